What follows belongs to an exercise in optimizing a design on an open flow for small area, a short achievable clock period and few clock cycles per item; a production flow would make more cautious choices.
Function was checked by simulation only, so behaviour that the tests miss may differ from the original.
Runs are listed by start time; runs that overlapped did not see each other's results, and the first one shown may already differ from the original design.
Some runs may be left out. An edit can pass the tests and still lose a function that they never use.
Power and IR drop assume default switching activity.

==> flow/design.v <==
package conv_pkg;
    parameter int KERNEL_SIZE_DEF = 3;
    parameter int ROW_WIDTH_DEF = 8;
    parameter int IN_CHANNELS_DEF = 2;
    parameter int OUT_CHANNELS_DEF = 2;
    parameter int WEIGHT_Q_SHIFT_DEF = 4;
    parameter int VALUE_BITS = 8;
    parameter int WEIGHT_BITS = 8;
    typedef logic [7:0] value_t;
    typedef logic [7:0] weight_t;
    typedef logic [3:0] tag_t;
    typedef logic [19:0] acc_t;
endpackage
`timescale 1ns/10ps
import conv_pkg::*;
module line_window_buffer #(
    parameter int KERNEL_SIZE = KERNEL_SIZE_DEF,
    parameter int ROW_WIDTH = ROW_WIDTH_DEF,
    parameter int IN_CHANNELS = IN_CHANNELS_DEF,
    localparam int OUT_WIDTH = ROW_WIDTH - KERNEL_SIZE + 1,
    localparam int COL_W = (OUT_WIDTH > 1) ? $clog2(OUT_WIDTH) : 1,
    localparam int ROW_BITS = ROW_WIDTH * IN_CHANNELS * VALUE_BITS,
    localparam int WIN_BITS = KERNEL_SIZE * KERNEL_SIZE * IN_CHANNELS * VALUE_BITS
) (
    input  logic                clock_i,
    input  logic                reset_i,
    input  logic [ROW_BITS-1:0] row_i,
    input  logic                shift_row_i,
    input  logic [COL_W-1:0]    col_sel_i,
    output logic [WIN_BITS-1:0] window_o
);
    localparam int VB = VALUE_BITS;
    logic [ROW_BITS-1:0] rows_q [KERNEL_SIZE];
    always_ff @(posedge clock_i) begin
        if (reset_i) begin
            for (int r = 0; r < KERNEL_SIZE; r++) begin
                rows_q[r] <= '0;
            end
        end else if (shift_row_i) begin
            for (int r = 0; r < KERNEL_SIZE - 1; r++) begin
                rows_q[r] <= rows_q[r + 1];
            end
            rows_q[KERNEL_SIZE - 1] <= row_i;
        end
    end
    always_comb begin
        window_o = '0;
        for (int col = 0; col < OUT_WIDTH; col++) begin
            if (int'(col_sel_i) == col) begin
                for (int kr = 0; kr < KERNEL_SIZE; kr++) begin
                    for (int kc = 0; kc < KERNEL_SIZE; kc++) begin
                        for (int ch = 0; ch < IN_CHANNELS; ch++) begin
                            window_o[((kr * KERNEL_SIZE + kc) * IN_CHANNELS + ch)*VB +: VB] =
                                rows_q[kr][((col + kc) * IN_CHANNELS + ch)*VB +: VB];
                        end
                    end
                end
            end
        end
    end
endmodule
`timescale 1ns/10ps
import conv_pkg::*;
module conv_mac #(
    parameter int KERNEL_SIZE = KERNEL_SIZE_DEF,
    parameter int ROW_WIDTH = ROW_WIDTH_DEF,
    parameter int IN_CHANNELS = IN_CHANNELS_DEF,
    parameter int OUT_CHANNELS = OUT_CHANNELS_DEF,
    parameter int WEIGHT_Q_SHIFT = WEIGHT_Q_SHIFT_DEF,
    localparam int OUT_WIDTH = ROW_WIDTH - KERNEL_SIZE + 1,
    localparam int COL_W = (OUT_WIDTH > 1) ? $clog2(OUT_WIDTH) : 1,
    localparam int OC_W = (OUT_CHANNELS > 1) ? $clog2(OUT_CHANNELS) : 1,
    localparam int TAPS = IN_CHANNELS * KERNEL_SIZE * KERNEL_SIZE,
    localparam int WT_BITS = OUT_CHANNELS * TAPS * WEIGHT_BITS,
    localparam int WIN_BITS = TAPS * VALUE_BITS
) (
    input  logic                clock_i,
    input  logic                reset_i,
    input  logic [WT_BITS-1:0]  weights_i,
    input  logic [WIN_BITS-1:0] window_i,
    input  logic                issue_i,
    input  logic [OC_W-1:0]     oc_sel_i,
    input  logic [COL_W-1:0]    col_i,
    output logic [7:0]          result_o,
    output logic                result_valid_o,
    output logic [OC_W-1:0]     result_oc_o,
    output logic [COL_W-1:0]    result_col_o
);
    localparam int VB = VALUE_BITS;
    localparam int WB = WEIGHT_BITS;
    logic [19:0] acc;
    logic [TAPS*WB-1:0] wset;
    always_comb begin
        wset = '0;
        for (int oc = 0; oc < OUT_CHANNELS; oc++) begin
            if (int'(oc_sel_i) == oc) begin
                wset = weights_i[oc*TAPS*WB +: TAPS*WB];
            end
        end
    end
    always_comb begin
        int w_idx;
        int p_idx;
        logic [7:0] w;
        logic [7:0] p;
        acc = '0;
        for (int ic = 0; ic < IN_CHANNELS; ic++) begin
            for (int kr = 0; kr < KERNEL_SIZE; kr++) begin
                for (int kc = 0; kc < KERNEL_SIZE; kc++) begin
                    w_idx = (ic * KERNEL_SIZE + kr) * KERNEL_SIZE + kc;
                    p_idx = (kr * KERNEL_SIZE + kc) * IN_CHANNELS + ic;
                    w = wset[w_idx*WB +: WB];
                    p = window_i[p_idx*VB +: VB];
                    acc = acc + ((20'(w) * 20'(p)) >> WEIGHT_Q_SHIFT);
                end
            end
        end
    end
    always_ff @(posedge clock_i) begin
        if (reset_i) begin
            result_valid_o <= 1'b0;
        end else begin
            result_valid_o <= issue_i;
        end
        result_o <= acc[7:0];
        result_oc_o <= oc_sel_i;
        result_col_o <= col_i;
    end
endmodule
`timescale 1ns/10ps
import conv_pkg::*;
module conv_sequencer #(
    parameter int KERNEL_SIZE = KERNEL_SIZE_DEF,
    parameter int ROW_WIDTH = ROW_WIDTH_DEF,
    parameter int OUT_CHANNELS = OUT_CHANNELS_DEF,
    localparam int OUT_WIDTH = ROW_WIDTH - KERNEL_SIZE + 1,
    localparam int COL_W = (OUT_WIDTH > 1) ? $clog2(OUT_WIDTH) : 1,
    localparam int OC_W = (OUT_CHANNELS > 1) ? $clog2(OUT_CHANNELS) : 1
) (
    input  logic             clock_i,
    input  logic             reset_i,
    input  logic             in_row_valid_i,
    input  logic             in_row_last_i,
    input  logic [3:0]       in_row_tag_i,
    input  logic             result_valid_i,
    input  logic             out_busy_i,
    output logic             in_row_accept_o,
    output logic             shift_row_o,
    output logic [COL_W-1:0] col_sel_o,
    output logic [OC_W-1:0]  oc_sel_o,
    output logic             issue_o,
    output logic             row_done_o,
    output logic             row_last_o,
    output logic [3:0]       row_tag_o
);
    localparam int CNT_W = $clog2(KERNEL_SIZE + 1);
    typedef enum logic [1:0] {
        WAIT_ROW,
        SWEEP,
        DRAIN,
        HOLD
    } state_t;
    state_t state_q;
    state_t state_d;
    logic [CNT_W-1:0] row_count_q;
    logic [COL_W-1:0] col_q;
    logic [OC_W-1:0]  oc_q;
    logic             row_done_q;
    logic             row_last_q;
    logic [3:0]      row_tag_q;
    logic accept;
    logic window_full;
    logic sweep_end;
    assign accept = (state_q == WAIT_ROW) && in_row_valid_i && !out_busy_i;
    assign window_full = row_count_q >= CNT_W'(KERNEL_SIZE - 1);
    assign sweep_end = (col_q == COL_W'(OUT_WIDTH - 1)) && (oc_q == OC_W'(OUT_CHANNELS - 1));
    assign in_row_accept_o = accept;
    assign shift_row_o = accept;
    assign issue_o = (state_q == SWEEP);
    assign col_sel_o = col_q;
    assign oc_sel_o = oc_q;
    assign row_done_o = row_done_q;
    assign row_last_o = row_last_q;
    assign row_tag_o = row_tag_q;
    always_comb begin
        state_d = state_q;
        case (state_q)
            WAIT_ROW: begin
                if (accept && window_full) begin
                    state_d = SWEEP;
                end
            end
            SWEEP: begin
                if (sweep_end) begin
                    state_d = DRAIN;
                end
            end
            DRAIN: begin
                if (result_valid_i) begin
                    state_d = HOLD;
                end
            end
            HOLD: begin
                if (!row_done_q && !out_busy_i) begin
                    state_d = WAIT_ROW;
                end
            end
            default: state_d = WAIT_ROW;
        endcase
    end
    always_ff @(posedge clock_i) begin
        if (reset_i) begin
            state_q <= WAIT_ROW;
            row_count_q <= '0;
            col_q <= '0;
            oc_q <= '0;
            row_done_q <= 1'b0;
            row_last_q <= 1'b0;
        end else begin
            state_q <= state_d;
            row_done_q <= (state_q == DRAIN) && result_valid_i;
            if (accept) begin
                row_last_q <= in_row_last_i;
                col_q <= '0;
                oc_q <= '0;
                if (in_row_last_i) begin
                    row_count_q <= '0;
                end else if (row_count_q != CNT_W'(KERNEL_SIZE)) begin
                    row_count_q <= row_count_q + 1'b1;
                end
            end
            if (state_q == SWEEP) begin
                if (oc_q == OC_W'(OUT_CHANNELS - 1)) begin
                    oc_q <= '0;
                    col_q <= col_q + 1'b1;
                end else begin
                    oc_q <= oc_q + 1'b1;
                end
            end
        end
        if (accept) begin
            row_tag_q <= in_row_tag_i;
        end
    end
endmodule
`timescale 1ns/10ps
import conv_pkg::*;
module output_row_buffer #(
    parameter int ROW_WIDTH = ROW_WIDTH_DEF,
    parameter int KERNEL_SIZE = KERNEL_SIZE_DEF,
    parameter int OUT_CHANNELS = OUT_CHANNELS_DEF,
    localparam int OUT_WIDTH = ROW_WIDTH - KERNEL_SIZE + 1,
    localparam int COL_W = (OUT_WIDTH > 1) ? $clog2(OUT_WIDTH) : 1,
    localparam int OC_W = (OUT_CHANNELS > 1) ? $clog2(OUT_CHANNELS) : 1,
    localparam int OUT_BITS = OUT_WIDTH * OUT_CHANNELS * VALUE_BITS
) (
    input  logic                clock_i,
    input  logic                reset_i,
    input  logic [7:0]          result_i,
    input  logic                result_valid_i,
    input  logic [OC_W-1:0]     result_oc_i,
    input  logic [COL_W-1:0]    result_col_i,
    input  logic                row_done_i,
    input  logic                row_last_i,
    input  logic [3:0]          row_tag_i,
    input  logic                out_row_accept_i,
    output logic [OUT_BITS-1:0] out_row_o,
    output logic                out_row_valid_o,
    output logic                out_row_last_o,
    output logic [3:0]          out_row_tag_o,
    output logic                busy_o
);
    localparam int VB = VALUE_BITS;
    logic [OUT_BITS-1:0] row_q;
    logic                valid_q;
    logic                last_q;
    logic [3:0]         tag_q;
    assign out_row_o = row_q;
    assign out_row_valid_o = valid_q;
    assign out_row_last_o = last_q;
    assign out_row_tag_o = tag_q;
    assign busy_o = valid_q;
    always_ff @(posedge clock_i) begin
        for (int col = 0; col < OUT_WIDTH; col++) begin
            for (int oc = 0; oc < OUT_CHANNELS; oc++) begin
                if (result_valid_i && int'(result_col_i) == col && int'(result_oc_i) == oc) begin
                    row_q[(col * OUT_CHANNELS + oc)*VB +: VB] <= result_i;
                end
            end
        end
        if (row_done_i) begin
            tag_q <= row_tag_i;
        end
    end
    always_ff @(posedge clock_i) begin
        if (reset_i) begin
            valid_q <= 1'b0;
            last_q <= 1'b0;
        end else if (row_done_i) begin
            valid_q <= 1'b1;
            last_q <= row_last_i;
        end else if (valid_q && out_row_accept_i) begin
            valid_q <= 1'b0;
            last_q <= 1'b0;
        end
    end
endmodule
`timescale 1ns/10ps
import conv_pkg::*;
module conv_row_layer #(
    parameter int KERNEL_SIZE = KERNEL_SIZE_DEF,
    parameter int ROW_WIDTH = ROW_WIDTH_DEF,
    parameter int IN_CHANNELS = IN_CHANNELS_DEF,
    parameter int OUT_CHANNELS = OUT_CHANNELS_DEF,
    parameter int WEIGHT_Q_SHIFT = WEIGHT_Q_SHIFT_DEF,
    localparam int OUT_WIDTH = ROW_WIDTH - KERNEL_SIZE + 1,
    localparam int WT_BITS = OUT_CHANNELS * IN_CHANNELS * KERNEL_SIZE * KERNEL_SIZE
                             * WEIGHT_BITS,
    localparam int ROW_BITS = ROW_WIDTH * IN_CHANNELS * VALUE_BITS,
    localparam int OUT_BITS = OUT_WIDTH * OUT_CHANNELS * VALUE_BITS
) (
    input  logic                clock_i,
    input  logic                reset_i,
    input  logic [WT_BITS-1:0]  weights_i,
    input  logic [ROW_BITS-1:0] in_row_i,
    input  logic                in_row_valid_i,
    input  logic                in_row_last_i,
    input  logic [3:0]          in_row_tag_i,
    output logic                in_row_accept_o,
    output logic [OUT_BITS-1:0] out_row_o,
    output logic                out_row_valid_o,
    output logic                out_row_last_o,
    output logic [3:0]          out_row_tag_o,
    input  logic                out_row_accept_i
);
    localparam int COL_W = (OUT_WIDTH > 1) ? $clog2(OUT_WIDTH) : 1;
    localparam int OC_W = (OUT_CHANNELS > 1) ? $clog2(OUT_CHANNELS) : 1;
    localparam int WIN_BITS = KERNEL_SIZE * KERNEL_SIZE * IN_CHANNELS * VALUE_BITS;
    logic                shift_row;
    logic [COL_W-1:0]    col_sel;
    logic [WIN_BITS-1:0] window;
    logic [OC_W-1:0]     oc_sel;
    logic                issue;
    logic [7:0]         result;
    logic                result_valid;
    logic [OC_W-1:0]     result_oc;
    logic [COL_W-1:0]    result_col;
    logic                row_done;
    logic                row_last;
    logic [3:0]         row_tag;
    logic                busy;
    line_window_buffer #(
        .KERNEL_SIZE(KERNEL_SIZE), .ROW_WIDTH(ROW_WIDTH), .IN_CHANNELS(IN_CHANNELS)
    ) line_window_buffer_i (
        .clock_i(clock_i), .reset_i(reset_i), .row_i(in_row_i), .shift_row_i(shift_row),
        .col_sel_i(col_sel), .window_o(window)
    );
    conv_mac #(
        .KERNEL_SIZE(KERNEL_SIZE), .ROW_WIDTH(ROW_WIDTH), .IN_CHANNELS(IN_CHANNELS),
        .OUT_CHANNELS(OUT_CHANNELS), .WEIGHT_Q_SHIFT(WEIGHT_Q_SHIFT)
    ) conv_mac_i (
        .clock_i(clock_i), .reset_i(reset_i), .weights_i(weights_i), .window_i(window),
        .issue_i(issue), .oc_sel_i(oc_sel), .col_i(col_sel), .result_o(result),
        .result_valid_o(result_valid), .result_oc_o(result_oc), .result_col_o(result_col)
    );
    conv_sequencer #(
        .KERNEL_SIZE(KERNEL_SIZE), .ROW_WIDTH(ROW_WIDTH), .OUT_CHANNELS(OUT_CHANNELS)
    ) conv_sequencer_i (
        .clock_i(clock_i), .reset_i(reset_i), .in_row_valid_i(in_row_valid_i),
        .in_row_last_i(in_row_last_i), .in_row_tag_i(in_row_tag_i),
        .result_valid_i(result_valid), .out_busy_i(busy), .in_row_accept_o(in_row_accept_o),
        .shift_row_o(shift_row), .col_sel_o(col_sel), .oc_sel_o(oc_sel), .issue_o(issue),
        .row_done_o(row_done), .row_last_o(row_last), .row_tag_o(row_tag)
    );
    output_row_buffer #(
        .ROW_WIDTH(ROW_WIDTH), .KERNEL_SIZE(KERNEL_SIZE), .OUT_CHANNELS(OUT_CHANNELS)
    ) output_row_buffer_i (
        .clock_i(clock_i), .reset_i(reset_i), .result_i(result),
        .result_valid_i(result_valid), .result_oc_i(result_oc), .result_col_i(result_col),
        .row_done_i(row_done), .row_last_i(row_last), .row_tag_i(row_tag),
        .out_row_accept_i(out_row_accept_i), .out_row_o(out_row_o),
        .out_row_valid_o(out_row_valid_o), .out_row_last_o(out_row_last_o),
        .out_row_tag_o(out_row_tag_o), .busy_o(busy)
    );
endmodule
==> flow/run.sh <==
#!/bin/bash
# synth_recipe.tcl (not shown) runs the flow's synth.tcl, then flattens the netlist and writes it again
# the make line also repeats each setting of config.mk as NAME=value (left out here)
make -C /OpenROAD-flow-scripts/flow DESIGN_CONFIG=/design/flow/config.mk WORK_HOME=/design/flow/orfs CLKGATE_MAP_FILE= SYNTH_SCRIPT=/design/flow/synth_recipe.tcl finish
==> flow/config.mk <==
export PLATFORM = sky130hd
export DESIGN_NAME = conv_row_layer
export DESIGN_NICKNAME = conv_row_layer
export VERILOG_FILES = /design/flow/design.v
export SDC_FILE = /design/flow/constraint.sdc
export NUM_CORES = 4
export LEC_CHECK = 0
export CAP_MARGIN = 20
export CORE_MARGIN = 2
export CORE_UTILIZATION = 40
export SLEW_MARGIN = 20
==> flow/constraint.sdc <==
create_clock -name core_clock -period 13.0 [get_ports {clock_i}]
set_input_delay 2.6000 -clock core_clock [delete_from_list [all_inputs] [get_ports {clock_i}]]
set_output_delay 2.6000 -clock core_clock [all_outputs]
set_load 0.01 [all_outputs]
==> flow_results.org, run 1 <==
** Clock network
- Number of setup buffers added after CTS :: 0
- Counting along the longest clock path gives a buffer depth of 3.
- The clock tree synthesis step divided the H-tree into 2 levels.
- TritonCTS built the clock tree.
- At the later pin of the worst-skew pair, clock insertion delay measures 0.67 ns.
- Post-CTS Resized :: 0
- Clock Root Buffer :: sky130_fd_sc_hd__clkbuf_16
- Clock-pin slew was measured on the worst setup and hold paths at 0.07 ns.
- The tree built by TritonCTS fans out to 513 sinks.
- In this run, CTS created clock tree buffers numbering 55.
- In this run, post-CTS hold repair placed 0 buffers.

** STA
- Setup violations, final :: 0
- Final worst clock skew :: 0.04015 ns
- Max Slew Vio Count :: 0
- The worst path in the final design needs a cycle of 12.17 ns, including I/O delays and setup.
- Achievable Freq :: 82.15 MHz
- Setup repair after global routing missed its margin :: no
- Final clock period utilization by the worst path :: 0.9364
- Across all hold checks on the routed design, the worst slack comes to 0.4152 ns.
- Measured against its own limit, the worst slew margin works out to 0.2227.
- The final number of hold-violating endpoints was 0.
- The worst path meets setup with 0.8271 ns of slack.
- For the pin with the worst max-slew slack, the measured transition is 1.158 ns.
- Summed over all failing endpoints, the final setup total negative slack is 0 ns.

** Layout
- For this run, the number of standard cells in the final layout without fillers is 9,294.
- In the final layout, the share of cells above drive strength 1 is 0.08526.
- In the final design database the tool counted 8,824 nets.
- Relative to the synthesized area, the layout overhead comes to 17.48%.

** Critical path
- The largest single stage delay on the critical path is 0.75 ns.
- In this run the critical register-to-register path is captured at conv_mac_i.result_o[7].
- In this run the critical register-to-register path is launched from conv_sequencer_i.col_q[0].
- STA classifies the critical path endpoint as a flop.
- Along the worst path, the maximum fanout reaches 28.
- The most critical setup path has its startpoint at conv_sequencer_i.col_q[0].
- At the worst endpoint, the arrival time is 12.71 ns.
- Worst reg2reg path depth :: 37
- Worst Setup Start Kind :: flop
- Critical Setup Path Class :: reg2reg
- At the worst endpoint, the required time is 13.53 ns.
- In this design, the critical path's most frequently occurring cell is sky130_fd_sc_hd__fa_1.
- End point of the critical path :: conv_mac_i.result_o[7]
- Worst R2R Setup Slack :: 0.83 ns
- Worst-path cell with the longest stage delay :: sky130_fd_sc_hd__nor2b_4

** Synth
- In this run, synthesis produced a sequential element count of 513.
- For this run, the register share of the synthesized area comes to 0.1995.
- Of the post-synthesis cell area, the dominant cell type holds 0.2320.
- The synthesized design contains 104 enable-type register cells.
- Yosys printed 5 warnings.
- Post-synthesis async set-or-reset flop share :: 0
- Net count of the mapped netlist :: 8,319
- Yosys mapped the design onto 85 distinct sky130hd cell types.
- The cell area that synthesis handed to floorplanning was 56,700 um^2.
- Dividing the synthesized area by the synthesized cell count gives 8.276 um^2.
- Yosys attributes the largest share of cell area to sky130_fd_sc_hd__fa_1 23%, sky130_fd_sc_hd__dfxtp_1 14%, sky130_fd_sc_hd__ha_1 8.5%.
- The largest total area in the synthesized netlist belongs to sky130_fd_sc_hd__fa_1.
- For this run, the leading register cell type out of synthesis is sky130_fd_sc_hd__dfxtp_1.
- Synthesis produced a netlist whose cell count is 6,852.

** Floorplanning
- FP Rows :: 138
- Area of the core :: 141,100 um^2
- Die Y :: 380.5 um
- Die Outline Area :: 144,800 um^2
- The die is 380.5 um wide.
- Initial core utilization :: 0.4020
- During I/O placement, the number of pins put on the boundary was 528.

** Placed design
- At the end of routability-driven placement, the weighted congestion stood at 0.9758.
- In this run, placement finished with an instance count of 9,190.
- At the placement stage, the worst setup path has a slack of 0.3206 ns.
- Port Buffers :: 527
- DP Wirelength :: 175.2 mm

** Flow run
- Across the run, the number of max-cap violations was 0.

** Route
- The detailed router finished its first iteration with 5,623 violations.
- Wires add up to 217.8 mm.
- In the routed layout, each cell is associated on average with a via count of 5.448.
- Average routed wire per standard cell :: 23.43 um
- Remaining antenna violation count after routing :: 0
- Before antenna repair, the detailed router went through 6 iterations.
- Post-route DRC :: 0
- For this block, the via count after detailed routing is 50,640.

** Global route
- Initial antenna violation count :: 9
- Global-route total usage across every layer :: 0.2956
- Entering global routing, the biggest net connects 210 pins.
- Wire length of the first global-routing pass :: 322.8 mm
- The via count of the first global-routing pass came to 49,190.
- Overflow left after global routing :: 0

** Hold path
- Worst min-delay path class :: reg2reg

** Pwr
- VDD sags by at most 1.968 mV.
- Summed over all cells, the static leakage comes to 28.40 nW.
- The design draws 20.40 mW.
- Power spread over the standard cell area amounts to 306.2 nW/um^2.

** Run status
- The flow ran to the end and the layout has no timing, DRC or antenna violations.
-- per-stage QoR --
stage	util	area, um^2
3_5_place_dp	0.4594	64800
6_report	0.4722	66620
4_1_cts	0.4721	66590
5_1_grt	0.4722	66610
3_3_place_gp	0.4593	64790
2_1_floorplan	-	56700
-- Yosys cell counts (all sizes together) (7+ instances only) --
master     n
o21bai    23
xnor2    207
o22ai     20
o21ai    195
a21o      30
nor3b     18
dfxtp    409
inv      975
nor2b     46
or3       14
a21oi    579
clkbuf   193
o21a      27
nor3      18
a2111o     7
or2      211
and3      13
a311oi    10
a22oi     16
fa       657
a21boi    27
nand3     27
a221oi   107
o311ai    40
nor4      10
o211a      7
nand2    981
nand3b    52
o211ai    55
buf      126
xor2      63
o41ai      8
o221ai     8
mux2i    149
and3b     13
a2bb2oi   16
nand2b    47
o31ai     10
a211oi    12
edfxtp   104
nor2     877
ha       385
xnor3     15
-- placed cells by master, fill, tap and decap left out, types with 27 or more instances in the layout --
| master | count |
|---|---|
| sky130_fd_sc_hd__a21oi_1 | 573 |
| sky130_fd_sc_hd__or2_2 | 210 |
| sky130_fd_sc_hd__xor2_1 | 63 |
| sky130_fd_sc_hd__inv_1 | 973 |
| sky130_fd_sc_hd__edfxtp_1 | 104 |
| sky130_fd_sc_hd__buf_4 | 231 |
| sky130_fd_sc_hd__o311ai_0 | 34 |
| sky130_fd_sc_hd__a21o_1 | 30 |
| sky130_fd_sc_hd__nor2b_1 | 43 |
| sky130_fd_sc_hd__nand3_1 | 27 |
| sky130_fd_sc_hd__clkdlybuf4s50_1 | 526 |
| sky130_fd_sc_hd__dfxtp_1 | 407 |
| sky130_fd_sc_hd__nand2_1 | 979 |
| sky130_fd_sc_hd__a221oi_1 | 104 |
| sky130_fd_sc_hd__o21ai_0 | 153 |
| sky130_fd_sc_hd__ha_1 | 381 |
| sky130_fd_sc_hd__mux2i_1 | 148 |
| sky130_fd_sc_hd__xnor2_1 | 206 |
| sky130_fd_sc_hd__nor2_1 | 873 |
| sky130_fd_sc_hd__clkbuf_16 | 56 |
| sky130_fd_sc_hd__nand2b_1 | 46 |
| sky130_fd_sc_hd__fa_1 | 657 |
| sky130_fd_sc_hd__nand3b_1 | 52 |
| sky130_fd_sc_hd__o21a_1 | 27 |
| sky130_fd_sc_hd__o211ai_1 | 55 |
| sky130_fd_sc_hd__o21ai_1 | 30 |
-- power by group --
group	internal (mW)	leakage (nW)	switching (mW)
Combinational	7.69	23.3	8.88
Sequential	1.91	4.27	0.310
Clock	0.873	0.880	0.732
Total	10.5	28.4	9.92
-- cell families (layout without fill, tap and decap cells) --
kind of cell    count (synthesis)  count (layout)  synth area share
compound gates               1232            1232            0.1393
xor+xnor                      285             285           0.04779
fa+ha+maj                    1042            1042            0.3169
buf+inv                      1294            1843           0.09265
flops                         513             513            0.1995
mux                           151             151           0.02677
other cells                     0               3                 0
simple gates                 2335            2335            0.1772
-- sequential cells by signal, summed over array words and instances (netlist names) --
signal                        cells
line_window_buffer_i.rows_q     384
output_row_buffer_i.row_q        96
conv_mac_i.result_o               8
conv_sequencer_i.row_tag_q        4
output_row_buffer_i.tag_q         4
conv_mac_i.result_col_o           3
conv_sequencer_i.col_q            3
conv_sequencer_i.row_count_q      2
conv_sequencer_i.state_q          2
conv_mac_i.result_oc_o            1
conv_mac_i.result_valid_o         1
conv_sequencer_i.oc_q             1
conv_sequencer_i.row_done_q       1
conv_sequencer_i.row_last_q       1
output_row_buffer_i.last_q        1
output_row_buffer_i.valid_q       1
-- cell type report --
| class | instances | area [um^2] |
|---|---|---|
| clock buffers | 71 | 1518 |
| fillers | 13940 | 74450 |
| multi-input cells | 5045 | 40280 |
| clock inverters | 30 | 270.3 |
| repair buffers | 767 | 7194 |
| diodes | 3 | 7.507 |
| inverters | 975 | 3667 |
| flip-flops and latches | 513 | 11320 |
| well taps | 1890 | 2365 |
-- worst min-delay path by stage --
stage	slack, ns	cells past startpoint	end	start
floorplan	0.33	0	conv_mac_i.result_col_o[2]	conv_sequencer_i.col_q[2]
global placement	0.40	0	output_row_buffer_i.tag_q[2]	conv_sequencer_i.row_tag_q[2]
detailed placement	0.40	0	output_row_buffer_i.tag_q[3]	conv_sequencer_i.row_tag_q[3]
CTS	0.42	0	output_row_buffer_i.tag_q[2]	conv_sequencer_i.row_tag_q[2]
global route	0.43	0	output_row_buffer_i.tag_q[2]	conv_sequencer_i.row_tag_q[2]
finish	0.42	0	output_row_buffer_i.tag_q[3]	conv_sequencer_i.row_tag_q[3]
-- worst max-delay path: cells and delay by family, from the launching register on --
family	cells	cell delay, ns
AO/OA/AOI/OAI	7	1.60
buffers and inverters	5	0.66
XOR/XNOR	11	2.65
adder cells (fa/ha/maj)	12	5.59
AND/OR/NAND/NOR	2	1.15
flip-flops	1	0.37
-- layer usage --
metal | track usage | routed length (um) | up-vias
met5 | 0 | 25 | -
li1 | - | - | 23060
met1 | 0.4101 | 92950 | 25080
met3 | 0.06488 | 20690 | 310
met2 | 0.4504 | 94750 | 2188
met4 | 0.1086 | 9355 | 4
Testbench counts, summed over its fixed seeds: cycles 10,828, rows 628.
==> run 2: changes to the inputs <==
==> flow/design.v (replaced) <==
package conv_pkg;
    parameter int KERNEL_SIZE_DEF = 3;
    parameter int ROW_WIDTH_DEF = 8;
    parameter int IN_CHANNELS_DEF = 2;
    parameter int OUT_CHANNELS_DEF = 2;
    parameter int WEIGHT_Q_SHIFT_DEF = 4;
    parameter int VALUE_BITS = 8;
    parameter int WEIGHT_BITS = 8;
    typedef logic [7:0] value_t;
    typedef logic [7:0] weight_t;
    typedef logic [3:0] tag_t;
    typedef logic [19:0] acc_t;
endpackage
`timescale 1ns/10ps
import conv_pkg::*;
module line_window_buffer (
    input  logic         clock_i,
    input  logic [127:0] row_i,
    input  logic         load_i,
    input  logic         spare_load_i,
    input  logic         spare_use_i,
    input  logic         shift_i,
    output logic [127:0] row0_o,
    output logic [127:0] row1_o,
    output logic [127:0] row2_o
);
    logic [127:0] row0_q;
    logic [127:0] row1_q;
    logic [127:0] row2_q;
    logic [127:0] spare_q;
    always_ff @(posedge clock_i) begin
        if (shift_i) begin
            row0_q <= row1_q;
            row1_q <= spare_use_i ? spare_q : row2_q;
        end
        if (load_i) begin
            row2_q <= row_i;
        end
        if (spare_load_i) begin
            spare_q <= row_i;
        end
    end
    assign row0_o = row0_q;
    assign row1_o = row1_q;
    assign row2_o = row2_q;
endmodule
`timescale 1ns/10ps
import conv_pkg::*;
module conv_fa (
    input  logic a_i,
    input  logic b_i,
    input  logic c_i,
    output logic s_o,
    output logic c_o
);
    assign s_o = a_i ^ b_i ^ c_i;
    assign c_o = (a_i & b_i) | (a_i & c_i) | (b_i & c_i);
endmodule
module conv_ha (
    input  logic a_i,
    input  logic b_i,
    output logic s_o,
    output logic c_o
);
    assign s_o = a_i ^ b_i;
    assign c_o = a_i & b_i;
endmodule
module conv_tap (
    input  logic [11:0] sel_i,
    input  logic [7:0]  w_i,
    input  logic [9:0]  w3_i,
    output logic [28:0] ppn_o
);
    logic [9:0] m [4];
    logic [9:0] w1;
    logic [9:0] w2;
    assign w1 = {2'b00, w_i};
    assign w2 = {1'b0, w_i, 1'b0};
    for (genvar d = 0; d < 4; d++) begin : g_digit
        assign m[d] = ({10{sel_i[3*d]}} & w1) | ({10{sel_i[3*d+1]}} & w2)
                    | ({10{sel_i[3*d+2]}} & w3_i);
    end
    assign ppn_o = ~{
        (m[0][3] & m[1][1]) | ((m[0][3] | m[1][1]) & m[0][2] & m[1][0]),
        m[3][5:0], m[2][7:0], m[1][9:2], m[0][9:4]
    };
endmodule
module conv_dot (
    input  logic         clock_i,
    input  logic [215:0] sel_i,
    input  logic [143:0] w_i,
    input  logic [179:0] w3_i,
    output logic [7:0]   result_o
);
    logic [521:0] ppn;
    logic [475:0] s;
    logic [417:0] k;
    logic [103:0] cut_q;
    for (genvar t = 0; t < 18; t++) begin : g_tap
        conv_tap tap_i (
            .sel_i(sel_i[12*t +: 12]), .w_i(w_i[8*t +: 8]), .w3_i(w3_i[10*t +: 10]),
            .ppn_o(ppn[29*t +: 29])
        );
    end
    assign s[0] = ~(ppn[0] ^ ppn[29]);
    assign k[0] = ppn[0] | ppn[29];
    conv_fa fa1 (.a_i(ppn[58]), .b_i(ppn[87]), .c_i(ppn[116]), .s_o(s[1]), .c_o(k[1]));
    conv_fa fa2 (.a_i(ppn[145]), .b_i(ppn[174]), .c_i(ppn[203]), .s_o(s[2]), .c_o(k[2]));
    conv_fa fa3 (.a_i(ppn[232]), .b_i(ppn[261]), .c_i(ppn[290]), .s_o(s[3]), .c_o(k[3]));
    conv_fa fa4 (.a_i(ppn[319]), .b_i(ppn[348]), .c_i(ppn[377]), .s_o(s[4]), .c_o(k[4]));
    conv_fa fa5 (.a_i(ppn[2]), .b_i(ppn[31]), .c_i(ppn[60]), .s_o(s[5]), .c_o(k[5]));
    conv_fa fa6 (.a_i(ppn[89]), .b_i(ppn[118]), .c_i(ppn[147]), .s_o(s[6]), .c_o(k[6]));
    conv_fa fa7 (.a_i(ppn[176]), .b_i(ppn[205]), .c_i(ppn[234]), .s_o(s[7]), .c_o(k[7]));
    conv_fa fa8 (.a_i(ppn[263]), .b_i(ppn[292]), .c_i(ppn[321]), .s_o(s[8]), .c_o(k[8]));
    conv_ha ha9 (.a_i(ppn[350]), .b_i(ppn[379]), .s_o(s[9]), .c_o(k[9]));
    assign s[10] = ~(ppn[3] ^ ppn[32]);
    assign k[10] = ppn[3] | ppn[32];
    conv_fa fa10 (.a_i(ppn[61]), .b_i(ppn[90]), .c_i(ppn[119]), .s_o(s[11]), .c_o(k[11]));
    conv_fa fa11 (.a_i(ppn[148]), .b_i(ppn[177]), .c_i(ppn[206]), .s_o(s[12]), .c_o(k[12]));
    conv_fa fa12 (.a_i(ppn[235]), .b_i(ppn[264]), .c_i(ppn[293]), .s_o(s[13]), .c_o(k[13]));
    conv_fa fa13 (.a_i(ppn[322]), .b_i(ppn[351]), .c_i(ppn[380]), .s_o(s[14]), .c_o(k[14]));
    conv_fa fa14 (.a_i(ppn[409]), .b_i(ppn[438]), .c_i(ppn[467]), .s_o(s[15]), .c_o(k[15]));
    conv_fa fa15 (.a_i(ppn[496]), .b_i(ppn[9]), .c_i(ppn[38]), .s_o(s[16]), .c_o(k[16]));
    conv_ha ha16 (.a_i(ppn[67]), .b_i(ppn[96]), .s_o(s[17]), .c_o(k[17]));
    conv_fa fa17 (.a_i(ppn[4]), .b_i(ppn[33]), .c_i(ppn[62]), .s_o(s[18]), .c_o(k[18]));
    conv_fa fa18 (.a_i(ppn[91]), .b_i(ppn[120]), .c_i(ppn[149]), .s_o(s[19]), .c_o(k[19]));
    conv_fa fa19 (.a_i(ppn[178]), .b_i(ppn[207]), .c_i(ppn[236]), .s_o(s[20]), .c_o(k[20]));
    conv_fa fa20 (.a_i(ppn[265]), .b_i(ppn[294]), .c_i(ppn[323]), .s_o(s[21]), .c_o(k[21]));
    conv_fa fa21 (.a_i(ppn[352]), .b_i(ppn[381]), .c_i(ppn[410]), .s_o(s[22]), .c_o(k[22]));
    conv_fa fa22 (.a_i(ppn[439]), .b_i(ppn[468]), .c_i(ppn[497]), .s_o(s[23]), .c_o(k[23]));
    conv_fa fa23 (.a_i(ppn[10]), .b_i(ppn[39]), .c_i(ppn[68]), .s_o(s[24]), .c_o(k[24]));
    conv_fa fa24 (.a_i(ppn[97]), .b_i(ppn[126]), .c_i(ppn[155]), .s_o(s[25]), .c_o(k[25]));
    conv_ha ha25 (.a_i(ppn[184]), .b_i(ppn[213]), .s_o(s[26]), .c_o(k[26]));
    assign s[27] = ~(ppn[5] ^ ppn[34]);
    assign k[27] = ppn[5] | ppn[34];
    conv_fa fa26 (.a_i(ppn[63]), .b_i(ppn[92]), .c_i(ppn[121]), .s_o(s[28]), .c_o(k[28]));
    conv_fa fa27 (.a_i(ppn[150]), .b_i(ppn[179]), .c_i(ppn[208]), .s_o(s[29]), .c_o(k[29]));
    conv_fa fa28 (.a_i(ppn[237]), .b_i(ppn[266]), .c_i(ppn[295]), .s_o(s[30]), .c_o(k[30]));
    conv_fa fa29 (.a_i(ppn[324]), .b_i(ppn[353]), .c_i(ppn[382]), .s_o(s[31]), .c_o(k[31]));
    conv_fa fa30 (.a_i(ppn[411]), .b_i(ppn[440]), .c_i(ppn[469]), .s_o(s[32]), .c_o(k[32]));
    conv_fa fa31 (.a_i(ppn[498]), .b_i(ppn[11]), .c_i(ppn[40]), .s_o(s[33]), .c_o(k[33]));
    conv_fa fa32 (.a_i(ppn[69]), .b_i(ppn[98]), .c_i(ppn[127]), .s_o(s[34]), .c_o(k[34]));
    conv_fa fa33 (.a_i(ppn[156]), .b_i(ppn[185]), .c_i(ppn[214]), .s_o(s[35]), .c_o(k[35]));
    conv_ha ha34 (.a_i(ppn[243]), .b_i(ppn[272]), .s_o(s[36]), .c_o(k[36]));
    assign s[37] = ~(ppn[12] ^ ppn[41]);
    assign k[37] = ppn[12] | ppn[41];
    conv_fa fa35 (.a_i(ppn[406]), .b_i(ppn[435]), .c_i(ppn[464]), .s_o(s[38]), .c_o(k[38]));
    conv_fa fa36 (.a_i(ppn[493]), .b_i(ppn[6]), .c_i(ppn[35]), .s_o(s[39]), .c_o(k[39]));
    conv_fa fa37 (.a_i(ppn[64]), .b_i(ppn[93]), .c_i(ppn[122]), .s_o(s[40]), .c_o(k[40]));
    conv_fa fa38 (.a_i(ppn[151]), .b_i(ppn[180]), .c_i(ppn[209]), .s_o(s[41]), .c_o(k[41]));
    conv_fa fa39 (.a_i(ppn[238]), .b_i(ppn[267]), .c_i(ppn[296]), .s_o(s[42]), .c_o(k[42]));
    conv_fa fa40 (.a_i(ppn[325]), .b_i(ppn[354]), .c_i(ppn[383]), .s_o(s[43]), .c_o(k[43]));
    conv_fa fa41 (.a_i(ppn[412]), .b_i(ppn[441]), .c_i(ppn[470]), .s_o(s[44]), .c_o(k[44]));
    conv_fa fa42 (.a_i(ppn[499]), .b_i(ppn[14]), .c_i(ppn[43]), .s_o(s[45]), .c_o(k[45]));
    conv_fa fa43 (.a_i(ppn[72]), .b_i(ppn[101]), .c_i(ppn[130]), .s_o(s[46]), .c_o(k[46]));
    conv_fa fa44 (.a_i(ppn[159]), .b_i(ppn[188]), .c_i(ppn[217]), .s_o(s[47]), .c_o(k[47]));
    conv_ha ha45 (.a_i(ppn[246]), .b_i(ppn[275]), .s_o(s[48]), .c_o(k[48]));
    assign s[49] = ~(ppn[1] ^ ppn[30]);
    assign k[49] = ppn[1] | ppn[30];
    conv_fa fa46 (.a_i(ppn[59]), .b_i(ppn[88]), .c_i(ppn[117]), .s_o(s[50]), .c_o(k[50]));
    conv_fa fa47 (.a_i(ppn[146]), .b_i(ppn[175]), .c_i(ppn[204]), .s_o(s[51]), .c_o(k[51]));
    conv_fa fa48 (.a_i(ppn[233]), .b_i(ppn[262]), .c_i(ppn[291]), .s_o(s[52]), .c_o(k[52]));
    conv_fa fa49 (.a_i(ppn[320]), .b_i(ppn[349]), .c_i(ppn[378]), .s_o(s[53]), .c_o(k[53]));
    conv_fa fa50 (.a_i(ppn[407]), .b_i(ppn[436]), .c_i(ppn[465]), .s_o(s[54]), .c_o(k[54]));
    conv_fa fa51 (.a_i(ppn[494]), .b_i(ppn[7]), .c_i(ppn[36]), .s_o(s[55]), .c_o(k[55]));
    conv_fa fa52 (.a_i(ppn[65]), .b_i(ppn[94]), .c_i(ppn[123]), .s_o(s[56]), .c_o(k[56]));
    conv_fa fa53 (.a_i(ppn[152]), .b_i(ppn[181]), .c_i(ppn[210]), .s_o(s[57]), .c_o(k[57]));
    conv_fa fa54 (.a_i(ppn[239]), .b_i(ppn[268]), .c_i(ppn[297]), .s_o(s[58]), .c_o(k[58]));
    conv_fa fa55 (.a_i(ppn[326]), .b_i(ppn[355]), .c_i(ppn[384]), .s_o(s[59]), .c_o(k[59]));
    conv_fa fa56 (.a_i(ppn[413]), .b_i(ppn[442]), .c_i(ppn[471]), .s_o(s[60]), .c_o(k[60]));
    conv_fa fa57 (.a_i(ppn[500]), .b_i(ppn[15]), .c_i(ppn[44]), .s_o(s[61]), .c_o(k[61]));
    conv_fa fa58 (.a_i(ppn[73]), .b_i(ppn[102]), .c_i(ppn[131]), .s_o(s[62]), .c_o(k[62]));
    conv_ha ha59 (.a_i(ppn[160]), .b_i(ppn[189]), .s_o(s[63]), .c_o(k[63]));
    conv_fa fa60 (.a_i(ppn[408]), .b_i(ppn[437]), .c_i(ppn[466]), .s_o(s[64]), .c_o(k[64]));
    conv_fa fa61 (.a_i(ppn[495]), .b_i(ppn[8]), .c_i(ppn[37]), .s_o(s[65]), .c_o(k[65]));
    conv_fa fa62 (.a_i(ppn[66]), .b_i(ppn[95]), .c_i(ppn[124]), .s_o(s[66]), .c_o(k[66]));
    conv_fa fa63 (.a_i(ppn[153]), .b_i(ppn[182]), .c_i(ppn[211]), .s_o(s[67]), .c_o(k[67]));
    conv_fa fa64 (.a_i(ppn[240]), .b_i(ppn[269]), .c_i(ppn[298]), .s_o(s[68]), .c_o(k[68]));
    conv_fa fa65 (.a_i(ppn[327]), .b_i(ppn[356]), .c_i(ppn[385]), .s_o(s[69]), .c_o(k[69]));
    conv_fa fa66 (.a_i(ppn[414]), .b_i(ppn[443]), .c_i(ppn[472]), .s_o(s[70]), .c_o(k[70]));
    conv_fa fa67 (.a_i(ppn[501]), .b_i(ppn[16]), .c_i(ppn[45]), .s_o(s[71]), .c_o(k[71]));
    conv_fa fa68 (.a_i(ppn[74]), .b_i(ppn[103]), .c_i(ppn[132]), .s_o(s[72]), .c_o(k[72]));
    conv_fa fa69 (.a_i(ppn[161]), .b_i(ppn[190]), .c_i(ppn[219]), .s_o(s[73]), .c_o(k[73]));
    conv_fa fa70 (.a_i(ppn[248]), .b_i(ppn[277]), .c_i(ppn[306]), .s_o(s[74]), .c_o(k[74]));
    conv_fa fa71 (.a_i(ppn[335]), .b_i(ppn[364]), .c_i(ppn[393]), .s_o(s[75]), .c_o(k[75]));
    conv_fa fa72 (.a_i(ppn[422]), .b_i(ppn[451]), .c_i(ppn[480]), .s_o(s[76]), .c_o(k[76]));
    conv_fa fa73 (.a_i(ppn[509]), .b_i(ppn[22]), .c_i(ppn[51]), .s_o(s[77]), .c_o(k[77]));
    conv_fa fa74 (.a_i(ppn[80]), .b_i(ppn[109]), .c_i(ppn[138]), .s_o(s[78]), .c_o(k[78]));
    conv_fa fa75 (.a_i(ppn[167]), .b_i(ppn[196]), .c_i(ppn[225]), .s_o(s[79]), .c_o(k[79]));
    conv_fa fa76 (.a_i(ppn[254]), .b_i(ppn[283]), .c_i(ppn[312]), .s_o(s[80]), .c_o(k[80]));
    conv_fa fa77 (.a_i(ppn[341]), .b_i(ppn[370]), .c_i(ppn[399]), .s_o(s[81]), .c_o(k[81]));
    conv_fa fa78 (.a_i(ppn[125]), .b_i(ppn[154]), .c_i(ppn[183]), .s_o(s[82]), .c_o(k[82]));
    conv_fa fa79 (.a_i(ppn[212]), .b_i(ppn[241]), .c_i(ppn[270]), .s_o(s[83]), .c_o(k[83]));
    conv_fa fa80 (.a_i(ppn[299]), .b_i(ppn[328]), .c_i(ppn[357]), .s_o(s[84]), .c_o(k[84]));
    conv_fa fa81 (.a_i(ppn[386]), .b_i(ppn[415]), .c_i(ppn[444]), .s_o(s[85]), .c_o(k[85]));
    conv_fa fa82 (.a_i(ppn[473]), .b_i(ppn[502]), .c_i(ppn[17]), .s_o(s[86]), .c_o(k[86]));
    conv_fa fa83 (.a_i(ppn[46]), .b_i(ppn[75]), .c_i(ppn[104]), .s_o(s[87]), .c_o(k[87]));
    conv_fa fa84 (.a_i(ppn[133]), .b_i(ppn[162]), .c_i(ppn[191]), .s_o(s[88]), .c_o(k[88]));
    conv_fa fa85 (.a_i(ppn[220]), .b_i(ppn[249]), .c_i(ppn[278]), .s_o(s[89]), .c_o(k[89]));
    conv_fa fa86 (.a_i(ppn[307]), .b_i(ppn[336]), .c_i(ppn[365]), .s_o(s[90]), .c_o(k[90]));
    conv_fa fa87 (.a_i(ppn[394]), .b_i(ppn[423]), .c_i(ppn[452]), .s_o(s[91]), .c_o(k[91]));
    conv_fa fa88 (.a_i(ppn[481]), .b_i(ppn[510]), .c_i(ppn[23]), .s_o(s[92]), .c_o(k[92]));
    conv_fa fa89 (.a_i(ppn[52]), .b_i(ppn[81]), .c_i(ppn[110]), .s_o(s[93]), .c_o(k[93]));
    conv_fa fa90 (.a_i(ppn[139]), .b_i(ppn[168]), .c_i(ppn[197]), .s_o(s[94]), .c_o(k[94]));
    conv_fa fa91 (.a_i(ppn[226]), .b_i(ppn[255]), .c_i(ppn[284]), .s_o(s[95]), .c_o(k[95]));
    conv_fa fa92 (.a_i(ppn[313]), .b_i(ppn[342]), .c_i(ppn[371]), .s_o(s[96]), .c_o(k[96]));
    conv_fa fa93 (.a_i(ppn[400]), .b_i(ppn[429]), .c_i(ppn[458]), .s_o(s[97]), .c_o(k[97]));
    conv_fa fa94 (.a_i(ppn[487]), .b_i(ppn[516]), .c_i(s[10]), .s_o(s[98]), .c_o(k[98]));
    conv_fa fa95 (.a_i(s[11]), .b_i(s[12]), .c_i(s[13]), .s_o(s[99]), .c_o(k[99]));
    conv_fa fa96 (.a_i(s[14]), .b_i(s[15]), .c_i(s[16]), .s_o(s[100]), .c_o(k[100]));
    conv_ha ha97 (.a_i(s[17]), .b_i(k[5]), .s_o(s[101]), .c_o(k[101]));
    conv_fa fa98 (.a_i(ppn[242]), .b_i(ppn[271]), .c_i(ppn[300]), .s_o(s[102]), .c_o(k[102]));
    conv_fa fa99 (.a_i(ppn[329]), .b_i(ppn[358]), .c_i(ppn[387]), .s_o(s[103]), .c_o(k[103]));
    conv_fa fa100 (.a_i(ppn[416]), .b_i(ppn[445]), .c_i(ppn[474]), .s_o(s[104]), .c_o(k[104]));
    conv_fa fa101 (.a_i(ppn[503]), .b_i(ppn[18]), .c_i(ppn[47]), .s_o(s[105]), .c_o(k[105]));
    conv_fa fa102 (.a_i(ppn[76]), .b_i(ppn[105]), .c_i(ppn[134]), .s_o(s[106]), .c_o(k[106]));
    conv_fa fa103 (.a_i(ppn[163]), .b_i(ppn[192]), .c_i(ppn[221]), .s_o(s[107]), .c_o(k[107]));
    conv_fa fa104 (.a_i(ppn[250]), .b_i(ppn[279]), .c_i(ppn[308]), .s_o(s[108]), .c_o(k[108]));
    conv_fa fa105 (.a_i(ppn[337]), .b_i(ppn[366]), .c_i(ppn[395]), .s_o(s[109]), .c_o(k[109]));
    conv_fa fa106 (.a_i(ppn[424]), .b_i(ppn[453]), .c_i(ppn[482]), .s_o(s[110]), .c_o(k[110]));
    conv_fa fa107 (.a_i(ppn[511]), .b_i(ppn[24]), .c_i(ppn[53]), .s_o(s[111]), .c_o(k[111]));
    conv_fa fa108 (.a_i(ppn[82]), .b_i(ppn[111]), .c_i(ppn[140]), .s_o(s[112]), .c_o(k[112]));
    conv_fa fa109 (.a_i(ppn[169]), .b_i(ppn[198]), .c_i(ppn[227]), .s_o(s[113]), .c_o(k[113]));
    conv_fa fa110 (.a_i(ppn[256]), .b_i(ppn[285]), .c_i(ppn[314]), .s_o(s[114]), .c_o(k[114]));
    conv_fa fa111 (.a_i(ppn[343]), .b_i(ppn[372]), .c_i(ppn[401]), .s_o(s[115]), .c_o(k[115]));
    conv_fa fa112 (.a_i(ppn[430]), .b_i(ppn[459]), .c_i(ppn[488]), .s_o(s[116]), .c_o(k[116]));
    conv_fa fa113 (.a_i(ppn[517]), .b_i(s[18]), .c_i(s[19]), .s_o(s[117]), .c_o(k[117]));
    conv_fa fa114 (.a_i(s[20]), .b_i(s[21]), .c_i(s[22]), .s_o(s[118]), .c_o(k[118]));
    conv_fa fa115 (.a_i(s[23]), .b_i(s[24]), .c_i(s[25]), .s_o(s[119]), .c_o(k[119]));
    conv_fa fa116 (.a_i(s[26]), .b_i(k[10]), .c_i(k[11]), .s_o(s[120]), .c_o(k[120]));
    conv_fa fa117 (.a_i(k[12]), .b_i(k[13]), .c_i(k[14]), .s_o(s[121]), .c_o(k[121]));
    conv_ha ha118 (.a_i(k[15]), .b_i(k[16]), .s_o(s[122]), .c_o(k[122]));
    conv_fa fa119 (.a_i(ppn[301]), .b_i(ppn[330]), .c_i(ppn[359]), .s_o(s[123]), .c_o(k[123]));
    conv_fa fa120 (.a_i(ppn[388]), .b_i(ppn[417]), .c_i(ppn[446]), .s_o(s[124]), .c_o(k[124]));
    conv_fa fa121 (.a_i(ppn[475]), .b_i(ppn[504]), .c_i(ppn[19]), .s_o(s[125]), .c_o(k[125]));
    conv_fa fa122 (.a_i(ppn[48]), .b_i(ppn[77]), .c_i(ppn[106]), .s_o(s[126]), .c_o(k[126]));
    conv_fa fa123 (.a_i(ppn[135]), .b_i(ppn[164]), .c_i(ppn[193]), .s_o(s[127]), .c_o(k[127]));
    conv_fa fa124 (.a_i(ppn[222]), .b_i(ppn[251]), .c_i(ppn[280]), .s_o(s[128]), .c_o(k[128]));
    conv_fa fa125 (.a_i(ppn[309]), .b_i(ppn[338]), .c_i(ppn[367]), .s_o(s[129]), .c_o(k[129]));
    conv_fa fa126 (.a_i(ppn[396]), .b_i(ppn[425]), .c_i(ppn[454]), .s_o(s[130]), .c_o(k[130]));
    conv_fa fa127 (.a_i(ppn[483]), .b_i(ppn[512]), .c_i(ppn[25]), .s_o(s[131]), .c_o(k[131]));
    conv_fa fa128 (.a_i(ppn[54]), .b_i(ppn[83]), .c_i(ppn[112]), .s_o(s[132]), .c_o(k[132]));
    conv_fa fa129 (.a_i(ppn[141]), .b_i(ppn[170]), .c_i(ppn[199]), .s_o(s[133]), .c_o(k[133]));
    conv_fa fa130 (.a_i(ppn[228]), .b_i(ppn[257]), .c_i(ppn[286]), .s_o(s[134]), .c_o(k[134]));
    conv_fa fa131 (.a_i(ppn[315]), .b_i(ppn[344]), .c_i(ppn[373]), .s_o(s[135]), .c_o(k[135]));
    conv_fa fa132 (.a_i(ppn[402]), .b_i(ppn[431]), .c_i(ppn[460]), .s_o(s[136]), .c_o(k[136]));
    conv_fa fa133 (.a_i(ppn[489]), .b_i(ppn[518]), .c_i(s[27]), .s_o(s[137]), .c_o(k[137]));
    conv_fa fa134 (.a_i(s[28]), .b_i(s[29]), .c_i(s[30]), .s_o(s[138]), .c_o(k[138]));
    conv_fa fa135 (.a_i(s[31]), .b_i(s[32]), .c_i(s[33]), .s_o(s[139]), .c_o(k[139]));
    conv_fa fa136 (.a_i(s[34]), .b_i(s[35]), .c_i(s[36]), .s_o(s[140]), .c_o(k[140]));
    conv_fa fa137 (.a_i(k[18]), .b_i(k[19]), .c_i(k[20]), .s_o(s[141]), .c_o(k[141]));
    conv_fa fa138 (.a_i(k[21]), .b_i(k[22]), .c_i(k[23]), .s_o(s[142]), .c_o(k[142]));
    conv_fa fa139 (.a_i(k[24]), .b_i(k[25]), .c_i(k[26]), .s_o(s[143]), .c_o(k[143]));
    conv_fa fa140 (.a_i(ppn[70]), .b_i(ppn[99]), .c_i(ppn[128]), .s_o(s[144]), .c_o(k[144]));
    conv_fa fa141 (.a_i(ppn[157]), .b_i(ppn[186]), .c_i(ppn[215]), .s_o(s[145]), .c_o(k[145]));
    conv_fa fa142 (.a_i(ppn[244]), .b_i(ppn[273]), .c_i(ppn[302]), .s_o(s[146]), .c_o(k[146]));
    conv_fa fa143 (.a_i(ppn[331]), .b_i(ppn[360]), .c_i(ppn[389]), .s_o(s[147]), .c_o(k[147]));
    conv_fa fa144 (.a_i(ppn[418]), .b_i(ppn[447]), .c_i(ppn[476]), .s_o(s[148]), .c_o(k[148]));
    conv_fa fa145 (.a_i(ppn[505]), .b_i(ppn[20]), .c_i(ppn[49]), .s_o(s[149]), .c_o(k[149]));
    conv_fa fa146 (.a_i(ppn[78]), .b_i(ppn[107]), .c_i(ppn[136]), .s_o(s[150]), .c_o(k[150]));
    conv_fa fa147 (.a_i(ppn[165]), .b_i(ppn[194]), .c_i(ppn[223]), .s_o(s[151]), .c_o(k[151]));
    conv_fa fa148 (.a_i(ppn[252]), .b_i(ppn[281]), .c_i(ppn[310]), .s_o(s[152]), .c_o(k[152]));
    conv_fa fa149 (.a_i(ppn[339]), .b_i(ppn[368]), .c_i(ppn[397]), .s_o(s[153]), .c_o(k[153]));
    conv_fa fa150 (.a_i(ppn[426]), .b_i(ppn[455]), .c_i(ppn[484]), .s_o(s[154]), .c_o(k[154]));
    conv_fa fa151 (.a_i(ppn[513]), .b_i(ppn[26]), .c_i(ppn[55]), .s_o(s[155]), .c_o(k[155]));
    conv_fa fa152 (.a_i(ppn[84]), .b_i(ppn[113]), .c_i(ppn[142]), .s_o(s[156]), .c_o(k[156]));
    conv_fa fa153 (.a_i(ppn[171]), .b_i(ppn[200]), .c_i(ppn[229]), .s_o(s[157]), .c_o(k[157]));
    conv_fa fa154 (.a_i(ppn[258]), .b_i(ppn[287]), .c_i(ppn[316]), .s_o(s[158]), .c_o(k[158]));
    conv_fa fa155 (.a_i(ppn[345]), .b_i(ppn[374]), .c_i(ppn[403]), .s_o(s[159]), .c_o(k[159]));
    conv_fa fa156 (.a_i(ppn[432]), .b_i(ppn[461]), .c_i(ppn[490]), .s_o(s[160]), .c_o(k[160]));
    conv_fa fa157 (.a_i(ppn[519]), .b_i(s[37]), .c_i(k[27]), .s_o(s[161]), .c_o(k[161]));
    conv_fa fa158 (.a_i(k[28]), .b_i(k[29]), .c_i(k[30]), .s_o(s[162]), .c_o(k[162]));
    conv_fa fa159 (.a_i(k[31]), .b_i(k[32]), .c_i(k[33]), .s_o(s[163]), .c_o(k[163]));
    conv_fa fa160 (.a_i(k[34]), .b_i(k[35]), .c_i(k[36]), .s_o(s[164]), .c_o(k[164]));
    assign s[165] = 1'b1 ^ ppn[13] ^ ppn[42];
    assign s[166] = ppn[71] ^ ppn[100] ^ ppn[129];
    assign s[167] = ppn[158] ^ ppn[187] ^ ppn[216];
    assign s[168] = ppn[245] ^ ppn[274] ^ ppn[303];
    assign s[169] = ppn[332] ^ ppn[361] ^ ppn[390];
    assign s[170] = ppn[419] ^ ppn[448] ^ ppn[477];
    assign s[171] = ppn[506] ^ ppn[21] ^ ppn[50];
    assign s[172] = ppn[79] ^ ppn[108] ^ ppn[137];
    assign s[173] = ppn[166] ^ ppn[195] ^ ppn[224];
    assign s[174] = ppn[253] ^ ppn[282] ^ ppn[311];
    assign s[175] = ppn[340] ^ ppn[369] ^ ppn[398];
    assign s[176] = ppn[427] ^ ppn[456] ^ ppn[485];
    assign s[177] = ppn[514] ^ ppn[27] ^ ppn[56];
    assign s[178] = ppn[85] ^ ppn[114] ^ ppn[143];
    assign s[179] = ppn[172] ^ ppn[201] ^ ppn[230];
    assign s[180] = ppn[259] ^ ppn[288] ^ ppn[317];
    assign s[181] = ppn[346] ^ ppn[375] ^ ppn[404];
    assign s[182] = ppn[433] ^ ppn[462];
    conv_fa fa161 (.a_i(ppn[304]), .b_i(ppn[333]), .c_i(ppn[362]), .s_o(s[183]), .c_o(k[165]));
    conv_fa fa162 (.a_i(ppn[391]), .b_i(ppn[420]), .c_i(ppn[449]), .s_o(s[184]), .c_o(k[166]));
    conv_fa fa163 (.a_i(ppn[478]), .b_i(ppn[507]), .c_i(ppn[28]), .s_o(s[185]), .c_o(k[167]));
    conv_fa fa164 (.a_i(ppn[57]), .b_i(ppn[86]), .c_i(ppn[115]), .s_o(s[186]), .c_o(k[168]));
    conv_fa fa165 (.a_i(ppn[144]), .b_i(ppn[173]), .c_i(ppn[202]), .s_o(s[187]), .c_o(k[169]));
    conv_fa fa166 (.a_i(ppn[231]), .b_i(ppn[260]), .c_i(ppn[289]), .s_o(s[188]), .c_o(k[170]));
    conv_fa fa167 (.a_i(ppn[318]), .b_i(ppn[347]), .c_i(ppn[376]), .s_o(s[189]), .c_o(k[171]));
    conv_fa fa168 (.a_i(ppn[218]), .b_i(ppn[247]), .c_i(ppn[276]), .s_o(s[190]), .c_o(k[172]));
    conv_fa fa169 (.a_i(ppn[305]), .b_i(ppn[334]), .c_i(ppn[363]), .s_o(s[191]), .c_o(k[173]));
    conv_fa fa170 (.a_i(ppn[392]), .b_i(ppn[421]), .c_i(ppn[450]), .s_o(s[192]), .c_o(k[174]));
    conv_fa fa171 (.a_i(ppn[479]), .b_i(ppn[508]), .c_i(k[0]), .s_o(s[193]), .c_o(k[175]));
    conv_fa fa172 (.a_i(k[1]), .b_i(k[2]), .c_i(k[3]), .s_o(s[194]), .c_o(k[176]));
    conv_fa fa173 (.a_i(k[4]), .b_i(s[49]), .c_i(s[50]), .s_o(s[195]), .c_o(k[177]));
    conv_fa fa174 (.a_i(s[51]), .b_i(s[52]), .c_i(s[53]), .s_o(s[196]), .c_o(k[178]));
    conv_fa fa175 (.a_i(s[54]), .b_i(s[55]), .c_i(s[56]), .s_o(s[197]), .c_o(k[179]));
    conv_fa fa176 (.a_i(s[57]), .b_i(s[58]), .c_i(s[59]), .s_o(s[198]), .c_o(k[180]));
    conv_fa fa177 (.a_i(s[60]), .b_i(s[61]), .c_i(s[62]), .s_o(s[199]), .c_o(k[181]));
    conv_ha ha178 (.a_i(s[63]), .b_i(k[38]), .s_o(s[200]), .c_o(k[182]));
    conv_fa fa179 (.a_i(ppn[428]), .b_i(ppn[457]), .c_i(ppn[486]), .s_o(s[201]), .c_o(k[183]));
    conv_fa fa180 (.a_i(ppn[515]), .b_i(s[5]), .c_i(s[6]), .s_o(s[202]), .c_o(k[184]));
    conv_fa fa181 (.a_i(s[7]), .b_i(s[8]), .c_i(s[9]), .s_o(s[203]), .c_o(k[185]));
    conv_fa fa182 (.a_i(s[64]), .b_i(s[65]), .c_i(s[66]), .s_o(s[204]), .c_o(k[186]));
    conv_fa fa183 (.a_i(s[67]), .b_i(s[68]), .c_i(s[69]), .s_o(s[205]), .c_o(k[187]));
    conv_fa fa184 (.a_i(s[70]), .b_i(s[71]), .c_i(s[72]), .s_o(s[206]), .c_o(k[188]));
    conv_fa fa185 (.a_i(s[73]), .b_i(s[74]), .c_i(s[75]), .s_o(s[207]), .c_o(k[189]));
    conv_fa fa186 (.a_i(s[76]), .b_i(s[77]), .c_i(s[78]), .s_o(s[208]), .c_o(k[190]));
    conv_fa fa187 (.a_i(s[79]), .b_i(s[80]), .c_i(s[81]), .s_o(s[209]), .c_o(k[191]));
    conv_fa fa188 (.a_i(k[49]), .b_i(k[50]), .c_i(k[51]), .s_o(s[210]), .c_o(k[192]));
    conv_fa fa189 (.a_i(k[52]), .b_i(k[53]), .c_i(k[54]), .s_o(s[211]), .c_o(k[193]));
    conv_fa fa190 (.a_i(k[55]), .b_i(k[56]), .c_i(k[57]), .s_o(s[212]), .c_o(k[194]));
    conv_ha ha191 (.a_i(k[58]), .b_i(k[59]), .s_o(s[213]), .c_o(k[195]));
    conv_fa fa192 (.a_i(k[6]), .b_i(k[7]), .c_i(k[8]), .s_o(s[214]), .c_o(k[196]));
    conv_fa fa193 (.a_i(k[9]), .b_i(s[82]), .c_i(s[83]), .s_o(s[215]), .c_o(k[197]));
    conv_fa fa194 (.a_i(s[84]), .b_i(s[85]), .c_i(s[86]), .s_o(s[216]), .c_o(k[198]));
    conv_fa fa195 (.a_i(s[87]), .b_i(s[88]), .c_i(s[89]), .s_o(s[217]), .c_o(k[199]));
    conv_fa fa196 (.a_i(s[90]), .b_i(s[91]), .c_i(s[92]), .s_o(s[218]), .c_o(k[200]));
    conv_fa fa197 (.a_i(s[93]), .b_i(s[94]), .c_i(s[95]), .s_o(s[219]), .c_o(k[201]));
    conv_fa fa198 (.a_i(s[96]), .b_i(s[97]), .c_i(s[98]), .s_o(s[220]), .c_o(k[202]));
    conv_fa fa199 (.a_i(s[99]), .b_i(s[100]), .c_i(s[101]), .s_o(s[221]), .c_o(k[203]));
    conv_fa fa200 (.a_i(k[64]), .b_i(k[65]), .c_i(k[66]), .s_o(s[222]), .c_o(k[204]));
    conv_fa fa201 (.a_i(k[67]), .b_i(k[68]), .c_i(k[69]), .s_o(s[223]), .c_o(k[205]));
    conv_fa fa202 (.a_i(k[70]), .b_i(k[71]), .c_i(k[72]), .s_o(s[224]), .c_o(k[206]));
    conv_fa fa203 (.a_i(k[73]), .b_i(k[74]), .c_i(k[75]), .s_o(s[225]), .c_o(k[207]));
    conv_fa fa204 (.a_i(k[76]), .b_i(k[77]), .c_i(k[78]), .s_o(s[226]), .c_o(k[208]));
    conv_ha ha205 (.a_i(k[79]), .b_i(k[80]), .s_o(s[227]), .c_o(k[209]));
    conv_fa fa206 (.a_i(k[17]), .b_i(s[102]), .c_i(s[103]), .s_o(s[228]), .c_o(k[210]));
    conv_fa fa207 (.a_i(s[104]), .b_i(s[105]), .c_i(s[106]), .s_o(s[229]), .c_o(k[211]));
    conv_fa fa208 (.a_i(s[107]), .b_i(s[108]), .c_i(s[109]), .s_o(s[230]), .c_o(k[212]));
    conv_fa fa209 (.a_i(s[110]), .b_i(s[111]), .c_i(s[112]), .s_o(s[231]), .c_o(k[213]));
    conv_fa fa210 (.a_i(s[113]), .b_i(s[114]), .c_i(s[115]), .s_o(s[232]), .c_o(k[214]));
    conv_fa fa211 (.a_i(s[116]), .b_i(s[117]), .c_i(s[118]), .s_o(s[233]), .c_o(k[215]));
    conv_fa fa212 (.a_i(s[119]), .b_i(s[120]), .c_i(s[121]), .s_o(s[234]), .c_o(k[216]));
    conv_fa fa213 (.a_i(s[122]), .b_i(k[82]), .c_i(k[83]), .s_o(s[235]), .c_o(k[217]));
    conv_fa fa214 (.a_i(k[84]), .b_i(k[85]), .c_i(k[86]), .s_o(s[236]), .c_o(k[218]));
    conv_fa fa215 (.a_i(k[87]), .b_i(k[88]), .c_i(k[89]), .s_o(s[237]), .c_o(k[219]));
    conv_fa fa216 (.a_i(k[90]), .b_i(k[91]), .c_i(k[92]), .s_o(s[238]), .c_o(k[220]));
    conv_fa fa217 (.a_i(k[93]), .b_i(k[94]), .c_i(k[95]), .s_o(s[239]), .c_o(k[221]));
    conv_fa fa218 (.a_i(k[96]), .b_i(k[97]), .c_i(k[98]), .s_o(s[240]), .c_o(k[222]));
    conv_fa fa219 (.a_i(k[99]), .b_i(k[100]), .c_i(k[101]), .s_o(s[241]), .c_o(k[223]));
    conv_fa fa220 (.a_i(s[123]), .b_i(s[124]), .c_i(s[125]), .s_o(s[242]), .c_o(k[224]));
    conv_fa fa221 (.a_i(s[126]), .b_i(s[127]), .c_i(s[128]), .s_o(s[243]), .c_o(k[225]));
    conv_fa fa222 (.a_i(s[129]), .b_i(s[130]), .c_i(s[131]), .s_o(s[244]), .c_o(k[226]));
    conv_fa fa223 (.a_i(s[132]), .b_i(s[133]), .c_i(s[134]), .s_o(s[245]), .c_o(k[227]));
    conv_fa fa224 (.a_i(s[135]), .b_i(s[136]), .c_i(s[137]), .s_o(s[246]), .c_o(k[228]));
    conv_fa fa225 (.a_i(s[138]), .b_i(s[139]), .c_i(s[140]), .s_o(s[247]), .c_o(k[229]));
    conv_fa fa226 (.a_i(s[141]), .b_i(s[142]), .c_i(s[143]), .s_o(s[248]), .c_o(k[230]));
    conv_fa fa227 (.a_i(k[102]), .b_i(k[103]), .c_i(k[104]), .s_o(s[249]), .c_o(k[231]));
    conv_fa fa228 (.a_i(k[105]), .b_i(k[106]), .c_i(k[107]), .s_o(s[250]), .c_o(k[232]));
    conv_fa fa229 (.a_i(k[108]), .b_i(k[109]), .c_i(k[110]), .s_o(s[251]), .c_o(k[233]));
    conv_fa fa230 (.a_i(k[111]), .b_i(k[112]), .c_i(k[113]), .s_o(s[252]), .c_o(k[234]));
    conv_fa fa231 (.a_i(k[114]), .b_i(k[115]), .c_i(k[116]), .s_o(s[253]), .c_o(k[235]));
    conv_fa fa232 (.a_i(k[117]), .b_i(k[118]), .c_i(k[119]), .s_o(s[254]), .c_o(k[236]));
    conv_fa fa233 (.a_i(k[120]), .b_i(k[121]), .c_i(k[122]), .s_o(s[255]), .c_o(k[237]));
    conv_fa fa234 (.a_i(s[144]), .b_i(s[145]), .c_i(s[146]), .s_o(s[256]), .c_o(k[238]));
    conv_fa fa235 (.a_i(s[147]), .b_i(s[148]), .c_i(s[149]), .s_o(s[257]), .c_o(k[239]));
    conv_fa fa236 (.a_i(s[150]), .b_i(s[151]), .c_i(s[152]), .s_o(s[258]), .c_o(k[240]));
    conv_fa fa237 (.a_i(s[153]), .b_i(s[154]), .c_i(s[155]), .s_o(s[259]), .c_o(k[241]));
    conv_fa fa238 (.a_i(s[156]), .b_i(s[157]), .c_i(s[158]), .s_o(s[260]), .c_o(k[242]));
    conv_fa fa239 (.a_i(s[159]), .b_i(s[160]), .c_i(s[161]), .s_o(s[261]), .c_o(k[243]));
    conv_fa fa240 (.a_i(s[162]), .b_i(s[163]), .c_i(s[164]), .s_o(s[262]), .c_o(k[244]));
    conv_fa fa241 (.a_i(k[123]), .b_i(k[124]), .c_i(k[125]), .s_o(s[263]), .c_o(k[245]));
    conv_fa fa242 (.a_i(k[126]), .b_i(k[127]), .c_i(k[128]), .s_o(s[264]), .c_o(k[246]));
    conv_fa fa243 (.a_i(k[129]), .b_i(k[130]), .c_i(k[131]), .s_o(s[265]), .c_o(k[247]));
    conv_fa fa244 (.a_i(k[132]), .b_i(k[133]), .c_i(k[134]), .s_o(s[266]), .c_o(k[248]));
    conv_fa fa245 (.a_i(k[135]), .b_i(k[136]), .c_i(k[137]), .s_o(s[267]), .c_o(k[249]));
    conv_fa fa246 (.a_i(k[138]), .b_i(k[139]), .c_i(k[140]), .s_o(s[268]), .c_o(k[250]));
    conv_fa fa247 (.a_i(k[141]), .b_i(k[142]), .c_i(k[143]), .s_o(s[269]), .c_o(k[251]));
    assign s[270] = ppn[491] ^ ppn[520] ^ k[37];
    assign s[271] = s[165] ^ s[166] ^ s[167];
    assign s[272] = s[168] ^ s[169] ^ s[170];
    assign s[273] = s[171] ^ s[172] ^ s[173];
    assign s[274] = s[174] ^ s[175] ^ s[176];
    assign s[275] = s[177] ^ s[178] ^ s[179];
    assign s[276] = s[180] ^ s[181] ^ s[182];
    assign s[277] = k[144] ^ k[145] ^ k[146];
    assign s[278] = k[147] ^ k[148] ^ k[149];
    assign s[279] = k[150] ^ k[151] ^ k[152];
    assign s[280] = k[153] ^ k[154] ^ k[155];
    assign s[281] = k[156] ^ k[157] ^ k[158];
    assign s[282] = k[159] ^ k[160] ^ k[161];
    assign s[283] = k[162] ^ k[163] ^ k[164];
    conv_fa fa248 (.a_i(ppn[405]), .b_i(ppn[434]), .c_i(ppn[463]), .s_o(s[284]), .c_o(k[252]));
    conv_fa fa249 (.a_i(ppn[492]), .b_i(ppn[521]), .c_i(s[0]), .s_o(s[285]), .c_o(k[253]));
    conv_fa fa250 (.a_i(s[1]), .b_i(s[2]), .c_i(s[3]), .s_o(s[286]), .c_o(k[254]));
    conv_fa fa251 (.a_i(s[4]), .b_i(s[38]), .c_i(s[39]), .s_o(s[287]), .c_o(k[255]));
    conv_ha ha252 (.a_i(s[40]), .b_i(s[41]), .s_o(s[288]), .c_o(k[256]));
    conv_fa fa253 (.a_i(k[39]), .b_i(k[40]), .c_i(k[41]), .s_o(s[289]), .c_o(k[257]));
    conv_fa fa254 (.a_i(k[42]), .b_i(k[43]), .c_i(k[44]), .s_o(s[290]), .c_o(k[258]));
    conv_fa fa255 (.a_i(k[45]), .b_i(k[46]), .c_i(k[47]), .s_o(s[291]), .c_o(k[259]));
    conv_fa fa256 (.a_i(k[48]), .b_i(s[190]), .c_i(s[191]), .s_o(s[292]), .c_o(k[260]));
    conv_fa fa257 (.a_i(s[192]), .b_i(s[193]), .c_i(s[194]), .s_o(s[293]), .c_o(k[261]));
    conv_fa fa258 (.a_i(s[195]), .b_i(s[196]), .c_i(s[197]), .s_o(s[294]), .c_o(k[262]));
    conv_fa fa259 (.a_i(s[198]), .b_i(s[199]), .c_i(s[200]), .s_o(s[295]), .c_o(k[263]));
    conv_fa fa260 (.a_i(k[60]), .b_i(k[61]), .c_i(k[62]), .s_o(s[296]), .c_o(k[264]));
    conv_fa fa261 (.a_i(k[63]), .b_i(s[201]), .c_i(s[202]), .s_o(s[297]), .c_o(k[265]));
    conv_fa fa262 (.a_i(s[203]), .b_i(s[204]), .c_i(s[205]), .s_o(s[298]), .c_o(k[266]));
    conv_fa fa263 (.a_i(s[206]), .b_i(s[207]), .c_i(s[208]), .s_o(s[299]), .c_o(k[267]));
    conv_fa fa264 (.a_i(s[209]), .b_i(s[210]), .c_i(s[211]), .s_o(s[300]), .c_o(k[268]));
    conv_fa fa265 (.a_i(s[212]), .b_i(s[213]), .c_i(k[172]), .s_o(s[301]), .c_o(k[269]));
    conv_fa fa266 (.a_i(k[173]), .b_i(k[174]), .c_i(k[175]), .s_o(s[302]), .c_o(k[270]));
    conv_fa fa267 (.a_i(k[176]), .b_i(k[177]), .c_i(k[178]), .s_o(s[303]), .c_o(k[271]));
    conv_fa fa268 (.a_i(k[81]), .b_i(s[214]), .c_i(s[215]), .s_o(s[304]), .c_o(k[272]));
    conv_fa fa269 (.a_i(s[216]), .b_i(s[217]), .c_i(s[218]), .s_o(s[305]), .c_o(k[273]));
    conv_fa fa270 (.a_i(s[219]), .b_i(s[220]), .c_i(s[221]), .s_o(s[306]), .c_o(k[274]));
    conv_fa fa271 (.a_i(s[222]), .b_i(s[223]), .c_i(s[224]), .s_o(s[307]), .c_o(k[275]));
    conv_fa fa272 (.a_i(s[225]), .b_i(s[226]), .c_i(s[227]), .s_o(s[308]), .c_o(k[276]));
    conv_fa fa273 (.a_i(k[183]), .b_i(k[184]), .c_i(k[185]), .s_o(s[309]), .c_o(k[277]));
    conv_fa fa274 (.a_i(k[186]), .b_i(k[187]), .c_i(k[188]), .s_o(s[310]), .c_o(k[278]));
    conv_fa fa275 (.a_i(k[189]), .b_i(k[190]), .c_i(k[191]), .s_o(s[311]), .c_o(k[279]));
    conv_ha ha276 (.a_i(k[192]), .b_i(k[193]), .s_o(s[312]), .c_o(k[280]));
    conv_fa fa277 (.a_i(s[228]), .b_i(s[229]), .c_i(s[230]), .s_o(s[313]), .c_o(k[281]));
    conv_fa fa278 (.a_i(s[231]), .b_i(s[232]), .c_i(s[233]), .s_o(s[314]), .c_o(k[282]));
    conv_fa fa279 (.a_i(s[234]), .b_i(s[235]), .c_i(s[236]), .s_o(s[315]), .c_o(k[283]));
    conv_fa fa280 (.a_i(s[237]), .b_i(s[238]), .c_i(s[239]), .s_o(s[316]), .c_o(k[284]));
    conv_fa fa281 (.a_i(s[240]), .b_i(s[241]), .c_i(k[196]), .s_o(s[317]), .c_o(k[285]));
    conv_fa fa282 (.a_i(k[197]), .b_i(k[198]), .c_i(k[199]), .s_o(s[318]), .c_o(k[286]));
    conv_fa fa283 (.a_i(k[200]), .b_i(k[201]), .c_i(k[202]), .s_o(s[319]), .c_o(k[287]));
    conv_fa fa284 (.a_i(k[203]), .b_i(k[204]), .c_i(k[205]), .s_o(s[320]), .c_o(k[288]));
    conv_fa fa285 (.a_i(k[206]), .b_i(k[207]), .c_i(k[208]), .s_o(s[321]), .c_o(k[289]));
    conv_fa fa286 (.a_i(s[242]), .b_i(s[243]), .c_i(s[244]), .s_o(s[322]), .c_o(k[290]));
    conv_fa fa287 (.a_i(s[245]), .b_i(s[246]), .c_i(s[247]), .s_o(s[323]), .c_o(k[291]));
    conv_fa fa288 (.a_i(s[248]), .b_i(s[249]), .c_i(s[250]), .s_o(s[324]), .c_o(k[292]));
    conv_fa fa289 (.a_i(s[251]), .b_i(s[252]), .c_i(s[253]), .s_o(s[325]), .c_o(k[293]));
    conv_fa fa290 (.a_i(s[254]), .b_i(s[255]), .c_i(k[210]), .s_o(s[326]), .c_o(k[294]));
    conv_fa fa291 (.a_i(k[211]), .b_i(k[212]), .c_i(k[213]), .s_o(s[327]), .c_o(k[295]));
    conv_fa fa292 (.a_i(k[214]), .b_i(k[215]), .c_i(k[216]), .s_o(s[328]), .c_o(k[296]));
    conv_fa fa293 (.a_i(k[217]), .b_i(k[218]), .c_i(k[219]), .s_o(s[329]), .c_o(k[297]));
    conv_fa fa294 (.a_i(k[220]), .b_i(k[221]), .c_i(k[222]), .s_o(s[330]), .c_o(k[298]));
    conv_fa fa295 (.a_i(s[256]), .b_i(s[257]), .c_i(s[258]), .s_o(s[331]), .c_o(k[299]));
    conv_fa fa296 (.a_i(s[259]), .b_i(s[260]), .c_i(s[261]), .s_o(s[332]), .c_o(k[300]));
    conv_fa fa297 (.a_i(s[262]), .b_i(s[263]), .c_i(s[264]), .s_o(s[333]), .c_o(k[301]));
    conv_fa fa298 (.a_i(s[265]), .b_i(s[266]), .c_i(s[267]), .s_o(s[334]), .c_o(k[302]));
    conv_fa fa299 (.a_i(s[268]), .b_i(s[269]), .c_i(k[224]), .s_o(s[335]), .c_o(k[303]));
    conv_fa fa300 (.a_i(k[225]), .b_i(k[226]), .c_i(k[227]), .s_o(s[336]), .c_o(k[304]));
    conv_fa fa301 (.a_i(k[228]), .b_i(k[229]), .c_i(k[230]), .s_o(s[337]), .c_o(k[305]));
    conv_fa fa302 (.a_i(k[231]), .b_i(k[232]), .c_i(k[233]), .s_o(s[338]), .c_o(k[306]));
    conv_fa fa303 (.a_i(k[234]), .b_i(k[235]), .c_i(k[236]), .s_o(s[339]), .c_o(k[307]));
    assign s[340] = s[270] ^ s[271] ^ s[272];
    assign s[341] = s[273] ^ s[274] ^ s[275];
    assign s[342] = s[276] ^ s[277] ^ s[278];
    assign s[343] = s[279] ^ s[280] ^ s[281];
    assign s[344] = s[282] ^ s[283] ^ k[238];
    assign s[345] = k[239] ^ k[240] ^ k[241];
    assign s[346] = k[242] ^ k[243] ^ k[244];
    assign s[347] = k[245] ^ k[246] ^ k[247];
    assign s[348] = k[248] ^ k[249] ^ k[250];
    conv_fa fa304 (.a_i(s[42]), .b_i(s[43]), .c_i(s[44]), .s_o(s[349]), .c_o(k[308]));
    conv_fa fa305 (.a_i(s[45]), .b_i(s[46]), .c_i(s[47]), .s_o(s[350]), .c_o(k[309]));
    conv_fa fa306 (.a_i(s[48]), .b_i(s[183]), .c_i(s[184]), .s_o(s[351]), .c_o(k[310]));
    conv_fa fa307 (.a_i(k[165]), .b_i(k[166]), .c_i(k[167]), .s_o(s[352]), .c_o(k[311]));
    conv_fa fa308 (.a_i(k[168]), .b_i(k[169]), .c_i(k[170]), .s_o(s[353]), .c_o(k[312]));
    conv_fa fa309 (.a_i(k[171]), .b_i(s[289]), .c_i(s[290]), .s_o(s[354]), .c_o(k[313]));
    conv_fa fa310 (.a_i(s[291]), .b_i(s[292]), .c_i(s[293]), .s_o(s[355]), .c_o(k[314]));
    conv_ha ha311 (.a_i(s[294]), .b_i(s[295]), .s_o(s[356]), .c_o(k[315]));
    conv_fa fa312 (.a_i(k[179]), .b_i(k[180]), .c_i(k[181]), .s_o(s[357]), .c_o(k[316]));
    conv_fa fa313 (.a_i(k[182]), .b_i(s[296]), .c_i(s[297]), .s_o(s[358]), .c_o(k[317]));
    conv_fa fa314 (.a_i(s[298]), .b_i(s[299]), .c_i(s[300]), .s_o(s[359]), .c_o(k[318]));
    conv_fa fa315 (.a_i(s[301]), .b_i(s[302]), .c_i(s[303]), .s_o(s[360]), .c_o(k[319]));
    conv_fa fa316 (.a_i(k[257]), .b_i(k[258]), .c_i(k[259]), .s_o(s[361]), .c_o(k[320]));
    conv_ha ha317 (.a_i(k[260]), .b_i(k[261]), .s_o(s[362]), .c_o(k[321]));
    conv_fa fa318 (.a_i(k[194]), .b_i(k[195]), .c_i(s[304]), .s_o(s[363]), .c_o(k[322]));
    conv_fa fa319 (.a_i(s[305]), .b_i(s[306]), .c_i(s[307]), .s_o(s[364]), .c_o(k[323]));
    conv_fa fa320 (.a_i(s[308]), .b_i(s[309]), .c_i(s[310]), .s_o(s[365]), .c_o(k[324]));
    conv_fa fa321 (.a_i(s[311]), .b_i(s[312]), .c_i(k[264]), .s_o(s[366]), .c_o(k[325]));
    conv_fa fa322 (.a_i(k[265]), .b_i(k[266]), .c_i(k[267]), .s_o(s[367]), .c_o(k[326]));
    conv_fa fa323 (.a_i(k[268]), .b_i(k[269]), .c_i(k[270]), .s_o(s[368]), .c_o(k[327]));
    conv_fa fa324 (.a_i(k[209]), .b_i(s[313]), .c_i(s[314]), .s_o(s[369]), .c_o(k[328]));
    conv_fa fa325 (.a_i(s[315]), .b_i(s[316]), .c_i(s[317]), .s_o(s[370]), .c_o(k[329]));
    conv_fa fa326 (.a_i(s[318]), .b_i(s[319]), .c_i(s[320]), .s_o(s[371]), .c_o(k[330]));
    conv_fa fa327 (.a_i(s[321]), .b_i(k[272]), .c_i(k[273]), .s_o(s[372]), .c_o(k[331]));
    conv_fa fa328 (.a_i(k[274]), .b_i(k[275]), .c_i(k[276]), .s_o(s[373]), .c_o(k[332]));
    conv_fa fa329 (.a_i(k[277]), .b_i(k[278]), .c_i(k[279]), .s_o(s[374]), .c_o(k[333]));
    conv_fa fa330 (.a_i(k[223]), .b_i(s[322]), .c_i(s[323]), .s_o(s[375]), .c_o(k[334]));
    conv_fa fa331 (.a_i(s[324]), .b_i(s[325]), .c_i(s[326]), .s_o(s[376]), .c_o(k[335]));
    conv_fa fa332 (.a_i(s[327]), .b_i(s[328]), .c_i(s[329]), .s_o(s[377]), .c_o(k[336]));
    conv_fa fa333 (.a_i(s[330]), .b_i(k[281]), .c_i(k[282]), .s_o(s[378]), .c_o(k[337]));
    conv_fa fa334 (.a_i(k[283]), .b_i(k[284]), .c_i(k[285]), .s_o(s[379]), .c_o(k[338]));
    conv_fa fa335 (.a_i(k[286]), .b_i(k[287]), .c_i(k[288]), .s_o(s[380]), .c_o(k[339]));
    conv_fa fa336 (.a_i(k[237]), .b_i(s[331]), .c_i(s[332]), .s_o(s[381]), .c_o(k[340]));
    conv_fa fa337 (.a_i(s[333]), .b_i(s[334]), .c_i(s[335]), .s_o(s[382]), .c_o(k[341]));
    conv_fa fa338 (.a_i(s[336]), .b_i(s[337]), .c_i(s[338]), .s_o(s[383]), .c_o(k[342]));
    conv_fa fa339 (.a_i(s[339]), .b_i(k[290]), .c_i(k[291]), .s_o(s[384]), .c_o(k[343]));
    conv_fa fa340 (.a_i(k[292]), .b_i(k[293]), .c_i(k[294]), .s_o(s[385]), .c_o(k[344]));
    conv_fa fa341 (.a_i(k[295]), .b_i(k[296]), .c_i(k[297]), .s_o(s[386]), .c_o(k[345]));
    assign s[387] = k[251] ^ s[340] ^ s[341];
    assign s[388] = s[342] ^ s[343] ^ s[344];
    assign s[389] = s[345] ^ s[346] ^ s[347];
    assign s[390] = s[348] ^ k[299] ^ k[300];
    assign s[391] = k[301] ^ k[302] ^ k[303];
    assign s[392] = k[304] ^ k[305] ^ k[306];
    always_ff @(posedge clock_i) begin
        cut_q <= {k[345], k[344], k[343], k[342], k[341], k[340], s[392], s[391], s[390], s[389], s[388], s[387], k[307], k[339], k[338], k[337], k[336], k[335], k[334], s[386], s[385], s[384], s[383], s[382], s[381], k[298], k[333], k[332], k[331], k[330], k[329], k[328], s[380], s[379], s[378], s[377], s[376], s[375], k[289], k[327], k[326], k[325], k[324], k[323], k[322], s[374], s[373], s[372], s[371], s[370], s[369], k[280], k[321], k[320], k[319], k[318], k[317], k[316], s[368], s[367], s[366], s[365], s[364], s[363], k[271], k[315], k[314], k[313], k[312], k[311], s[362], s[361], s[360], s[359], s[358], s[357], k[263], k[262], k[310], k[309], k[308], s[356], s[355], s[354], s[353], s[352], k[256], k[255], k[254], k[253], k[252], s[351], s[350], s[349], s[288], s[287], s[286], s[285], s[284], s[189], s[188], s[187], s[186], s[185]};
    end
    conv_fa fa342 (.a_i(cut_q[0]), .b_i(cut_q[1]), .c_i(cut_q[2]), .s_o(s[393]), .c_o(k[346]));
    conv_fa fa343 (.a_i(cut_q[3]), .b_i(cut_q[4]), .c_i(cut_q[5]), .s_o(s[394]), .c_o(k[347]));
    conv_fa fa344 (.a_i(cut_q[13]), .b_i(cut_q[14]), .c_i(cut_q[15]), .s_o(s[395]), .c_o(k[348]));
    conv_fa fa345 (.a_i(cut_q[16]), .b_i(cut_q[17]), .c_i(cut_q[18]), .s_o(s[396]), .c_o(k[349]));
    conv_fa fa346 (.a_i(cut_q[19]), .b_i(cut_q[20]), .c_i(cut_q[21]), .s_o(s[397]), .c_o(k[350]));
    conv_fa fa347 (.a_i(cut_q[26]), .b_i(cut_q[27]), .c_i(cut_q[28]), .s_o(s[398]), .c_o(k[351]));
    conv_fa fa348 (.a_i(cut_q[29]), .b_i(cut_q[30]), .c_i(cut_q[31]), .s_o(s[399]), .c_o(k[352]));
    conv_fa fa349 (.a_i(cut_q[32]), .b_i(cut_q[33]), .c_i(cut_q[34]), .s_o(s[400]), .c_o(k[353]));
    conv_ha ha350 (.a_i(cut_q[35]), .b_i(cut_q[36]), .s_o(s[401]), .c_o(k[354]));
    conv_fa fa351 (.a_i(cut_q[39]), .b_i(cut_q[40]), .c_i(cut_q[41]), .s_o(s[402]), .c_o(k[355]));
    conv_fa fa352 (.a_i(cut_q[42]), .b_i(cut_q[43]), .c_i(cut_q[44]), .s_o(s[403]), .c_o(k[356]));
    conv_fa fa353 (.a_i(cut_q[45]), .b_i(cut_q[46]), .c_i(cut_q[47]), .s_o(s[404]), .c_o(k[357]));
    conv_fa fa354 (.a_i(cut_q[48]), .b_i(cut_q[49]), .c_i(cut_q[50]), .s_o(s[405]), .c_o(k[358]));
    conv_fa fa355 (.a_i(cut_q[52]), .b_i(cut_q[53]), .c_i(cut_q[54]), .s_o(s[406]), .c_o(k[359]));
    conv_fa fa356 (.a_i(cut_q[55]), .b_i(cut_q[56]), .c_i(cut_q[57]), .s_o(s[407]), .c_o(k[360]));
    conv_fa fa357 (.a_i(cut_q[58]), .b_i(cut_q[59]), .c_i(cut_q[60]), .s_o(s[408]), .c_o(k[361]));
    conv_fa fa358 (.a_i(cut_q[61]), .b_i(cut_q[62]), .c_i(cut_q[63]), .s_o(s[409]), .c_o(k[362]));
    conv_fa fa359 (.a_i(cut_q[65]), .b_i(cut_q[66]), .c_i(cut_q[67]), .s_o(s[410]), .c_o(k[363]));
    conv_fa fa360 (.a_i(cut_q[68]), .b_i(cut_q[69]), .c_i(cut_q[70]), .s_o(s[411]), .c_o(k[364]));
    conv_fa fa361 (.a_i(cut_q[71]), .b_i(cut_q[72]), .c_i(cut_q[73]), .s_o(s[412]), .c_o(k[365]));
    conv_fa fa362 (.a_i(cut_q[74]), .b_i(cut_q[75]), .c_i(cut_q[76]), .s_o(s[413]), .c_o(k[366]));
    conv_fa fa363 (.a_i(cut_q[78]), .b_i(cut_q[79]), .c_i(cut_q[80]), .s_o(s[414]), .c_o(k[367]));
    conv_fa fa364 (.a_i(cut_q[81]), .b_i(cut_q[82]), .c_i(cut_q[83]), .s_o(s[415]), .c_o(k[368]));
    conv_fa fa365 (.a_i(cut_q[84]), .b_i(cut_q[85]), .c_i(cut_q[86]), .s_o(s[416]), .c_o(k[369]));
    conv_fa fa366 (.a_i(cut_q[87]), .b_i(cut_q[88]), .c_i(cut_q[89]), .s_o(s[417]), .c_o(k[370]));
    assign s[418] = cut_q[91] ^ cut_q[92] ^ cut_q[93];
    assign s[419] = cut_q[94] ^ cut_q[95] ^ cut_q[96];
    assign s[420] = cut_q[97] ^ cut_q[98] ^ cut_q[99];
    assign s[421] = cut_q[100] ^ cut_q[101] ^ cut_q[102];
    conv_fa fa367 (.a_i(cut_q[6]), .b_i(cut_q[7]), .c_i(cut_q[8]), .s_o(s[422]), .c_o(k[371]));
    conv_ha ha368 (.a_i(cut_q[9]), .b_i(cut_q[10]), .s_o(s[423]), .c_o(k[372]));
    conv_fa fa369 (.a_i(cut_q[22]), .b_i(cut_q[23]), .c_i(cut_q[24]), .s_o(s[424]), .c_o(k[373]));
    conv_fa fa370 (.a_i(cut_q[25]), .b_i(s[395]), .c_i(s[396]), .s_o(s[425]), .c_o(k[374]));
    conv_ha ha371 (.a_i(s[397]), .b_i(k[346]), .s_o(s[426]), .c_o(k[375]));
    conv_fa fa372 (.a_i(cut_q[37]), .b_i(cut_q[38]), .c_i(s[398]), .s_o(s[427]), .c_o(k[376]));
    conv_fa fa373 (.a_i(s[399]), .b_i(s[400]), .c_i(s[401]), .s_o(s[428]), .c_o(k[377]));
    conv_fa fa374 (.a_i(k[348]), .b_i(k[349]), .c_i(k[350]), .s_o(s[429]), .c_o(k[378]));
    conv_fa fa375 (.a_i(cut_q[51]), .b_i(s[402]), .c_i(s[403]), .s_o(s[430]), .c_o(k[379]));
    conv_fa fa376 (.a_i(s[404]), .b_i(s[405]), .c_i(k[351]), .s_o(s[431]), .c_o(k[380]));
    conv_fa fa377 (.a_i(k[352]), .b_i(k[353]), .c_i(k[354]), .s_o(s[432]), .c_o(k[381]));
    conv_fa fa378 (.a_i(cut_q[64]), .b_i(s[406]), .c_i(s[407]), .s_o(s[433]), .c_o(k[382]));
    conv_fa fa379 (.a_i(s[408]), .b_i(s[409]), .c_i(k[355]), .s_o(s[434]), .c_o(k[383]));
    conv_fa fa380 (.a_i(k[356]), .b_i(k[357]), .c_i(k[358]), .s_o(s[435]), .c_o(k[384]));
    conv_fa fa381 (.a_i(cut_q[77]), .b_i(s[410]), .c_i(s[411]), .s_o(s[436]), .c_o(k[385]));
    conv_fa fa382 (.a_i(s[412]), .b_i(s[413]), .c_i(k[359]), .s_o(s[437]), .c_o(k[386]));
    conv_fa fa383 (.a_i(k[360]), .b_i(k[361]), .c_i(k[362]), .s_o(s[438]), .c_o(k[387]));
    conv_fa fa384 (.a_i(cut_q[90]), .b_i(s[414]), .c_i(s[415]), .s_o(s[439]), .c_o(k[388]));
    conv_fa fa385 (.a_i(s[416]), .b_i(s[417]), .c_i(k[363]), .s_o(s[440]), .c_o(k[389]));
    conv_fa fa386 (.a_i(k[364]), .b_i(k[365]), .c_i(k[366]), .s_o(s[441]), .c_o(k[390]));
    assign s[442] = cut_q[103] ^ s[418] ^ s[419];
    assign s[443] = s[420] ^ s[421] ^ k[367];
    assign s[444] = k[368] ^ k[369] ^ k[370];
    conv_fa fa387 (.a_i(cut_q[11]), .b_i(cut_q[12]), .c_i(s[393]), .s_o(s[445]), .c_o(k[391]));
    conv_fa fa388 (.a_i(k[347]), .b_i(s[424]), .c_i(s[425]), .s_o(s[446]), .c_o(k[392]));
    conv_ha ha389 (.a_i(s[426]), .b_i(k[371]), .s_o(s[447]), .c_o(k[393]));
    conv_fa fa390 (.a_i(s[427]), .b_i(s[428]), .c_i(s[429]), .s_o(s[448]), .c_o(k[394]));
    conv_fa fa391 (.a_i(k[373]), .b_i(k[374]), .c_i(k[375]), .s_o(s[449]), .c_o(k[395]));
    conv_fa fa392 (.a_i(s[430]), .b_i(s[431]), .c_i(s[432]), .s_o(s[450]), .c_o(k[396]));
    conv_fa fa393 (.a_i(k[376]), .b_i(k[377]), .c_i(k[378]), .s_o(s[451]), .c_o(k[397]));
    conv_fa fa394 (.a_i(s[433]), .b_i(s[434]), .c_i(s[435]), .s_o(s[452]), .c_o(k[398]));
    conv_fa fa395 (.a_i(k[379]), .b_i(k[380]), .c_i(k[381]), .s_o(s[453]), .c_o(k[399]));
    conv_fa fa396 (.a_i(s[436]), .b_i(s[437]), .c_i(s[438]), .s_o(s[454]), .c_o(k[400]));
    conv_fa fa397 (.a_i(k[382]), .b_i(k[383]), .c_i(k[384]), .s_o(s[455]), .c_o(k[401]));
    conv_fa fa398 (.a_i(s[439]), .b_i(s[440]), .c_i(s[441]), .s_o(s[456]), .c_o(k[402]));
    conv_fa fa399 (.a_i(k[385]), .b_i(k[386]), .c_i(k[387]), .s_o(s[457]), .c_o(k[403]));
    assign s[458] = s[442] ^ s[443] ^ s[444];
    assign s[459] = k[388] ^ k[389] ^ k[390];
    conv_ha ha400 (.a_i(s[394]), .b_i(s[422]), .s_o(s[460]), .c_o(k[404]));
    conv_fa fa401 (.a_i(k[372]), .b_i(s[446]), .c_i(s[447]), .s_o(s[461]), .c_o(k[405]));
    conv_fa fa402 (.a_i(s[448]), .b_i(s[449]), .c_i(k[392]), .s_o(s[462]), .c_o(k[406]));
    conv_fa fa403 (.a_i(s[450]), .b_i(s[451]), .c_i(k[394]), .s_o(s[463]), .c_o(k[407]));
    conv_fa fa404 (.a_i(s[452]), .b_i(s[453]), .c_i(k[396]), .s_o(s[464]), .c_o(k[408]));
    conv_fa fa405 (.a_i(s[454]), .b_i(s[455]), .c_i(k[398]), .s_o(s[465]), .c_o(k[409]));
    conv_fa fa406 (.a_i(s[456]), .b_i(s[457]), .c_i(k[400]), .s_o(s[466]), .c_o(k[410]));
    assign s[467] = s[458] ^ s[459] ^ k[402];
    conv_ha ha407 (.a_i(s[423]), .b_i(s[445]), .s_o(s[468]), .c_o(k[411]));
    conv_fa fa408 (.a_i(k[391]), .b_i(s[461]), .c_i(k[404]), .s_o(s[469]), .c_o(k[412]));
    conv_fa fa409 (.a_i(k[393]), .b_i(s[462]), .c_i(k[405]), .s_o(s[470]), .c_o(k[413]));
    conv_fa fa410 (.a_i(k[395]), .b_i(s[463]), .c_i(k[406]), .s_o(s[471]), .c_o(k[414]));
    conv_fa fa411 (.a_i(k[397]), .b_i(s[464]), .c_i(k[407]), .s_o(s[472]), .c_o(k[415]));
    conv_fa fa412 (.a_i(k[399]), .b_i(s[465]), .c_i(k[408]), .s_o(s[473]), .c_o(k[416]));
    conv_fa fa413 (.a_i(k[401]), .b_i(s[466]), .c_i(k[409]), .s_o(s[474]), .c_o(k[417]));
    assign s[475] = k[403] ^ s[467] ^ k[410];
    assign result_o = ~({s[475], s[474], s[473], s[472], s[471], s[470], s[469], s[460]} + {k[417], k[416], k[415], k[414], k[413], k[412], k[411], s[468]});
endmodule
module conv_mac (
    input  logic         clock_i,
    input  logic [127:0] row0_i,
    input  logic [127:0] row1_i,
    input  logic [127:0] row2_i,
    input  logic [143:0] w_i,
    input  logic [179:0] w3_i,
    output logic [47:0]  result_o
);
    logic [127:0] rows [3];
    logic [191:0] sel [3];
    assign rows[0] = row0_i;
    assign rows[1] = row1_i;
    assign rows[2] = row2_i;
    for (genvar kr = 0; kr < 3; kr++) begin : g_dec
        for (genvar i = 0; i < 64; i++) begin : g_digit
            assign sel[kr][3*i] = rows[kr][2*i] & !rows[kr][2*i+1];
            assign sel[kr][3*i+1] = !rows[kr][2*i] & rows[kr][2*i+1];
            assign sel[kr][3*i+2] = rows[kr][2*i] & rows[kr][2*i+1];
        end
    end
    for (genvar c = 0; c < 6; c++) begin : g_col
        logic [215:0] tsel;
        for (genvar ic = 0; ic < 2; ic++) begin : g_ic
            for (genvar kr = 0; kr < 3; kr++) begin : g_kr
                for (genvar kc = 0; kc < 3; kc++) begin : g_kc
                    assign tsel[12*((ic*3 + kr)*3 + kc) +: 12] =
                        sel[kr][12*((c + kc)*2 + ic) +: 12];
                end
            end
        end
        conv_dot dot_i (
            .clock_i(clock_i), .sel_i(tsel), .w_i(w_i),
            .w3_i(w3_i), .result_o(result_o[8*c +: 8])
        );
    end
endmodule
`timescale 1ns/10ps
import conv_pkg::*;
module conv_sequencer (
    input  logic       clock_i,
    input  logic       reset_i,
    input  logic       in_row_valid_i,
    input  logic       in_row_last_i,
    input  logic [3:0] in_row_tag_i,
    input  logic       stall_i,
    input  logic       stall_next_i,
    output logic       in_row_accept_o,
    output logic       load_o,
    output logic       spare_load_o,
    output logic       spare_use_o,
    output logic       shift_o,
    output logic       oc0_o,
    output logic       oc1_o,
    output logic       next_oc1_o,
    output logic       row_last_o,
    output logic [3:0] row_tag_o
);
    logic       accept_q;
    logic       load_q;
    logic       spare_load_q;
    logic       spare_full_q;
    logic       nsel_q;
    logic       got_q;
    logic       prod_q;
    logic       oc1_q;
    logic [1:0] img_q;
    logic       last_q;
    logic [3:0] tag_q;
    logic take;
    logic got_d;
    logic prod_d;
    logic oc0_d;
    logic oc1_d;
    logic [1:0] img_d;
    assign oc0_o = got_q && prod_q;
    assign oc1_o = oc1_q;
    assign take = accept_q && in_row_valid_i;
    assign in_row_accept_o = accept_q;
    assign load_o = load_q;
    assign spare_load_o = spare_load_q;
    assign spare_use_o = spare_full_q;
    assign shift_o = !stall_i && ((got_q && !prod_q) || oc1_q);
    assign next_oc1_o = nsel_q;
    assign row_last_o = last_q;
    assign row_tag_o = tag_q;
    assign got_d = stall_i ? got_q : take;
    assign prod_d = take ? (img_q == 2'd2) : prod_q;
    assign oc0_d = got_d && prod_d;
    assign oc1_d = stall_i ? oc1_q : oc0_o;
    assign img_d = !take ? img_q : (in_row_last_i ? 2'd0 : ((img_q == 2'd2) ? 2'd2 : img_q + 2'd1));
    always_ff @(posedge clock_i) begin
        if (reset_i) begin
            accept_q <= 1'b1;
            load_q <= 1'b1;
            spare_load_q <= 1'b0;
            spare_full_q <= 1'b0;
            nsel_q <= 1'b0;
            got_q <= 1'b0;
            prod_q <= 1'b0;
            oc1_q <= 1'b0;
            img_q <= 2'd0;
        end else begin
            accept_q <= (!oc0_d || (img_d == 2'd0)) && !stall_next_i;
            spare_load_q <= oc0_d;
            spare_full_q <= stall_i ? spare_full_q : (oc0_o && take);
            load_q <= !oc0_d && !(stall_next_i && got_d);
            nsel_q <= stall_next_i ? oc1_d : oc0_d;
            got_q <= got_d;
            prod_q <= prod_d;
            oc1_q <= oc1_d;
            img_q <= img_d;
        end
        if (accept_q && (img_q == 2'd2)) begin
            last_q <= in_row_last_i;
            tag_q <= in_row_tag_i;
        end
    end
endmodule
`timescale 1ns/10ps
import conv_pkg::*;
module output_row_buffer (
    input  logic        clock_i,
    input  logic        reset_i,
    input  logic [47:0] result_i,
    input  logic        res_oc0_i,
    input  logic        res_oc1_i,
    input  logic        res_oc1_next_i,
    input  logic        row_last_i,
    input  logic [3:0]  row_tag_i,
    input  logic        out_row_accept_i,
    output logic [95:0] out_row_o,
    output logic        out_row_valid_o,
    output logic        out_row_last_o,
    output logic [3:0]  out_row_tag_o,
    output logic        stall_o,
    output logic        stall_next_o
);
    logic [47:0] hold0_q;
    logic [47:0] hold1_q;
    logic [95:0] row_q;
    logic        valid_q;
    logic        valid_d;
    logic        pend_q;
    logic        pend_d;
    logic        last_q;
    logic [3:0]  tag_q;
    logic        write;
    logic        park;
    logic        flush;
    logic        stall_q;
    logic        stall_d;
    logic [47:0] oc1_res;
    assign write = res_oc1_i && !valid_q;
    assign park = res_oc1_i && valid_q;
    assign flush = pend_q && !valid_q;
    assign valid_d = write || flush || (valid_q && !out_row_accept_i);
    assign pend_d = park || (pend_q && !flush);
    assign stall_d = (res_oc1_next_i && valid_d) || pend_d;
    assign stall_o = stall_q;
    assign stall_next_o = stall_d;
    assign oc1_res = pend_q ? hold1_q : result_i;
    always_ff @(posedge clock_i) begin
        if (res_oc0_i) begin
            hold0_q <= result_i;
        end
        if (park) begin
            hold1_q <= result_i;
        end
        if (write || flush) begin
            for (int col = 0; col < 6; col++) begin
                row_q[col*16 +: 8] <= hold0_q[col*8 +: 8];
                row_q[col*16 + 8 +: 8] <= oc1_res[col*8 +: 8];
            end
            last_q <= row_last_i;
            tag_q <= row_tag_i;
        end
    end
    always_ff @(posedge clock_i) begin
        if (reset_i) begin
            valid_q <= 1'b0;
            pend_q <= 1'b0;
            stall_q <= 1'b0;
        end else begin
            valid_q <= valid_d;
            pend_q <= pend_d;
            stall_q <= stall_d;
        end
    end
    assign out_row_o = row_q;
    assign out_row_valid_o = valid_q;
    assign out_row_last_o = last_q;
    assign out_row_tag_o = tag_q;
endmodule
`timescale 1ns/10ps
import conv_pkg::*;
module conv_row_layer #(
    parameter int KERNEL_SIZE = KERNEL_SIZE_DEF,
    parameter int ROW_WIDTH = ROW_WIDTH_DEF,
    parameter int IN_CHANNELS = IN_CHANNELS_DEF,
    parameter int OUT_CHANNELS = OUT_CHANNELS_DEF,
    parameter int WEIGHT_Q_SHIFT = WEIGHT_Q_SHIFT_DEF,
    localparam int OUT_WIDTH = ROW_WIDTH - KERNEL_SIZE + 1,
    localparam int WT_BITS = OUT_CHANNELS * IN_CHANNELS * KERNEL_SIZE * KERNEL_SIZE
                             * WEIGHT_BITS,
    localparam int ROW_BITS = ROW_WIDTH * IN_CHANNELS * VALUE_BITS,
    localparam int OUT_BITS = OUT_WIDTH * OUT_CHANNELS * VALUE_BITS
) (
    input  logic                clock_i,
    input  logic                reset_i,
    input  logic [WT_BITS-1:0]  weights_i,
    input  logic [ROW_BITS-1:0] in_row_i,
    input  logic                in_row_valid_i,
    input  logic                in_row_last_i,
    input  logic [3:0]          in_row_tag_i,
    output logic                in_row_accept_o,
    output logic [OUT_BITS-1:0] out_row_o,
    output logic                out_row_valid_o,
    output logic                out_row_last_o,
    output logic [3:0]          out_row_tag_o,
    input  logic                out_row_accept_i
);
    localparam int TAP_BITS = WT_BITS / OUT_CHANNELS;
    logic         stall;
    logic         stall_next;
    logic         load;
    logic         spare_load;
    logic         spare_use;
    logic         shift;
    logic         oc0;
    logic         oc1;
    logic         next_oc1;
    logic         row_last;
    logic [3:0]   row_tag;
    logic [127:0] row0;
    logic [127:0] row1;
    logic [127:0] row2;
    logic [47:0]  result;
    logic [TAP_BITS-1:0] wsel_d;
    logic [TAP_BITS-1:0] wsel_q;
    logic [179:0]        w3sel_q;
    logic                s2_oc0_q;
    logic                s2_oc1_q;
    logic                s2_last_q;
    logic [3:0]          s2_tag_q;
    line_window_buffer line_window_buffer_i (
        .clock_i(clock_i), .row_i(in_row_i), .load_i(load), .spare_load_i(spare_load),
        .spare_use_i(spare_use), .shift_i(shift),
        .row0_o(row0), .row1_o(row1), .row2_o(row2)
    );
    conv_sequencer conv_sequencer_i (
        .clock_i(clock_i), .reset_i(reset_i), .in_row_valid_i(in_row_valid_i),
        .in_row_last_i(in_row_last_i), .in_row_tag_i(in_row_tag_i), .stall_i(stall),
        .stall_next_i(stall_next),
        .in_row_accept_o(in_row_accept_o), .load_o(load), .spare_load_o(spare_load),
        .spare_use_o(spare_use), .shift_o(shift), .oc0_o(oc0),
        .oc1_o(oc1), .next_oc1_o(next_oc1), .row_last_o(row_last), .row_tag_o(row_tag)
    );
    assign wsel_d = next_oc1 ? weights_i[TAP_BITS +: TAP_BITS] : weights_i[0 +: TAP_BITS];
    always_ff @(posedge clock_i) begin
        wsel_q <= wsel_d;
        for (int t = 0; t < 18; t++) begin
            w3sel_q[10*t +: 10] <= {2'b00, wsel_d[8*t +: 8]} + {1'b0, wsel_d[8*t +: 8], 1'b0};
        end
    end
    conv_mac conv_mac_i (
        .clock_i(clock_i), .row0_i(row0), .row1_i(row1), .row2_i(row2),
        .w_i(wsel_q), .w3_i(w3sel_q), .result_o(result)
    );
    always_ff @(posedge clock_i) begin
        if (reset_i) begin
            s2_oc0_q <= 1'b0;
            s2_oc1_q <= 1'b0;
        end else begin
            s2_oc0_q <= oc0 && !stall;
            s2_oc1_q <= oc1 && !stall;
        end
        if (!stall && oc1) begin
            s2_last_q <= row_last;
            s2_tag_q <= row_tag;
        end
    end
    output_row_buffer output_row_buffer_i (
        .clock_i(clock_i), .reset_i(reset_i), .result_i(result), .res_oc0_i(s2_oc0_q),
        .res_oc1_i(s2_oc1_q), .res_oc1_next_i(oc1 && !stall), .row_last_i(s2_last_q), .row_tag_i(s2_tag_q),
        .out_row_accept_i(out_row_accept_i), .out_row_o(out_row_o),
        .out_row_valid_o(out_row_valid_o), .out_row_last_o(out_row_last_o),
        .out_row_tag_o(out_row_tag_o), .stall_o(stall), .stall_next_o(stall_next)
    );
endmodule
--- a/flow/config.mk
+++ b/flow/config.mk
@@ -6,6 +6,10 @@
 export NUM_CORES = 4
 export LEC_CHECK = 0
 export CAP_MARGIN = 20
+export CELL_PAD_IN_SITES_DETAIL_PLACEMENT = 1
+export CELL_PAD_IN_SITES_GLOBAL_PLACEMENT = 1
 export CORE_MARGIN = 2
-export CORE_UTILIZATION = 40
+export CORE_UTILIZATION = 30
+export MIN_ROUTING_LAYER = met2
+export PLACE_DENSITY = 0.45
 export SLEW_MARGIN = 20
==> run 2 against run 1 <==
The run now fails in global routing (5_1_grt). Synthesized cell count rose to 2.5 times the previous value. Area after synthesis rose to 3.2 times the previous value.
==> flow_results.org, run 2 <==
** Placed design
- Placed Area :: 202,100 um^2 (+210%)
- Final Wtd Congestion :: 1.384 (+42%)
- Setup WS pre-CTS :: 7.190 ns (+6.870 ns)
- The total placed cells including tap cells is 25,220 (+170%).
- DP Wirelength :: 1338 mm (+660%)
- The number of buffer cells added on primary ports came to 527 (unchanged).

** Run status
- Log Error :: [ERROR GRT-0116] Global routing finished with congestion. Check the congestion regions in the DRC Viewer.
- Failed at :: global routing (5_1_grt)
- Result of the run :: did not finish

** Synth
- The mean post-synth cell area is 10.67 um^2 (+29%).
- Post-synthesis async set-or-reset flop share :: 0 (unchanged)
- Among all cell types in the netlist, the one instantiated most often is sky130_fd_sc_hd__mux2_2.
- The number of distinct library cells after synthesis is 49 (-42%).
- By area the synthesized netlist is led by sky130_fd_sc_hd__fa_1 26%, sky130_fd_sc_hd__mux2_2 17%, sky130_fd_sc_hd__edfxtp_1 12%.
- The area share of the leading cell type in the synthesized netlist is 0.2592 (+0.02721).
- The total of warnings raised by yosys is 10 (+5).
- Ranked by instance count, the synthesized netlist is headed by 2,747 x sky130_fd_sc_hd__mux2_2, 2,521 x sky130_fd_sc_hd__inv_1, 2,376 x sky130_fd_sc_hd__fa_1.
- Synthesized instance count :: 17,210 (+150%)
- Sequential fraction of the synthesis area :: 0.2207 (+0.02124)
- Of all cell types, the one taking the most synthesized area is sky130_fd_sc_hd__fa_1.
- Among all flip-flop cells after synthesis, the most frequent one is sky130_fd_sc_hd__dfxtp_1.
- The synthesized cell area was 183,500 um^2 (+220%).
- EDFF count, synth :: 719 (+590%)
- Net count of the mapped netlist :: 20,370 (+140%)
- Synthesized flop and latch total :: 1,664 (+220%)

** Clock network
- The number of clock buffers inserted by TritonCTS is 229 (+320%).
- The maximum root-to-sink buffer count was 4 (+1).
- CTS placed an instance of sky130_fd_sc_hd__clkbuf_16 at the clock tree root.
- The post-cts gate resize count was 0 (unchanged).
- The number of buffers inserted by post-CTS setup repair is 0 (unchanged).
- The total number of H-tree levels came to 4 (+2).
- The hold-fix buffer count after cts came to 0 (unchanged).
- CTS sink cnt :: 1,664 (+220%)

** Global route
- The via count of the first global-routing pass is 294,300.
- The first global-routing pass estimated 2756 mm of wire.
- Maximum number of pins on one net before global-route repair :: 55
- Global-route total usage across every layer :: 0.9888
- Overflow left after global routing :: 29,060

** Floorplanning
- FP Rows :: 287 (+110%)
- The effective utilization at floorplan is 0.3008 (-0.1011).
- The number of placed I/O pins came to 528 (unchanged).
- The y dimension of the die is 786.2 um (+110%).
- Die Span X :: 786.2 um (+110%)
## run 2: worst min path at each step
stage | endpoint | depth (start not counted) | slack (ns) | from
2_1_floorplan | output_row_buffer_i.last_q | 0 | 0.40 | s2_last_q
3_5_place_dp | output_row_buffer_i.row_q[33] | 0 | 0.41 | output_row_buffer_i.hold0_q[17]
4_1_cts | output_row_buffer_i.row_q[0] | 0 | 0.36 | output_row_buffer_i.hold0_q[0]
3_3_place_gp | output_row_buffer_i.tag_q[3] | 0 | 0.40 | s2_tag_q[3]
## run 2: logic make-up after synthesis
kind of cell	synth area share
flops	0.2207
fa+ha+maj	0.2891
simple gates	0.03500
buf+inv	0.09293
compound gates	0.1283
mux	0.1941
xor+xnor	0.03988
## run 2: power by group through the flow
| stage | Combinational [mW] | Clock, mW | Sequential, mW |
|---|---|---|---|
| after floorplan | 45.0 | 0 | 14.4 |
| after global placement | 69.8 | 0 | 12.8 |
| after detailed placement | 71.3 | 0 | 12.7 |
| after CTS | 71.8 | 7.12 | 12.6 |
## run 2: metal layers
layer / overflow / GRT usage
met4: 1563 / 0.8402
met3: 21930 / 1.138
met2: 3454 / 0.9468
met5: 2112 / 0.9620
met1: - / -
Testbench counts for the RTL of run 2, summed over its fixed seeds: cycles 1,368, rows 628.
==> run 3: changes to the inputs <==
==> flow/design.v (replaced) <==
package conv_pkg;
    parameter int KERNEL_SIZE_DEF = 3;
    parameter int ROW_WIDTH_DEF = 8;
    parameter int IN_CHANNELS_DEF = 2;
    parameter int OUT_CHANNELS_DEF = 2;
    parameter int WEIGHT_Q_SHIFT_DEF = 4;
    parameter int VALUE_BITS = 8;
    parameter int WEIGHT_BITS = 8;
    typedef logic [7:0] value_t;
    typedef logic [7:0] weight_t;
    typedef logic [3:0] tag_t;
    typedef logic [19:0] acc_t;
endpackage
`timescale 1ns/10ps
import conv_pkg::*;
module line_window_buffer #(
    parameter int KERNEL_SIZE = KERNEL_SIZE_DEF,
    parameter int ROW_WIDTH = ROW_WIDTH_DEF,
    parameter int IN_CHANNELS = IN_CHANNELS_DEF,
    localparam int OUT_WIDTH = ROW_WIDTH - KERNEL_SIZE + 1,
    localparam int COL_W = (OUT_WIDTH > 1) ? $clog2(OUT_WIDTH) : 1,
    localparam int ROW_BITS = ROW_WIDTH * IN_CHANNELS * VALUE_BITS,
    localparam int WIN_BITS = KERNEL_SIZE * KERNEL_SIZE * IN_CHANNELS * VALUE_BITS
) (
    input  logic                clock_i,
    input  logic                reset_i,
    input  logic [ROW_BITS-1:0] row_i,
    input  logic                shift_row_i,
    input  logic [COL_W-1:0]    col_sel_i,
    output logic [WIN_BITS-1:0] window_o
);
    localparam int VB = VALUE_BITS;
    logic [ROW_BITS-1:0] rows_q [KERNEL_SIZE];
    always_ff @(posedge clock_i) begin
        if (reset_i) begin
            for (int r = 0; r < KERNEL_SIZE; r++) begin
                rows_q[r] <= '0;
            end
        end else if (shift_row_i) begin
            for (int r = 0; r < KERNEL_SIZE - 1; r++) begin
                rows_q[r] <= rows_q[r + 1];
            end
            rows_q[KERNEL_SIZE - 1] <= row_i;
        end
    end
    always_comb begin
        window_o = '0;
        for (int col = 0; col < OUT_WIDTH; col++) begin
            if (int'(col_sel_i) == col) begin
                for (int kr = 0; kr < KERNEL_SIZE; kr++) begin
                    for (int kc = 0; kc < KERNEL_SIZE; kc++) begin
                        for (int ch = 0; ch < IN_CHANNELS; ch++) begin
                            window_o[((kr * KERNEL_SIZE + kc) * IN_CHANNELS + ch)*VB +: VB] =
                                rows_q[kr][((col + kc) * IN_CHANNELS + ch)*VB +: VB];
                        end
                    end
                end
            end
        end
    end
endmodule
`timescale 1ns/10ps
import conv_pkg::*;
module conv_mac #(
    parameter int KERNEL_SIZE = KERNEL_SIZE_DEF,
    parameter int ROW_WIDTH = ROW_WIDTH_DEF,
    parameter int IN_CHANNELS = IN_CHANNELS_DEF,
    parameter int OUT_CHANNELS = OUT_CHANNELS_DEF,
    parameter int WEIGHT_Q_SHIFT = WEIGHT_Q_SHIFT_DEF,
    localparam int OUT_WIDTH = ROW_WIDTH - KERNEL_SIZE + 1,
    localparam int COL_W = (OUT_WIDTH > 1) ? $clog2(OUT_WIDTH) : 1,
    localparam int OC_W = (OUT_CHANNELS > 1) ? $clog2(OUT_CHANNELS) : 1,
    localparam int TAPS = IN_CHANNELS * KERNEL_SIZE * KERNEL_SIZE,
    localparam int WT_BITS = OUT_CHANNELS * TAPS * WEIGHT_BITS,
    localparam int WIN_BITS = TAPS * VALUE_BITS
) (
    input  logic                clock_i,
    input  logic                reset_i,
    input  logic [WT_BITS-1:0]  weights_i,
    input  logic [WIN_BITS-1:0] window_i,
    input  logic                issue_i,
    input  logic [OC_W-1:0]     oc_sel_i,
    input  logic [COL_W-1:0]    col_i,
    output logic [7:0]          result_o,
    output logic                result_valid_o,
    output logic [OC_W-1:0]     result_oc_o,
    output logic [COL_W-1:0]    result_col_o
);
    localparam int VB = VALUE_BITS;
    localparam int WB = WEIGHT_BITS;
    logic [19:0] acc;
    logic [TAPS*WB-1:0] wset;
    always_comb begin
        wset = '0;
        for (int oc = 0; oc < OUT_CHANNELS; oc++) begin
            if (int'(oc_sel_i) == oc) begin
                wset = weights_i[oc*TAPS*WB +: TAPS*WB];
            end
        end
    end
    always_comb begin
        int w_idx;
        int p_idx;
        logic [7:0] w;
        logic [7:0] p;
        acc = '0;
        for (int ic = 0; ic < IN_CHANNELS; ic++) begin
            for (int kr = 0; kr < KERNEL_SIZE; kr++) begin
                for (int kc = 0; kc < KERNEL_SIZE; kc++) begin
                    w_idx = (ic * KERNEL_SIZE + kr) * KERNEL_SIZE + kc;
                    p_idx = (kr * KERNEL_SIZE + kc) * IN_CHANNELS + ic;
                    w = wset[w_idx*WB +: WB];
                    p = window_i[p_idx*VB +: VB];
                    acc = acc + ((20'(w) * 20'(p)) >> WEIGHT_Q_SHIFT);
                end
            end
        end
    end
    always_ff @(posedge clock_i) begin
        if (reset_i) begin
            result_valid_o <= 1'b0;
        end else begin
            result_valid_o <= issue_i;
        end
        result_o <= acc[7:0];
        result_oc_o <= oc_sel_i;
        result_col_o <= col_i;
    end
endmodule
`timescale 1ns/10ps
import conv_pkg::*;
module conv_sequencer #(
    parameter int KERNEL_SIZE = KERNEL_SIZE_DEF,
    parameter int ROW_WIDTH = ROW_WIDTH_DEF,
    parameter int OUT_CHANNELS = OUT_CHANNELS_DEF,
    localparam int OUT_WIDTH = ROW_WIDTH - KERNEL_SIZE + 1,
    localparam int COL_W = (OUT_WIDTH > 1) ? $clog2(OUT_WIDTH) : 1,
    localparam int OC_W = (OUT_CHANNELS > 1) ? $clog2(OUT_CHANNELS) : 1
) (
    input  logic             clock_i,
    input  logic             reset_i,
    input  logic             in_row_valid_i,
    input  logic             in_row_last_i,
    input  logic [3:0]       in_row_tag_i,
    input  logic             out_busy_i,
    output logic             in_row_accept_o,
    output logic             shift_row_o,
    output logic [COL_W-1:0] col_sel_o,
    output logic [OC_W-1:0]  oc_sel_o,
    output logic             issue_o,
    output logic             issue_last_o,
    output logic             row_last_o,
    output logic [3:0]       row_tag_o
);
    localparam int CNT_W = $clog2(KERNEL_SIZE + 1);
    typedef enum logic [0:0] {
        WAIT_ROW,
        SWEEP
    } state_t;
    state_t state_q;
    logic [CNT_W-1:0] row_count_q;
    logic [COL_W-1:0] col_q;
    logic [OC_W-1:0]  oc_q;
    logic             row_last_q;
    logic [3:0]       row_tag_q;
    logic sweep_end;
    logic issue;
    logic ready;
    logic accept;
    logic window_full;
    assign sweep_end = (col_q == COL_W'(OUT_WIDTH - 1)) && (oc_q == OC_W'(OUT_CHANNELS - 1));
    assign issue = (state_q == SWEEP) && !(sweep_end && out_busy_i);
    assign ready = (state_q == WAIT_ROW) || (issue && sweep_end);
    assign accept = ready && in_row_valid_i;
    assign window_full = row_count_q >= CNT_W'(KERNEL_SIZE - 1);
    assign in_row_accept_o = ready;
    assign shift_row_o = accept;
    assign issue_o = issue;
    assign issue_last_o = issue && sweep_end;
    assign col_sel_o = col_q;
    assign oc_sel_o = oc_q;
    assign row_last_o = row_last_q;
    assign row_tag_o = row_tag_q;
    always_ff @(posedge clock_i) begin
        if (reset_i) begin
            state_q <= WAIT_ROW;
            row_count_q <= '0;
            col_q <= '0;
            oc_q <= '0;
        end else begin
            if (issue) begin
                if (oc_q == OC_W'(OUT_CHANNELS - 1)) begin
                    oc_q <= '0;
                    col_q <= col_q + 1'b1;
                end else begin
                    oc_q <= oc_q + 1'b1;
                end
                if (sweep_end) begin
                    state_q <= WAIT_ROW;
                    col_q <= '0;
                    oc_q <= '0;
                end
            end
            if (accept) begin
                if (window_full) begin
                    state_q <= SWEEP;
                end
                col_q <= '0;
                oc_q <= '0;
                if (in_row_last_i) begin
                    row_count_q <= '0;
                end else if (row_count_q != CNT_W'(KERNEL_SIZE)) begin
                    row_count_q <= row_count_q + 1'b1;
                end
            end
        end
        if (accept) begin
            row_last_q <= in_row_last_i;
            row_tag_q <= in_row_tag_i;
        end
    end
endmodule
`timescale 1ns/10ps
import conv_pkg::*;
module output_row_buffer #(
    parameter int ROW_WIDTH = ROW_WIDTH_DEF,
    parameter int KERNEL_SIZE = KERNEL_SIZE_DEF,
    parameter int OUT_CHANNELS = OUT_CHANNELS_DEF,
    localparam int OUT_WIDTH = ROW_WIDTH - KERNEL_SIZE + 1,
    localparam int COL_W = (OUT_WIDTH > 1) ? $clog2(OUT_WIDTH) : 1,
    localparam int OC_W = (OUT_CHANNELS > 1) ? $clog2(OUT_CHANNELS) : 1,
    localparam int OUT_BITS = OUT_WIDTH * OUT_CHANNELS * VALUE_BITS
) (
    input  logic                clock_i,
    input  logic                reset_i,
    input  logic [7:0]          result_i,
    input  logic                result_valid_i,
    input  logic [OC_W-1:0]     result_oc_i,
    input  logic [COL_W-1:0]    result_col_i,
    input  logic                issue_last_i,
    input  logic                row_last_i,
    input  logic [3:0]          row_tag_i,
    input  logic                out_row_accept_i,
    output logic [OUT_BITS-1:0] out_row_o,
    output logic                out_row_valid_o,
    output logic                out_row_last_o,
    output logic [3:0]          out_row_tag_o,
    output logic                busy_o
);
    localparam int VB = VALUE_BITS;
    logic [OUT_BITS-1:0] asm_q;
    logic [OUT_BITS-1:0] asm_d;
    logic [OUT_BITS-1:0] row_q;
    logic                valid_q;
    logic                last_q;
    logic [3:0]          tag_q;
    logic                issue_last_q;
    logic                pend_last_q;
    logic [3:0]          pend_tag_q;
    logic                complete;
    assign out_row_o = row_q;
    assign out_row_valid_o = valid_q;
    assign out_row_last_o = last_q;
    assign out_row_tag_o = tag_q;
    assign busy_o = valid_q;
    assign complete = result_valid_i && issue_last_q;
    always_comb begin
        asm_d = asm_q;
        for (int col = 0; col < OUT_WIDTH; col++) begin
            for (int oc = 0; oc < OUT_CHANNELS; oc++) begin
                if (result_valid_i && int'(result_col_i) == col && int'(result_oc_i) == oc) begin
                    asm_d[(col * OUT_CHANNELS + oc)*VB +: VB] = result_i;
                end
            end
        end
    end
    always_ff @(posedge clock_i) begin
        asm_q <= asm_d;
        if (issue_last_i) begin
            pend_last_q <= row_last_i;
            pend_tag_q <= row_tag_i;
        end
        if (complete) begin
            row_q <= asm_d;
            last_q <= pend_last_q;
            tag_q <= pend_tag_q;
        end
    end
    always_ff @(posedge clock_i) begin
        if (reset_i) begin
            valid_q <= 1'b0;
            issue_last_q <= 1'b0;
        end else begin
            issue_last_q <= issue_last_i;
            if (complete) begin
                valid_q <= 1'b1;
            end else if (valid_q && out_row_accept_i) begin
                valid_q <= 1'b0;
            end
        end
    end
endmodule
`timescale 1ns/10ps
import conv_pkg::*;
module conv_row_layer #(
    parameter int KERNEL_SIZE = KERNEL_SIZE_DEF,
    parameter int ROW_WIDTH = ROW_WIDTH_DEF,
    parameter int IN_CHANNELS = IN_CHANNELS_DEF,
    parameter int OUT_CHANNELS = OUT_CHANNELS_DEF,
    parameter int WEIGHT_Q_SHIFT = WEIGHT_Q_SHIFT_DEF,
    localparam int OUT_WIDTH = ROW_WIDTH - KERNEL_SIZE + 1,
    localparam int WT_BITS = OUT_CHANNELS * IN_CHANNELS * KERNEL_SIZE * KERNEL_SIZE
                             * WEIGHT_BITS,
    localparam int ROW_BITS = ROW_WIDTH * IN_CHANNELS * VALUE_BITS,
    localparam int OUT_BITS = OUT_WIDTH * OUT_CHANNELS * VALUE_BITS
) (
    input  logic                clock_i,
    input  logic                reset_i,
    input  logic [WT_BITS-1:0]  weights_i,
    input  logic [ROW_BITS-1:0] in_row_i,
    input  logic                in_row_valid_i,
    input  logic                in_row_last_i,
    input  logic [3:0]          in_row_tag_i,
    output logic                in_row_accept_o,
    output logic [OUT_BITS-1:0] out_row_o,
    output logic                out_row_valid_o,
    output logic                out_row_last_o,
    output logic [3:0]          out_row_tag_o,
    input  logic                out_row_accept_i
);
    localparam int COL_W = (OUT_WIDTH > 1) ? $clog2(OUT_WIDTH) : 1;
    localparam int OC_W = (OUT_CHANNELS > 1) ? $clog2(OUT_CHANNELS) : 1;
    localparam int WIN_BITS = KERNEL_SIZE * KERNEL_SIZE * IN_CHANNELS * VALUE_BITS;
    logic                shift_row;
    logic [COL_W-1:0]    col_sel;
    logic [WIN_BITS-1:0] window;
    logic [OC_W-1:0]     oc_sel;
    logic                issue;
    logic [7:0]         result;
    logic                result_valid;
    logic [OC_W-1:0]     result_oc;
    logic [COL_W-1:0]    result_col;
    logic                issue_last;
    logic                row_last;
    logic [3:0]         row_tag;
    logic                busy;
    line_window_buffer #(
        .KERNEL_SIZE(KERNEL_SIZE), .ROW_WIDTH(ROW_WIDTH), .IN_CHANNELS(IN_CHANNELS)
    ) line_window_buffer_i (
        .clock_i(clock_i), .reset_i(reset_i), .row_i(in_row_i), .shift_row_i(shift_row),
        .col_sel_i(col_sel), .window_o(window)
    );
    conv_mac #(
        .KERNEL_SIZE(KERNEL_SIZE), .ROW_WIDTH(ROW_WIDTH), .IN_CHANNELS(IN_CHANNELS),
        .OUT_CHANNELS(OUT_CHANNELS), .WEIGHT_Q_SHIFT(WEIGHT_Q_SHIFT)
    ) conv_mac_i (
        .clock_i(clock_i), .reset_i(reset_i), .weights_i(weights_i), .window_i(window),
        .issue_i(issue), .oc_sel_i(oc_sel), .col_i(col_sel), .result_o(result),
        .result_valid_o(result_valid), .result_oc_o(result_oc), .result_col_o(result_col)
    );
    conv_sequencer #(
        .KERNEL_SIZE(KERNEL_SIZE), .ROW_WIDTH(ROW_WIDTH), .OUT_CHANNELS(OUT_CHANNELS)
    ) conv_sequencer_i (
        .clock_i(clock_i), .reset_i(reset_i), .in_row_valid_i(in_row_valid_i),
        .in_row_last_i(in_row_last_i), .in_row_tag_i(in_row_tag_i),
        .out_busy_i(busy), .in_row_accept_o(in_row_accept_o),
        .shift_row_o(shift_row), .col_sel_o(col_sel), .oc_sel_o(oc_sel), .issue_o(issue),
        .issue_last_o(issue_last), .row_last_o(row_last), .row_tag_o(row_tag)
    );
    output_row_buffer #(
        .ROW_WIDTH(ROW_WIDTH), .KERNEL_SIZE(KERNEL_SIZE), .OUT_CHANNELS(OUT_CHANNELS)
    ) output_row_buffer_i (
        .clock_i(clock_i), .reset_i(reset_i), .result_i(result),
        .result_valid_i(result_valid), .result_oc_i(result_oc), .result_col_i(result_col),
        .issue_last_i(issue_last), .row_last_i(row_last), .row_tag_i(row_tag),
        .out_row_accept_i(out_row_accept_i), .out_row_o(out_row_o),
        .out_row_valid_o(out_row_valid_o), .out_row_last_o(out_row_last_o),
        .out_row_tag_o(out_row_tag_o), .busy_o(busy)
    );
endmodule
==> flow/config.mk (replaced) <==
export PLATFORM = sky130hd
export DESIGN_NAME = conv_row_layer
export DESIGN_NICKNAME = conv_row_layer
export VERILOG_FILES = /design/flow/design.v
export SDC_FILE = /design/flow/constraint.sdc
export NUM_CORES = 4
export LEC_CHECK = 0
export CAP_MARGIN = 20
export CORE_MARGIN = 2
export CORE_UTILIZATION = 40
export SLEW_MARGIN = 20
==> run 3 against run 2 <==
Now clean on timing, DRC and antenna. Synthesized cell count fell by 58%. Area after synthesis fell by 67%.
==> flow_results.org, run 3 <==
** Layout
- Register with the most flip-flops :: line_window_buffer_i.rows_q
- In the final layout, the share of cells above drive strength 1 is 0.09471.
- Leaving out fill and tap cells, the most frequent cell in the layout is sky130_fd_sc_hd__nand2_1.
- Syn-to-layout area delta :: 18.72%
- The library cells used most frequently in the layout, excluding fill and tap cells, are 1,015 x sky130_fd_sc_hd__nand2_1, 1,002 x sky130_fd_sc_hd__inv_1, 907 x sky130_fd_sc_hd__nor2_1, 657 x sky130_fd_sc_hd__fa_1, 568 x sky130_fd_sc_hd__a21oi_1.
- The largest registers in the layout are line_window_buffer_i.rows_q (384), output_row_buffer_i.asm_q (96), output_row_buffer_i.row_q (96).
- The number of antenna diodes in the final layout is 0.
- For this run, the post-layout net count is 9,209.
- Largest register FFs :: 384

** Route
- Iteration-0 DRC count of the detailed router :: 5,394
- Drt pass-1 iters :: 6
- Post-route DRC :: 0
- Dividing the detail-routed via count by the number of cells gives 5.440.
- Aggregate routed wire length :: 237.9 mm
- Average routed wire per standard cell :: 24.22 um
- The final route contains 53,420 vias.
- Remaining antenna violation count after routing :: 0

** Hold path
- Worst min-delay path class :: reg2reg

** Floorplanning
- Die Y :: 391.9 um (-50%)
- FP Rows :: 142 (-51%)
- Die Span X :: 391.9 um (-50%)
- Initial core utilization :: 0.4024 (+0.1015)
- The die covers 153,600 um^2.
- Number of top-level design ports :: 528 (unchanged)
- The core region is 149,600 um^2.

** Critical path
- STA classifies the critical path startpoint as a flop.
- On the worst path, the slowest cell contributes a delay of 0.79 ns.
- Along the worst path, the maximum fanout reaches 53.
- Critical Path AT :: 12.94 ns
- Among all stages on the critical path, the largest delay is contributed by sky130_fd_sc_hd__o21ai_1.
- STA puts the critical path data required time at 13.57 ns.
- Most used cell along the critical path :: sky130_fd_sc_hd__fa_1
- The worst setup path is captured at a flop.
- In this design, the largest share of critical-path delay is due to adder cells.
- Critical Setup Path Class :: reg2reg
- The number of buffers and inverters on the critical path is 6.

** Synth
- Synthesized-area fraction occupied by adder cells :: 0.2975 (+0.008362)
- The XOR/XNOR share of the synthesized area was 0.04390 (+0.004020).
- Most frequent cell after synthesis :: sky130_fd_sc_hd__nand2_1
- The share of synthesized cell area in and, or, nand and nor gates was 0.1708 (+0.1358).
- The number of distinct library cells after synthesis was 91 (+86%).
- Share of the synthesized area in the top cell type :: 0.2185 (-0.04066)
- Top cell type by total area after synthesis :: sky130_fd_sc_hd__fa_1
- The sequential cell area fraction in the yosys report is 0.2223 (+0.001617).
- Synthesized flop and latch total :: 613 (-63%)
- The fraction of registers with async set or reset after synthesis is 0 (unchanged).
- The number of cells produced by synthesis came to 7,158 (-58%).
- After synthesis, the largest family of logic cells by area is adder cells.
- Leading cell types by count after synthesis :: 1,017 x sky130_fd_sc_hd__nand2_1, 1,003 x sky130_fd_sc_hd__inv_1, 907 x sky130_fd_sc_hd__nor2_1
- After synthesis, the cell types taking the most area are sky130_fd_sc_hd__fa_1 22%, sky130_fd_sc_hd__dfxtp_1 17%, sky130_fd_sc_hd__ha_1 7.9%.
- Post-synthesis compound-gate area fraction :: 0.1304 (+0.002168)
- Ys flop type :: sky130_fd_sc_hd__dfxtp_1
- Mux cell area share after synthesis :: 0.04529 (-0.1488)
- The total of warnings raised by yosys is 5 (-5).
- Net count of the mapped netlist :: 8,620 (-58%)
- The mean post-synth cell area was 8.409 um^2 (-21%).
- The synthesized cell area was 60,190 um^2 (-67%).
- EDFF count, synth :: 111 (-85%)

** Global route
- Entering global routing, the biggest net connects 217 pins.
- Via count of the first global-routing pass :: 52,080
- Initial antenna violation count :: 9
- Global-route total usage across every layer :: 0.3055
- Wire length of the first global-routing pass :: 346.3 mm
- Global routing finished with a remaining overflow of 0.

** Clock network
- Hold buffer count at CTS :: 0 (unchanged)
- CTS tree :: built
- CTS clock-pin slew for the worst setup and hold paths :: 0.06 ns
- Clock Root Buffer :: sky130_fd_sc_hd__clkbuf_16
- The later pin in the worst-skew pair is clocked with a latency of 0.69 ns.
- The total number of H-tree levels came to 3 (-1).
- Clk buf depth :: 3 (-1)
- The post-cts gate resize count came to 0 (unchanged).
- The number of clock sinks seen by CTS came to 613 (-63%).
- The number of buffers inserted by post-CTS setup repair came to 0 (unchanged).
- The number of clock buffers inserted by TritonCTS came to 70 (-69%).

** STA
- Setup slack on the critical path of the routed design comes to 0.6301 ns.
- Derived from the worst setup path, the maximum achievable clock frequency is 80.84 MHz.
- On the final layout, the worst clock skew is 0.05448 ns.
- Worst slew margin relative to its limit :: 0.1550
- For the final routed database, the setup TNS stands at 0 ns.
- The final number of hold-violating endpoints is 0.
- Setup violations remaining at the end of the flow were counted as 0.
- Setup repair after global routing left no endpoint under its margin.
- Subtracting the final worst setup slack from the clock period gives 12.37 ns.
- Max Slew Vio Count :: 0
- Final clock period utilization by the worst path :: 0.9515
- For the pin with the worst max-slew slack, the measured transition is 1.268 ns.

** Run status
- The run finished with no timing, DRC or antenna violations.

** Pwr
- Worst IR Drop VDD :: 0.7091 mV
- Summed over all cells, the static leakage comes to 30.68 nW.
- Dividing total power by cell area gives a power density of 148.4 nW/um^2.

** Placed design
- Final Wtd Congestion :: 1.002 (-28%)
- DP Wirelength :: 191.7 mm (-86%)
- The worst slack at placement is 0.2875 ns (-6.903 ns).
- The number of buffer cells added on primary ports came to 527 (unchanged).

** Flow run
- Number of violations of the max-capacitance limit :: 0
## run 3: changes by cell type after synthesis, moves of 443 or more
cell and delta:
sky130_fd_sc_hd__mux2_2 -2632, sky130_fd_sc_hd__fa_1 -1719, sky130_fd_sc_hd__inv_1 -1518, sky130_fd_sc_hd__clkbuf_1 -1255, sky130_fd_sc_hd__xnor2_1 -476, sky130_fd_sc_hd__dfxtp_1 -443
sky130_fd_sc_hd__edfxtp_1 -608, sky130_fd_sc_hd__a22oi_1 -1433, sky130_fd_sc_hd__nor2_1 +843, sky130_fd_sc_hd__a22o_1 -974, sky130_fd_sc_hd__nand2_1 +550
## run 3: path summary, 6_finish.rpt
check,from,endpoint,slack [ns],depth (start not counted)
setup reg to reg,conv_sequencer_i.col_q[0],conv_mac_i.result_o[7],0.63,35
setup / recovery,conv_sequencer_i.col_q[0],conv_mac_i.result_o[7],0.63,35
hold reg to reg,output_row_buffer_i.pend_last_q,output_row_buffer_i.last_q,0.42,0
hold / removal,output_row_buffer_i.pend_last_q,output_row_buffer_i.last_q,0.42,0
## run 3: logic make-up (layout without fill, tap and decap cells)
group,after synthesis,count (layout)
fa+ha+maj,1037,1037
mux,258,258
simple gates,2397,2397
buf+inv,1339,1984
xor+xnor,282,282
compound gates,1232,1232
flops,613,613
## run 3: metal layers
metal / GRT usage / up-vias / wire [um]
met5: 0 / - / 27
met4: 0.1312 / 4 / 12060
met3: 0.05918 / 420 / 21120
met2: 0.4651 / 2358 / 103700
met1: 0.4216 / 26350 / 101000
li1: - / 24290 / -
## run 3: report_power, final
part	switching, mW	total [mW]	internal [mW]
clock network	0.897	2.09	1.20
logic	3.27	6.25	2.98
registers	0.158	2.26	2.10
## run 3: layout make-up
| cell class | count | area [um^2] |
|---|---|---|
| inverter | 1005 | 3780 |
| fill | 14710 | 78140 |
| sequential | 613 | 13390 |
| timing repair buffer | 851 | 7863 |
| multi-input combinational | 5206 | 41550 |
| clock buffer | 98 | 1939 |
| clock inverter | 30 | 417.9 |
| tap | 2016 | 2522 |
## run 3: through the flow
stage                     power, mW  hold WS [ns]  instance area, um^2  instances    util
final                         10.60        0.4176                71460       9819  0.4777
after global placement        8.490        0.4010                69030       9684  0.4614
after detailed placement      8.568        0.4056                69040       9684  0.4615
after floorplan               6.307        0.3507                60190       7158       -
after global routing          11.28        0.4251                71460       9819  0.4777
after CTS                     10.69        0.4198                71390       9812  0.4772
Testbench counts for the RTL of run 3, summed over its fixed seeds: cycles 7,720, rows 628.
==> run 4: changes to the inputs <==
--- a/flow/design.v
+++ b/flow/design.v
@@ -69,62 +69,72 @@
     parameter int WEIGHT_Q_SHIFT = WEIGHT_Q_SHIFT_DEF,
     localparam int OUT_WIDTH = ROW_WIDTH - KERNEL_SIZE + 1,
     localparam int COL_W = (OUT_WIDTH > 1) ? $clog2(OUT_WIDTH) : 1,
-    localparam int OC_W = (OUT_CHANNELS > 1) ? $clog2(OUT_CHANNELS) : 1,
     localparam int TAPS = IN_CHANNELS * KERNEL_SIZE * KERNEL_SIZE,
     localparam int WT_BITS = OUT_CHANNELS * TAPS * WEIGHT_BITS,
     localparam int WIN_BITS = TAPS * VALUE_BITS
 ) (
-    input  logic                clock_i,
-    input  logic                reset_i,
-    input  logic [WT_BITS-1:0]  weights_i,
-    input  logic [WIN_BITS-1:0] window_i,
-    input  logic                issue_i,
-    input  logic [OC_W-1:0]     oc_sel_i,
-    input  logic [COL_W-1:0]    col_i,
-    output logic [7:0]          result_o,
-    output logic                result_valid_o,
-    output logic [OC_W-1:0]     result_oc_o,
-    output logic [COL_W-1:0]    result_col_o
+    input  logic                       clock_i,
+    input  logic                       reset_i,
+    input  logic [WT_BITS-1:0]         weights_i,
+    input  logic [WIN_BITS-1:0]        window_i,
+    input  logic                       issue_i,
+    input  logic [COL_W-1:0]           col_i,
+    output logic [OUT_CHANNELS*8-1:0]  result_o,
+    output logic                       result_valid_o,
+    output logic [COL_W-1:0]           result_col_o
 );
     localparam int VB = VALUE_BITS;
     localparam int WB = WEIGHT_BITS;
-    logic [19:0] acc;
-    logic [TAPS*WB-1:0] wset;
-    always_comb begin
-        wset = '0;
+    logic [WT_BITS-1:0]  w_q;
+    logic [WIN_BITS-1:0] window_q;
+    logic                win_valid_q;
+    logic [COL_W-1:0]    win_col_q;
+    logic [7:0]          prod_q [OUT_CHANNELS][TAPS];
+    logic                prod_valid_q;
+    logic [COL_W-1:0]    prod_col_q;
+    logic [7:0]          acc [OUT_CHANNELS];
+    always_ff @(posedge clock_i) begin
+        w_q <= weights_i;
+        window_q <= window_i;
+        win_col_q <= col_i;
+    end
+    always_ff @(posedge clock_i) begin
         for (int oc = 0; oc < OUT_CHANNELS; oc++) begin
-            if (int'(oc_sel_i) == oc) begin
-                wset = weights_i[oc*TAPS*WB +: TAPS*WB];
+            for (int ic = 0; ic < IN_CHANNELS; ic++) begin
+                for (int kr = 0; kr < KERNEL_SIZE; kr++) begin
+                    for (int kc = 0; kc < KERNEL_SIZE; kc++) begin
+                        prod_q[oc][(ic * KERNEL_SIZE + kr) * KERNEL_SIZE + kc] <= 8'((
+                            16'(w_q[(oc * TAPS + (ic * KERNEL_SIZE + kr) * KERNEL_SIZE + kc)*WB +: WB])
+                            * 16'(window_q[((kr * KERNEL_SIZE + kc) * IN_CHANNELS + ic)*VB +: VB]))
+                            >> WEIGHT_Q_SHIFT);
+                    end
+                end
             end
         end
+        prod_col_q <= win_col_q;
     end
     always_comb begin
-        int w_idx;
-        int p_idx;
-        logic [7:0] w;
-        logic [7:0] p;
-        acc = '0;
-        for (int ic = 0; ic < IN_CHANNELS; ic++) begin
-            for (int kr = 0; kr < KERNEL_SIZE; kr++) begin
-                for (int kc = 0; kc < KERNEL_SIZE; kc++) begin
-                    w_idx = (ic * KERNEL_SIZE + kr) * KERNEL_SIZE + kc;
-                    p_idx = (kr * KERNEL_SIZE + kc) * IN_CHANNELS + ic;
-                    w = wset[w_idx*WB +: WB];
-                    p = window_i[p_idx*VB +: VB];
-                    acc = acc + ((20'(w) * 20'(p)) >> WEIGHT_Q_SHIFT);
-                end
+        for (int oc = 0; oc < OUT_CHANNELS; oc++) begin
+            acc[oc] = '0;
+            for (int t = 0; t < TAPS; t++) begin
+                acc[oc] = acc[oc] + prod_q[oc][t];
             end
         end
     end
     always_ff @(posedge clock_i) begin
         if (reset_i) begin
+            win_valid_q <= 1'b0;
+            prod_valid_q <= 1'b0;
             result_valid_o <= 1'b0;
         end else begin
-            result_valid_o <= issue_i;
+            win_valid_q <= issue_i;
+            prod_valid_q <= win_valid_q;
+            result_valid_o <= prod_valid_q;
         end
-        result_o <= acc[7:0];
-        result_oc_o <= oc_sel_i;
-        result_col_o <= col_i;
+        for (int oc = 0; oc < OUT_CHANNELS; oc++) begin
+            result_o[oc*8 +: 8] <= acc[oc];
+        end
+        result_col_o <= prod_col_q;
     end
 endmodule
 `timescale 1ns/10ps
@@ -168,7 +178,7 @@
     logic ready;
     logic accept;
     logic window_full;
-    assign sweep_end = (col_q == COL_W'(OUT_WIDTH - 1)) && (oc_q == OC_W'(OUT_CHANNELS - 1));
+    assign sweep_end = (col_q == COL_W'(OUT_WIDTH - 1));
     assign issue = (state_q == SWEEP) && !(sweep_end && out_busy_i);
     assign ready = (state_q == WAIT_ROW) || (issue && sweep_end);
     assign accept = ready && in_row_valid_i;
@@ -189,12 +199,7 @@
             oc_q <= '0;
         end else begin
             if (issue) begin
-                if (oc_q == OC_W'(OUT_CHANNELS - 1)) begin
-                    oc_q <= '0;
-                    col_q <= col_q + 1'b1;
-                end else begin
-                    oc_q <= oc_q + 1'b1;
-                end
+                col_q <= col_q + 1'b1;
                 if (sweep_end) begin
                     state_q <= WAIT_ROW;
                     col_q <= '0;
@@ -233,9 +238,8 @@
 ) (
     input  logic                clock_i,
     input  logic                reset_i,
-    input  logic [7:0]          result_i,
+    input  logic [OUT_CHANNELS*8-1:0] result_i,
     input  logic                result_valid_i,
-    input  logic [OC_W-1:0]     result_oc_i,
     input  logic [COL_W-1:0]    result_col_i,
     input  logic                issue_last_i,
     input  logic                row_last_i,
@@ -255,6 +259,8 @@
     logic                last_q;
     logic [3:0]          tag_q;
     logic                issue_last_q;
+    logic                issue_last_qq;
+    logic                issue_last_q3;
     logic                pend_last_q;
     logic [3:0]          pend_tag_q;
     logic                complete;
@@ -263,13 +269,13 @@
     assign out_row_last_o = last_q;
     assign out_row_tag_o = tag_q;
     assign busy_o = valid_q;
-    assign complete = result_valid_i && issue_last_q;
+    assign complete = result_valid_i && issue_last_q3;
     always_comb begin
         asm_d = asm_q;
         for (int col = 0; col < OUT_WIDTH; col++) begin
             for (int oc = 0; oc < OUT_CHANNELS; oc++) begin
-                if (result_valid_i && int'(result_col_i) == col && int'(result_oc_i) == oc) begin
-                    asm_d[(col * OUT_CHANNELS + oc)*VB +: VB] = result_i;
+                if (result_valid_i && int'(result_col_i) == col) begin
+                    asm_d[(col * OUT_CHANNELS + oc)*VB +: VB] = result_i[oc*VB +: VB];
                 end
             end
         end
@@ -290,8 +296,12 @@
         if (reset_i) begin
             valid_q <= 1'b0;
             issue_last_q <= 1'b0;
+            issue_last_qq <= 1'b0;
+            issue_last_q3 <= 1'b0;
         end else begin
+            issue_last_q3 <= issue_last_qq;
             issue_last_q <= issue_last_i;
+            issue_last_qq <= issue_last_q;
             if (complete) begin
                 valid_q <= 1'b1;
             end else if (valid_q && out_row_accept_i) begin
@@ -336,9 +346,8 @@
     logic [WIN_BITS-1:0] window;
     logic [OC_W-1:0]     oc_sel;
     logic                issue;
-    logic [7:0]         result;
+    logic [OUT_CHANNELS*8-1:0] result;
     logic                result_valid;
-    logic [OC_W-1:0]     result_oc;
     logic [COL_W-1:0]    result_col;
     logic                issue_last;
     logic                row_last;
@@ -355,8 +364,8 @@
         .OUT_CHANNELS(OUT_CHANNELS), .WEIGHT_Q_SHIFT(WEIGHT_Q_SHIFT)
     ) conv_mac_i (
         .clock_i(clock_i), .reset_i(reset_i), .weights_i(weights_i), .window_i(window),
-        .issue_i(issue), .oc_sel_i(oc_sel), .col_i(col_sel), .result_o(result),
-        .result_valid_o(result_valid), .result_oc_o(result_oc), .result_col_o(result_col)
+        .issue_i(issue), .col_i(col_sel), .result_o(result),
+        .result_valid_o(result_valid), .result_col_o(result_col)
     );
     conv_sequencer #(
         .KERNEL_SIZE(KERNEL_SIZE), .ROW_WIDTH(ROW_WIDTH), .OUT_CHANNELS(OUT_CHANNELS)
@@ -371,7 +380,7 @@
         .ROW_WIDTH(ROW_WIDTH), .KERNEL_SIZE(KERNEL_SIZE), .OUT_CHANNELS(OUT_CHANNELS)
     ) output_row_buffer_i (
         .clock_i(clock_i), .reset_i(reset_i), .result_i(result),
-        .result_valid_i(result_valid), .result_oc_i(result_oc), .result_col_i(result_col),
+        .result_valid_i(result_valid), .result_col_i(result_col),
         .issue_last_i(issue_last), .row_last_i(row_last), .row_tag_i(row_tag),
         .out_row_accept_i(out_row_accept_i), .out_row_o(out_row_o),
         .out_row_valid_o(out_row_valid_o), .out_row_last_o(out_row_last_o),
==> run 4 against run 3 <==
Fmax grew 130%. Clock power grew 130%. Routed wire length grew 39%. Flip-flop and latch count grew 736. Non-clock buffer count shrank 284. Critical endpoint is now in_row_accept_o. Largest cell class unchanged.
==> flow_results.org, run 4 <==
** Run status
- Result of the run :: finished clean

** Clock network
- The post-cts gate resize count is 0 (unchanged).
- The hold-fix buffer count after cts is 0 (unchanged).
- The number of clock sinks seen by CTS was 1,349 (+120%).
- CTS tree :: built
- The number of clock buffers inserted by TritonCTS is 169 (+140%).
- The clock edge transition at the registers on the reported setup and hold paths was 0.06 ns (about the same).
- Clk buf depth :: 4 (+1)
- Clock tree synthesis selected as its root buffer the cell sky130_fd_sc_hd__clkbuf_16.
- The number of buffers inserted by post-CTS setup repair is 0 (unchanged).
- The clock latency of the later-clocked register in the worst-skew pair is 0.89 ns (+0.20 ns).
- H-Tree Level Count :: 4 (+1)

** Critical path
- The number of cells on the worst reg-to-reg path is 17 (-51%).
- Worst R2R Setup Slack :: 8.04 ns (+7.41 ns)
- On the critical path, the stage with the largest delay is an instance of sky130_fd_sc_hd__dfxtp_4.
- The critical path is of the reg2out type.
- The delay of the slowest critical-path stage came to 0.86 ns (+0.07 ns).
- Worst Setup Start Kind :: flop
- Crit end category :: output port
- Cell Chain, Critical Path :: nand3b_1 -> o21ai_2 -> clkdlybuf4s50_1
- Reg2Reg Launch Point :: conv_mac_i.prod_q[23][3]
- Critical Path AT :: 2.83 ns (-10.11 ns)
- Required time of the critical path :: 10.40 ns (-3.17 ns)
- The highest net fanout along the worst path is 70 (+32%).
- The worst register-to-register path ends at conv_mac_i.result_o[15].

** STA
- Actual transition at the worst max-transition pin :: 1.137 ns (-0.1304 ns)
- Final Hold Violating Endpoints :: 0 (unchanged)
- Final worst clock skew :: 0.08426 ns (+0.02978 ns)
- Final clock period utilization by the worst path :: 0.4175 (-0.5341)
- Achievable Freq :: 184.3 MHz (+130%)
- The worst max-slew margin expressed relative to the limit was 0.2369 (+0.08187).
- Worst setup slack after layout :: 7.573 ns (+6.943 ns)
- Setup repair after global routing missed its margin :: no
- The clock period minus worst slack was 5.427 ns (-6.943 ns).
- The setup-violating endpoint count in the final report came to 0 (unchanged).
- Max Slew Vio Count :: 0 (unchanged)
- Accumulated negative setup slack :: 0 ns (unchanged)
- Hold WS :: 0.3254 ns (-0.09219 ns)

** Route
- The via count is 79,040 (+48%).
- Drt pass-1 iters :: 6 (unchanged)
- Iteration-0 DRC count of the detailed router :: 5,808 (+7.7%)
- Average routed wire per standard cell :: 21.49 um (-11%)
- The total routed wirelength is 331.6 mm (+39%).
- The via density per instance was 5.122 (-5.8%).
- The remaining antenna violation count after routing came to 0 (unchanged).
- Post-route DRC :: 0 (unchanged)

** Global route
- The overall track demand over capacity in global routing is 0.2475 (-0.05799).
- Via count of the first global-routing pass :: 81,600 (+57%)
- The global-route wire length before repair came to 501.8 mm (+45%).
- Maximum number of pins on one net before global-route repair :: 200 (-7.8%)
- Initial antenna violation count :: 64 (+55)
- Overflow left after global routing :: 0 (unchanged)

** Layout
- Fill count :: 24,990 (+70%)
- The library cell used most frequently in the layout, excluding fill and tap cells, is sky130_fd_sc_hd__nand2_1.
- Register with the most flip-flops :: line_window_buffer_i.rows_q
- The share of layout cells above drive strength 1 is 0.03655 (-0.05816).
- Largest register FFs :: 384 (unchanged)
- Syn-to-layout area delta :: 13.14%
- The area occupied by multi-input gates came to 68,630 um^2 (+65%).
- Area taken by flip-flops and latches :: 28,130 um^2 (+110%)
- The core occupancy in the finished layout was 0.4547 (-0.02295).
- The post-layout net count is 14,240 (+55%).
- Commonest cells after routing, fill and taps aside :: 1,924 x sky130_fd_sc_hd__nand2_1, 1,786 x sky130_fd_sc_hd__inv_1, 1,314 x sky130_fd_sc_hd__fa_1, 1,235 x sky130_fd_sc_hd__dfxtp_1, 1,078 x sky130_fd_sc_hd__and2_1
- In the final layout, the registers with the most flip-flops are line_window_buffer_i.rows_q (384), conv_mac_i.prod_q (288), conv_mac_i.w_q (288).
- The count of placed standard cells in the final layout, fillers left out is 15,430 (+57%).

** Hold path
- Worst min-delay path class :: reg2reg
- The cell depth of the worst hold path is 0 (unchanged).
- For hold timing, the worst endpoint is conv_mac_i.prod_col_q[2].
- In this run the most critical hold path is launched from conv_mac_i.win_col_q[2].

** Floorplanning
- Number of top-level design ports :: 528 (unchanged)
- Initial core utilization :: 0.4019 (-0.0004430)
- The placeable core area is 262,300 um^2 (+75%).
- The site row count is 188 (+32%).
- The chip width was 517.4 um (+32%).
- The die footprint came to 267,700 um^2 (+74%).
- The y dimension of the die is 517.4 um (+32%).

** Synth
- Most frequent cell after synthesis :: sky130_fd_sc_hd__nand2_1
- The net count after synthesis was 13,940 (+62%).
- The number of enable-type register cells in the synthesized netlist is 111 (unchanged).
- Of all cell types, the one taking the most synthesized area is sky130_fd_sc_hd__fa_1.
- Synthesized instance count :: 11,460 (+60%)
- Sequential fraction of the synthesis area :: 0.2667 (+0.04440)
- Most area-consuming cells after synthesis :: sky130_fd_sc_hd__fa_1 25%, sky130_fd_sc_hd__dfxtp_1 24%, sky130_fd_sc_hd__ha_1 8.9%
- Mean post-synth cell area :: 9.203 um^2 (+9.4%)
- The area share of the leading cell type in the synthesized netlist is 0.2495 (+0.03103).
- The synthesized cell area is 105,400 um^2 (+75%).
- Leading cell types by count after synthesis :: 1,925 x sky130_fd_sc_hd__nand2_1, 1,786 x sky130_fd_sc_hd__inv_1, 1,314 x sky130_fd_sc_hd__fa_1
- Synthesized flop and latch total :: 1,349 (+120%)
- The total of warnings raised by yosys was 7 (+2).
- Ys flop type :: sky130_fd_sc_hd__dfxtp_1
- Count of distinct cell types in the synthesized netlist :: 53 (-42%)
- The fraction of registers with async set or reset after synthesis is 0 (unchanged).

** Pwr
- Leakage power total :: 52.48 nW (+71%)
- Worst IR Drop VDD :: 0.9652 mV (+36%)
- PwrDens :: 171.5 nW/um^2 (+16%)

** Placed design
- Setup WS pre-CTS :: 7.308 ns (+7.020 ns)
- The total half-perimeter wirelength after legalization and detailed placement was 263.7 mm (+38%).
- The weighted congestion reported at the end of routability-driven placement came to 0.9108 (-9.1%).
- Port Buffers :: 527 (unchanged)
- Placed cell count :: 15,090 (+56%)

** Flow run
- The count of max-cap constraint violations came to 0 (unchanged).
run 4: cell count changes in the layout (fill, tap and decap cells not counted), moves of 139 or more:
cell	previous run	this run
sky130_fd_sc_hd__and2_1	14	1078
sky130_fd_sc_hd__nand2_1	1015	1924
sky130_fd_sc_hd__inv_1	1002	1786
sky130_fd_sc_hd__nor2_1	907	140
sky130_fd_sc_hd__dfxtp_1	500	1235
sky130_fd_sc_hd__fa_1	657	1314
sky130_fd_sc_hd__ha_1	376	748
sky130_fd_sc_hd__xnor2_1	198	474
sky130_fd_sc_hd__buf_4	312	38
sky130_fd_sc_hd__o21ai_1	20	162
sky130_fd_sc_hd__or2_2	139	0
run 4: routing by layer:
metal  global-route usage  vias up  wire length, um
met1               0.3189    39830           139300
met3              0.03195      522            17580
met2               0.4101     2224           157200
met4               0.1202       16            17450
met5                    0        -              103
li1                     -    36450                -
run 4: area by class of cell:
class / count / area share
Clock buffer: 208 / 0.03846
Timing Repair Buffer: 567 / 0.04700
Tap cell: 3515 / 0.03687
Sequential cell: 1349 / 0.2358
Clock inverter: 87 / 0.009211
Inverter: 1788 / 0.05633
Antenna cell: 40 / 0.0008393
Multi-Input combinational cell: 7876 / 0.5755
run 4: power by group:
part	internal [mW]	switching (mW)
Combinational	4.48	5.94
Sequential	4.68	0.469
Clock	2.90	1.99
run 4: cells by family after synthesis:
family | count (synthesis) | synth area share
buffers and inverters | 2230 | 0.08297
adders and majority gates | 2063 | 0.3384
AOI/OAI and AO/OA | 1592 | 0.09061
xor gates and xnor gates | 543 | 0.04511
muxes | 144 | 0.01481
DFF | 1349 | 0.2667
and+or+nand+nor | 3534 | 0.1613
run 4: worst max path at each step:
stage | from | to
after floorplan | conv_mac_i.prod_q[5][3] | conv_mac_i.result_o[7]
after global routing | conv_sequencer_i.col_q[0] | in_row_accept_o
after detailed placement | in_row_valid_i | line_window_buffer_i.rows_q[0][77]
after global placement | in_row_valid_i | line_window_buffer_i.rows_q[1][40]
after CTS | conv_sequencer_i.col_q[0] | in_row_accept_o
final | conv_sequencer_i.col_q[0] | in_row_accept_o
run 4: critical path, delay by kind of cell, from the launching register on:
family	cells	cell delay [ns]
AO/OA/AOI/OAI	1	0.28
flip-flops	1	0.86
AND/OR/NAND/NOR	1	0.26
buffers and inverters	1	0.59
run 4: through the flow:
stage / cell area [um^2] / power (mW)
floorplan: 105400 / 12.03
global placement: 113500 / 15.49
detailed placement: 113500 / 15.71
CTS: 119100 / 20.77
global route: 119200 / 21.94
finish: 119300 / 20.46
Testbench counts for the RTL of run 4, summed over its fixed seeds: cycles 3,968, rows 628.

[separate check: timing with driven ports]
How much do the figures lean on ideal ports? The routed layouts below were timed once more, with nothing changed but the port constraints.
Step 1, drivers: a clkbuf_16 drives clock_i and a buf_2 each remaining input, both assumed.
Step 2, shift: input delay + t, output delay - t, t = (earliest + latest rising clock arrival at the registers) / 2. This alone moves slack from input paths to output paths.
Three values: ideal ports, drivers, drivers and shift; two values: the first two.
run	shift t [ns]	setup WS [ns]	clock arrival spread, ns	worst slew at a driven data input, ns	pins driven straight from the clock port
run 1	0.712	0.827 / 0.827 / 0.340	0.042 / 0.042	0.10	1
run 3	0.740	0.630 / 0.630 / 0.260	0.055 / 0.056	0.08	1
run 4	0.951	7.573 / 7.467 / 7.305	0.085 / 0.085	0.14	1
After both steps setup and hold are still met in every run listed. The setup slack of run 1, which loses most, moves by 0.000 ns with the drivers and by -0.487 ns with both steps.
